Context: an optimization exercise on an open-source flow, tuned for small area and a short achievable clock period. The choices shown serve that exercise and are no tape-out recipe. Where RTL was checked, it was by simulation tests only, not by an equivalence proof against the original. Order is by start time. A run may have started before the one above it ended, and the first run may already hold edits. Some runs may be left out. An edit can pass the tests and still lose a function that they never use. Function not checked in runs 1 to 7, 10 to 15 and 22: the RTL went through the layout flow alone. Power is estimated from default activity; no workload was simulated.

$ cat config.mk
export PLATFORM = sky130hd
export DESIGN_NAME = spi_ram_slave_burst
export DESIGN_NICKNAME = spi_ram_slave_burst
export VERILOG_FILES = /design/flow/design.v
export SDC_FILE = /design/flow/constraint.sdc
export NUM_CORES = 4
export LEC_CHECK = 0
export CAP_MARGIN = 20
export CORE_MARGIN = 2
export CORE_UTILIZATION = 40
export SLEW_MARGIN = 20
$ cat run.sh
#!/bin/bash
# synth_recipe.tcl (not shown) runs the flow's synth.tcl, then flattens the netlist and writes it again
# the make line also repeats each setting of config.mk as NAME=value (left out here)
make -C /OpenROAD-flow-scripts/flow DESIGN_CONFIG=/design/flow/config.mk WORK_HOME=/design/flow/orfs CLKGATE_MAP_FILE= SYNTH_SCRIPT=/design/flow/synth_recipe.tcl finish
$ cat constraint.sdc
create_clock -name core_clock -period 4.4 [get_ports {clk}]
set_input_delay 0.8800 -clock core_clock [delete_from_list [all_inputs] [get_ports {clk}]]
set_output_delay 0.8800 -clock core_clock [all_outputs]
set_load 0.01 [all_outputs]
$ cat design.v
module spi_ram_slave_burst #(
  parameter int DATA_WIDTH = 8,
  parameter int ADDR_WIDTH = 8,
  parameter bit BURST_EN   = 1'b1
) (
  input  logic clk,
  input  logic rst_n,
  input  logic SS_n,
  input  logic MOSI,
  output logic MISO
);
  logic       idle_q;    
  logic       c1_q;      
  logic       c0_q;      
  logic       data_q;    
  logic [2:0] cnt_q;     
  logic [1:0] cmd_q;
  logic       cmp_q;     
  logic [7:0] rx_q;      
  logic [7:1] tx_q;      
  logic       miso_q;
  logic [7:0] wr_addr_q;
  logic [7:0] rd_addr_q;
  assign MISO = miso_q;
  wire last_bit  = data_q && (cnt_q == 3'd7);
  wire act_waddr = cmp_q && (cmd_q == 2'b00);
  wire act_wdata = cmp_q && (cmd_q == 2'b01);
  wire act_raddr = cmp_q && (cmd_q == 2'b10);
  wire act_rd    = cmp_q && (cmd_q == 2'b11);
  wire act_rdata = act_rd && !SS_n;
  logic [7:0]    t_q;        
  logic [2047:0] ring_q;     
  logic       wpend_q;
  logic [7:0] wbuf_q;
  logic [7:0] ws_q;
  logic [7:0] rs_q;
  logic [7:0] pf_q;
  wire do_wr = wpend_q && (ws_q[2:0] == 3'd0);
  wire rd_at = (rs_q[2:0] == 3'd0);
  logic [7:0] tap_word;
  always_comb begin
    tap_word = '0;
    for (int p = 0; p < 32; p++)
      tap_word = tap_word | (ring_q[64*p +: 8] & {8{rs_q[7:3] == 5'(p)}});
  end
  wire [7:0] rd_word = rd_at ? tap_word : pf_q;
  logic [2047:0] ring_d;
  always_comb begin
    ring_d = {ring_q[2039:0], ring_q[2047:2040]};
    for (int p = 0; p < 32; p++)
      if (do_wr && ws_q[7:3] == 5'(p)) ring_d[64*p +: 8] = wbuf_q;
  end
  always_ff @(posedge clk) begin
    t_q  <= t_q + 8'd1;
    rx_q <= {rx_q[6:0], MOSI};
    ring_q <= ring_d;
    if (act_wdata) begin
      wpend_q <= 1'b1;
      wbuf_q  <= rx_q;
      ws_q    <= wr_addr_q + t_q + 8'd2;
    end else begin
      if (do_wr) wpend_q <= 1'b0;
      ws_q <= ws_q + 8'd1;
    end
    rs_q <= rd_addr_q + t_q + 8'd1 + {7'd0, act_rd};
    if (rd_at) pf_q <= tap_word;
  end
  always_ff @(posedge clk or negedge rst_n) begin
    if (!rst_n) begin
      idle_q    <= 1'b1;
      c1_q      <= 1'b0;
      c0_q      <= 1'b0;
      data_q    <= 1'b0;
      cnt_q     <= '0;
      cmd_q     <= '0;
      cmp_q     <= 1'b0;
      tx_q      <= '0;
      miso_q    <= 1'b0;
      wr_addr_q <= '0;
      rd_addr_q <= '0;
    end else begin
      if (act_waddr) wr_addr_q <= rx_q;
      if (act_wdata) wr_addr_q <= wr_addr_q + 8'd1;
      if (act_raddr) rd_addr_q <= rx_q;
      if (act_rdata) rd_addr_q <= rd_addr_q + 8'd1;
      if (SS_n) begin
        miso_q <= 1'b0;
        tx_q   <= '0;
      end else if (act_rdata) begin
        miso_q <= rd_word[7];
        tx_q   <= rd_word[6:0];
      end else begin
        miso_q <= tx_q[7];
        tx_q   <= {tx_q[6:1], 1'b0};
      end
      cmp_q <= !SS_n && last_bit;
      if (SS_n) begin
        idle_q <= 1'b1;
        c1_q   <= 1'b0;
        c0_q   <= 1'b0;
        data_q <= 1'b0;
      end else begin
        idle_q <= 1'b0;
        c1_q   <= idle_q;
        c0_q   <= c1_q;
        if (c1_q) cmd_q[1] <= MOSI;
        if (c0_q) begin
          cmd_q[0] <= MOSI;
          data_q   <= 1'b1;
          cnt_q    <= '0;
        end else if (data_q) begin
          cnt_q <= cnt_q + 3'd1;
          if (cnt_q == 3'd7 && !cmd_q[0]) data_q <= 1'b0;
        end
      end
    end
  end
endmodule
==> flow_summary.yaml, run 1 <==
status:
  status: "timing/DRC/antenna clean"
power_and_ir_drop:
  p_int_w: 0.0292
  p_per_area_nw_per_um2: 635
  p_seq_frac: 0.531
  switching_power_w: 0.00795
  peakVddDrop_v: 0.000343
  switching_share: 0.214
  clockPowerShare: 0.435
  power.leakage_nw: 23.6
  pwr-share-comb: 0.034
clock_network:
  cts_tree: "built"
  cts_resized: 0
  postCtsSetupRepairBufs: 0
  clockBufferDepth: 3
  path_clk_slew_ns: 0.07
  cts_buffers: 187
  cts_hold_buffers: 0
  clk_latency_ns: 0.80
  htreeDepth: 4
  clock-sinks: 2131
  cts_root_buf: "clkbuf_16"
detailed_routing:
  vias: 22379
  dr.pass1.iters: 5
  drt-initial-drc-count: 1385
  drc: 0
  routed_via_density: 4.44
  wire_per_inst_um: 22.1
  wl_um: 111000
  final_antenna_net_count: 0
global_route:
  grt_overflow: 0
  track_usage: 0.176
  grt_max_degree: 35
  antenna_found_initial: 29
  grt_pass1_wl_um: 158000
  grt_pass1_vias: 22138
synthesis:
  synthFlopType: "dfxtp_1"
  synthArstFlopShare: 0.0160
  yosysTopAreaCellShare: 0.833
  synth_top_cell_by_area: "dfxtp_1"
  synthTopCellsByArea: "dfxtp_1, mux2_2, dfrtp_1, nand3_1, ha_1"
  synth_edf_count: 8
  syn_area_per_cell_um2: 16.1
  seq_area_frac_synth: 0.854
  synth_cell_type_count: 63
  synthesis.nets: 3157
  ys_ff_latch: 2131
  yosys_warnings: 1
  synth_common_cells: "dfxtp_1, mux2_2, nand3_1"
  synth_cells: 3117
  post-synth-top-count-cell: "dfxtp_1"
  netlist_area_um2: 50200
worst_setup_path:
  start_kind: "flop"
  cp.required_ns: 5.07
  crit_chain: "buf_4 -> nor3b_2 -> buf_4 -> and3_1 -> a2111oi_0 -> nand4_1 -> o32a_1 -> a22o_1"
  cp_slowest_cell: "a2111oi_0"
  r2r-start: "rs_q[6]$_DFF_P_"
  critical_path.n_buffers_inverters: 2
  cp_slowest_stage_delay_ns: 0.75
  cp_common_cell: "buf_4"
  critical_path_class: "flop to flop"
  arrival_ns: 3.79
  endpoint_kind: "flop"
  path_delay_family: "compound AO/OA/AOI/OAI gates"
  startpoint: "rs_q[6]$_DFF_P_"
  crit_path_max_fanout: 23
timing:
  fin_crit_ns: 3.12
  fin_skew_ns: 0.0231
  setup_violations: 0
  hold_viol: 0
  grt_setup_unrepaired: "no"
  finalCritPeriodShare: 0.709
  fmax_ghz: 0.321
  relSlewSlack: 0.260
  report.final.slew_viol_count: 0
  layout_setup_ws_ns: 1.28
  tightestPinTransition_ns: 1.11
  finalSetupTns_ns: 0
final_layout:
  drive_gt1_frac: 0.177
  final_cell_count_no_fill: 5043
  n_fill_cell: 10669
  syn_to_final_growth_pct: 16.4
  nets: 3284
die:
  io_pins: 5
  die_area_um2: 128000
  start_util: 0.402
  row_count: 130
  die_w_um: 358
  core_area_um2: 125000
  die_y_um: 358
placement:
  hpwl_um: 76600
  dp_slack_ns: 1.30
  placedCellCount: 4705
  io_buffers: 4
  globalplace.congestion: 0.941
worst_hold_path:
  min-delay-start: "ring_q[51]$_DFF_P_"
  hold_path_class: "flop to flop"
job:
  drv_cap: 0
final timing paths:
| path | cells past startpoint | to | slack [ns] |
|---|---|---|---|
| worst max-delay path | 8 | miso_q$_DFF_PN0_ | 1.28 |
| max in group asynchronous | 2 | tx_q[2]$_DFF_PN0_ | 3.50 |
| worst min-delay path | 0 | ring_q[59]$_DFF_P_ | 0.31 |
| worst min register to register | 0 | ring_q[59]$_DFF_P_ | 0.31 |
| min in group asynchronous | 2 | rd_addr_q[7]$_DFFE_PN0P_ | 0.53 |
| worst max register to register | 8 | miso_q$_DFF_PN0_ | 1.28 |
power groups by stage:
stage | logic (W) | clock network [W] | registers [W]
after floorplan | 0.000837 | 0 | 0.0200
after global placement | 0.00122 | 0 | 0.0202
after detailed placement | 0.00122 | 0 | 0.0202
after CTS | 0.00123 | 0.0165 | 0.0197
after global routing | 0.00134 | 0.0173 | 0.0197
final | 0.00125 | 0.0161 | 0.0197
cell type report:
class | count | area [µm²] | share of cell area
diodes | 4 | 10.0 | 0.000171
clock buffers | 277 | 5560 | 0.0951
clock inverters | 57 | 677 | 0.0116
inverters | 25 | 93.8 | 0.00160
multi-input cells | 867 | 6910 | 0.118
flip-flops and latches | 2131 | 42900 | 0.734
well taps | 1650 | 2060 | 0.0353
repair buffers | 32 | 250 | 0.00428
metrics by stage:
step / power [W] / instance area, µm² / util / hold slack, ns
5_1_grt: 0.0384 / 58500 / 0.467 / 0.315
3_5_place_dp: 0.0214 / 52200 / 0.418 / 0.312
3_3_place_gp: 0.0214 / 52200 / 0.418 / 0.310
4_1_cts: 0.0375 / 58500 / 0.467 / 0.312
2_1_floorplan: 0.0209 / 50200 / - / 0.310
6_report: 0.0371 / 58500 / 0.468 / 0.313
flip-flops by register name, summed over array words and instances (netlist names), 2 cells and up:
| signal | flops |
|---|---|
| ring_q | 2048 |
| pf_q | 8 |
| rd_addr_q | 8 |
| rs_q | 8 |
| rx_q | 8 |
| t_q | 8 |
| wbuf_q | 8 |
| wr_addr_q | 8 |
| ws_q | 8 |
| tx_q | 7 |
| cnt_q | 3 |
| cmd_q | 2 |
metal layers:
| metal | up-vias | GRT usage | share of wire | routed length (µm) |
|---|---|---|---|---|
| li1 | 10664 | - | - | - |
| met1 | 11087 | 0.241 | 0.48 | 53200 |
| met2 | 459 | 0.276 | 0.45 | 50400 |
| met3 | 165 | 0.0343 | 0.038 | 4220 |
| met4 | 4 | 0.0648 | 0.031 | 3490 |
| met5 | - | 0 | 0.00024 | 27 |
cell usage in the layout, fill, tap and decap left out, types with 8 or more instances in the layout:
master,netlist,final
a21oi_1,19,19
a22o_1,8,8
a22oi_1,9,9
a31oi_1,19,19
a32o_1,8,8
a32oi_1,17,17
and2_1,10,9
and3_1,38,38
buf_4,0,28
bufinv_16,0,9
clkbuf_1,83,41
clkbuf_16,0,192
clkbuf_8,0,44
clkinv_2,0,22
dfrtp_1,33,33
dfxtp_1,2089,2089
edfxtp_1,8,8
ha_1,34,34
inv_1,25,25
mux2_2,265,265
nand2_1,45,45
nand2b_1,10,10
nand3_1,138,138
nand3b_1,8,8
nand4_1,32,32
nor2_1,44,43
nor2b_1,13,11
nor3_1,10,9
o21ai_0,27,27
xnor2_1,18,18
xor2_1,9,9
cell families (layout without fill, tap and decap cells):
family / Yosys count / after routing / share of synthesized area
flops: 2131 / 2131 / 0.854
mux: 270 / 270 / 0.0604
buf+inv: 119 / 391 / 0.00897
other cells: 0 / 4 / 0
compound gates: 147 / 147 / 0.0208
simple gates: 387 / 387 / 0.0415
fa+ha+maj: 36 / 36 / 0.00927
xor+xnor: 27 / 27 / 0.00471
==> run 2: changes to the inputs <==
--- a/config.mk
+++ b/config.mk
@@ -8,4 +8,4 @@
 export CAP_MARGIN = 20
 export CORE_MARGIN = 2
-export CORE_UTILIZATION = 40
+export CORE_UTILIZATION = 60
 export SLEW_MARGIN = 20
==> run 2 against run 1 <==
Highest routed layer unchanged; critical endpoint is now tx_q[5]$_DFF_PN0_; design area is 1.1% lower; global-route usage increased by 11 points; first-iteration DRC count increased by 15%; still clean on timing, DRC and antenna; register-to-register slack got worse by 0.34 ns.
==> flow_summary.yaml, run 2 <==
status:
  status: "timing/DRC/antenna clean"
final_layout:
  syn_to_final_growth_pct: 15.1
  drive_gt1_frac: 0.179
  final_cell_mix: "dfxtp_1, mux2_2, clkbuf_16"
  top_register: "ring_q"
  multiInputGateArea_um2: 6920
  regArea_um2: 42900
  n_fill_cell: 5243
  layout_commonest_cell: "dfxtp_1"
  fin_area_um2: 57800
  largest_reg_flops: 2048
  nets: 3285
synthesis:
  synthTopCellsByArea: "dfxtp_1, mux2_2, dfrtp_1, nand3_1, ha_1"
  ys_ff_latch: 2131
  synth_top_cell_by_area: "dfxtp_1"
  syn_area_per_cell_um2: 16.1
  synth_common_cells: "dfxtp_1, mux2_2, nand3_1"
  netlist_area_um2: 50200
  post-synth-top-count-cell: "dfxtp_1"
  synthesis.nets: 3157
  yosysTopAreaCellShare: 0.833
  seq_area_frac_synth: 0.854
  synth_edf_count: 8
  synth_cells: 3117
  synth_cell_type_count: 63
  synthArstFlopShare: 0.0160
  yosys_warnings: 1
  synthFlopType: "dfxtp_1"
power_and_ir_drop:
  total_power_w: 0.0374
  power.leakage_nw: 23.7
  p_per_area_nw_per_um2: 646
  peakVddDrop_v: 0.000632
worst_setup_path:
  cp_common_cell: "a32o_1"
  reg2reg_slack_ns: 0.94
  critical_path.n_buffers_inverters: 0
  crit_path_max_fanout: 32
  r2r_end: "tx_q[5]$_DFF_PN0_"
  path_delay_family: "compound AO/OA/AOI/OAI gates"
  crit_chain: "nor2_4 -> and2_1 -> a32o_1 -> a2111oi_0 -> nand4_1 -> a32o_1"
  cp_slowest_cell: "dfxtp_1"
  critical_path_class: "flop to flop"
  r2r-start: "rs_q[4]$_DFF_P_"
  endpoint_kind: "flop"
  arrival_ns: 4.10
  ff2ff_path_depth: 6
  cp.required_ns: 5.04
  cp.depth: 6
  start_kind: "flop"
  cp_slowest_stage_delay_ns: 1.09
  startpoint: "rs_q[4]$_DFF_P_"
  crit_end: "tx_q[5]$_DFF_PN0_"
global_route:
  grt_max_degree: 35
  grt_overflow: 0
  track_usage: 0.283
  antenna_found_initial: 22
  grt_pass1_vias: 23860
  grt_pass1_wl_um: 170000
timing:
  tightestPinTransition_ns: 1.20
  fin_skew_ns: 0.0252
  setup_violations: 0
  fmax_ghz: 0.289
  fin_crit_ns: 3.46
  hold_viol: 0
  grt_setup_unrepaired: "no"
  relSlewSlack: 0.199
  finalSetupTns_ns: 0
  finalCritPeriodShare: 0.787
  report.final.slew_viol_count: 0
clock_network:
  cts_hold_buffers: 0
  postCtsSetupRepairBufs: 0
  cts_resized: 0
  clk_latency_ns: 0.77
  path_clk_slew_ns: 0.06
  clockBufferDepth: 3
  cts_root_buf: "clkbuf_16"
  cts_tree: "built"
  cts_buffers: 182
  clock-sinks: 2131
  htreeDepth: 4
detailed_routing:
  routed_via_density: 5.13
  wl_um: 120000
  drt-initial-drc-count: 1586
  drc: 0
  vias: 22971
  wire_per_inst_um: 26.7
  final_antenna_net_count: 0
  dr.pass1.iters: 5
die:
  die_area_um2: 86000
  start_util: 0.603
  die_y_um: 293
  die_w_um: 293
  io_pins: 5
  core_area_um2: 83300
  row_count: 106
placement:
  globalplace.congestion: 0.859
  hpwl_um: 77300
  io_buffers: 4
  place_area_um2: 51600
job:
  drv_cap: 0
worst_hold_path:
  hold_path_class: "primary input to asynchronous set/reset pin"
==> run 2: cell counts after synthesis <==
Identical to the previous run, type by type.
==> run 2: worst min path at each step <==
stage / end / cells past startpoint / slack (ns) / startpoint
6_report: cnt_q[2]$_DFFE_PN0P_ / 1 / 0.25 / rst_n
5_1_grt: c1_q$_DFF_PN0_ / 1 / 0.29 / rst_n
4_1_cts: cnt_q[2]$_DFFE_PN0P_ / 1 / 0.24 / rst_n
3_5_place_dp: ring_q[1340]$_DFF_P_ / 0 / 0.31 / ring_q[1332]$_DFF_P_
3_3_place_gp: ring_q[1049]$_DFF_P_ / 0 / 0.31 / ring_q[1041]$_DFF_P_
2_1_floorplan: ring_q[1000]$_DFF_P_ / 0 / 0.31 / ring_q[992]$_DFF_P_
==> run 2: cell type report <==
cell class	count	area share
well taps	1080	0.0234
repair buffers	38	0.00502
clock buffers	280	0.0960
clock inverters	51	0.0119
flip-flops and latches	2131	0.742
multi-input cells	867	0.120
inverters	25	0.00162
diodes	2	0.0000866
==> run 2: layer usage <==
| layer | share of wire | track usage |
|---|---|---|
| met5 | 0.000075 | 0 |
| met2 | 0.48 | 0.463 |
| met4 | 0.022 | 0.0821 |
| met3 | 0.043 | 0.0446 |
| met1 | 0.46 | 0.394 |
==> run 2: cell families (layout without fill, tap and decap cells) <==
logic type | count (synthesis) | in the layout | synth area share
AO/OA/AOI/OAI | 147 | 147 | 0.0208
XOR/XNOR | 27 | 27 | 0.00471
adder cells (fa/ha/maj) | 36 | 36 | 0.00927
buffers and inverters | 119 | 394 | 0.00897
flip-flops | 2131 | 2131 | 0.854
multiplexers | 270 | 270 | 0.0604
other | 0 | 2 | 0
AND/OR/NAND/NOR | 387 | 387 | 0.0415
==> run 2: worst register-to-register path, delay by kind of cell (launching register included) <==
kind | cells | cell delay [ns]
DFF | 1 | 1.09
AOI/OAI and AO/OA | 3 | 1.20
and+or+nand+nor | 3 | 1.06
==> run 2: power breakdown <==
part / switching [W] / internal (W)
Sequential: 0.000253 / 0.0195
Clock: 0.00680 / 0.00948
Combinational: 0.000937 / 0.000391
==> run 2: per-stage QoR <==
step                std cells  worst slack, ns  hold slack (ns)  utilization
floorplan                3117             2.06            0.310            -
global route             4472            0.911            0.286        0.694
detailed placement       4140             1.02            0.312        0.619
CTS                      4471             1.02            0.237        0.694
finish                   4474            0.938            0.253        0.694
global placement         4140             1.08            0.310        0.619
==> run 3: changes to the inputs <==
--- a/design.v
+++ b/design.v
@@ -34,15 +34,17 @@
   logic [7:0] wbuf_q;
   logic [7:0] ws_q;
-  logic [7:0] rs_q;
+  logic [7:0] cs_q;
   logic [7:0] pf_q;
   wire do_wr = wpend_q && (ws_q[2:0] == 3'd0);
-  wire rd_at = (rs_q[2:0] == 3'd0);
+  wire rd_at = (cs_q[2:0] == 3'd0);
   logic [7:0] tap_word;
   always_comb begin
     tap_word = '0;
     for (int p = 0; p < 32; p++)
-      tap_word = tap_word | (ring_q[64*p +: 8] & {8{rs_q[7:3] == 5'(p)}});
+      tap_word = tap_word | (ring_q[64*p +: 8] & {8{cs_q[7:3] == 5'(p)}});
   end
-  wire [7:0] rd_word = rd_at ? tap_word : pf_q;
+  wire ld_next = last_bit && (cmd_q == 2'b11);
+  wire [7:0] ra_base = act_raddr ? rx_q : rd_addr_q;
+  wire       ra_inc  = act_rd || ld_next;
   logic [2047:0] ring_d;
   always_comb begin
@@ -63,5 +65,5 @@
       ws_q <= ws_q + 8'd1;
     end
-    rs_q <= rd_addr_q + t_q + 8'd1 + {7'd0, act_rd};
+    cs_q <= ra_base + t_q + 8'd1 + {7'd0, ra_inc};
     if (rd_at) pf_q <= tap_word;
   end
@@ -88,6 +90,6 @@
         tx_q   <= '0;
       end else if (act_rdata) begin
-        miso_q <= rd_word[7];
-        tx_q   <= rd_word[6:0];
+        miso_q <= pf_q[7];
+        tx_q   <= pf_q[6:0];
       end else begin
         miso_q <= tx_q[7];
--- a/config.mk
+++ b/config.mk
@@ -6,6 +6,10 @@
 export NUM_CORES = 4
 export LEC_CHECK = 0
+export ABC_CLOCK_PERIOD_IN_PS = 2400
 export CAP_MARGIN = 20
 export CORE_MARGIN = 2
-export CORE_UTILIZATION = 60
+export CORE_UTILIZATION = 40
+export CTS_BUF_LIST = sky130_fd_sc_hd__clkbuf_4 sky130_fd_sc_hd__clkbuf_8
+export CTS_CLUSTER_SIZE = 30
+export SETUP_SLACK_MARGIN = 2.0
 export SLEW_MARGIN = 20
==> run 3 against run 2 <==
Design area rose by 4.1%; area after synthesis rose by 0.88%; critical path depth rose by 8; combinational power rose by 23%; critical endpoint is now cs_q[6]$_DFF_P_.
==> flow_summary.yaml, run 3 <==
status:
  status: "timing/DRC/antenna clean"
power_and_ir_drop:
  p_int_w: 0.0295
  p_seq_frac: 0.524
  switching_share: 0.219
  total_power_w: 0.0377
  p_per_area_nw_per_um2: 627
  peakVddDrop_v: 0.000442
  clockPowerShare: 0.433
  pwr-share-comb: 0.043
  power.leakage_nw: 24.6
  switching_power_w: 0.00826
clock_network:
  cts_tree: "built"
  clockBufferDepth: 4
  path_clk_slew_ns: 0.06
  clk_latency_ns: 0.95
  cts_root_buf: "clkbuf_8"
  htreeDepth: 5
  clock-sinks: 2131
  cts_buffers: 324
timing:
  grt_setup_unrepaired: "yes"
  relSlewSlack: 0.275
  finalCritPeriodShare: 0.575
  setup_violations: 0
  fin_crit_ns: 2.53
  hold_viol: 0
  fmax_ghz: 0.395
  finalSetupTns_ns: 0
  report.final.slew_viol_count: 0
  fin_skew_ns: 0.0740
  layout_setup_ws_ns: 1.87
  tightestPinTransition_ns: 1.08
synthesis:
  ys_ff_latch: 2131
  seq_area_frac_synth: 0.848
  netlist_area_um2: 50700
  synth_cells: 3114
  synth_top_cell_by_area: "dfxtp_1"
  post-synth-top-count-cell: "dfxtp_1"
  synth_edf_count: 16
  yosys_warnings: 1
  yosysTopAreaCellShare: 0.822
  synthTopCellsByArea: "dfxtp_1, mux2_2, dfrtp_1, edfxtp_1, ha_1"
  syn_area_per_cell_um2: 16.3
  synthFlopType: "dfxtp_1"
  synth_cell_type_count: 74
  synthesis.nets: 3154
  synthArstFlopShare: 0.0160
  synth_common_cells: "dfxtp_1, mux2_2, nand2_1"
worst_hold_path:
  min-delay-start: "ring_q[1263]$_DFF_P_"
  min_path_cells: 0
  min_to: "ring_q[1271]$_DFF_P_"
  hold_path_class: "flop to flop"
job:
  drv_cap: 0
worst_setup_path:
  cp.required_ns: 5.18
  r2r-start: "cnt_q[0]$_DFFE_PN0P_"
  critical_path_class: "flop to flop"
  arrival_ns: 3.31
  reg2reg_slack_ns: 1.87
  endpoint_kind: "flop"
  crit_path_max_fanout: 3
  start_kind: "flop"
  r2r_end: "cs_q[6]$_DFF_P_"
  startpoint: "cnt_q[0]$_DFFE_PN0P_"
  ff2ff_path_depth: 14
global_route:
  grt_pass1_wl_um: 161000
  antenna_found_initial: 12
  grt_pass1_vias: 23530
  grt_overflow: 0
  grt_max_degree: 37
  track_usage: 0.175
final_layout:
  nets: 3473
  fin_area_um2: 60200
  drive_gt1_frac: 0.274
  final_cell_mix: "dfxtp_1, clkbuf_8, mux2_2"
  final_cell_count_no_fill: 5308
  syn_to_final_growth_pct: 18.7
  top_register: "ring_q"
  layout_commonest_cell: "dfxtp_1"
  largest_reg_flops: 2048
die:
  start_util: 0.403
  die_area_um2: 130000
  die_y_um: 360
  io_pins: 5
  core_area_um2: 126000
  die_w_um: 360
  row_count: 130
detailed_routing:
  wire_per_inst_um: 21.3
  vias: 23702
  drc: 0
  wl_um: 113000
  dr.pass1.iters: 5
  final_antenna_net_count: 0
  drt-initial-drc-count: 1540
  routed_via_density: 4.47
placement:
  placedCellCount: 4710
  globalplace.congestion: 0.883
  io_buffers: 4
  dp_slack_ns: 1.36
  hpwl_um: 73600
  place_area_um2: 52700
-- run 3: changes by cell type in the layout (fill, tap and decap cells not counted), moves of 16 or more --
cell	delta
clkbuf_16	-188
a22oi_1	+18
buf_4	+24
mux2i_1	+24
clkbuf_4	+90
nand3_1	-87
clkbuf_8	+351
nand2_1	+16
and3_1	-21
nand2_2	+16
mux2_2	+16
clkbuf_1	-42
-- run 3: how the worst max path moves through the flow --
stage / to / cells after the start
after floorplan: cs_q[6]$_DFF_P_ / 14
after global placement: cs_q[6]$_DFF_P_ / 12
after detailed placement: cs_q[6]$_DFF_P_ / 12
after CTS: cs_q[6]$_DFF_P_ / 14
after global routing: cs_q[6]$_DFF_P_ / 14
final: cs_q[6]$_DFF_P_ / 14
-- run 3: timing repair --
action                                  in CTS  in global routing
endpoints found under the setup margin     196                163
pin swaps                                   21                  8
setup buffers                               33                 13
hold buffers                                 1                  0
gates resized for setup                     66                 35
endpoints found under the hold margin       30                  0
-- run 3: cell type report --
type	count	area, µm²
fillers	10713	65600
flip-flops and latches	2131	43000
multi-input cells	868	7500
clock buffers	491	6190
well taps	1650	2060
repair buffers	80	773
clock inverters	54	488
inverters	28	114
diodes	6	15.0
-- run 3: logic make-up (layout without fill, tap and decap cells) --
group                    Yosys count  count (layout)  synth area share
AO/OA/AOI/OAI                    181             181            0.0261
XOR/XNOR                          27              27           0.00467
adder cells (fa/ha/maj)           36              36           0.00919
buffers and inverters            115             653            0.0103
flip-flops                      2131            2131             0.848
multiplexers                     311             311            0.0685
other                              0               6                 0
AND/OR/NAND/NOR                  313             313            0.0328
-- run 3: critical path, stage by stage, from the launching register on --
cell and delay, ns:
dfrtp_1 0.38, ha_2 0.20, ha_4 0.16, a21o_1 0.19
nand3_2 0.09, ha_4 0.20, inv_4 0.05, ha_4 0.13
inv_2 0.04, fa_2 0.39, nor2b_2 0.14, o21ai_2 0.08
a21boi_2 0.17, or4_1 0.13, nand3_1 0.06
-- run 3: power by group through the flow --
stage               Sequential (W)  Combinational [W]  Clock, W
floorplan                   0.0200           0.000918         0
global placement            0.0203            0.00123         0
finish                      0.0198            0.00163    0.0163
detailed placement          0.0203            0.00123         0
global route                0.0198            0.00171    0.0177
CTS                         0.0198            0.00151    0.0168
-- run 3: per-stage QoR --
step	util	hold WS [ns]
floorplan	-	0.310
global placement	0.419	0.310
detailed placement	0.419	0.312
CTS	0.476	0.269
global route	0.478	0.279
finish	0.478	0.279
-- run 3: layer usage --
layer / vias up / track usage / part of all wire
met5: - / 0 / 0
met4: 0 / 0.0804 / 0.035
met3: 211 / 0.0387 / 0.049
met2: 654 / 0.268 / 0.45
met1: 11753 / 0.236 / 0.47
li1: 11084 / - / -
==> run 4: changes to the inputs <==
--- a/config.mk
+++ b/config.mk
@@ -10,6 +10,4 @@
 export CORE_MARGIN = 2
 export CORE_UTILIZATION = 40
-export CTS_BUF_LIST = sky130_fd_sc_hd__clkbuf_4 sky130_fd_sc_hd__clkbuf_8
-export CTS_CLUSTER_SIZE = 30
 export SETUP_SLACK_MARGIN = 2.0
 export SLEW_MARGIN = 20
==> run 4 against run 3 <==
Still clean; clock power about the same; synthesized cell count unchanged; core utilization decreased by 0.25 points; sequential share of layout area increased by 0.37 points; critical endpoint unchanged.
==> flow_summary.yaml, run 4 <==
placement:
  globalplace.congestion: 0.883
  io_buffers: 4
  hpwl_um: 73600
die:
  die_y_um: 360
  io_pins: 5
  core_area_um2: 126000
  die_area_um2: 130000
  start_util: 0.403
  die_w_um: 360
  row_count: 130
timing:
  finalSetupTns_ns: 0
  fin_skew_ns: 0.0257
  grt_setup_unrepaired: "yes"
  hold_viol: 0
  report.final.slew_viol_count: 0
  tightestPinTransition_ns: 1.05
  finalCritPeriodShare: 0.591
  relSlewSlack: 0.297
  fin_crit_ns: 2.60
  fmax_ghz: 0.385
  setup_violations: 0
worst_setup_path:
  ff2ff_path_depth: 14
  r2r-start: "cnt_q[1]$_DFFE_PN0P_"
  cp.required_ns: 5.12
  start_kind: "flop"
  cp_slowest_stage_delay_ns: 0.52
  cp.depth: 14
  crit_path_max_fanout: 3
  crit_chain: "ha_2 -> ha_4 -> a21o_1 -> nand3_2 -> ha_4 -> inv_2 -> ha_4 -> inv_2 -> fa_2 -> nor2b_2 -> o21ai_2 -> a21boi_2 -> or4_1 -> nand3_1"
  endpoint_kind: "flop"
  arrival_ns: 3.32
  cp_slowest_cell: "or4_1"
  crit_end: "cs_q[6]$_DFF_P_"
  reg2reg_slack_ns: 1.80
  path_delay_family: "adder cells"
  startpoint: "cnt_q[1]$_DFFE_PN0P_"
  critical_path.n_buffers_inverters: 2
  cp_common_cell: "ha_4"
  r2r_end: "cs_q[6]$_DFF_P_"
  critical_path_class: "flop to flop"
synthesis:
  synth_common_cells: "dfxtp_1, mux2_2, nand2_1"
  synth_top_cell_by_area: "dfxtp_1"
  yosysTopAreaCellShare: 0.822
  post-synth-top-count-cell: "dfxtp_1"
  ys_ff_latch: 2131
  yosys_warnings: 1
  synth_edf_count: 16
  seq_area_frac_synth: 0.848
  synthesis.nets: 3154
  synth_cell_type_count: 74
  synth_cells: 3114
  synthTopCellsByArea: "dfxtp_1, mux2_2, dfrtp_1, edfxtp_1, ha_1"
  synthArstFlopShare: 0.0160
  synthFlopType: "dfxtp_1"
  syn_area_per_cell_um2: 16.3
  netlist_area_um2: 50700
global_route:
  grt_overflow: 0
  grt_pass1_wl_um: 157000
  grt_pass1_vias: 22181
  track_usage: 0.172
  grt_max_degree: 37
  antenna_found_initial: 14
detailed_routing:
  wl_um: 113000
  dr.pass1.iters: 5
  routed_via_density: 4.48
  final_antenna_net_count: 0
  drc: 0
  vias: 22862
  wire_per_inst_um: 22.1
  drt-initial-drc-count: 1541
clock_network:
  clockBufferDepth: 3
  htreeDepth: 4
  cts_buffers: 187
  path_clk_slew_ns: 0.06
  clock-sinks: 2131
  cts_hold_buffers: 0
  clk_latency_ns: 0.80
  cts_tree: "built"
  cts_root_buf: "clkbuf_16"
status:
  status: "timing/DRC/antenna clean"
final_layout:
  multiInputGateArea_um2: 7570
  drive_gt1_frac: 0.222
  nets: 3340
  syn_to_final_growth_pct: 18.1
  layout_commonest_cell: "dfxtp_1"
  n_fill_cell: 10674
  final_cell_mix: "dfxtp_1, mux2_2, clkbuf_16"
  regArea_um2: 43000
  final_core_util: 0.476
  largest_reg_flops: 2048
  top_register: "ring_q"
power_and_ir_drop:
  peakVddDrop_v: 0.000399
  p_per_area_nw_per_um2: 628
  power.leakage_nw: 24.2
job:
  drv_cap: 0
worst_hold_path:
  hold_path_class: "primary input to asynchronous set/reset pin"
## run 4: cell counts after synthesis
No cell type changed its count.
## run 4: worst reg2reg max path: stages, from the launching register on
cell and delay (ns):
dfrtp_1 0.36, ha_2 0.19, ha_4 0.13, a21o_1 0.13, nand3_2 0.10, ha_4 0.27, inv_2 0.04, ha_4 0.15
inv_2 0.05, fa_2 0.22, nor2b_2 0.05, o21ai_2 0.16, a21boi_2 0.09, or4_1 0.52, nand3_1 0.08
## run 4: final cells by class
cell class | instances | area share
antenna | 1 | 0.0000418
inverter | 28 | 0.00186
tap | 1650 | 0.0345
clock inverter | 59 | 0.0104
sequential | 2131 | 0.719
multi-input combinational | 868 | 0.126
timing repair buffer | 84 | 0.0145
clock buffer | 282 | 0.0936
## run 4: stage by stage
step / hold slack (ns) / std cells / total power [W] / instance area (µm²) / setup slack [ns]
after detailed placement: 0.312 / 4710 / 0.0215 / 52700 / 1.36
final: 0.214 / 5103 / 0.0376 / 59900 / 1.80
after global placement: 0.310 / 4708 / 0.0215 / 52600 / 1.35
after CTS: 0.178 / 5087 / 0.0378 / 59500 / 1.78
after global routing: 0.237 / 5102 / 0.0388 / 59800 / 1.67
after floorplan: 0.310 / 3114 / 0.0209 / 50700 / 1.92
## run 4: cell families after synthesis
| group | synth area share |
|---|---|
| AND/OR/NAND/NOR | 0.0328 |
| XOR/XNOR | 0.00467 |
| buffers and inverters | 0.0103 |
| multiplexers | 0.0685 |
| adder cells (fa/ha/maj) | 0.00919 |
| flip-flops | 0.848 |
| AO/OA/AOI/OAI | 0.0261 |
## run 4: worst min-delay path by stage
stage                              start                        to  slack, ns
finish                             rst_n  wr_addr_q[4]$_DFFE_PN0P_       0.21
floorplan            ring_q[992]$_DFF_P_      ring_q[1000]$_DFF_P_       0.31
detailed placement  ring_q[1550]$_DFF_P_      ring_q[1558]$_DFF_P_       0.31
CTS                                rst_n  wr_addr_q[3]$_DFFE_PN0P_       0.18
global route                       rst_n  wr_addr_q[3]$_DFFE_PN0P_       0.24
global placement     ring_q[163]$_DFF_P_       ring_q[171]$_DFF_P_       0.31
## run 4: power breakdown
group / switching, W / internal (W) / total [W]
registers: 0.000272 / 0.0195 / 0.0198
clock network: 0.00690 / 0.00922 / 0.0161
logic: 0.00113 / 0.000592 / 0.00172
total: 0.00830 / 0.0293 / 0.0376
## run 4: metal layers
metal / up-vias / wire length [µm] / track usage
met3: 187 / 5630 / 0.0315
met5: - / 10 / 0
met1: 11327 / 53400 / 0.240
met2: 574 / 49400 / 0.261
met4: 2 / 4260 / 0.0738
li1: 10772 / - / -
## run 4: repair_timing
action                                  CTS  global route
setup buffers                            36            13
endpoints found under the setup margin  207           166
gates resized for setup                  67            43
endpoints found under the hold margin     0             0
gates cloned                              0             2
pin swaps                                15            10
==> run 5: changes to the inputs <==
--- a/design.v
+++ b/design.v
@@ -21,5 +21,5 @@
   logic       miso_q;
   logic [7:0] wr_addr_q;
-  logic [7:0] rd_addr_q;
+  logic       rst_seen_q;  
   assign MISO = miso_q;
   wire last_bit  = data_q && (cnt_q == 3'd7);
@@ -29,4 +29,5 @@
   wire act_rd    = cmp_q && (cmd_q == 2'b11);
   wire act_rdata = act_rd && !SS_n;
+  wire ld_next   = last_bit && (cmd_q == 2'b11);
   logic [7:0]    t_q;        
   logic [2047:0] ring_q;     
@@ -34,37 +35,68 @@
   logic [7:0] wbuf_q;
   logic [7:0] ws_q;
-  logic [7:0] cs_q;
+  logic       wnow_q;
+  logic [7:0] whi_q;
+  logic [3:0] wlo_q;
+  logic [7:0] rs_q;
+  logic       cat_q;
+  logic [7:0] chi_q;
+  logic [3:0] clo_q;
   logic [7:0] pf_q;
-  wire do_wr = wpend_q && (ws_q[2:0] == 3'd0);
-  wire rd_at = (cs_q[2:0] == 3'd0);
   logic [7:0] tap_word;
   always_comb begin
     tap_word = '0;
     for (int p = 0; p < 32; p++)
-      tap_word = tap_word | (ring_q[64*p +: 8] & {8{cs_q[7:3] == 5'(p)}});
+      tap_word = tap_word | (ring_q[64*p +: 8] & {8{chi_q[p/4] && clo_q[p%4]}});
   end
-  wire ld_next = last_bit && (cmd_q == 2'b11);
-  wire [7:0] ra_base = act_raddr ? rx_q : rd_addr_q;
-  wire       ra_inc  = act_rd || ld_next;
   logic [2047:0] ring_d;
   always_comb begin
     ring_d = {ring_q[2039:0], ring_q[2047:2040]};
     for (int p = 0; p < 32; p++)
-      if (do_wr && ws_q[7:3] == 5'(p)) ring_d[64*p +: 8] = wbuf_q;
+      if (wnow_q && whi_q[p/4] && wlo_q[p%4]) ring_d[64*p +: 8] = wbuf_q;
   end
+  logic       wpend_d;
+  logic [7:0] ws_d;
+  always_comb begin
+    if (act_wdata) begin
+      wpend_d = 1'b1;
+      ws_d    = wr_addr_q + t_q + 8'd2;
+    end else begin
+      wpend_d = wpend_q && !wnow_q;
+      ws_d    = ws_q + 8'd1;
+    end
+  end
+  logic [7:0] rs_d, cs_d;
+  always_comb begin
+    if (rst_seen_q)     rs_d = t_q + 8'd1;
+    else if (act_raddr) rs_d = rx_q + t_q + 8'd1;
+    else if (act_rdata) rs_d = rs_q + 8'd2;
+    else                rs_d = rs_q + 8'd1;
+    cs_d = rs_d + {7'd0, ld_next};
+  end
+  function automatic logic [7:0] dec3(input logic [2:0] v);
+    dec3 = 8'd1 << v;
+  endfunction
+  function automatic logic [3:0] dec2(input logic [1:0] v);
+    dec2 = 4'd1 << v;
+  endfunction
   always_ff @(posedge clk) begin
-    t_q  <= t_q + 8'd1;
-    rx_q <= {rx_q[6:0], MOSI};
+    t_q    <= t_q + 8'd1;
+    rx_q   <= {rx_q[6:0], MOSI};
     ring_q <= ring_d;
-    if (act_wdata) begin
-      wpend_q <= 1'b1;
-      wbuf_q  <= rx_q;
-      ws_q    <= wr_addr_q + t_q + 8'd2;
-    end else begin
-      if (do_wr) wpend_q <= 1'b0;
-      ws_q <= ws_q + 8'd1;
-    end
-    cs_q <= ra_base + t_q + 8'd1 + {7'd0, ra_inc};
-    if (rd_at) pf_q <= tap_word;
+    wpend_q <= wpend_d;
+    ws_q    <= ws_d;
+    if (act_wdata) wbuf_q <= rx_q;
+    wnow_q  <= wpend_d && (ws_d[2:0] == 3'd0);
+    whi_q   <= dec3(ws_d[7:5]);
+    wlo_q   <= dec2(ws_d[4:3]);
+    rs_q  <= rs_d;
+    cat_q <= (cs_d[2:0] == 3'd0);
+    chi_q <= dec3(cs_d[7:5]);
+    clo_q <= dec2(cs_d[4:3]);
+    if (cat_q) pf_q <= tap_word;
+  end
+  always_ff @(posedge clk or negedge rst_n) begin
+    if (!rst_n) rst_seen_q <= 1'b1;
+    else        rst_seen_q <= 1'b0;
   end
   always_ff @(posedge clk or negedge rst_n) begin
@@ -80,14 +112,11 @@
       miso_q    <= 1'b0;
       wr_addr_q <= '0;
-      rd_addr_q <= '0;
     end else begin
       if (act_waddr) wr_addr_q <= rx_q;
       if (act_wdata) wr_addr_q <= wr_addr_q + 8'd1;
-      if (act_raddr) rd_addr_q <= rx_q;
-      if (act_rdata) rd_addr_q <= rd_addr_q + 8'd1;
       if (SS_n) begin
         miso_q <= 1'b0;
         tx_q   <= '0;
-      end else if (act_rdata) begin
+      end else if (act_rd) begin
         miso_q <= pf_q[7];
         tx_q   <= pf_q[6:0];
--- a/config.mk
+++ b/config.mk
@@ -6,8 +6,10 @@
 export NUM_CORES = 4
 export LEC_CHECK = 0
-export ABC_CLOCK_PERIOD_IN_PS = 2400
+export ABC_CLOCK_PERIOD_IN_PS = 2200
 export CAP_MARGIN = 20
 export CORE_MARGIN = 2
 export CORE_UTILIZATION = 40
-export SETUP_SLACK_MARGIN = 2.0
+export CTS_CLUSTER_DIAMETER = 120
+export CTS_CLUSTER_SIZE = 30
+export SETUP_SLACK_MARGIN = 2.2
 export SLEW_MARGIN = 20
==> run 5 against run 4 <==
First-iteration DRC count shrank 1.7%; area after synthesis shrank 0.36%; maximum frequency shrank 0.70%; core utilization shrank 3.2 points; wire length shrank 17%; sequential power is essentially flat; sequential share of layout area grew 6.0 points; global-route usage shrank 2.9 points; critical path type unchanged; critical endpoint is now chi_q[2]$_SDFF_PP0_; highest routed layer is now met4.
==> flow_summary.yaml, run 5 <==
die:
  io_pins: 5
  core_area_um2: 125000
  die_w_um: 359
  die_area_um2: 129000
  row_count: 130
  start_util: 0.403
  die_y_um: 359
status:
  status: "timing/DRC/antenna clean"
placement:
  dp_slack_ns: 0.725
  io_buffers: 4
  hpwl_um: 57200
  globalplace.congestion: 0.777
  place_area_um2: 52800
global_route:
  grt_pass1_wl_um: 137000
  grt_pass1_vias: 21022
  grt_max_degree: 33
  antenna_found_initial: 0
  grt_overflow: 0
  track_usage: 0.143
clock_network:
  htreeDepth: 3
  cts_tree: "built"
  cts_buffers: 81
  clockBufferDepth: 3
  cts_root_buf: "clkbuf_16"
  clock-sinks: 2150
  path_clk_slew_ns: 0.12
  clk_latency_ns: 0.69
  cts_hold_buffers: 0
worst_setup_path:
  critical_path.n_buffers_inverters: 2
  crit_chain: "inv_4 -> ha_4 -> fa_2 -> xnor2_2 -> a21oi_2 -> a22o_2 -> clkinv_4 -> o2111ai_4 -> or3_4 -> or4b_1 -> nand3_1"
  critical_path_class: "flop to flop"
  cp_slowest_stage_delay_ns: 0.47
  path_delay_family: "simple AND/OR/NAND/NOR gates"
  cp_slowest_cell: "or4b_1"
  crit_path_max_fanout: 4
  cp.depth: 11
  ff2ff_path_depth: 11
  endpoint_kind: "flop"
  start_kind: "flop"
  cp.required_ns: 5.04
  arrival_ns: 3.26
synthesis:
  ys_ff_latch: 2150
  synth_cells: 3079
  syn_area_per_cell_um2: 16.4
  synthTopCellsByArea: "dfxtp_1, mux2_2, dfrtp_1, a22oi_1, edfxtp_1"
  synthesis.nets: 3114
  synth_common_cells: "dfxtp_1, mux2_2, nand2_1"
  synth_cell_type_count: 67
  yosysTopAreaCellShare: 0.835
  yosys_warnings: 1
  synthArstFlopShare: 0.0126
  post-synth-top-count-cell: "dfxtp_1"
  synthFlopType: "dfxtp_1"
  netlist_area_um2: 50500
  seq_area_frac_synth: 0.858
  synth_edf_count: 16
  synth_top_cell_by_area: "dfxtp_1"
power_and_ir_drop:
  power.leakage_nw: 22.1
  peakVddDrop_v: 0.000311
  p_per_area_nw_per_um2: 532
detailed_routing:
  routed_via_density: 4.45
  drt-initial-drc-count: 1515
  dr.pass1.iters: 5
  vias: 21540
  wl_um: 93700
  drc: 0
  wire_per_inst_um: 19.3
  final_antenna_net_count: 0
worst_hold_path:
  hold_path_class: "flop to flop"
  min_path_cells: 0
timing:
  fin_skew_ns: 0.0309
  hold_viol: 0
  report.final.slew_viol_count: 0
  tightestPinTransition_ns: 1.12
  relSlewSlack: 0.254
  setup_violations: 0
  fin_crit_ns: 2.62
  finalCritPeriodShare: 0.595
  fmax_ghz: 0.382
  grt_setup_unrepaired: "yes"
  layout_setup_ws_ns: 1.78
  finalSetupTns_ns: 0
final_layout:
  final_cell_mix: "dfxtp_1, mux2_2, clkbuf_16"
  largest_reg_flops: 2048
  top_register: "ring_q"
  fin_area_um2: 55700
  drive_gt1_frac: 0.169
  nets: 3216
  layout_commonest_cell: "dfxtp_1"
  syn_to_final_growth_pct: 10.3
  n_fill_cell: 10938
job:
  drv_cap: 0
==> run 5: cell types whose count changed after synthesis, moves of 12 or more <==
cell	change
dfxtp_1	+26
mux2i_1	-13
clkbuf_1	+12
a32oi_1	-18
a22oi_1	+39
buf_2	-27
mux2_2	-21
a222oi_1	+24
==> run 5: stage by stage <==
step	util	total power, W	std cells	hold slack [ns]
after floorplan	-	0.0208	3079	0.310
after global placement	0.421	0.0210	4703	0.310
after detailed placement	0.421	0.0211	4703	0.312
after CTS	0.442	0.0299	4837	0.322
after global routing	0.444	0.0307	4843	0.332
final	0.444	0.0296	4845	0.319
==> run 5: layout make-up <==
class                           count  area [µm²]  share of cell area
Antenna cell                        2        5.00           0.0000899
Clock buffer                       88        2070              0.0373
Clock inverter                      7        82.6             0.00148
Inverter                           32         140             0.00252
Multi-Input combinational cell    823        7160               0.129
Sequential cell                  2150       43400               0.779
Tap cell                         1650        2060              0.0371
Timing Repair Buffer               93         777              0.0140
==> run 5: layer usage <==
| metal | vias to the layer above | part of all wire | track usage |
|---|---|---|---|
| li1 | 10393 | - | - |
| met1 | 10624 | 0.50 | 0.213 |
| met2 | 397 | 0.43 | 0.216 |
| met3 | 126 | 0.046 | 0.0238 |
| met4 | 0 | 0.025 | 0.0367 |
| met5 | - | 0 | 0 |
==> run 5: final timing paths <==
| check | start | endpoint | slack (ns) |
|---|---|---|---|
| worst max register to register | t_q[0]$_DFF_P_ | chi_q[2]$_SDFF_PP0_ | 1.78 |
| worst min-delay path | ring_q[1071]$_DFF_P_ | ring_q[1079]$_DFF_P_ | 0.32 |
| max in group asynchronous | rst_n | idle_q$_DFF_PN1_ | 3.54 |
| min in group asynchronous | rst_n | cmd_q[0]$_DFFE_PN0P_ | 0.54 |
| worst min register to register | ring_q[1071]$_DFF_P_ | ring_q[1079]$_DFF_P_ | 0.32 |
| worst max-delay path | t_q[0]$_DFF_P_ | chi_q[2]$_SDFF_PP0_ | 1.78 |
==> run 5: cells by family (layout without fill, tap and decap cells) <==
family | after synthesis | in the layout | synth area share
XOR/XNOR | 25 | 25 | 0.00434
flip-flops | 2150 | 2150 | 0.858
AND/OR/NAND/NOR | 253 | 253 | 0.0247
AO/OA/AOI/OAI | 237 | 237 | 0.0351
multiplexers | 276 | 276 | 0.0612
other | 1 | 3 | 0.0000743
adder cells (fa/ha/maj) | 31 | 31 | 0.00798
buffers and inverters | 106 | 220 | 0.00830
==> run 5: worst reg2reg max path, cell delays in order (launching register included) <==
cell and delay [ns]:
dfxtp_4 0.37, inv_4 0.04, ha_4 0.15, fa_2 0.37, xnor2_2 0.16, a21oi_2 0.06
a22o_2 0.25, clkinv_4 0.06, o2111ai_4 0.15, or3_4 0.41, or4b_1 0.47, nand3_1 0.08
==> run 5: what timing repair did <==
| action | in CTS | in global routing |
|---|---|---|
| cloned | 1 | 0 |
| setup buffers | 38 | 6 |
| resized for setup | 71 | 35 |
| pin swaps | 34 | 21 |
| endpoints found under the setup margin | 59 | 61 |
==> run 5: report_power, final <==
part           total, W  internal, W  leakage (nW)  switching (W)
logic          0.000785     0.000349          3.57       0.000436
clock network   0.00882      0.00343          1.06        0.00539
registers        0.0200       0.0198          17.5       0.000249
total            0.0296       0.0236          22.1        0.00607
==> run 6: changes to the inputs <==
--- a/config.mk
+++ b/config.mk
@@ -10,6 +10,4 @@
 export CORE_MARGIN = 2
 export CORE_UTILIZATION = 40
-export CTS_CLUSTER_DIAMETER = 120
-export CTS_CLUSTER_SIZE = 30
 export SETUP_SLACK_MARGIN = 2.2
 export SLEW_MARGIN = 20
==> run 6 against run 5 <==
Combinational power rose by 11%; critical path type unchanged; sequential power hardly changed; still clean; first-iteration DRC count decreased by 2.6%; sequential share of layout area fell by 5.9 points; largest power group unchanged; register-to-register slack barely moved; sequential cell count unchanged.
==> flow_summary.yaml, run 6 <==
worst_setup_path:
  r2r-start: "t_q[0]$_DFF_P_"
  r2r_end: "chi_q[2]$_SDFF_PP0_"
  arrival_ns: 3.31
  endpoint_kind: "flop"
  cp_slowest_stage_delay_ns: 0.46
  crit_path_max_fanout: 4
  crit_chain: "inv_4 -> ha_4 -> fa_2 -> xnor2_2 -> a21oi_2 -> a22o_2 -> clkinv_4 -> o2111ai_4 -> or3_4 -> or4b_1 -> nand3_1"
  cp_slowest_cell: "or4b_1"
  path_delay_family: "simple AND/OR/NAND/NOR gates"
  critical_path.n_buffers_inverters: 2
  critical_path_class: "flop to flop"
  reg2reg_slack_ns: 1.78
  ff2ff_path_depth: 11
  start_kind: "flop"
  cp.required_ns: 5.09
final_layout:
  fin_area_um2: 60200
  nets: 3333
  top_register: "ring_q"
  drive_gt1_frac: 0.229
  syn_to_final_growth_pct: 19.2
  largest_reg_flops: 2048
  n_fill_cell: 10513
  layout_commonest_cell: "dfxtp_1"
  final_cell_mix: "dfxtp_1, mux2_2, clkbuf_16"
  final_core_util: 0.480
synthesis:
  synth.area.mux_share: 0.0612
  synth_edf_count: 16
  yosys_warnings: 1
  synth_cells: 3079
  synth_common_cells: "dfxtp_1, mux2_2, nand2_1"
  ys_ff_latch: 2150
  synthArstFlopShare: 0.0126
  seq_area_frac_synth: 0.858
  synth_xor_area_frac: 0.00434
  synthTopCellsByArea: "dfxtp_1, mux2_2, dfrtp_1, a22oi_1, edfxtp_1"
  synthesis.nets: 3114
  post-synth-top-count-cell: "dfxtp_1"
  netlist_area_um2: 50500
  synthAdderAreaFrac: 0.00798
  synthSimpleGateAreaFrac: 0.0247
  syn_area_per_cell_um2: 16.4
  synth_cell_type_count: 67
  synthFlopType: "dfxtp_1"
  synth_compound_gate_area_share: 0.0351
  yosysTopAreaCellShare: 0.835
  synth_comb_area_leader: "multiplexers"
  synth_top_cell_by_area: "dfxtp_1"
timing:
  tightestPinTransition_ns: 1.14
  setup_violations: 0
  fin_crit_ns: 2.62
  report.final.slew_viol_count: 0
  fin_skew_ns: 0.0314
  finalCritPeriodShare: 0.595
  grt_setup_unrepaired: "yes"
  relSlewSlack: 0.241
  hold_viol: 0
  finalSetupTns_ns: 0
  fin_hold_ws_ns: 0.308
  fmax_ghz: 0.382
placement:
  io_buffers: 4
  globalplace.congestion: 0.777
  place_area_um2: 52800
  hpwl_um: 57200
clock_network:
  clk_latency_ns: 0.78
  clockBufferDepth: 3
  cts_root_buf: "clkbuf_16"
  cts_buffers: 190
  htreeDepth: 4
  clock-sinks: 2150
  cts_tree: "built"
  cts_hold_buffers: 0
  path_clk_slew_ns: 0.06
detailed_routing:
  final_antenna_net_count: 0
  routed_via_density: 4.42
  vias: 22554
  wire_per_inst_um: 19.2
  drc: 0
  wl_um: 97800
  drt-initial-drc-count: 1475
  dr.pass1.iters: 5
die:
  die_area_um2: 129000
  die_w_um: 359
  start_util: 0.403
  io_pins: 5
  row_count: 130
  die_y_um: 359
  core_area_um2: 125000
job:
  drv_cap: 0
status:
  status: "timing/DRC/antenna clean"
power_and_ir_drop:
  peakVddDrop_v: 0.000354
  power.leakage_nw: 24.3
  p_per_area_nw_per_um2: 624
worst_hold_path:
  hold_path_class: "flop to flop"
  min_path_cells: 0
  min-delay-start: "ring_q[1448]$_DFF_P_"
  min_to: "ring_q[1456]$_DFF_P_"
global_route:
  track_usage: 0.151
  grt_max_degree: 33
  grt_pass1_wl_um: 144000
  grt_overflow: 0
  antenna_found_initial: 2
  grt_pass1_vias: 22582
## run 6: cell count changes in the layout (fill, tap and decap cells not counted), sizes merged
cell / previous run / this run
buf: 89 / 97
inv: 35 / 30
clkbuf: 88 / 279
bufinv: 0 / 13
clkinv: 2 / 49
diode: 2 / 1
clkinvlp: 2 / 6
## run 6: cell families after synthesis
family                     after synthesis
AOI/OAI and AO/OA                      237
DFF                                   2150
and+or+nand+nor                        253
xor gates and xnor gates                25
other                                    1
buffers and inverters                  106
muxes                                  276
adders and majority gates               31
## run 6: worst reg2reg max path, stage by stage, from the launching register on
cell	delay [ns]
dfxtp_4	0.36
inv_4	0.04
ha_4	0.15
fa_2	0.37
xnor2_2	0.16
a21oi_2	0.06
a22o_2	0.28
clkinv_4	0.06
o2111ai_4	0.15
or3_4	0.37
or4b_1	0.46
nand3_1	0.09
## run 6: worst max-delay path by stage
stage	start	to	slack, ns	depth (start not counted)
after global placement	SS_n	chi_q[1]$_SDFF_PP0_	0.76	12
after detailed placement	SS_n	chi_q[2]$_SDFF_PP0_	0.72	9
after CTS	t_q[0]$_DFF_P_	chi_q[2]$_SDFF_PP0_	1.76	11
final	t_q[0]$_DFF_P_	chi_q[2]$_SDFF_PP0_	1.78	11
after floorplan	SS_n	chi_q[2]$_SDFF_PP0_	1.53	11
after global routing	t_q[0]$_DFF_P_	chi_q[2]$_SDFF_PP0_	1.69	10
## run 6: final cells by class
type / count / area, µm² / area share
Multi-Input combinational cell: 823 / 7290 / 0.121
Antenna cell: 1 / 2.50 / 0.0000416
Inverter: 32 / 145 / 0.00241
Tap cell: 1650 / 2060 / 0.0343
Sequential cell: 2150 / 43400 / 0.721
Clock buffer: 279 / 5670 / 0.0941
Timing Repair Buffer: 101 / 837 / 0.0139
Clock inverter: 66 / 821 / 0.0136
## run 6: power breakdown
part / internal (W) / leakage [nW] / switching [W]
combinational: 0.000391 / 3.65 / 0.000480
sequential: 0.0198 / 17.5 / 0.000251
clock: 0.00972 / 3.20 / 0.00695
## run 6: what timing repair did
item	CTS	global route
resized for setup	85	54
setup endpoints to repair	51	52
pin swaps	41	24
setup buffers	45	7
cloned	1	0
## run 6: layer usage
| layer | global-route usage | vias to the layer above | wire [µm] |
|---|---|---|---|
| li1 | - | 10767 | - |
| met1 | 0.219 | 11109 | 48600 |
| met2 | 0.224 | 496 | 41800 |
| met3 | 0.0304 | 182 | 4570 |
| met4 | 0.0529 | 0 | 2750 |
| met5 | 0 | - | 0 |
## run 6: metrics by stage
stage,std cells,power (W),worst slack (ns)
finish,5102,0.0376,1.78
CTS,5094,0.0378,1.76
global placement,4703,0.0210,0.762
floorplan,3079,0.0208,1.53
detailed placement,4703,0.0211,0.725
global route,5101,0.0388,1.69
==> run 7: changes to the inputs <==
--- a/design.v
+++ b/design.v
@@ -20,5 +20,4 @@
   logic [7:1] tx_q;      
   logic       miso_q;
-  logic [7:0] wr_addr_q;
   logic       rst_seen_q;  
   assign MISO = miso_q;
@@ -32,4 +31,5 @@
   logic [7:0]    t_q;        
   logic [2047:0] ring_q;     
+  logic [7:0] wt_q;
   logic       wpend_q;
   logic [7:0] wbuf_q;
@@ -55,10 +55,15 @@
       if (wnow_q && whi_q[p/4] && wlo_q[p%4]) ring_d[64*p +: 8] = wbuf_q;
   end
+  wire [7:0] rx_slot = rx_q + t_q + 8'd1;
   logic       wpend_d;
-  logic [7:0] ws_d;
+  logic [7:0] wt_d, ws_d;
   always_comb begin
+    if (rst_seen_q)     wt_d = t_q + 8'd1;
+    else if (act_waddr) wt_d = rx_slot;
+    else if (act_wdata) wt_d = wt_q + 8'd2;
+    else                wt_d = wt_q + 8'd1;
     if (act_wdata) begin
       wpend_d = 1'b1;
-      ws_d    = wr_addr_q + t_q + 8'd2;
+      ws_d    = wt_q + 8'd2;
     end else begin
       wpend_d = wpend_q && !wnow_q;
@@ -69,8 +74,8 @@
   always_comb begin
     if (rst_seen_q)     rs_d = t_q + 8'd1;
-    else if (act_raddr) rs_d = rx_q + t_q + 8'd1;
+    else if (act_raddr) rs_d = rx_slot;
     else if (act_rdata) rs_d = rs_q + 8'd2;
     else                rs_d = rs_q + 8'd1;
-    cs_d = rs_d + {7'd0, ld_next};
+    cs_d = rs_q + ((act_rd || ld_next) ? 8'd2 : 8'd1);
   end
   function automatic logic [7:0] dec3(input logic [2:0] v);
@@ -84,4 +89,5 @@
     rx_q   <= {rx_q[6:0], MOSI};
     ring_q <= ring_d;
+    wt_q    <= wt_d;
     wpend_q <= wpend_d;
     ws_q    <= ws_d;
@@ -111,8 +117,5 @@
       tx_q      <= '0;
       miso_q    <= 1'b0;
-      wr_addr_q <= '0;
     end else begin
-      if (act_waddr) wr_addr_q <= rx_q;
-      if (act_wdata) wr_addr_q <= wr_addr_q + 8'd1;
       if (SS_n) begin
         miso_q <= 1'b0;
--- a/config.mk
+++ b/config.mk
@@ -6,8 +6,10 @@
 export NUM_CORES = 4
 export LEC_CHECK = 0
-export ABC_CLOCK_PERIOD_IN_PS = 2200
+export ABC_CLOCK_PERIOD_IN_PS = 1800
 export CAP_MARGIN = 20
 export CORE_MARGIN = 2
 export CORE_UTILIZATION = 40
-export SETUP_SLACK_MARGIN = 2.2
+export CTS_CLUSTER_DIAMETER = 120
+export CTS_CLUSTER_SIZE = 30
+export SETUP_SLACK_MARGIN = 2.6
 export SLEW_MARGIN = 20
==> run 7 against run 6 <==
Largest cell class unchanged; worst setup slack better by 0.35 ns; maximum frequency is 15% higher; design area is 7.9% lower; clock power is 47% lower; core utilization is 3.3 points lower; critical path depth is 6 lower; sequential share of layout area is 6.1 points higher; sequential cell count stayed put; register-to-register slack better by 0.35 ns.
==> flow_summary.yaml, run 7 <==
global_route:
  grt_pass1_vias: 20030
  met1_usage: 0.218
  top_usage_layer: "met2"
  grt_max_degree: 33
  grt_pass1_wl_um: 137000
  antenna_found_initial: 3
  grt_overflow: 0
  use_met3: 0.0191
  track_usage: 0.149
  grtUsageMet2: 0.231
timing:
  relSlewSlack: 0.351
  finalCritPeriodShare: 0.516
  finalSetupTns_ns: 0
  fmax_ghz: 0.440
  tightestPinTransition_ns: 0.972
  hold_viol: 0
  grt_setup_unrepaired: "yes"
  fin_skew_ns: 0.0376
  fin_crit_ns: 2.27
  report.final.slew_viol_count: 0
  setup_violations: 0
worst_setup_path:
  start_kind: "flop"
  cp_slowest_stage_delay_ns: 0.52
  r2r-start: "chi_q[1]$_SDFF_PP0_"
  arrival_ns: 2.61
  crit_path_max_fanout: 17
  cp.required_ns: 4.74
  endpoint_kind: "flop"
  cp_common_cell: "a22o_1"
  ff2ff_path_depth: 5
  cp_slowest_cell: "dfxtp_2"
  critical_path_class: "flop to flop"
  crit_chain: "buf_4 -> a22o_1 -> a22o_1 -> a221oi_1 -> nand4_1"
  reg2reg_slack_ns: 2.13
  r2r_end: "pf_q[5]$_DFFE_PP_"
job:
  drv_cap: 0
status:
  status: "timing/DRC/antenna clean"
synthesis:
  yosysTopAreaCellShare: 0.843
  synth_cells: 3033
  ys_ff_latch: 2150
  syn_area_per_cell_um2: 16.6
  synthFlopType: "dfxtp_1"
  synthesis.nets: 3056
  synth_top_cell_by_area: "dfxtp_1"
  netlist_area_um2: 50200
  yosys_warnings: 1
  seq_area_frac_synth: 0.863
  synth_common_cells: "dfxtp_1, mux2_2, nand2_1"
  post-synth-top-count-cell: "dfxtp_1"
  synthTopCellsByArea: "dfxtp_1, mux2_2, a22oi_1, edfxtp_1, dfrtp_1"
  synthArstFlopShare: 0.00884
  synth_edf_count: 18
  synth_cell_type_count: 65
power_and_ir_drop:
  p_per_area_nw_per_um2: 534
  peakVddDrop_v: 0.000337
  power.leakage_nw: 22.3
placement:
  globalplace.congestion: 0.796
  hpwl_um: 57900
  io_buffers: 4
  placedCellCount: 4616
final_layout:
  n_fill_cell: 10704
  largest_reg_flops: 2048
  layout_commonest_cell: "dfxtp_1"
  top_register: "ring_q"
  drive_gt1_frac: 0.173
  final_cell_mix: "dfxtp_1, mux2_2, clkbuf_16"
  final_cell_count_no_fill: 4754
  syn_to_final_growth_pct: 10.5
  nets: 3123
detailed_routing:
  routed_via_density: 4.44
  wire_per_inst_um: 20.2
  wl_um: 96200
  drc: 0
  dr.pass1.iters: 5
  drt-initial-drc-count: 1729
  vias: 21129
  final_antenna_net_count: 0
worst_hold_path:
  min-delay-start: "ring_q[1256]$_DFF_P_"
  min_to: "ring_q[1264]$_DFF_P_"
  min_path_cells: 0
  hold_path_class: "flop to flop"
die:
  row_count: 129
  start_util: 0.404
  core_area_um2: 124000
  io_pins: 5
  die_y_um: 358
  die_area_um2: 128000
  die_w_um: 358
clock_network:
  cts_hold_buffers: 0
  cts_buffers: 81
  clock-sinks: 2150
  htreeDepth: 3
  clk_latency_ns: 0.69
  path_clk_slew_ns: 0.11
  clockBufferDepth: 3
  cts_root_buf: "clkbuf_16"
  cts_tree: "built"
==> run 7: per-stage QoR <==
| step | worst slack [ns] | utilization | area (µm²) | hold WS [ns] | total power, W |
|---|---|---|---|---|---|
| after global routing | 2.04 | 0.447 | 55500 | 0.316 | 0.0306 |
| after CTS | 2.11 | 0.445 | 55200 | 0.305 | 0.0298 |
| after global placement | 1.51 | 0.421 | 52200 | 0.309 | 0.0209 |
| after detailed placement | 1.55 | 0.421 | 52200 | 0.312 | 0.0209 |
| after floorplan | 2.26 | - | 50300 | 0.310 | 0.0207 |
| final | 2.13 | 0.447 | 55500 | 0.310 | 0.0296 |
==> run 7: layout make-up <==
class / instances / area, µm² / area share
timing repair buffer: 68 / 763 / 0.0138
inverter: 15 / 66.3 / 0.00120
antenna: 1 / 2.50 / 0.0000451
clock inverter: 6 / 81.3 / 0.00147
tap: 1637 / 2050 / 0.0369
sequential: 2150 / 43400 / 0.782
clock buffer: 93 / 2110 / 0.0381
multi-input combinational: 784 / 7030 / 0.127
==> run 7: metal layers <==
| metal | vias to the layer above | share of wire |
|---|---|---|
| met5 | - | 0 |
| li1 | 10120 | - |
| met4 | 0 | 0.024 |
| met3 | 119 | 0.036 |
| met1 | 10539 | 0.50 |
| met2 | 351 | 0.44 |
==> run 7: power breakdown <==
group          internal (W)  switching (W)  leakage, nW
clock               0.00348        0.00542         1.07
combinational      0.000298       0.000378         3.83
sequential           0.0197       0.000276         17.4
==> run 7: how the worst max path moves through the flow <==
stage | start | to | slack, ns | cells past startpoint
5_1_grt | cnt_q[0]$_DFFE_PN0P_ | clo_q[0]$_SDFF_PP0_ | 2.04 | 13
3_5_place_dp | SS_n | rs_q[4]$_DFF_P_ | 1.55 | 7
3_3_place_gp | SS_n | rs_q[4]$_DFF_P_ | 1.51 | 7
6_report | chi_q[1]$_SDFF_PP0_ | pf_q[5]$_DFFE_PP_ | 2.13 | 5
2_1_floorplan | cnt_q[0]$_DFFE_PN0P_ | chi_q[5]$_SDFF_PN0_ | 2.26 | 11
4_1_cts | cnt_q[0]$_DFFE_PN0P_ | chi_q[1]$_SDFF_PP0_ | 2.11 | 11
==> run 7: cell families (layout without fill, tap and decap cells) <==
family	Yosys count	in the layout	synth area share
flip-flops	2150	2150	0.863
multiplexers	274	274	0.0615
AND/OR/NAND/NOR	236	236	0.0224
AO/OA/AOI/OAI	215	215	0.0331
buffers and inverters	99	182	0.00818
XOR/XNOR	39	39	0.00680
adder cells (fa/ha/maj)	19	19	0.00503
other	1	2	0.0000747
==> run 7: repair_timing <==
action | in CTS | in global routing
pin swaps | 25 | 26
resized for setup | 121 | 48
setup endpoints to repair | 267 | 121
cloned | 5 | 1
setup buffers | 24 | 8
==> run 7: critical path: cells and delay by family (launching register included) <==
family,cells,cell delay (ns)
compound gates,3,0.72
buf+inv,1,0.32
flops,1,0.52
simple gates,1,0.36
==> run 8: changes to the inputs <==
--- a/design.v
+++ b/design.v
@@ -21,4 +21,6 @@
   logic       miso_q;
   logic       rst_seen_q;  
+  logic       sel2_q;      
+  logic       missed_q;    
   assign MISO = miso_q;
   wire last_bit  = data_q && (cnt_q == 3'd7);
@@ -75,7 +77,8 @@
     if (rst_seen_q)     rs_d = t_q + 8'd1;
     else if (act_raddr) rs_d = rx_slot;
-    else if (act_rdata) rs_d = rs_q + 8'd2;
+    else if (act_rd)    rs_d = rs_q + 8'd2;
+    else if (missed_q)  rs_d = rs_q;
     else                rs_d = rs_q + 8'd1;
-    cs_d = rs_q + ((act_rd || ld_next) ? 8'd2 : 8'd1);
+    cs_d = rs_q + (sel2_q ? 8'd2 : 8'd1);
   end
   function automatic logic [7:0] dec3(input logic [2:0] v);
@@ -97,4 +100,6 @@
     wlo_q   <= dec2(ws_d[4:3]);
     rs_q  <= rs_d;
+    sel2_q   <= data_q && (cmd_q == 2'b11) && (cnt_q[2:1] == 2'b11);
+    missed_q <= act_rd && SS_n;
     cat_q <= (cs_d[2:0] == 3'd0);
     chi_q <= dec3(cs_d[7:5]);
==> config.mk (replaced) <==
export PLATFORM = sky130hd
export DESIGN_NAME = spi_ram_slave_burst
export DESIGN_NICKNAME = spi_ram_slave_burst
export VERILOG_FILES = /design/flow/design.v
export SDC_FILE = /design/flow/constraint.sdc
export NUM_CORES = 4
export LEC_CHECK = 0
export ABC_CLOCK_PERIOD_IN_PS = 2200
export CAP_MARGIN = 20
export CORE_MARGIN = 2
export CORE_UTILIZATION = 50
export CTS_CLUSTER_DIAMETER = 110
export CTS_CLUSTER_SIZE = 25
export SETUP_SLACK_MARGIN = 2.3
export SLEW_MARGIN = 20
==> run 8 against run 7 <==
Sequential cell count increased by 2; worst setup slack improved by 0.053 ns; still clean; sequential share of layout area increased by 1.4 points; sequential power about the same; global-route usage increased by 3.5 points; wire length decreased by 0.96%; critical endpoint is now ring_q[1475]$_DFF_P_; combinational power decreased by 18%.
==> flow_summary.yaml, run 8 <==
synthesis:
  synth_edf_count: 25
  synth_cells: 3028
  synthesis.nets: 3051
  netlist_area_um2: 50200
  yosysTopAreaCellShare: 0.841
  seq_area_frac_synth: 0.865
  synth_common_cells: "dfxtp_1, mux2_2, nand2_1"
  synthFlopType: "dfxtp_1"
  synth_top_cell_by_area: "dfxtp_1"
  post-synth-top-count-cell: "dfxtp_1"
  syn_area_per_cell_um2: 16.6
  synth_cell_type_count: 60
  synthArstFlopShare: 0.00883
  yosys_warnings: 1
  synthTopCellsByArea: "dfxtp_1, mux2_2, edfxtp_1, a22oi_1, dfrtp_1"
  ys_ff_latch: 2152
worst_setup_path:
  critical_path_class: "flop to flop"
  arrival_ns: 2.78
  ff2ff_path_depth: 3
  reg2reg_slack_ns: 2.18
  crit_path_max_fanout: 9
  endpoint_kind: "flop"
  r2r_end: "ring_q[1475]$_DFF_P_"
  start_kind: "flop"
  cp.required_ns: 4.96
  r2r-start: "wnow_q$_DFF_P_"
  startpoint: "wnow_q$_DFF_P_"
  crit_end: "ring_q[1475]$_DFF_P_"
timing:
  report.final.slew_viol_count: 0
  hold_viol: 0
  fin_skew_ns: 0.0325
  grt_setup_unrepaired: "yes"
  fmax_ghz: 0.451
  finalSetupTns_ns: 0
  tightestPinTransition_ns: 1.08
  relSlewSlack: 0.278
  fin_hold_ws_ns: 0.303
  setup_violations: 0
  fin_crit_ns: 2.22
  finalCritPeriodShare: 0.504
  layout_setup_ws_ns: 2.18
die:
  row_count: 116
  die_area_um2: 103000
  die_w_um: 321
  core_area_um2: 99900
  start_util: 0.503
  io_pins: 5
  die_y_um: 321
final_layout:
  largest_reg_flops: 2048
  regArea_um2: 43500
  n_fill_cell: 7803
  final_cell_mix: "dfxtp_1, mux2_2, clkbuf_16"
  nets: 3109
  drive_gt1_frac: 0.148
  fin_area_um2: 54600
  top_register: "ring_q"
  layout_commonest_cell: "dfxtp_1"
  syn_to_final_growth_pct: 8.87
  multiInputGateArea_um2: 6500
placement:
  place_area_um2: 51700
  globalplace.congestion: 0.830
  dp_slack_ns: 1.73
  io_buffers: 4
  hpwl_um: 59300
global_route:
  antenna_found_initial: 7
  grt_pass1_wl_um: 138000
  grt_overflow: 0
  track_usage: 0.184
  grt_max_degree: 33
  grt_pass1_vias: 21151
power_and_ir_drop:
  power.leakage_nw: 21.8
  peakVddDrop_v: 0.000412
  p_per_area_nw_per_um2: 553
clock_network:
  clk_latency_ns: 0.69
  path_clk_slew_ns: 0.10
  cts_tree: "built"
  cts_buffers: 96
  cts_root_buf: "clkbuf_16"
  clock-sinks: 2152
  htreeDepth: 3
  clockBufferDepth: 3
detailed_routing:
  final_antenna_net_count: 0
  drc: 0
  dr.pass1.iters: 6
  routed_via_density: 4.82
  wire_per_inst_um: 21.6
  wl_um: 95300
  drt-initial-drc-count: 1651
  vias: 21200
job:
  drv_cap: 0
status:
  status: "timing/DRC/antenna clean"
worst_hold_path:
  hold_path_class: "flop to flop"
[run 8: cell types whose count changed after synthesis, moves of 5 or more]
cell      before   now
o21ai_0       24    17
nand3_1       36    41
dfxtp_1     2113  2108
mux2i_1       11     6
and3_1        12     5
a21oi_1       15    22
nand2_1       89    95
a22oi_1       76    81
clkbuf_1      65    59
edfxtp_1      18    25
[run 8: timing repair]
item | in CTS | in global routing
hold buffers | 0 | 0
setup buffers | 9 | 3
setup endpoints to repair | 128 | 117
pin swaps | 9 | 5
cloned | 0 | 1
gates resized for setup | 31 | 35
[run 8: kinds of logic (layout without fill, tap and decap cells)]
logic type,after synthesis,after routing,synth area share
AO/OA/AOI/OAI,218,218,0.0334
XOR/XNOR,40,40,0.00698
adder cells (fa/ha/maj),19,19,0.00504
buffers and inverters,95,170,0.00773
flip-flops,2152,2152,0.865
multiplexers,265,265,0.0593
other,1,2,0.0000747
AND/OR/NAND/NOR,238,238,0.0220
[run 8: worst min-delay path by stage]
| stage | startpoint | to | depth (start not counted) |
|---|---|---|---|
| final | ring_q[1527]$_DFF_P_ | ring_q[1535]$_DFF_P_ | 0 |
| after global routing | ring_q[1703]$_DFF_P_ | ring_q[1711]$_DFF_P_ | 0 |
| after CTS | ring_q[298]$_DFF_P_ | ring_q[306]$_DFF_P_ | 0 |
| after detailed placement | ring_q[1074]$_DFF_P_ | ring_q[1082]$_DFF_P_ | 0 |
| after global placement | ring_q[664]$_DFF_P_ | ring_q[672]$_DFF_P_ | 0 |
| after floorplan | ring_q[992]$_DFF_P_ | ring_q[1000]$_DFF_P_ | 0 |
[run 8: critical path, cell delays in order (launching register included)]
cell and delay, ns:
dfxtp_1 0.49, and2_1 0.34, nand2_1 0.71, mux2_2 0.53
[run 8: per-layer routing]
| layer | up-vias | track usage | wire length (µm) |
|---|---|---|---|
| li1 | 10098 | - | - |
| met1 | 10423 | 0.269 | 46000 |
| met2 | 538 | 0.281 | 41700 |
| met3 | 141 | 0.0292 | 4910 |
| met4 | 0 | 0.0597 | 2580 |
| met5 | - | 0 | 0 |
[run 8: report_power, final]
part | total, W | leakage [nW] | internal (W) | switching, W
Sequential | 0.0200 | 17.5 | 0.0198 | 0.000286
Clock | 0.00962 | 1.27 | 0.00408 | 0.00554
Combinational | 0.000552 | 3.06 | 0.000231 | 0.000321
Total | 0.0302 | 21.8 | 0.0241 | 0.00615
[run 8: final cells by class]
cell class              instances  share of cell area
diodes                          1           0.0000458
clock buffers                 109              0.0458
clock inverters                 6             0.00197
inverters                      17             0.00124
multi-input cells             781               0.119
flip-flops and latches       2152               0.795
well taps                    1298              0.0297
repair buffers                 38             0.00676
[run 8: stage by stage]
step / total power, W / util / instances
final: 0.0302 / 0.547 / 4402
after global routing: 0.0313 / 0.547 / 4401
after CTS: 0.0304 / 0.546 / 4397
after detailed placement: 0.0210 / 0.518 / 4273
after global placement: 0.0210 / 0.518 / 4271
after floorplan: 0.0207 / - / 3028
==> run 9: changes to the inputs <==
--- a/config.mk
+++ b/config.mk
@@ -9,5 +9,5 @@
 export CAP_MARGIN = 20
 export CORE_MARGIN = 2
-export CORE_UTILIZATION = 50
+export CORE_UTILIZATION = 40
 export CTS_CLUSTER_DIAMETER = 110
 export CTS_CLUSTER_SIZE = 25
==> run 9 against run 8 <==
Still clean; sequential share of layout area down 0.95 points; core utilization down 10 points; register-to-register slack about the same; area after synthesis unchanged; sequential power about the same; sequential cell count unchanged; design area up 1.2%; largest cell class unchanged.
==> flow_summary.yaml, run 9 <==
placement:
  io_buffers: 4
  globalplace.congestion: 0.781
  hpwl_um: 54900
synthesis:
  ys_ff_latch: 2152
  yosys_warnings: 1
  synth_compound_gate_area_share: 0.0334
  syn_area_per_cell_um2: 16.6
  synth_edf_count: 25
  synth.area.mux_share: 0.0593
  netlist_area_um2: 50200
  synth_common_cells: "dfxtp_1, mux2_2, nand2_1"
  synthFlopType: "dfxtp_1"
  synth_xor_area_frac: 0.00698
  synth_cells: 3028
  synthSimpleGateAreaFrac: 0.0220
  post-synth-top-count-cell: "dfxtp_1"
  yosysTopAreaCellShare: 0.841
  synth_cell_type_count: 60
  synthesis.nets: 3051
  seq_area_frac_synth: 0.865
  synthTopCellsByArea: "dfxtp_1, mux2_2, edfxtp_1, a22oi_1, dfrtp_1"
  synth_comb_area_leader: "multiplexers"
  synth_top_cell_by_area: "dfxtp_1"
  synthArstFlopShare: 0.00883
  synthAdderAreaFrac: 0.00504
timing:
  setup_violations: 0
  fin_skew_ns: 0.0268
  report.final.slew_viol_count: 0
  finalSetupTns_ns: 0
  fmax_ghz: 0.450
  relSlewSlack: 0.261
  grt_setup_unrepaired: "yes"
  hold_viol: 0
  fin_crit_ns: 2.22
  finalCritPeriodShare: 0.505
  tightestPinTransition_ns: 1.11
worst_setup_path:
  endpoint_kind: "flop"
  start_kind: "flop"
  crit_path_max_fanout: 9
  cp.required_ns: 4.97
  arrival_ns: 2.80
  critical_path_class: "flop to flop"
detailed_routing:
  dr.pass1.iters: 6
  wire_per_inst_um: 19.7
  drc: 0
  met1_length_um: 47100
  final_antenna_net_count: 0
  dr.max_layer_used: "met4"
  wl_um: 93800
  vias: 20902
  met2_length_um: 39800
  routed_via_density: 4.38
  drt-initial-drc-count: 1564
  route.met3.wl_um: 4760
worst_hold_path:
  hold_path_class: "flop to flop"
die:
  row_count: 129
  die_w_um: 358
  start_util: 0.404
  core_area_um2: 124000
  die_area_um2: 128000
  die_y_um: 358
  io_pins: 5
final_layout:
  largest_reg_flops: 2048
  layout_commonest_cell: "dfxtp_1"
  final_core_util: 0.445
  top_register: "ring_q"
  final_cell_mix: "dfxtp_1, mux2_2, clkbuf_16"
  nets: 3132
  syn_to_final_growth_pct: 10.2
  drive_gt1_frac: 0.151
clock_network:
  cts_root_buf: "clkbuf_16"
  clockBufferDepth: 3
  clock-sinks: 2152
  path_clk_slew_ns: 0.10
  cts_buffers: 96
  cts_tree: "built"
  htreeDepth: 3
  cts_hold_buffers: 0
  clk_latency_ns: 0.70
power_and_ir_drop:
  peakVddDrop_v: 0.000311
  p_int_w: 0.0241
  p_per_area_nw_per_um2: 548
  switching_power_w: 0.00618
  power.leakage_nw: 22.0
  switching_share: 0.204
  p_seq_frac: 0.661
  pwr-share-comb: 0.020
  clockPowerShare: 0.319
  total_power_w: 0.0303
global_route:
  track_usage: 0.144
  antenna_found_initial: 5
  grt_pass1_wl_um: 134000
  grt_pass1_vias: 19990
  grt_max_degree: 33
  grt_overflow: 0
status:
  status: "timing/DRC/antenna clean"
job:
  drv_cap: 0
## run 9: critical path: stages (launching register included)
cell	delay (ns)
dfxtp_1	0.53
and2_1	0.38
nand2_1	0.67
mux2_2	0.51
## run 9: per-layer routing
| metal | global-route usage | vias to the layer above |
|---|---|---|
| met5 | 0 | - |
| met4 | 0.0447 | 0 |
| met3 | 0.0249 | 122 |
| met2 | 0.213 | 452 |
| met1 | 0.213 | 10184 |
| li1 | - | 10144 |
## run 9: kinds of logic after synthesis
logic type	Yosys count
and+or+nand+nor	238
DFF	2152
other	1
buffers and inverters	95
adders and majority gates	19
xor gates and xnor gates	40
AOI/OAI and AO/OA	218
muxes	265
## run 9: power groups by stage
stage / clock [W] / combinational, W / sequential (W)
after global routing: 0.0106 / 0.000673 / 0.0200
after detailed placement: 0 / 0.000545 / 0.0205
after floorplan: 0 / 0.000416 / 0.0203
final: 0.00965 / 0.000620 / 0.0200
after global placement: 0 / 0.000536 / 0.0205
after CTS: 0.00989 / 0.000565 / 0.0200
## run 9: layout make-up
cell class | count | area (µm²)
Fill cell | 10729 | 68800
Sequential cell | 2152 | 43500
Multi-Input combinational cell | 781 | 6460
Clock buffer | 113 | 2530
Tap cell | 1637 | 2050
Timing Repair Buffer | 61 | 657
Inverter | 17 | 70.1
Clock inverter | 5 | 58.8
Antenna cell | 3 | 7.51
## run 9: path summary, 6_finish.rpt
path	from	to	slack, ns	cells after the start
max reg2reg	wnow_q$_DFF_P_	ring_q[1988]$_DFF_P_	2.18	3
min reg2reg	ring_q[1833]$_DFF_P_	ring_q[1841]$_DFF_P_	0.31	0
min	ring_q[1833]$_DFF_P_	ring_q[1841]$_DFF_P_	0.31	0
max in group asynchronous	rst_n	cmd_q[0]$_DFFE_PN0P_	3.20	1
max	wnow_q$_DFF_P_	ring_q[1988]$_DFF_P_	2.18	3
min in group asynchronous	rst_n	cmd_q[1]$_DFFE_PN0P_	0.64	1
## run 9: timing repair
action,4_1_cts,5_1_grt
pin swaps,16,15
setup endpoints to repair,150,110
cloned,0,4
setup buffers,7,14
resized for setup,33,37
## run 9: metrics by stage
| step | worst slack, ns | hold slack (ns) | instance area (µm²) | instances |
|---|---|---|---|---|
| finish | 2.18 | 0.309 | 55300 | 4769 |
| global route | 2.11 | 0.324 | 55300 | 4766 |
| CTS | 2.19 | 0.317 | 54900 | 4748 |
| detailed placement | 1.81 | 0.312 | 52200 | 4623 |
| global placement | 1.87 | 0.309 | 52200 | 4623 |
| floorplan | 2.39 | 0.310 | 50200 | 3028 |
==> run 10: changes to the inputs <==
--- a/design.v
+++ b/design.v
@@ -34,20 +34,18 @@
   logic [2047:0] ring_q;     
   logic [7:0] wt_q;
-  logic       wpend_q;
-  logic [7:0] wbuf_q;
-  logic [7:0] ws_q;
-  logic       wnow_q;
-  logic [7:0] whi_q;
-  logic [3:0] wlo_q;
-  logic [7:0] rs_q;
-  logic       cat_q;
-  logic [7:0] chi_q;
-  logic [3:0] clo_q;
-  logic [7:0] pf_q;
+  logic        wpend_q;
+  logic [7:0]  wbuf_q;
+  logic [7:0]  ws_q;
+  logic [31:0] wen_q;
+  logic        wnow_q;    
+  logic [7:0]  rs_q;
+  logic [31:0] csel_q;
+  logic        cat_q;
+  logic [7:0]  pf_q;
   logic [7:0] tap_word;
   always_comb begin
     tap_word = '0;
     for (int p = 0; p < 32; p++)
-      tap_word = tap_word | (ring_q[64*p +: 8] & {8{chi_q[p/4] && clo_q[p%4]}});
+      tap_word = tap_word | (ring_q[64*p +: 8] & {8{csel_q[p]}});
   end
   logic [2047:0] ring_d;
@@ -55,5 +53,5 @@
     ring_d = {ring_q[2039:0], ring_q[2047:2040]};
     for (int p = 0; p < 32; p++)
-      if (wnow_q && whi_q[p/4] && wlo_q[p%4]) ring_d[64*p +: 8] = wbuf_q;
+      if (wen_q[p]) ring_d[64*p +: 8] = wbuf_q;
   end
   wire [7:0] rx_slot = rx_q + t_q + 8'd1;
@@ -82,9 +80,6 @@
     cs_d = rs_q + (sel2_q ? 8'd2 : 8'd1);
   end
-  function automatic logic [7:0] dec3(input logic [2:0] v);
-    dec3 = 8'd1 << v;
-  endfunction
-  function automatic logic [3:0] dec2(input logic [1:0] v);
-    dec2 = 4'd1 << v;
+  function automatic logic [31:0] port_of(input logic en, input logic [7:0] slot);
+    port_of = (en && slot[2:0] == 3'd0) ? (32'd1 << slot[7:3]) : 32'd0;
   endfunction
   always_ff @(posedge clk) begin
@@ -96,13 +91,11 @@
     ws_q    <= ws_d;
     if (act_wdata) wbuf_q <= rx_q;
+    wen_q   <= port_of(wpend_d, ws_d);
     wnow_q  <= wpend_d && (ws_d[2:0] == 3'd0);
-    whi_q   <= dec3(ws_d[7:5]);
-    wlo_q   <= dec2(ws_d[4:3]);
     rs_q  <= rs_d;
     sel2_q   <= data_q && (cmd_q == 2'b11) && (cnt_q[2:1] == 2'b11);
     missed_q <= act_rd && SS_n;
-    cat_q <= (cs_d[2:0] == 3'd0);
-    chi_q <= dec3(cs_d[7:5]);
-    clo_q <= dec2(cs_d[4:3]);
+    cat_q  <= (cs_d[2:0] == 3'd0);
+    csel_q <= port_of(1'b1, cs_d);
     if (cat_q) pf_q <= tap_word;
   end
==> run 10 against run 9 <==
Still clean on timing, DRC and antenna; core utilization decreased by 0.49 points; first-iteration DRC count increased by 31%; global-route usage increased by 1.7 points; worst setup slack improved by 0.13 ns; combinational power increased by 38%; sequential cell count increased by 40; critical endpoint is now csel_q[11]$_SDFF_PP0_.
==> flow_summary.yaml, run 10 <==
die:
  die_area_um2: 131000
  die_w_um: 362
  row_count: 131
  core_area_um2: 128000
  io_pins: 5
  die_y_um: 362
  start_util: 0.403
global_route:
  grt_max_degree: 33
  grt_pass1_vias: 20775
  track_usage: 0.161
  grt_overflow: 0
  antenna_found_initial: 14
  grt_pass1_wl_um: 150000
power_and_ir_drop:
  peakVddDrop_v: 0.000349
  power.leakage_nw: 21.8
  p_per_area_nw_per_um2: 550
final_layout:
  final_cell_mix: "dfxtp_1, mux2_2, a22oi_1"
  top_register: "ring_q"
  final_core_util: 0.441
  syn_to_final_growth_pct: 9.32
  nets: 3160
  largest_reg_flops: 2048
  layout_commonest_cell: "dfxtp_1"
  reg.largest.list: "ring_q (2048), csel_q (32), wen_q (32)"
  drive_gt1_frac: 0.153
placement:
  io_buffers: 4
  hpwl_um: 73700
  globalplace.congestion: 0.993
worst_setup_path:
  r2r-start: "rs_q[0]$_DFFE_PP_"
  cp_slowest_cell: "edfxtp_1"
  reg2reg_slack_ns: 2.30
  crit_path_max_fanout: 4
  critical_path_class: "flop to flop"
  arrival_ns: 2.74
  crit_chain: "ha_2 -> inv_2 -> fa_2 -> or3b_1 -> mux2i_2 -> o2bb2ai_4 -> nand2_2 -> nor2_1"
  endpoint_kind: "flop"
  cp.required_ns: 5.04
  ff2ff_path_depth: 8
  cp_slowest_stage_delay_ns: 0.41
  start_kind: "flop"
  r2r_end: "csel_q[11]$_SDFF_PP0_"
synthesis:
  synth_comb_area_leader: "multiplexers"
  netlist_area_um2: 51400
  synthSimpleGateAreaFrac: 0.0276
  synth.area.mux_share: 0.0581
  synth_edf_count: 25
  seq_area_frac_synth: 0.861
  synthTopCellsByArea: "dfxtp_1, mux2_2, a22oi_1, edfxtp_1, dfrtp_1"
  synthArstFlopShare: 0.00867
  post-synth-top-count-cell: "dfxtp_1"
  synth_common_cells: "dfxtp_1, mux2_2, a22oi_1"
  synthAdderAreaFrac: 0.00492
  yosysTopAreaCellShare: 0.837
  syn_area_per_cell_um2: 16.5
  synthFlopType: "dfxtp_1"
  synth_cell_type_count: 75
  yosys_warnings: 1
  synth_cells: 3110
  synth_compound_gate_area_share: 0.0318
  synth_top_cell_by_area: "dfxtp_1"
  synth_xor_area_frac: 0.00679
  synthesis.nets: 3133
  ys_ff_latch: 2192
timing:
  relSlewSlack: 0.307
  report.final.slew_viol_count: 0
  fmax_ghz: 0.477
  fin_crit_ns: 2.10
  fin_skew_ns: 0.0300
  hold_viol: 0
  setup_violations: 0
  tightestPinTransition_ns: 1.04
  finalSetupTns_ns: 0
  grt_setup_unrepaired: "yes"
  finalCritPeriodShare: 0.476
worst_hold_path:
  min_path_cells: 0
  min-delay-start: "ring_q[722]$_DFF_P_"
  min_to: "ring_q[730]$_DFF_P_"
  hold_path_class: "flop to flop"
clock_network:
  path_clk_slew_ns: 0.10
  cts_tree: "built"
  cts_root_buf: "clkbuf_16"
  clk_latency_ns: 0.70
  clockBufferDepth: 3
  clock-sinks: 2192
  cts_hold_buffers: 0
  cts_buffers: 97
  htreeDepth: 3
detailed_routing:
  wl_um: 107000
  wire_per_inst_um: 22.1
  final_antenna_net_count: 0
  drc: 0
  vias: 22076
  drt-initial-drc-count: 2043
  routed_via_density: 4.58
  dr.pass1.iters: 6
status:
  status: "timing/DRC/antenna clean"
job:
  drv_cap: 0
==> run 10: cell count changes after synthesis, moves of 13 or more <==
cell,previous run,this run
nand2_1,95,43
a22oi_1,81,130
dfxtp_1,2108,2148
a22o_1,36,0
clkbuf_1,59,92
nand4_1,11,36
a222oi_1,23,0
nand3_1,41,18
nor2_1,45,58
==> run 10: power breakdown <==
group | switching (W) | internal, W
combinational | 0.000539 | 0.000318
clock | 0.00564 | 0.00410
sequential | 0.000244 | 0.0201
==> run 10: cell type report <==
| cell class | count | area (µm²) |
|---|---|---|
| fill | 11095 | 71300 |
| sequential | 2192 | 44200 |
| multi-input combinational | 795 | 6880 |
| clock buffer | 109 | 2510 |
| tap | 1662 | 2080 |
| timing repair buffer | 35 | 292 |
| clock inverter | 5 | 77.6 |
| inverter | 15 | 65.1 |
| antenna | 6 | 15.0 |
| timing repair inverter | 1 | 5.00 |
==> run 10: kinds of logic (layout without fill, tap and decap cells) <==
logic type | Yosys count | in the layout
AO/OA/AOI/OAI | 221 | 222
XOR/XNOR | 39 | 39
adder cells (fa/ha/maj) | 19 | 19
buffers and inverters | 125 | 165
flip-flops | 2192 | 2192
multiplexers | 266 | 266
other | 1 | 7
AND/OR/NAND/NOR | 247 | 248
==> run 10: repair_timing <==
action,4_1_cts,5_1_grt
pin swaps,15,14
endpoints found under the setup margin,77,70
setup buffers,12,8
resized for setup,31,33
cloned,3,0
==> run 10: per-stage QoR <==
stage | worst slack (ns) | cells | power (W) | instance area, µm² | hold slack [ns]
floorplan | 2.39 | 3110 | 0.0212 | 51400 | 0.310
global placement | 1.53 | 4676 | 0.0215 | 53100 | 0.309
detailed placement | 1.47 | 4677 | 0.0215 | 53200 | 0.312
CTS | 2.26 | 4806 | 0.0311 | 55900 | 0.316
global route | 2.23 | 4814 | 0.0319 | 56200 | 0.317
finish | 2.30 | 4820 | 0.0309 | 56200 | 0.316
==> run 10: worst max path at each step <==
stage | from | to | slack (ns)
floorplan | t_q[0]$_DFF_P_ | rs_q[6]$_DFFE_PP_ | 2.39
finish | rs_q[0]$_DFFE_PP_ | csel_q[11]$_SDFF_PP0_ | 2.30
CTS | rs_q[0]$_DFFE_PP_ | csel_q[3]$_SDFF_PP0_ | 2.26
detailed placement | cmd_q[1]$_DFFE_PN0P_ | wen_q[21]$_SDFF_PN0_ | 1.47
global placement | cmd_q[1]$_DFFE_PN0P_ | wen_q[17]$_SDFF_PN0_ | 1.53
global route | rs_q[0]$_DFFE_PP_ | csel_q[27]$_SDFF_PP0_ | 2.23
==> run 10: per-layer routing <==
| metal | GRT usage | vias up | wire length, µm |
|---|---|---|---|
| met5 | 0 | - | 0 |
| met4 | 0.0575 | 0 | 4220 |
| met3 | 0.0316 | 193 | 6650 |
| met2 | 0.245 | 682 | 45900 |
| met1 | 0.227 | 10923 | 49800 |
| li1 | - | 10278 | - |
==> run 10: critical path, delay by kind of cell (launching register included) <==
family / cells / cell delay [ns]
AND/OR/NAND/NOR: 3 / 0.60
AO/OA/AOI/OAI: 1 / 0.19
buffers and inverters: 1 / 0.04
multiplexers: 1 / 0.21
adder cells (fa/ha/maj): 2 / 0.58
flip-flops: 1 / 0.41
==> run 11: changes to the inputs <==
--- a/design.v
+++ b/design.v
@@ -47,5 +47,5 @@
     tap_word = '0;
     for (int p = 0; p < 32; p++)
-      tap_word = tap_word | (ring_q[64*p +: 8] & {8{csel_q[p]}});
+      tap_word = tap_word | ((ring_q[64*p +: 8] ^ {8{p[0]}}) & {8{csel_q[p]}});
   end
   logic [2047:0] ring_d;
@@ -53,5 +53,5 @@
     ring_d = {ring_q[2039:0], ring_q[2047:2040]};
     for (int p = 0; p < 32; p++)
-      if (wen_q[p]) ring_d[64*p +: 8] = wbuf_q;
+      ring_d[64*p +: 8] = ~(wen_q[p] ? (wbuf_q ^ {8{!p[0]}}) : ring_d[64*p +: 8]);
   end
   wire [7:0] rx_slot = rx_q + t_q + 8'd1;
==> run 11 against run 10 <==
Critical path depth decreased by 7; worst setup slack improved by 0.018 ns; via count fell by 1.6%; die area shrank 0.88%; first-iteration DRC count decreased by 13%; largest cell class unchanged; critical endpoint is now MISO; global-route usage is 0.99 points lower; largest power group unchanged; clock skew is 0.0046 ns higher; highest routed layer unchanged; sequential share of layout area increased by 0.33 points; sequential power barely moved.
==> flow_summary.yaml, run 11 <==
timing:
  hold_viol: 0
  report.final.slew_viol_count: 0
  fin_crit_ns: 2.08
  finalSetupTns_ns: 0
  fin_skew_ns: 0.0346
  finalCritPeriodShare: 0.472
  setup_violations: 0
  grt_setup_unrepaired: "yes"
  fmax_ghz: 0.481
  tightestPinTransition_ns: 1.18
  relSlewSlack: 0.215
worst_setup_path:
  crit_chain: "buf_2"
  endpoint_kind: "output pin"
  cp.depth: 1
  critical_path.n_buffers_inverters: 1
  cp.required_ns: 3.52
  arrival_ns: 1.20
  critical_path_class: "flop to output pin"
  ff2ff_path_depth: 6
  cp_slowest_stage_delay_ns: 0.38
  start_kind: "flop"
  crit_path_max_fanout: 1
  cp_slowest_cell: "dfrtp_1"
  path_delay_family: "flip-flops"
status:
  status: "timing/DRC/antenna clean"
synthesis:
  yosysTopAreaCellShare: 0.844
  syn_area_per_cell_um2: 16.0
  synthTopCellsByArea: "dfxtp_1, mux2i_1, edfxtp_1, dfrtp_1, nor2_1"
  seq_area_frac_synth: 0.868
  netlist_area_um2: 50900
  synth_cells: 3174
  synthArstFlopShare: 0.00867
  synthesis.nets: 3197
  post-synth-top-count-cell: "dfxtp_1"
  synthFlopType: "dfxtp_1"
  synth_common_cells: "dfxtp_1, mux2i_1, nor2_1"
  yosys_warnings: 1
  synth_top_cell_by_area: "dfxtp_1"
  synth_cell_type_count: 70
  synth_edf_count: 25
  ys_ff_latch: 2192
clock_network:
  clockBufferDepth: 3
  cts_root_buf: "clkbuf_16"
  clock-sinks: 2192
  cts_tree: "built"
  cts_hold_buffers: 0
  htreeDepth: 3
  cts_buffers: 97
  clk_latency_ns: 0.71
  path_clk_slew_ns: 0.09
power_and_ir_drop:
  p_per_area_nw_per_um2: 550
  power.leakage_nw: 21.2
  peakVddDrop_v: 0.000286
die:
  start_util: 0.404
  die_area_um2: 130000
  row_count: 130
  io_pins: 5
  die_y_um: 361
  core_area_um2: 126000
  die_w_um: 361
final_layout:
  drive_gt1_frac: 0.0672
  largest_reg_flops: 2048
  reg.largest.list: "ring_q (2048), csel_q (32), wen_q (32)"
  layout_commonest_cell: "dfxtp_1"
  top_register: "ring_q"
  nets: 3252
  final_core_util: 0.444
  final_cell_mix: "dfxtp_1, mux2i_1, clkbuf_16"
  syn_to_final_growth_pct: 9.84
detailed_routing:
  final_antenna_net_count: 0
  routed_via_density: 4.43
  wl_um: 99800
  drt-initial-drc-count: 1774
  vias: 21720
  wire_per_inst_um: 20.4
  drc: 0
  dr.pass1.iters: 5
global_route:
  antenna_found_initial: 2
  grt_pass1_wl_um: 142000
  grt_pass1_vias: 20806
  grt_max_degree: 27
  track_usage: 0.151
  grt_overflow: 0
placement:
  io_buffers: 4
  hpwl_um: 66300
  globalplace.congestion: 0.886
worst_hold_path:
  hold_path_class: "flop to flop"
  min_path_cells: 0
job:
  drv_cap: 0
## run 11: cell count changes after synthesis, sizes merged, moves of 13 or more
cell     change
nand2       +46
o22ai       +30
nand4       -21
mux2       -256
a22oi      -118
nor2        +43
o21ai       +42
inv         +31
a2bb2oi     +13
a221oi      +18
mux2i      +252
## run 11: path summary, 6_finish.rpt
path	from	endpoint	slack (ns)
worst max-delay path	miso_q$_DFF_PN0_	MISO	2.32
worst min-delay path	ring_q[178]$_DFF_P_	ring_q[186]$_DFF_P_	0.31
worst min register to register	ring_q[178]$_DFF_P_	ring_q[186]$_DFF_P_	0.31
max in group asynchronous	rst_n	cmd_q[0]$_DFFE_PN0P_	3.19
min in group asynchronous	rst_n	cmp_q$_DFF_PN0_	0.64
worst max register to register	rx_q[1]$_DFF_P_	rs_q[5]$_DFFE_PP_	2.33
## run 11: where the power goes
part	leakage [nW]	internal (W)	switching, W	total (W)
clock	1.27	0.00409	0.00567	0.00976
combinational	1.80	0.000295	0.000405	0.000700
sequential	18.1	0.0201	0.000230	0.0203
total	21.2	0.0245	0.00630	0.0308
## run 11: timing repair
item                       4_1_cts  5_1_grt
setup endpoints to repair      110       86
cloned                           1        1
gates resized for setup         32       38
setup buffers                    9       22
pin swaps                        9       11
## run 11: stage by stage
stage                     power, W  hold slack [ns]  instances  setup WS (ns)  instance area [µm²]
after floorplan             0.0211            0.310       3174           2.37                50900
after global placement      0.0213            0.310       4747           1.63                52800
after detailed placement    0.0213            0.312       4747           1.54                52800
after CTS                   0.0309            0.314       4871           2.24                55500
after global routing        0.0318            0.318       4894           2.24                55900
final                       0.0308            0.308       4899           2.32                55900
## run 11: cell families after synthesis
kind of cell | Yosys count | synth area share
and+or+nand+nor | 304 | 0.0277
xor gates and xnor gates | 45 | 0.00789
other | 1 | 0.0000736
adders and majority gates | 19 | 0.00496
buffers and inverters | 138 | 0.0106
muxes | 262 | 0.0515
DFF | 2192 | 0.868
AOI/OAI and AO/OA | 213 | 0.0288
## run 11: layout make-up
type / count / area (µm²)
Timing Repair Buffer: 46 / 375
Tap cell: 1650 / 2060
Inverter: 46 / 183
Sequential cell: 2192 / 44200
Timing Repair inverter: 1 / 5.00
Multi-Input combinational cell: 845 / 6460
Clock buffer: 109 / 2510
Antenna cell: 5 / 12.5
Fill cell: 11077 / 70100
Clock inverter: 5 / 83.8
## run 11: per-layer routing
layer  up-vias  part of all wire  track usage
met1     10616              0.48        0.216
li1      10398                 -            -
met5         -                 0            0
met3       188             0.051       0.0249
met4         0             0.034       0.0509
met2       518              0.44        0.232
==> run 12: changes to the inputs <==
--- a/design.v
+++ b/design.v
@@ -71,5 +71,5 @@
     end
   end
-  logic [7:0] rs_d, cs_d;
+  logic [7:0] rs_d;
   always_comb begin
     if (rst_seen_q)     rs_d = t_q + 8'd1;
@@ -78,8 +78,13 @@
     else if (missed_q)  rs_d = rs_q;
     else                rs_d = rs_q + 8'd1;
-    cs_d = rs_q + (sel2_q ? 8'd2 : 8'd1);
   end
-  function automatic logic [31:0] port_of(input logic en, input logic [7:0] slot);
-    port_of = (en && slot[2:0] == 3'd0) ? (32'd1 << slot[7:3]) : 32'd0;
+  wire [2:0] wb_lo = act_wdata ? wt_q[2:0] : ws_q[2:0];
+  wire [4:0] wb_hi = act_wdata ? wt_q[7:3] : ws_q[7:3];
+  wire       w_at  = act_wdata ? (wb_lo == 3'd6) : (wpend_d && wb_lo == 3'd7);
+  wire       c_at  = sel2_q ? (rs_q[2:0] == 3'd6) : (rs_q[2:0] == 3'd7);
+  function automatic logic [31:0] port_after(input logic en, input logic [4:0] p);
+    logic [31:0] d;
+    d = 32'd1 << p;
+    port_after = en ? {d[30:0], d[31]} : 32'd0;
   endfunction
   always_ff @(posedge clk) begin
@@ -91,11 +96,11 @@
     ws_q    <= ws_d;
     if (act_wdata) wbuf_q <= rx_q;
-    wen_q   <= port_of(wpend_d, ws_d);
-    wnow_q  <= wpend_d && (ws_d[2:0] == 3'd0);
+    wen_q   <= port_after(w_at, wb_hi);
+    wnow_q  <= w_at;
     rs_q  <= rs_d;
     sel2_q   <= data_q && (cmd_q == 2'b11) && (cnt_q[2:1] == 2'b11);
     missed_q <= act_rd && SS_n;
-    cat_q  <= (cs_d[2:0] == 3'd0);
-    csel_q <= port_of(1'b1, cs_d);
+    cat_q  <= c_at;
+    csel_q <= port_after(c_at, rs_q[7:3]);
     if (cat_q) pf_q <= tap_word;
   end
==> run 12 against run 11 <==
Still clean on timing, DRC and antenna; combinational power decreased by 42%; maximum frequency is 8.2% lower; die area fell by 0.22%; sequential power about the same; clock-buffer cell count up 3; wire length increased by 4.7%; power decreased by 1.4%; register-to-register slack got worse by 0.04 ns; final cell count shrank 0.69%; critical path type unchanged; largest power group unchanged; highest routed layer is now met5.
==> flow_summary.yaml, run 12 <==
status:
  status: "timing/DRC/antenna clean"
timing:
  fin_hold_ws_ns: 0.319
  relSlewSlack: 0.228
  fin_crit_ns: 2.26
  report.final.slew_viol_count: 0
  finalCritPeriodShare: 0.515
  finalSetupTns_ns: 0
  tightestPinTransition_ns: 1.16
  grt_setup_unrepaired: "yes"
  fin_skew_ns: 0.0284
  hold_viol: 0
  fmax_ghz: 0.442
  setup_violations: 0
synthesis:
  synthSimpleGateAreaFrac: 0.0297
  synth.area.mux_share: 0.0519
  syn_area_per_cell_um2: 16.1
  synth_top_cell_by_area: "dfxtp_1"
  synth_xor_area_frac: 0.00552
  seq_area_frac_synth: 0.870
  post-synth-top-count-cell: "dfxtp_1"
  ys_ff_latch: 2192
  synth_cell_type_count: 75
  yosysTopAreaCellShare: 0.846
  synth_common_cells: "dfxtp_1, mux2i_1, nand2_1"
  synthArstFlopShare: 0.00867
  synth_comb_area_leader: "multiplexers"
  synthAdderAreaFrac: 0.00409
  synth_edf_count: 25
  synthFlopType: "dfxtp_1"
  synth_compound_gate_area_share: 0.0273
  yosys_warnings: 1
  netlist_area_um2: 50800
  synthesis.nets: 3186
  synthTopCellsByArea: "dfxtp_1, mux2i_1, edfxtp_1, dfrtp_1, nand2_1"
  synth_cells: 3166
clock_network:
  cts_buffers: 97
  path_clk_slew_ns: 0.09
  clk_latency_ns: 0.70
  clock-sinks: 2192
  htreeDepth: 3
  cts_tree: "built"
  cts_hold_buffers: 0
  clockBufferDepth: 3
  cts_root_buf: "clkbuf_16"
detailed_routing:
  wire_per_inst_um: 21.5
  drc: 0
  dr.pass1.iters: 7
  routed_via_density: 4.43
  vias: 21564
  final_antenna_net_count: 0
  drt-initial-drc-count: 1821
  wl_um: 104000
placement:
  globalplace.congestion: 0.844
  place_area_um2: 52600
  hpwl_um: 69800
  placedCellCount: 4736
  io_buffers: 4
worst_setup_path:
  endpoint_kind: "output pin"
  cp_slowest_stage_delay_ns: 0.53
  critical_path.n_buffers_inverters: 1
  path_delay_family: "flip-flops"
  critical_path_class: "flop to output pin"
  startpoint: "miso_q$_DFF_PN0_"
  start_kind: "flop"
  cp.required_ns: 3.52
  r2r-start: "t_q[0]$_DFF_P_"
  arrival_ns: 1.38
  crit_chain: "buf_6"
  crit_path_max_fanout: 1
  cp_slowest_cell: "dfrtp_2"
final_layout:
  final_core_util: 0.440
  multiInputGateArea_um2: 6130
  drive_gt1_frac: 0.0592
  largest_reg_flops: 2048
  nets: 3213
  layout_commonest_cell: "dfxtp_1"
  final_cell_count_no_fill: 4865
  n_fill_cell: 11212
  top_register: "ring_q"
  final_cell_mix: "dfxtp_1, mux2i_1, nand2_1"
  fin_area_um2: 55400
  reg.largest.list: "ring_q (2048), csel_q (32), wen_q (32)"
  regArea_um2: 44300
  syn_to_final_growth_pct: 9.07
die:
  core_area_um2: 126000
  die_y_um: 360
  row_count: 130
  io_pins: 5
  die_area_um2: 130000
  start_util: 0.404
  die_w_um: 360
global_route:
  grt_pass1_vias: 20464
  grt_pass1_wl_um: 146000
  track_usage: 0.158
  grt_overflow: 0
  grt_max_degree: 27
  antenna_found_initial: 15
worst_hold_path:
  hold_path_class: "flop to flop"
  min-delay-start: "ring_q[1618]$_DFF_P_"
power_and_ir_drop:
  p_per_area_nw_per_um2: 548
  peakVddDrop_v: 0.000296
  power.leakage_nw: 21.0
job:
  drv_cap: 0
[run 12: repair_timing]
item                       in CTS  in global routing
setup endpoints to repair      42                 51
setup buffers                   1                  6
cloned                          1                  0
gates resized for setup        24                 26
pin swaps                       1                 12
[run 12: final cells by class]
class	count	area share
diodes	6	0.000271
clock buffers	112	0.0463
clock inverters	3	0.000474
inverters	38	0.00343
multi-input cells	841	0.111
flip-flops and latches	2192	0.798
well taps	1650	0.0372
repair buffers	23	0.00332
[run 12: metal layers]
metal,up-vias,global-route usage,share of wire
met3,146,0.0336,0.059
met4,4,0.0507,0.028
li1,10335,-,-
met1,10583,0.229,0.49
met5,-,0,0.00016
met2,496,0.236,0.42
[run 12: logic make-up after synthesis]
| kind of cell | count (synthesis) |
|---|---|
| xor+xnor | 32 |
| other cells | 1 |
| mux | 263 |
| compound gates | 209 |
| simple gates | 319 |
| buf+inv | 134 |
| fa+ha+maj | 16 |
| flops | 2192 |
[run 12: report_power, final]
part	total (W)	internal (W)	switching (W)
clock	0.00976	0.00415	0.00562
combinational	0.000407	0.000165	0.000242
sequential	0.0202	0.0200	0.000159
[run 12: worst paths after layout]
kind | end | cells past startpoint | slack [ns]
hold reg to reg | ring_q[1626]$_DFF_P_ | 0 | 0.32
setup reg to reg | rs_q[6]$_DFFE_PP_ | 9 | 2.29
min in group asynchronous | c1_q$_DFF_PN0_ | 1 | 0.66
setup / recovery | MISO | 1 | 2.14
max in group asynchronous | cmd_q[0]$_DFFE_PN0P_ | 1 | 3.14
hold / removal | ring_q[1626]$_DFF_P_ | 0 | 0.32
[run 12: metrics by stage]
stage | setup slack (ns) | total power, W
finish | 2.14 | 0.0304
global route | 2.10 | 0.0314
CTS | 2.10 | 0.0306
detailed placement | 1.90 | 0.0210
global placement | 1.95 | 0.0210
floorplan | 2.36 | 0.0209
==> run 13: changes to the inputs <==
--- a/config.mk
+++ b/config.mk
@@ -6,5 +6,5 @@
 export NUM_CORES = 4
 export LEC_CHECK = 0
-export ABC_CLOCK_PERIOD_IN_PS = 2200
+export ABC_CLOCK_PERIOD_IN_PS = 2000
 export CAP_MARGIN = 20
 export CORE_MARGIN = 2
@@ -12,4 +12,4 @@
 export CTS_CLUSTER_DIAMETER = 110
 export CTS_CLUSTER_SIZE = 25
-export SETUP_SLACK_MARGIN = 2.3
+export SETUP_SLACK_MARGIN = 2.6
 export SLEW_MARGIN = 20
==> run 13 against run 12 <==
Register-to-register slack improved by 0.04 ns; maximum frequency decreased by 1.7%; hold slack got worse by 0.0023 ns; global-route usage increased by 0.24 points; clock skew increased by 0.0087 ns; die area unchanged; worst setup slack got worse by 0.040 ns; largest power group unchanged; via count increased by 1.5%; still clean on timing, DRC and antenna; critical path depth unchanged.
==> flow_summary.yaml, run 13 <==
status:
  status: "timing/DRC/antenna clean"
timing:
  relSlewSlack: 0.234
  finalSetupTns_ns: 0
  fmax_ghz: 0.434
  setup_violations: 0
  fin_hold_ws_ns: 0.316
  tightestPinTransition_ns: 1.15
  grt_setup_unrepaired: "yes"
  hold_viol: 0
  fin_crit_ns: 2.30
  report.final.slew_viol_count: 0
  fin_skew_ns: 0.0371
  finalCritPeriodShare: 0.524
power_and_ir_drop:
  pwr-share-comb: 0.016
  p_seq_frac: 0.661
  p_int_w: 0.0244
  switching_power_w: 0.00615
  p_per_area_nw_per_um2: 538
  switching_share: 0.202
  peakVddDrop_v: 0.000339
  power.leakage_nw: 21.6
  total_power_w: 0.0305
  clockPowerShare: 0.322
final_layout:
  layout_commonest_cell: "dfxtp_1"
  fin_area_um2: 56700
  final_core_util: 0.450
  top_register: "ring_q"
  drive_gt1_frac: 0.113
  largest_reg_flops: 2048
  reg.largest.list: "ring_q (2048), csel_q (32), wen_q (32)"
  syn_to_final_growth_pct: 11.6
  final_cell_mix: "dfxtp_1, mux2i_1, nand2_1"
  nets: 3296
detailed_routing:
  dr.pass1.iters: 5
  final_antenna_net_count: 0
  wl_um: 106000
  wire_per_inst_um: 21.4
  routed_via_density: 4.42
  drt-initial-drc-count: 1998
  vias: 21892
  drc: 0
placement:
  globalplace.congestion: 0.866
  place_area_um2: 52600
  io_buffers: 4
  hpwl_um: 70900
clock_network:
  cts_hold_buffers: 0
  cts_tree: "built"
  clock-sinks: 2192
  cts_buffers: 98
  htreeDepth: 3
  clk_latency_ns: 0.71
  cts_root_buf: "clkbuf_16"
  clockBufferDepth: 3
  path_clk_slew_ns: 0.10
synthesis:
  synth_xor_area_frac: 0.00552
  synthSimpleGateAreaFrac: 0.0297
  synth_common_cells: "dfxtp_1, mux2i_1, nand2_1"
  synth_edf_count: 25
  synth_top_cell_by_area: "dfxtp_1"
  synth_compound_gate_area_share: 0.0273
  syn_area_per_cell_um2: 16.1
  ys_ff_latch: 2192
  post-synth-top-count-cell: "dfxtp_1"
  synth.area.mux_share: 0.0519
  synth_cells: 3166
  synthAdderAreaFrac: 0.00409
  synthesis.nets: 3186
  synth_cell_type_count: 75
  synth_comb_area_leader: "multiplexers"
  synthTopCellsByArea: "dfxtp_1, mux2i_1, edfxtp_1, dfrtp_1, nand2_1"
  netlist_area_um2: 50800
  synthArstFlopShare: 0.00867
  seq_area_frac_synth: 0.870
  yosysTopAreaCellShare: 0.846
  yosys_warnings: 1
  synthFlopType: "dfxtp_1"
die:
  io_pins: 5
  start_util: 0.404
  core_area_um2: 126000
  die_w_um: 360
  die_y_um: 360
  row_count: 130
  die_area_um2: 130000
worst_setup_path:
  endpoint_kind: "output pin"
  cp_slowest_cell: "dfrtp_2"
  start_kind: "flop"
  cp.required_ns: 3.52
  critical_path.n_buffers_inverters: 1
  crit_chain: "buf_6"
  cp_slowest_stage_delay_ns: 0.53
  critical_path_class: "flop to output pin"
  crit_path_max_fanout: 1
  arrival_ns: 1.42
  path_delay_family: "flip-flops"
worst_hold_path:
  hold_path_class: "flop to flop"
global_route:
  grt_overflow: 0
  grt_pass1_wl_um: 148000
  track_usage: 0.161
  grt_max_degree: 27
  antenna_found_initial: 12
  grt_pass1_vias: 20538
job:
  drv_cap: 0
## run 13: final cells by class
class,instances,area (µm²)
repair buffers,104,910
flip-flops and latches,2192,44300
clock inverters,9,108
fillers,11022,69200
repair inverters,1,8.76
clock buffers,111,2530
well taps,1650,2060
diodes,3,7.51
multi-input cells,841,6520
inverters,38,224
## run 13: metal layers
layer  GRT usage  vias to the layer above  part of all wire
met5           0                        -                 0
met4      0.0502                        0             0.029
met3      0.0276                      142             0.053
met2       0.240                      486              0.43
met1       0.237                    10784              0.49
li1            -                    10480                 -
## run 13: worst register-to-register path: stages (launching register included)
cell and delay (ns):
dfxtp_4 0.37, inv_4 0.05, ha_4 0.13, inv_2 0.04
fa_2 0.38, a211oi_2 0.23, nor2_2 0.09, o22ai_2 0.17
mux2i_1 0.29, o41ai_2 0.09
## run 13: final timing paths
| path | from | end | slack, ns | cells past startpoint |
|---|---|---|---|---|
| setup / recovery | miso_q$_DFF_PN0_ | MISO | 2.10 | 1 |
| hold / removal | ring_q[799]$_DFF_P_ | ring_q[807]$_DFF_P_ | 0.32 | 0 |
| setup reg to reg | t_q[0]$_DFF_P_ | rs_q[6]$_DFFE_PP_ | 2.33 | 9 |
| hold reg to reg | ring_q[799]$_DFF_P_ | ring_q[807]$_DFF_P_ | 0.32 | 0 |
| max in group asynchronous | rst_n | miso_q$_DFF_PN0_ | 3.20 | 1 |
| min in group asynchronous | rst_n | data_q$_DFF_PN0_ | 0.64 | 1 |
## run 13: power by group through the flow
stage               combinational, W  sequential [W]  clock [W]
floorplan                   0.000320          0.0206          0
global placement            0.000397          0.0206          0
detailed placement          0.000398          0.0206          0
CTS                         0.000454          0.0202     0.0101
global route                0.000553          0.0202     0.0108
finish                      0.000502          0.0202    0.00984
## run 13: through the flow
step / setup WS (ns) / std cells
2_1_floorplan: 2.55 / 3166
3_3_place_gp: 1.93 / 4738
3_5_place_dp: 1.82 / 4738
4_1_cts: 2.06 / 4925
5_1_grt: 2.06 / 4946
6_report: 2.10 / 4949
## run 13: cells by family after synthesis
group	Yosys count
mux	263
flops	2192
other cells	1
compound gates	209
buf+inv	134
simple gates	319
xor+xnor	32
fa+ha+maj	16
## run 13: what timing repair did
action	in CTS	in global routing
setup endpoints to repair	95	71
pin swaps	37	36
gates cloned	2	0
gates resized for setup	138	61
setup buffers	65	21
==> run 14: changes to the inputs <==
--- a/design.v
+++ b/design.v
@@ -36,5 +36,4 @@
   logic        wpend_q;
   logic [7:0]  wbuf_q;
-  logic [7:0]  ws_q;
   logic [31:0] wen_q;
   logic        wnow_q;    
@@ -57,17 +56,11 @@
   wire [7:0] rx_slot = rx_q + t_q + 8'd1;
   logic       wpend_d;
-  logic [7:0] wt_d, ws_d;
+  logic [7:0] wt_d;
   always_comb begin
-    if (rst_seen_q)     wt_d = t_q + 8'd1;
-    else if (act_waddr) wt_d = rx_slot;
-    else if (act_wdata) wt_d = wt_q + 8'd2;
-    else                wt_d = wt_q + 8'd1;
-    if (act_wdata) begin
-      wpend_d = 1'b1;
-      ws_d    = wt_q + 8'd2;
-    end else begin
-      wpend_d = wpend_q && !wnow_q;
-      ws_d    = ws_q + 8'd1;
-    end
+    if (rst_seen_q && !wpend_q) wt_d = t_q + 8'd1;
+    else if (act_waddr)         wt_d = rx_slot;
+    else if (act_wdata)         wt_d = wt_q + 8'd2;
+    else                        wt_d = wt_q + 8'd1;
+    wpend_d = act_wdata || (wpend_q && !wnow_q);
   end
   logic [7:0] rs_d;
@@ -79,7 +72,5 @@
     else                rs_d = rs_q + 8'd1;
   end
-  wire [2:0] wb_lo = act_wdata ? wt_q[2:0] : ws_q[2:0];
-  wire [4:0] wb_hi = act_wdata ? wt_q[7:3] : ws_q[7:3];
-  wire       w_at  = act_wdata ? (wb_lo == 3'd6) : (wpend_d && wb_lo == 3'd7);
+  wire       w_at  = act_wdata ? (wt_q[2:0] == 3'd6) : (wpend_d && wt_q[2:0] == 3'd7);
   wire       c_at  = sel2_q ? (rs_q[2:0] == 3'd6) : (rs_q[2:0] == 3'd7);
   function automatic logic [31:0] port_after(input logic en, input logic [4:0] p);
@@ -94,7 +85,6 @@
     wt_q    <= wt_d;
     wpend_q <= wpend_d;
-    ws_q    <= ws_d;
     if (act_wdata) wbuf_q <= rx_q;
-    wen_q   <= port_after(w_at, wb_hi);
+    wen_q   <= port_after(w_at, wt_q[7:3]);
     wnow_q  <= w_at;
     rs_q  <= rs_d;
@@ -106,6 +96,6 @@
   end
   always_ff @(posedge clk or negedge rst_n) begin
-    if (!rst_n) rst_seen_q <= 1'b1;
-    else        rst_seen_q <= 1'b0;
+    if (!rst_n)        rst_seen_q <= 1'b1;
+    else if (!wpend_q) rst_seen_q <= 1'b0;
   end
   always_ff @(posedge clk or negedge rst_n) begin
==> run 14 against run 13 <==
Critical path type unchanged; maximum frequency is 6.7% higher; highest routed layer is now met5; register-to-register slack improved by 0.03 ns; final cell count fell by 1.9%; sequential share of layout area grew 0.83 points; global-route usage is 0.27 points lower.
==> flow_summary.yaml, run 14 <==
status:
  status: "timing/DRC/antenna clean"
synthesis:
  synthTopCellsByArea: "dfxtp_1, mux2i_1, edfxtp_1, dfrtp_1, clkbuf_1"
  netlist_area_um2: 50200
  seq_area_frac_synth: 0.877
  synth_edf_count: 25
  synthFlopType: "dfxtp_1"
  synth_cell_type_count: 62
  synthesis.nets: 3097
  post-synth-top-count-cell: "dfxtp_1"
  ys_ff_latch: 2184
  yosysTopAreaCellShare: 0.853
  synth_top_cell_by_area: "dfxtp_1"
  synth_common_cells: "dfxtp_1, mux2i_1, clkbuf_1"
  synthArstFlopShare: 0.00870
  syn_area_per_cell_um2: 16.3
  yosys_warnings: 1
  synth_cells: 3076
timing:
  finalCritPeriodShare: 0.491
  report.final.slew_viol_count: 0
  fin_skew_ns: 0.0436
  relSlewSlack: 0.172
  finalSetupTns_ns: 0
  fmax_ghz: 0.463
  grt_setup_unrepaired: "yes"
  layout_setup_ws_ns: 2.24
  fin_crit_ns: 2.16
  fin_hold_ws_ns: 0.297
  tightestPinTransition_ns: 1.24
  setup_violations: 0
  hold_viol: 0
final_layout:
  syn_to_final_growth_pct: 11.2
  nets: 3203
  reg.largest.list: "ring_q (2048), csel_q (32), wen_q (32)"
  final_cell_mix: "dfxtp_1, mux2i_1, clkbuf_16"
  layout_commonest_cell: "dfxtp_1"
  fin_area_um2: 55800
  drive_gt1_frac: 0.0997
  largest_reg_flops: 2048
  top_register: "ring_q"
global_route:
  grt_pass1_wl_um: 144000
  track_usage: 0.158
  antenna_found_initial: 10
  grt_max_degree: 27
  grt_overflow: 0
  grt_pass1_vias: 20282
worst_setup_path:
  r2r_end: "rs_q[6]$_DFFE_PP_"
  crit_chain: "buf_2"
  arrival_ns: 1.28
  ff2ff_path_depth: 9
  endpoint_kind: "output pin"
  path_delay_family: "flip-flops"
  start_kind: "flop"
  reg2reg_slack_ns: 2.36
  cp.required_ns: 3.52
  critical_path.n_buffers_inverters: 1
  critical_path_class: "flop to output pin"
  cp_slowest_cell: "dfrtp_1"
  r2r-start: "t_q[0]$_DFF_P_"
  cp_slowest_stage_delay_ns: 0.43
  crit_path_max_fanout: 1
clock_network:
  cts_tree: "built"
  cts_buffers: 97
  htreeDepth: 3
  path_clk_slew_ns: 0.10
  clockBufferDepth: 3
  clk_latency_ns: 0.71
  cts_root_buf: "clkbuf_16"
  clock-sinks: 2184
die:
  die_y_um: 358
  core_area_um2: 125000
  io_pins: 5
  die_area_um2: 128000
  row_count: 130
  die_w_um: 358
  start_util: 0.402
worst_hold_path:
  min-delay-start: "ring_q[783]$_DFF_P_"
  min_path_cells: 0
  min_to: "ring_q[791]$_DFF_P_"
  hold_path_class: "flop to flop"
detailed_routing:
  wl_um: 102000
  final_antenna_net_count: 0
  wire_per_inst_um: 21.0
  drt-initial-drc-count: 1861
  drc: 0
  dr.pass1.iters: 5
  vias: 21611
  routed_via_density: 4.45
placement:
  hpwl_um: 63000
  dp_slack_ns: 1.88
  place_area_um2: 52200
  io_buffers: 4
  globalplace.congestion: 0.817
power_and_ir_drop:
  peakVddDrop_v: 0.000322
  power.leakage_nw: 21.3
  p_per_area_nw_per_um2: 553
job:
  drv_cap: 0
-- run 14: repair_timing --
item                                    4_1_cts  5_1_grt
endpoints found under the hold margin         0        0
resized for setup                            84       41
endpoints found under the setup margin       75       52
hold buffers                                  0        0
setup buffers                                37       28
pin swaps                                    19       22
-- run 14: worst reg2reg max path: cells and delay by family (launching register included) --
| kind | cells | cell delay, ns |
|---|---|---|
| compound gates | 4 | 0.60 |
| fa+ha+maj | 2 | 0.49 |
| flops | 1 | 0.37 |
| mux | 1 | 0.25 |
| buf+inv | 2 | 0.10 |
-- run 14: report_power, final --
group          internal, W  leakage [nW]  switching, W  total, W
Sequential          0.0200          18.0      0.000335    0.0204
Combinational     0.000338          2.04      0.000422  0.000760
Clock              0.00410          1.27       0.00562   0.00972
-- run 14: cells by family (layout without fill, tap and decap cells) --
family                     after synthesis  in the layout  synth area share
AOI/OAI and AO/OA                      199            199            0.0268
xor gates and xnor gates                20             20           0.00349
adders and majority gates               17             17           0.00438
buffers and inverters                  124            248           0.00937
DFF                                   2184           2184             0.877
muxes                                  264            264            0.0529
other                                    0              4                 0
and+or+nand+nor                        268            268            0.0257
-- run 14: layout make-up --
| class | instances | area (µm²) |
|---|---|---|
| Inverter | 33 | 186 |
| Clock buffer | 110 | 2520 |
| Timing Repair Buffer | 98 | 868 |
| Sequential cell | 2184 | 44100 |
| Clock inverter | 7 | 93.8 |
| Antenna cell | 4 | 10.0 |
| Fill cell | 10815 | 69200 |
| Multi-Input combinational cell | 768 | 5980 |
| Tap cell | 1650 | 2060 |
-- run 14: worst max path at each step --
stage / cells after the start / from / slack (ns) / endpoint
6_report: 1 / miso_q$_DFF_PN0_ / 2.24 / MISO
3_3_place_gp: 5 / cmd_q[0]$_DFFE_PN0P_ / 1.95 / wt_q[7]$_DFF_P_
3_5_place_dp: 5 / cmd_q[0]$_DFFE_PN0P_ / 1.88 / wen_q[9]$_SDFF_PP0_
2_1_floorplan: 9 / t_q[0]$_DFF_P_ / 2.50 / rs_q[6]$_DFFE_PP_
5_1_grt: 1 / miso_q$_DFF_PN0_ / 2.20 / MISO
4_1_cts: 1 / miso_q$_DFF_PN0_ / 2.19 / MISO
-- run 14: stage by stage --
| stage | utilization | power [W] | cells |
|---|---|---|---|
| after floorplan | - | 0.0212 | 3076 |
| after global placement | 0.418 | 0.0215 | 4668 |
| after detailed placement | 0.418 | 0.0215 | 4668 |
| after CTS | 0.443 | 0.0310 | 4822 |
| after global routing | 0.446 | 0.0319 | 4850 |
| final | 0.446 | 0.0309 | 4854 |
-- run 14: routing by layer --
metal | part of all wire | vias to the layer above | wire, µm | global-route usage
met5 | 0.00012 | - | 12 | 0
met4 | 0.037 | 2 | 3790 | 0.0556
met3 | 0.055 | 169 | 5570 | 0.0285
met2 | 0.42 | 576 | 42500 | 0.230
li1 | - | 10226 | - | -
met1 | 0.49 | 10638 | 50100 | 0.235
==> run 15: changes to the inputs <==
==> flow/run.sh (new file) <==
#!/bin/bash
# The standard layout, with the I/O pins placed together (flow/io_constraints.tcl).
set -euo pipefail
export IO_CONSTRAINTS="$PWD/flow/io_constraints.tcl"
bash standard.sh > standard.log 2>&1
==> flow/io_constraints.tcl (new file) <==
# Keep the I/O pins together in the middle of the left edge, so that the MISO
# flip-flop and the input logic sit next to their pins.
set_io_pin_constraint -pin_names {rst_n SS_n MOSI MISO clk} -region left:150-210
set_io_pin_constraint -group -order -pin_names {rst_n SS_n MOSI MISO clk}
==> standard.sh (new file) <==
#!/bin/bash
# synth_recipe.tcl (not shown) runs the flow's synth.tcl, then flattens the netlist and writes it again
# the make line also repeats each setting of config.mk as NAME=value (left out here)
make -C /OpenROAD-flow-scripts/flow DESIGN_CONFIG=/design/flow/config.mk WORK_HOME=/design/flow/orfs CLKGATE_MAP_FILE= SYNTH_SCRIPT=/design/flow/synth_recipe.tcl "${@:-finish}"
removed: run.sh
==> run 15 against run 14 <==
Final cell count down 0.80%; maximum frequency up 1.6%; critical path depth unchanged; highest routed layer is now met4.
==> flow_summary.yaml, run 15 <==
status:
  status: "timing/DRC/antenna clean"
clock_network:
  clockBufferDepth: 3
  cts_buffers: 97
  htreeDepth: 3
  cts_hold_buffers: 0
  clock-sinks: 2184
  clk_latency_ns: 0.71
  cts_tree: "built"
  path_clk_slew_ns: 0.10
  cts_root_buf: "clkbuf_16"
global_route:
  grt_overflow: 0
  top_usage_layer: "met2"
  grt_max_degree: 27
  grt_pass1_wl_um: 146000
  antenna_found_initial: 11
  use_met3: 0.0258
  track_usage: 0.161
  grtUsageMet2: 0.251
  grt_pass1_vias: 20585
  met1_usage: 0.227
placement:
  globalplace.congestion: 0.929
  hpwl_um: 70300
  io_buffers: 4
worst_setup_path:
  critical_path.n_buffers_inverters: 1
  startpoint: "miso_q$_DFF_PN0_"
  crit_chain: "buf_2"
  cp_slowest_cell: "dfrtp_1"
  arrival_ns: 1.24
  start_kind: "flop"
  path_delay_family: "flip-flops"
  cp.required_ns: 3.52
  crit_path_max_fanout: 1
  critical_path_class: "flop to output pin"
  endpoint_kind: "output pin"
  cp_slowest_stage_delay_ns: 0.41
  r2r-start: "t_q[0]$_DFF_P_"
final_layout:
  nets: 3164
  layout_commonest_cell: "dfxtp_1"
  reg.largest.list: "ring_q (2048), csel_q (32), wen_q (32)"
  top_register: "ring_q"
  final_cell_mix: "dfxtp_1, mux2i_1, clkbuf_16"
  drive_gt1_frac: 0.0851
  largest_reg_flops: 2048
  syn_to_final_growth_pct: 10.6
die:
  die_w_um: 358
  core_area_um2: 125000
  io_pins: 5
  row_count: 130
  start_util: 0.402
  die_area_um2: 128000
  die_y_um: 358
synthesis:
  syn_area_per_cell_um2: 16.3
  ys_ff_latch: 2184
  yosys_warnings: 1
  synth_comb_area_leader: "multiplexers"
  seq_area_frac_synth: 0.877
  synthSimpleGateAreaFrac: 0.0257
  synth_top_cell_by_area: "dfxtp_1"
  synth_edf_count: 25
  synthesis.nets: 3097
  post-synth-top-count-cell: "dfxtp_1"
  synthAdderAreaFrac: 0.00438
  synth_compound_gate_area_share: 0.0268
  synthFlopType: "dfxtp_1"
  yosysTopAreaCellShare: 0.853
  synth_cell_type_count: 62
  synth.area.mux_share: 0.0529
  netlist_area_um2: 50200
  synthTopCellsByArea: "dfxtp_1, mux2i_1, edfxtp_1, dfrtp_1, clkbuf_1"
  synth_xor_area_frac: 0.00349
  synth_common_cells: "dfxtp_1, mux2i_1, clkbuf_1"
  synth_cells: 3076
  synthArstFlopShare: 0.00870
power_and_ir_drop:
  power.leakage_nw: 21.1
  total_power_w: 0.0310
  p_per_area_nw_per_um2: 557
  peakVddDrop_v: 0.000363
detailed_routing:
  dr.pass1.iters: 7
  wire_per_inst_um: 21.7
  vias: 21631
  final_antenna_net_count: 0
  wl_um: 104000
  drc: 0
  drt-initial-drc-count: 1905
  routed_via_density: 4.49
timing:
  tightestPinTransition_ns: 1.12
  relSlewSlack: 0.253
  fin_crit_ns: 2.12
  fmax_ghz: 0.471
  report.final.slew_viol_count: 0
  setup_violations: 0
  hold_viol: 0
  finalCritPeriodShare: 0.483
  finalSetupTns_ns: 0
  fin_skew_ns: 0.0463
  grt_setup_unrepaired: "yes"
worst_hold_path:
  hold_path_class: "flop to flop"
  min-delay-start: "ring_q[170]$_DFF_P_"
job:
  drv_cap: 0
run 15: final cells by class:
type	instances	area, µm²
antenna	4	10.0
tap	1650	2060
timing repair buffer	59	522
multi-input combinational	768	6050
sequential	2184	44100
inverter	33	171
clock buffer	112	2550
fill	10913	69500
clock inverter	5	85.1
run 15: worst paths after layout:
check,slack [ns],depth (start not counted),endpoint
max,2.28,1,MISO
min,0.31,0,ring_q[178]$_DFF_P_
max reg2reg,2.35,9,rs_q[6]$_DFFE_PP_
min reg2reg,0.31,0,ring_q[178]$_DFF_P_
max in group asynchronous,3.14,1,cmd_q[0]$_DFFE_PN0P_
min in group asynchronous,0.68,1,miso_q$_DFF_PN0_
run 15: logic make-up after synthesis:
family / after synthesis
flip-flops: 2184
AND/OR/NAND/NOR: 268
multiplexers: 264
AO/OA/AOI/OAI: 199
buffers and inverters: 124
XOR/XNOR: 20
adder cells (fa/ha/maj): 17
run 15: metrics by stage:
step / instances / hold WS, ns / cell area [µm²] / worst slack, ns / util
finish: 4815 / 0.312 / 55600 / 2.28 / 0.444
global route: 4811 / 0.311 / 55600 / 2.23 / 0.444
CTS: 4796 / 0.314 / 55200 / 2.24 / 0.441
detailed placement: 4659 / 0.312 / 52200 / 1.80 / 0.417
global placement: 4659 / 0.310 / 52200 / 1.91 / 0.417
floorplan: 3076 / 0.310 / 50200 / 2.50 / -
run 15: timing repair:
item | in CTS | in global routing
resized for setup | 66 | 61
setup buffers | 20 | 15
setup endpoints to repair | 87 | 59
pin swaps | 22 | 29
run 15: layer usage:
layer | vias to the layer above | wire length, µm
li1 | 10133 | -
met1 | 10716 | 48900
met2 | 584 | 46200
met3 | 198 | 5510
met4 | 0 | 3890
met5 | - | 0
run 15: where the power goes:
group          total [W]  internal, W  leakage (nW)  switching, W
Clock            0.00980      0.00414          1.28       0.00566
Combinational   0.000789     0.000357          1.83      0.000432
Sequential        0.0204       0.0201          18.0      0.000333
==> run 16: changes to the inputs <==
--- a/design.v
+++ b/design.v
@@ -22,5 +22,4 @@
   logic       rst_seen_q;  
   logic       sel2_q;      
-  logic       missed_q;    
   assign MISO = miso_q;
   wire last_bit  = data_q && (cnt_q == 3'd7);
@@ -68,6 +67,5 @@
     if (rst_seen_q)     rs_d = t_q + 8'd1;
     else if (act_raddr) rs_d = rx_slot;
-    else if (act_rd)    rs_d = rs_q + 8'd2;
-    else if (missed_q)  rs_d = rs_q;
+    else if (act_rdata) rs_d = rs_q + 8'd2;
     else                rs_d = rs_q + 8'd1;
   end
@@ -90,5 +88,4 @@
     rs_q  <= rs_d;
     sel2_q   <= data_q && (cmd_q == 2'b11) && (cnt_q[2:1] == 2'b11);
-    missed_q <= act_rd && SS_n;
     cat_q  <= c_at;
     csel_q <= port_after(c_at, rs_q[7:3]);
==> run 16 against run 15 <==
Still clean on timing, DRC and antenna; first-iteration DRC count is 12% lower; global-route usage fell by 0.50 points; core utilization is 0.57 points higher; clock-buffer cell count is 1 higher; sequential power is essentially flat; clock skew is 0.015 ns lower; register-to-register slack improved by 0.04 ns; critical path type unchanged; critical endpoint unchanged; largest cell class unchanged.
==> flow_summary.yaml, run 16 <==
worst_hold_path:
  min_path_cells: 0
  hold_path_class: "flop to flop"
  min_to: "ring_q[1659]$_DFF_P_"
  min-delay-start: "ring_q[1651]$_DFF_P_"
global_route:
  met1_usage: 0.235
  track_usage: 0.156
  top_usage_layer: "met1"
  grt_pass1_vias: 20353
  use_met3: 0.0248
  grtUsageMet2: 0.228
  grt_pass1_wl_um: 142000
  grt_max_degree: 27
  antenna_found_initial: 4
  grt_overflow: 0
detailed_routing:
  wl_um: 101000
  drc: 0
  wire_per_inst_um: 20.6
  routed_via_density: 4.42
  drt-initial-drc-count: 1681
  final_antenna_net_count: 0
  vias: 21580
  dr.pass1.iters: 5
clock_network:
  cts_buffers: 98
  htreeDepth: 3
  path_clk_slew_ns: 0.10
  cts_root_buf: "clkbuf_16"
  clock-sinks: 2183
  clockBufferDepth: 3
  clk_latency_ns: 0.70
  cts_tree: "built"
placement:
  dp_slack_ns: 1.49
  hpwl_um: 63900
  globalplace.congestion: 0.848
  io_buffers: 4
synthesis:
  synth_cell_type_count: 66
  post-synth-top-count-cell: "dfxtp_1"
  yosys_warnings: 1
  seq_area_frac_synth: 0.875
  synth_edf_count: 18
  synthTopCellsByArea: "dfxtp_1, mux2i_1, edfxtp_1, dfrtp_1, nand2_1"
  synthFlopType: "dfxtp_1"
  yosysTopAreaCellShare: 0.855
  synth_top_cell_by_area: "dfxtp_1"
  ys_ff_latch: 2183
  netlist_area_um2: 50200
  syn_area_per_cell_um2: 16.3
  synth_common_cells: "dfxtp_1, mux2i_1, nand2_1"
  synth_cells: 3088
  synthArstFlopShare: 0.00870
  synthesis.nets: 3109
worst_setup_path:
  start_kind: "flop"
  cp.required_ns: 3.52
  crit_chain: "buf_6"
  crit_path_max_fanout: 1
  r2r_end: "rs_q[6]$_DFF_P_"
  endpoint_kind: "output pin"
  path_delay_family: "flip-flops"
  reg2reg_slack_ns: 2.39
  critical_path.n_buffers_inverters: 1
  critical_path_class: "flop to output pin"
  cp_slowest_cell: "dfrtp_1"
  ff2ff_path_depth: 9
  cp_slowest_stage_delay_ns: 0.39
  arrival_ns: 1.22
  r2r-start: "t_q[0]$_DFF_P_"
final_layout:
  syn_to_final_growth_pct: 12.0
  n_fill_cell: 10767
  drive_gt1_frac: 0.118
  layout_commonest_cell: "dfxtp_1"
  top_register: "ring_q"
  final_cell_mix: "dfxtp_1, mux2i_1, clkbuf_16"
  reg.largest.list: "ring_q (2048), csel_q (32), wen_q (32)"
  largest_reg_flops: 2048
  nets: 3229
power_and_ir_drop:
  p_int_w: 0.0246
  power.leakage_nw: 21.6
  total_power_w: 0.0312
  switching_share: 0.209
  peakVddDrop_v: 0.000292
  clockPowerShare: 0.317
  p_per_area_nw_per_um2: 554
  switching_power_w: 0.00653
  pwr-share-comb: 0.030
  p_seq_frac: 0.653
timing:
  fin_crit_ns: 2.10
  relSlewSlack: 0.217
  hold_viol: 0
  finalCritPeriodShare: 0.477
  grt_setup_unrepaired: "yes"
  fin_hold_ws_ns: 0.307
  report.final.slew_viol_count: 0
  tightestPinTransition_ns: 1.17
  layout_setup_ws_ns: 2.30
  finalSetupTns_ns: 0
  setup_violations: 0
  fmax_ghz: 0.477
  fin_skew_ns: 0.0312
die:
  die_y_um: 358
  die_w_um: 358
  die_area_um2: 128000
  start_util: 0.402
  row_count: 130
  io_pins: 5
  core_area_um2: 125000
job:
  drv_cap: 0
status:
  status: "timing/DRC/antenna clean"
-- run 16: cell types whose count changed after synthesis, sizes merged, moves of 5 or more --
cell / previous run / this run
o21ai: 43 / 71
a21oi: 25 / 10
a22oi: 21 / 11
buf: 5 / 14
nand2: 79 / 88
or4: 2 / 10
clkbuf: 86 / 79
edfxtp: 25 / 18
o22ai: 35 / 28
a2bb2oi: 16 / 10
dfxtp: 2140 / 2146
mux2i: 262 / 268
nand4: 15 / 10
-- run 16: kinds of logic (layout without fill, tap and decap cells) --
kind of cell / Yosys count / in the layout / synth area share
AO/OA/AOI/OAI: 187 / 187 / 0.0247
buffers and inverters: 127 / 267 / 0.0103
multiplexers: 270 / 270 / 0.0540
flip-flops: 2183 / 2183 / 0.875
XOR/XNOR: 19 / 19 / 0.00331
other: 0 / 2 / 0
AND/OR/NAND/NOR: 285 / 285 / 0.0278
adder cells (fa/ha/maj): 17 / 17 / 0.00438
-- run 16: final cells by class --
class | instances | area [µm²] | share of cell area
antenna | 2 | 5.00 | 0.0000889
sequential | 2183 | 44100 | 0.783
timing repair buffer | 113 | 1050 | 0.0186
inverter | 34 | 203 | 0.00360
clock buffer | 113 | 2570 | 0.0457
clock inverter | 7 | 109 | 0.00193
tap | 1650 | 2060 | 0.0367
multi-input combinational | 778 | 6200 | 0.110
-- run 16: power groups by stage --
stage | Combinational [W] | Sequential (W) | Clock (W)
finish | 0.000930 | 0.0204 | 0.00988
global route | 0.00102 | 0.0204 | 0.0108
CTS | 0.000821 | 0.0203 | 0.0101
detailed placement | 0.000700 | 0.0208 | 0
global placement | 0.000689 | 0.0208 | 0
floorplan | 0.000636 | 0.0206 | 0
-- run 16: metal layers --
layer | share of wire | vias to the layer above
li1 | - | 10251
met1 | 0.50 | 10613
met2 | 0.42 | 555
met3 | 0.053 | 161
met4 | 0.030 | 0
met5 | 0 | -
-- run 16: what timing repair did --
action	CTS	global route
setup buffers	62	27
gates cloned	1	0
setup endpoints to repair	52	59
resized for setup	113	97
hold buffers	0	0
hold endpoints to repair	0	0
pin swaps	20	33
-- run 16: per-stage QoR --
stage          instances  area (µm²)   util
2_1_floorplan       3088       50300      -
3_3_place_gp        4668       52100  0.417
3_5_place_dp        4668       52100  0.417
4_1_cts             4851       55700  0.445
5_1_grt             4878       56300  0.450
6_report            4880       56300  0.450
-- run 16: worst max-delay path by stage --
stage,end,startpoint,cells past startpoint
detailed placement,rs_q[7]$_DFF_P_,SS_n,7
CTS,MISO,miso_q$_DFF_PN0_,1
floorplan,rs_q[7]$_DFF_P_,SS_n,7
finish,MISO,miso_q$_DFF_PN0_,1
global placement,rs_q[7]$_DFF_P_,SS_n,7
global route,MISO,miso_q$_DFF_PN0_,1
==> run 17: changes to the inputs <==
--- a/config.mk
+++ b/config.mk
@@ -9,7 +9,7 @@
 export CAP_MARGIN = 20
 export CORE_MARGIN = 2
-export CORE_UTILIZATION = 40
-export CTS_CLUSTER_DIAMETER = 110
-export CTS_CLUSTER_SIZE = 25
-export SETUP_SLACK_MARGIN = 2.6
+export CORE_UTILIZATION = 55
+export CTS_CLUSTER_DIAMETER = 90
+export CTS_CLUSTER_SIZE = 30
+export SETUP_SLACK_MARGIN = 2.4
 export SLEW_MARGIN = 20
==> run 17 against run 16 <==
Area after synthesis is the same; sequential cell count stayed put; power is 3.0% lower; hold slack improved by 0.0055 ns; final cell count fell by 12%; synthesized cell count unchanged; global-route usage grew 6.0 points; largest cell class unchanged; highest routed layer unchanged.
==> flow_summary.yaml, run 17 <==
status:
  status: "timing/DRC/antenna clean"
placement:
  io_buffers: 4
  dp_slack_ns: 1.53
  hpwl_um: 67100
  globalplace.congestion: 0.897
power_and_ir_drop:
  switching_share: 0.206
  power.leakage_nw: 20.8
  switching_power_w: 0.00623
  p_per_area_nw_per_um2: 560
  total_power_w: 0.0302
  p_seq_frac: 0.673
  p_int_w: 0.0240
  pwr-share-comb: 0.025
  clockPowerShare: 0.302
  peakVddDrop_v: 0.000352
clock_network:
  clock-sinks: 2183
  clk_latency_ns: 0.68
  htreeDepth: 3
  cts_tree: "built"
  cts_hold_buffers: 0
  cts_root_buf: "clkbuf_16"
  cts_buffers: 83
  clockBufferDepth: 3
  path_clk_slew_ns: 0.11
final_layout:
  syn_to_final_growth_pct: 7.46
  final_cell_mix: "dfxtp_1, mux2i_1, nand2_1, clkbuf_16, nor2_1"
  reg.largest.list: "ring_q (2048), csel_q (32), wen_q (32)"
  layout_commonest_cell: "dfxtp_1"
  drive_gt1_frac: 0.0579
  top_register: "ring_q"
  largest_reg_flops: 2048
  nets: 3131
global_route:
  grt_max_degree: 32
  grt_pass1_vias: 20863
  track_usage: 0.216
  grt_pass1_wl_um: 144000
  grt_overflow: 0
  antenna_found_initial: 9
synthesis:
  synth_cell_type_count: 66
  netlist_area_um2: 50200
  synth_cells: 3088
  post-synth-top-count-cell: "dfxtp_1"
  synthArstFlopShare: 0.00870
  synth_top_cell_by_area: "dfxtp_1"
  yosys_warnings: 1
  synthTopCellsByArea: "dfxtp_1, mux2i_1, edfxtp_1, dfrtp_1, nand2_1"
  syn_area_per_cell_um2: 16.3
  synth_edf_count: 18
  synthFlopType: "dfxtp_1"
  seq_area_frac_synth: 0.875
  synthesis.nets: 3109
  synth_common_cells: "dfxtp_1, mux2i_1, nand2_1"
  ys_ff_latch: 2183
  yosysTopAreaCellShare: 0.855
detailed_routing:
  final_antenna_net_count: 0
  routed_via_density: 4.98
  drt-initial-drc-count: 1793
  drc: 0
  dr.pass1.iters: 6
  vias: 21451
  wire_per_inst_um: 23.6
  wl_um: 101000
worst_setup_path:
  critical_path.n_buffers_inverters: 1
  critical_path_class: "flop to output pin"
  path_delay_family: "flip-flops"
  crit_path_max_fanout: 1
  start_kind: "flop"
  cp_slowest_cell: "dfrtp_1"
  cp.required_ns: 3.52
  cp_slowest_stage_delay_ns: 0.38
  arrival_ns: 1.19
  crit_chain: "buf_2"
  endpoint_kind: "output pin"
timing:
  finalCritPeriodShare: 0.470
  finalSetupTns_ns: 0
  setup_violations: 0
  report.final.slew_viol_count: 0
  fin_skew_ns: 0.0338
  relSlewSlack: 0.190
  fin_crit_ns: 2.07
  fmax_ghz: 0.483
  tightestPinTransition_ns: 1.21
  hold_viol: 0
  grt_setup_unrepaired: "yes"
  layout_setup_ws_ns: 2.33
die:
  core_area_um2: 90300
  die_w_um: 306
  die_y_um: 306
  io_pins: 5
  start_util: 0.556
  row_count: 110
  die_area_um2: 93800
job:
  drv_cap: 0
worst_hold_path:
  hold_path_class: "flop to flop"
-- run 17: cell counts after synthesis --
Identical to the previous run, type by type.
-- run 17: path summary, 6_finish.rpt --
check,startpoint,endpoint,slack (ns),cells after the start
min in group asynchronous,rst_n,data_q$_DFF_PN0_,0.69,1
min,ring_q[489]$_DFF_P_,ring_q[497]$_DFF_P_,0.31,0
max reg2reg,csel_q[3]$_SDFF_PP0_,pf_q[3]$_DFFE_PP_,2.36,4
max in group asynchronous,rst_n,tx_q[2]$_DFF_PN0_,3.19,1
min reg2reg,ring_q[489]$_DFF_P_,ring_q[497]$_DFF_P_,0.31,0
max,miso_q$_DFF_PN0_,MISO,2.33,1
-- run 17: timing repair --
item,4_1_cts,5_1_grt
gates cloned,1,0
setup endpoints to repair,12,31
gates resized for setup,25,20
setup buffers,5,5
pin swaps,6,8
-- run 17: per-stage QoR --
step	utilization	hold slack (ns)	instance area, µm²	cells
3_3_place_gp	0.570	0.310	51500	4190
2_1_floorplan	-	0.310	50300	3088
6_report	0.598	0.312	54000	4308
5_1_grt	0.598	0.318	54000	4304
3_5_place_dp	0.570	0.312	51500	4190
4_1_cts	0.597	0.320	53900	4299
-- run 17: kinds of logic (layout without fill, tap and decap cells) --
| group | after synthesis | after routing | synth area share |
|---|---|---|---|
| buffers and inverters | 127 | 167 | 0.0103 |
| AOI/OAI and AO/OA | 187 | 187 | 0.0247 |
| adders and majority gates | 17 | 17 | 0.00438 |
| DFF | 2183 | 2183 | 0.875 |
| and+or+nand+nor | 285 | 285 | 0.0278 |
| other | 0 | 4 | 0 |
| muxes | 270 | 270 | 0.0540 |
| xor gates and xnor gates | 19 | 19 | 0.00331 |
-- run 17: cell type report --
type                       count  area, µm²
fill                        6897      36300
tap                         1176       1470
clock inverter                 6       96.3
multi-input combinational    778       5810
sequential                  2183      44000
clock buffer                  97       2210
timing repair buffer          30        230
inverter                      34        144
antenna                        4       10.0
-- run 17: routing by layer --
layer	vias up	global-route usage	share of wire
met4	0	0.0614	0.033
li1	10062	-	-
met5	-	0	0
met1	10590	0.321	0.48
met3	194	0.0456	0.059
met2	605	0.321	0.42
-- run 17: power groups by stage --
| stage | logic [W] | registers, W | clock network (W) |
|---|---|---|---|
| 5_1_grt | 0.000834 | 0.0204 | 0.0100 |
| 3_5_place_dp | 0.000706 | 0.0208 | 0 |
| 2_1_floorplan | 0.000637 | 0.0206 | 0 |
| 3_3_place_gp | 0.000689 | 0.0208 | 0 |
| 4_1_cts | 0.000712 | 0.0203 | 0.00936 |
| 6_report | 0.000758 | 0.0203 | 0.00913 |
==> run 18: changes to the inputs <==
==> flow/io_constraints.tcl (replaced) <==
# Keep the I/O pins together in the middle of the left edge, so that the MISO
# flip-flop and the input logic sit next to their pins.
set_io_pin_constraint -pin_names {rst_n SS_n MOSI MISO clk} -region left:120-160
set_io_pin_constraint -group -order -pin_names {rst_n SS_n MOSI MISO clk}
--- a/config.mk
+++ b/config.mk
@@ -9,5 +9,5 @@
 export CAP_MARGIN = 20
 export CORE_MARGIN = 2
-export CORE_UTILIZATION = 55
+export CORE_UTILIZATION = 72
 export CTS_CLUSTER_DIAMETER = 90
 export CTS_CLUSTER_SIZE = 30
==> run 18 against run 17 <==
Final cell count is 5.7% lower; maximum frequency hardly changed; via count is 1.2% higher; combinational power is 0.8% higher; power is 0.21% lower; critical path depth stayed put; global-route usage is 6.9 points higher; hold slack better by 0.0033 ns; sequential power hardly changed; clock power is 0.8% lower; core utilization is 18 points higher; largest cell class unchanged.
==> flow_summary.yaml, run 18 <==
synthesis:
  seq_area_frac_synth: 0.875
  synth_cells: 3088
  yosys_warnings: 1
  synthesis.nets: 3109
  syn_area_per_cell_um2: 16.3
  yosysTopAreaCellShare: 0.855
  synth_edf_count: 18
  synth_cell_type_count: 66
  synthArstFlopShare: 0.00870
  synth_top_cell_by_area: "dfxtp_1"
  netlist_area_um2: 50200
  synthTopCellsByArea: "dfxtp_1, mux2i_1, edfxtp_1, dfrtp_1, nand2_1"
  synthFlopType: "dfxtp_1"
  synth_common_cells: "dfxtp_1, mux2i_1, nand2_1"
  ys_ff_latch: 2183
  post-synth-top-count-cell: "dfxtp_1"
worst_setup_path:
  critical_path.n_buffers_inverters: 1
  r2r-start: "csel_q[21]$_SDFF_PP0_"
  crit_path_max_fanout: 1
  reg2reg_slack_ns: 2.35
  cp_slowest_stage_delay_ns: 0.38
  endpoint_kind: "output pin"
  path_delay_family: "flip-flops"
  cp_slowest_cell: "dfrtp_1"
  start_kind: "flop"
  ff2ff_path_depth: 4
  crit_chain: "buf_2"
  cp.required_ns: 3.52
  critical_path_class: "flop to output pin"
  arrival_ns: 1.19
  startpoint: "miso_q$_DFF_PN0_"
  r2r_end: "pf_q[4]$_DFFE_PP_"
clock_network:
  path_clk_slew_ns: 0.11
  clockBufferDepth: 3
  clk_latency_ns: 0.68
  cts_buffers: 82
  cts_tree: "built"
  clock-sinks: 2183
  htreeDepth: 3
  cts_root_buf: "clkbuf_16"
placement:
  hpwl_um: 64900
  io_buffers: 4
  globalplace.congestion: 0.881
die:
  start_util: 0.730
  core_area_um2: 68800
  row_count: 96
  die_w_um: 268
  die_y_um: 268
  die_area_um2: 71900
  io_pins: 5
worst_hold_path:
  min_to: "ring_q[1381]$_DFF_P_"
  min_path_cells: 0
  hold_path_class: "flop to flop"
  min-delay-start: "ring_q[1373]$_DFF_P_"
final_layout:
  syn_to_final_growth_pct: 6.74
  multiInputGateArea_um2: 5820
  final_cell_mix: "dfxtp_1, mux2i_1, nand2_1"
  top_register: "ring_q"
  drive_gt1_frac: 0.0591
  layout_commonest_cell: "dfxtp_1"
  reg.largest.list: "ring_q (2048), csel_q (32), wen_q (32)"
  n_fill_cell: 3909
  largest_reg_flops: 2048
  regArea_um2: 44000
  nets: 3132
global_route:
  track_usage: 0.285
  grt_max_degree: 32
  grt_overflow: 0
  grt_pass1_wl_um: 143000
  grt_pass1_vias: 21118
  antenna_found_initial: 13
timing:
  fmax_ghz: 0.483
  finalCritPeriodShare: 0.470
  tightestPinTransition_ns: 1.18
  setup_violations: 0
  hold_viol: 0
  grt_setup_unrepaired: "yes"
  relSlewSlack: 0.209
  fin_crit_ns: 2.07
  finalSetupTns_ns: 0
  report.final.slew_viol_count: 0
  fin_skew_ns: 0.0237
status:
  status: "timing/DRC/antenna clean"
power_and_ir_drop:
  clockPowerShare: 0.300
  pwr-share-comb: 0.025
  p_seq_frac: 0.674
  p_per_area_nw_per_um2: 563
  switching_power_w: 0.00624
  p_int_w: 0.0239
  total_power_w: 0.0302
  power.leakage_nw: 20.8
  switching_share: 0.207
  peakVddDrop_v: 0.000438
detailed_routing:
  drc: 0
  drt-initial-drc-count: 1901
  dr.pass1.iters: 6
  vias: 21714
  wl_um: 102000
  final_antenna_net_count: 0
  wire_per_inst_um: 25.1
  routed_via_density: 5.34
job:
  drv_cap: 0
## run 18: cell counts after synthesis
No cell type changed its count.
## run 18: cell families (layout without fill, tap and decap cells)
family                     after synthesis  in the layout  share of synthesized area
AOI/OAI and AO/OA                      187            187                     0.0247
xor gates and xnor gates                19             19                    0.00331
adders and majority gates               17             17                    0.00438
buffers and inverters                  127            168                     0.0103
DFF                                   2183           2183                      0.875
muxes                                  270            270                     0.0540
other                                    0              3                          0
and+or+nand+nor                        285            285                     0.0278
## run 18: worst max-delay path by stage
stage,endpoint,cells past startpoint
6_report,MISO,1
5_1_grt,MISO,1
4_1_cts,MISO,1
3_5_place_dp,rs_q[7]$_DFF_P_,7
3_3_place_gp,rs_q[7]$_DFF_P_,7
2_1_floorplan,rs_q[7]$_DFF_P_,7
## run 18: metrics by stage
step	utilization	setup WS (ns)	std cells	area [µm²]	hold WS [ns]
4_1_cts	0.778	2.30	4056	53500	0.322
6_report	0.779	2.33	4063	53600	0.316
3_3_place_gp	0.744	1.50	3946	51200	0.310
2_1_floorplan	-	2.25	3088	50300	0.310
5_1_grt	0.779	2.27	4062	53600	0.328
3_5_place_dp	0.744	1.49	3946	51200	0.312
## run 18: per-layer routing
metal	vias up	routed length [µm]	global-route usage
met2	710	43700	0.427
met1	10744	48000	0.424
li1	10059	-	-
met4	0	3710	0.0880
met3	201	6490	0.0575
met5	-	0	0
## run 18: final cells by class
class / count / share of cell area
Sequential cell: 2183 / 0.821
Multi-Input combinational cell: 778 / 0.109
Clock buffer: 96 / 0.0404
Tap cell: 931 / 0.0217
Timing Repair Buffer: 32 / 0.00457
Inverter: 34 / 0.00268
Clock inverter: 6 / 0.00126
Antenna cell: 3 / 0.000140
## run 18: repair_timing
item | CTS | global route
resized for setup | 32 | 16
hold endpoints to repair | 0 | 0
setup endpoints to repair | 9 | 33
setup buffers | 7 | 4
pin swaps | 6 | 6
hold buffers | 0 | 0
gates cloned | 1 | 0
## run 18: power groups by stage
stage          Sequential, W  Combinational (W)  Clock [W]
6_report              0.0203           0.000764    0.00906
5_1_grt               0.0204           0.000836    0.00975
4_1_cts               0.0203           0.000712    0.00912
3_5_place_dp          0.0208           0.000696          0
3_3_place_gp          0.0208           0.000680          0
2_1_floorplan         0.0206           0.000637          0
==> run 19: changes to the inputs <==
--- a/config.mk
+++ b/config.mk
@@ -9,7 +9,7 @@
 export CAP_MARGIN = 20
 export CORE_MARGIN = 2
-export CORE_UTILIZATION = 72
-export CTS_CLUSTER_DIAMETER = 90
-export CTS_CLUSTER_SIZE = 30
+export CORE_UTILIZATION = 65
+export CTS_CLUSTER_DIAMETER = 70
+export CTS_CLUSTER_SIZE = 33
 export SETUP_SLACK_MARGIN = 2.4
 export SLEW_MARGIN = 20
==> run 19 against run 18 <==
Still clean; area after synthesis unchanged; die area is 11% higher; design area about the same; critical path type unchanged; largest power group unchanged.
==> flow_summary.yaml, run 19 <==
clock_network:
  clock-sinks: 2183
  cts_hold_buffers: 0
  htreeDepth: 3
  path_clk_slew_ns: 0.11
  cts_root_buf: "clkbuf_16"
  clk_latency_ns: 0.67
  clockBufferDepth: 3
  cts_buffers: 77
  cts_tree: "built"
final_layout:
  n_fill_cell: 5030
  largest_reg_flops: 2048
  regArea_um2: 44000
  syn_to_final_growth_pct: 6.81
  drive_gt1_frac: 0.0598
  multiInputGateArea_um2: 5830
  nets: 3127
  final_cell_mix: "dfxtp_1, mux2i_1, nand2_1"
  layout_commonest_cell: "dfxtp_1"
  top_register: "ring_q"
  reg.largest.list: "ring_q (2048), csel_q (32), wen_q (32)"
  final_cell_count_no_fill: 4157
placement:
  placedCellCount: 4047
  hpwl_um: 65100
  io_buffers: 4
  globalplace.congestion: 0.882
worst_setup_path:
  critical_path.n_buffers_inverters: 1
  cp_slowest_cell: "dfrtp_1"
  path_delay_family: "flip-flops"
  cp_slowest_stage_delay_ns: 0.39
  crit_path_max_fanout: 1
  cp.depth: 1
  start_kind: "flop"
  arrival_ns: 1.18
  crit_chain: "buf_6"
  cp.required_ns: 3.52
  ff2ff_path_depth: 7
  critical_path_class: "flop to output pin"
  endpoint_kind: "output pin"
timing:
  grt_setup_unrepaired: "yes"
  fin_skew_ns: 0.0188
  report.final.slew_viol_count: 0
  tightestPinTransition_ns: 1.21
  finalCritPeriodShare: 0.468
  setup_violations: 0
  finalSetupTns_ns: 0
  hold_viol: 0
  fin_hold_ws_ns: 0.318
  fmax_ghz: 0.486
  relSlewSlack: 0.190
  fin_crit_ns: 2.06
die:
  die_w_um: 282
  row_count: 101
  die_y_um: 282
  die_area_um2: 79500
  io_pins: 5
  core_area_um2: 76200
  start_util: 0.659
synthesis:
  synth_top_cell_by_area: "dfxtp_1"
  yosys_warnings: 1
  synthArstFlopShare: 0.00870
  syn_area_per_cell_um2: 16.3
  synthesis.nets: 3109
  synth_cell_type_count: 66
  ys_ff_latch: 2183
  synth_cells: 3088
  yosysTopAreaCellShare: 0.855
  post-synth-top-count-cell: "dfxtp_1"
  netlist_area_um2: 50200
  synth_common_cells: "dfxtp_1, mux2i_1, nand2_1"
  seq_area_frac_synth: 0.875
  synth_edf_count: 18
  synthFlopType: "dfxtp_1"
  synthTopCellsByArea: "dfxtp_1, mux2i_1, edfxtp_1, dfrtp_1, nand2_1"
power_and_ir_drop:
  switching_share: 0.208
  total_power_w: 0.0299
  p_int_w: 0.0237
  p_seq_frac: 0.680
  pwr-share-comb: 0.026
  peakVddDrop_v: 0.000389
  p_per_area_nw_per_um2: 557
  clockPowerShare: 0.294
  power.leakage_nw: 20.7
  switching_power_w: 0.00621
job:
  drv_cap: 0
worst_hold_path:
  min_path_cells: 0
  hold_path_class: "flop to flop"
global_route:
  track_usage: 0.252
  top_usage_layer: "met1"
  met1_usage: 0.384
  grt_pass1_vias: 20558
  grt_overflow: 0
  antenna_found_initial: 14
  use_met3: 0.0451
  grtUsageMet2: 0.367
  grt_max_degree: 35
  grt_pass1_wl_um: 140000
detailed_routing:
  final_antenna_net_count: 0
  vias: 21318
  wire_per_inst_um: 24.1
  drt-initial-drc-count: 1859
  drc: 0
  wl_um: 100000
  routed_via_density: 5.13
  dr.pass1.iters: 5
status:
  status: "timing/DRC/antenna clean"
## run 19: cell count changes in the layout (fill, tap and decap cells not counted), sizes merged
cell | before | now
diode | 3 | 2
clkinv | 3 | 7
clkinvlp | 0 | 2
inv | 37 | 36
clkbuf | 96 | 87
## run 19: final timing paths
path                                            from              endpoint  slack [ns]
worst max-delay path                miso_q$_DFF_PN0_                  MISO        2.34
worst min-delay path            ring_q[1243]$_DFF_P_  ring_q[1251]$_DFF_P_        0.32
worst max register to register       wt_q[1]$_DFF_P_  wen_q[18]$_SDFF_PN0_        2.42
worst min register to register  ring_q[1243]$_DFF_P_  ring_q[1251]$_DFF_P_        0.32
max in group asynchronous                      rst_n  cmd_q[0]$_DFFE_PN0P_        3.12
min in group asynchronous                      rst_n  cnt_q[2]$_DFFE_PN0P_        0.69
## run 19: metal layers
layer,vias up,share of wire
met2,625,0.41
li1,10034,-
met5,-,0
met3,170,0.057
met1,10489,0.49
met4,0,0.035
## run 19: power groups by stage
stage | Sequential (W) | Combinational (W) | Clock (W)
global route | 0.0204 | 0.000830 | 0.00959
global placement | 0.0208 | 0.000696 | 0
CTS | 0.0203 | 0.000733 | 0.00893
finish | 0.0203 | 0.000764 | 0.00879
detailed placement | 0.0208 | 0.000704 | 0
floorplan | 0.0206 | 0.000637 | 0
## run 19: stage by stage
step            util  worst slack [ns]  area (µm²)
2_1_floorplan      -              2.25       50300
3_3_place_gp   0.673              1.49       51300
3_5_place_dp   0.674              1.52       51300
4_1_cts        0.703              2.30       53600
5_1_grt        0.704              2.28       53700
6_report       0.704              2.34       53700
## run 19: cell type report
type / instances / share of cell area
inverter: 34 / 0.00284
tap: 1030 / 0.0240
antenna: 2 / 0.0000933
timing repair buffer: 32 / 0.00483
multi-input combinational: 778 / 0.109
clock inverter: 11 / 0.00231
sequential: 2183 / 0.820
clock buffer: 87 / 0.0370
## run 19: kinds of logic (layout without fill, tap and decap cells)
family                     after synthesis  in the layout  share of synthesized area
DFF                                   2183           2183                      0.875
AOI/OAI and AO/OA                      187            187                     0.0247
adders and majority gates               17             17                    0.00438
muxes                                  270            270                     0.0540
other                                    0              2                          0
buffers and inverters                  127            164                     0.0103
and+or+nand+nor                        285            285                     0.0278
xor gates and xnor gates                19             19                    0.00331
## run 19: repair_timing
action | in CTS | in global routing
pin swaps | 7 | 9
endpoints found under the setup margin | 15 | 29
gates resized for setup | 32 | 28
setup buffers | 7 | 2
cloned | 1 | 0
==> run 20: changes to the inputs <==
--- a/config.mk
+++ b/config.mk
@@ -10,6 +10,6 @@
 export CORE_MARGIN = 2
 export CORE_UTILIZATION = 65
-export CTS_CLUSTER_DIAMETER = 70
-export CTS_CLUSTER_SIZE = 33
+export CTS_CLUSTER_DIAMETER = 90
+export CTS_CLUSTER_SIZE = 30
 export SETUP_SLACK_MARGIN = 2.4
 export SLEW_MARGIN = 20
==> run 20 against run 19 <==
Clock power increased by 2.4%; maximum frequency increased by 0.14%; sequential cell count unchanged; register-to-register slack about the same; wire length about the same; combinational power decreased by 0.8%; power increased by 0.67%; largest power group unchanged; highest routed layer unchanged.
==> flow_summary.yaml, run 20 <==
clock_network:
  cts_root_buf: "clkbuf_16"
  clockBufferDepth: 3
  clk_latency_ns: 0.67
  path_clk_slew_ns: 0.11
  htreeDepth: 3
  clock-sinks: 2183
  cts_buffers: 82
  cts_hold_buffers: 0
  cts_tree: "built"
timing:
  report.final.slew_viol_count: 0
  fmax_ghz: 0.486
  fin_skew_ns: 0.0357
  finalCritPeriodShare: 0.467
  finalSetupTns_ns: 0
  relSlewSlack: 0.203
  hold_viol: 0
  grt_setup_unrepaired: "yes"
  setup_violations: 0
  tightestPinTransition_ns: 1.19
  fin_crit_ns: 2.06
global_route:
  antenna_found_initial: 15
  grt_max_degree: 32
  track_usage: 0.253
  grt_pass1_wl_um: 141000
  grt_overflow: 0
  grt_pass1_vias: 20700
synthesis:
  netlist_area_um2: 50200
  yosys_warnings: 1
  seq_area_frac_synth: 0.875
  synthArstFlopShare: 0.00870
  synth_edf_count: 18
  synthesis.nets: 3109
  synthTopCellsByArea: "dfxtp_1, mux2i_1, edfxtp_1, dfrtp_1, nand2_1"
  post-synth-top-count-cell: "dfxtp_1"
  syn_area_per_cell_um2: 16.3
  synth_common_cells: "dfxtp_1, mux2i_1, nand2_1"
  synth_cell_type_count: 66
  synth_top_cell_by_area: "dfxtp_1"
  yosysTopAreaCellShare: 0.855
  synth_cells: 3088
  ys_ff_latch: 2183
  synthFlopType: "dfxtp_1"
die:
  die_area_um2: 79500
  die_y_um: 282
  start_util: 0.659
  row_count: 101
  io_pins: 5
  die_w_um: 282
  core_area_um2: 76200
detailed_routing:
  drc: 0
  wire_per_inst_um: 24.1
  routed_via_density: 5.16
  vias: 21464
  drt-initial-drc-count: 1865
  dr.pass1.iters: 5
  wl_um: 100000
  final_antenna_net_count: 0
final_layout:
  final_core_util: 0.706
  syn_to_final_growth_pct: 7.03
  final_cell_mix: "dfxtp_1, mux2i_1, nand2_1"
  reg.largest.list: "ring_q (2048), csel_q (32), wen_q (32)"
  fin_area_um2: 53800
  nets: 3130
  largest_reg_flops: 2048
  top_register: "ring_q"
  final_cell_count_no_fill: 4161
  layout_commonest_cell: "dfxtp_1"
  drive_gt1_frac: 0.0588
worst_setup_path:
  path_delay_family: "flip-flops"
  critical_path_class: "flop to output pin"
  r2r-start: "csel_q[11]$_SDFF_PP0_"
  crit_chain: "buf_6"
  endpoint_kind: "output pin"
  critical_path.n_buffers_inverters: 1
  cp_slowest_stage_delay_ns: 0.39
  cp_slowest_cell: "dfrtp_1"
  start_kind: "flop"
  startpoint: "miso_q$_DFF_PN0_"
  cp.required_ns: 3.52
  arrival_ns: 1.18
  crit_path_max_fanout: 1
power_and_ir_drop:
  p_seq_frac: 0.676
  power.leakage_nw: 20.8
  p_int_w: 0.0239
  switching_share: 0.206
  total_power_w: 0.0301
  switching_power_w: 0.00619
  clockPowerShare: 0.299
  p_per_area_nw_per_um2: 560
  pwr-share-comb: 0.025
  peakVddDrop_v: 0.000365
job:
  drv_cap: 0
placement:
  place_area_um2: 51300
  io_buffers: 4
  globalplace.congestion: 0.882
  hpwl_um: 65100
  placedCellCount: 4047
worst_hold_path:
  hold_path_class: "flop to flop"
  min-delay-start: "ring_q[1869]$_DFF_P_"
status:
  status: "timing/DRC/antenna clean"
-- run 20: kinds of logic (layout without fill, tap and decap cells) --
| logic type | count (synthesis) | after routing | synth area share |
|---|---|---|---|
| simple gates | 285 | 285 | 0.0278 |
| other cells | 0 | 4 | 0 |
| mux | 270 | 270 | 0.0540 |
| compound gates | 187 | 187 | 0.0247 |
| buf+inv | 127 | 166 | 0.0103 |
| xor+xnor | 19 | 19 | 0.00331 |
| flops | 2183 | 2183 | 0.875 |
| fa+ha+maj | 17 | 17 | 0.00438 |
-- run 20: power by group through the flow --
stage          registers, W  logic (W)  clock network (W)
6_report             0.0203   0.000758            0.00900
5_1_grt              0.0204   0.000826            0.00985
4_1_cts              0.0203   0.000721            0.00915
3_5_place_dp         0.0208   0.000704                  0
3_3_place_gp         0.0208   0.000696                  0
2_1_floorplan        0.0206   0.000637                  0
-- run 20: path summary, 6_finish.rpt --
check                      depth (start not counted)  slack [ns]              endpoint
hold / removal                                     0        0.32  ring_q[1877]$_DFF_P_
setup reg to reg                                   4        2.42     pf_q[7]$_DFFE_PP_
max in group asynchronous                          1        3.13  cmd_q[0]$_DFFE_PN0P_
min in group asynchronous                          1        0.68        c1_q$_DFF_PN0_
setup / recovery                                   1        2.34                  MISO
hold reg to reg                                    0        0.32  ring_q[1877]$_DFF_P_
-- run 20: per-stage QoR --
step,hold slack (ns),worst slack [ns]
CTS,0.311,2.31
global route,0.322,2.28
floorplan,0.310,2.25
global placement,0.310,1.49
detailed placement,0.312,1.52
finish,0.317,2.34
-- run 20: final cells by class --
type	instances	area, µm²
timing repair buffer	30	236
clock inverter	5	65.1
clock buffer	97	2170
antenna	4	10.0
sequential	2183	44000
multi-input combinational	778	5840
inverter	34	150
tap	1030	1290
fill	5006	22400
-- run 20: repair_timing --
action,CTS,global route
cloned,1,0
gates resized for setup,25,31
setup buffers,5,2
pin swaps,7,10
setup endpoints to repair,11,32
-- run 20: metal layers --
layer / up-vias / track usage / share of wire
met5: - / 0 / 0
met4: 0 / 0.0795 / 0.035
met3: 197 / 0.0442 / 0.061
met2: 661 / 0.366 / 0.41
met1: 10555 / 0.389 / 0.49
li1: 10051 / - / -
==> run 21: changes to the inputs <==
--- a/config.mk
+++ b/config.mk
@@ -12,4 +12,4 @@
 export CTS_CLUSTER_DIAMETER = 90
 export CTS_CLUSTER_SIZE = 30
-export SETUP_SLACK_MARGIN = 2.4
+export SETUP_SLACK_MARGIN = 2.0
 export SLEW_MARGIN = 20
==> run 21 against run 20 <==
Core utilization is 0.40 points lower; synthesized cell count stayed put; design area is 0.56% lower; maximum frequency down 10%; register-to-register slack worse by 0.31 ns; clock-buffer cell count is 4 lower; die area is the same; combinational power down 6.7%; critical path type is now flop to flop; largest cell class unchanged.
==> flow_summary.yaml, run 21 <==
status:
  status: "timing/DRC/antenna clean"
synthesis:
  synth_edf_count: 18
  synthArstFlopShare: 0.00870
  synth_top_cell_by_area: "dfxtp_1"
  synth_cells: 3088
  seq_area_frac_synth: 0.875
  post-synth-top-count-cell: "dfxtp_1"
  yosysTopAreaCellShare: 0.855
  synthFlopType: "dfxtp_1"
  synth_common_cells: "dfxtp_1, mux2i_1, nand2_1"
  synth_cell_type_count: 66
  ys_ff_latch: 2183
  netlist_area_um2: 50200
  synthTopCellsByArea: "dfxtp_1, mux2i_1, edfxtp_1, dfrtp_1, nand2_1"
  synthesis.nets: 3109
  yosys_warnings: 1
  syn_area_per_cell_um2: 16.3
timing:
  relSlewSlack: 0.204
  fmax_ghz: 0.436
  tightestPinTransition_ns: 1.19
  setup_violations: 0
  hold_viol: 0
  finalSetupTns_ns: 0
  fin_crit_ns: 2.29
  fin_skew_ns: 0.0292
  grt_setup_unrepaired: "no"
  report.final.slew_viol_count: 0
  finalCritPeriodShare: 0.521
final_layout:
  layout_commonest_cell: "dfxtp_1"
  regArea_um2: 44000
  final_cell_mix: "dfxtp_1, mux2i_1, nand2_1"
  nets: 3115
  multiInputGateArea_um2: 5740
  n_fill_cell: 5110
  top_register: "ring_q"
  syn_to_final_growth_pct: 6.43
  drive_gt1_frac: 0.0431
  largest_reg_flops: 2048
  reg.largest.list: "ring_q (2048), csel_q (32), wen_q (32)"
placement:
  io_buffers: 4
  globalplace.congestion: 0.853
  hpwl_um: 64400
worst_setup_path:
  cp_slowest_cell: "or4_1"
  crit_end: "pf_q[5]$_DFFE_PP_"
  r2r-start: "csel_q[30]$_SDFF_PP0_"
  start_kind: "flop"
  startpoint: "csel_q[30]$_SDFF_PP0_"
  crit_chain: "a22o_1 -> a221oi_1 -> nand4_1 -> or4_1"
  cp_slowest_stage_delay_ns: 0.59
  cp.required_ns: 4.80
  crit_path_max_fanout: 8
  cp.depth: 4
  path_delay_family: "simple AND/OR/NAND/NOR gates"
  ff2ff_path_depth: 4
  reg2reg_slack_ns: 2.11
  critical_path_class: "flop to flop"
  endpoint_kind: "flop"
  critical_path.n_buffers_inverters: 0
  r2r_end: "pf_q[5]$_DFFE_PP_"
  arrival_ns: 2.70
global_route:
  grt_max_degree: 32
  antenna_found_initial: 7
  grt_pass1_wl_um: 141000
  grt_overflow: 0
  track_usage: 0.253
  grt_pass1_vias: 20456
clock_network:
  clk_latency_ns: 0.68
  htreeDepth: 3
  cts_root_buf: "clkbuf_16"
  cts_tree: "built"
  clock-sinks: 2183
  path_clk_slew_ns: 0.12
  cts_buffers: 82
  clockBufferDepth: 3
  postCtsSetupRepairBufs: 0
detailed_routing:
  wl_um: 100000
  wire_per_inst_um: 24.1
  drc: 0
  routed_via_density: 5.14
  vias: 21305
  final_antenna_net_count: 0
  drt-initial-drc-count: 1883
  dr.pass1.iters: 5
die:
  start_util: 0.659
  io_pins: 5
  die_w_um: 282
  die_area_um2: 79500
  die_y_um: 282
  row_count: 101
  core_area_um2: 76200
worst_hold_path:
  hold_path_class: "flop to flop"
power_and_ir_drop:
  peakVddDrop_v: 0.000370
  power.leakage_nw: 20.6
  p_per_area_nw_per_um2: 561
  total_power_w: 0.0300
job:
  drv_cap: 0
-- run 21: cell types whose count changed in the layout (fill, tap and decap cells not counted), sizes merged --
cell and change:
dlymetal6s2s +1, clkinvlp -2, inv +9, clkbuf -4, buf -16, clkinv -6
-- run 21: worst reg2reg max path: cells and delay by family, from the launching register on --
family | cells | cell delay, ns
AOI/OAI and AO/OA | 2 | 0.62
and+or+nand+nor | 2 | 0.88
DFF | 1 | 0.56
-- run 21: metrics by stage --
step / instance area, µm² / std cells / setup WS, ns / hold slack (ns) / utilization
2_1_floorplan: 50200 / 3088 / 2.18 / 0.310 / -
3_3_place_gp: 51300 / 4040 / 1.24 / 0.310 / 0.673
3_5_place_dp: 51300 / 4040 / 1.19 / 0.312 / 0.673
4_1_cts: 53400 / 4139 / 2.03 / 0.315 / 0.701
5_1_grt: 53500 / 4139 / 2.02 / 0.325 / 0.701
6_report: 53500 / 4143 / 2.11 / 0.314 / 0.702
-- run 21: power breakdown --
group | total [W] | switching [W] | internal [W]
logic | 0.000707 | 0.000407 | 0.000300
clock network | 0.00896 | 0.00547 | 0.00349
registers | 0.0203 | 0.000324 | 0.0200
total | 0.0300 | 0.00620 | 0.0238
-- run 21: worst min path at each step --
stage,start,to,cells past startpoint
after CTS,ring_q[587]$_DFF_P_,ring_q[595]$_DFF_P_,0
final,ring_q[587]$_DFF_P_,ring_q[595]$_DFF_P_,0
after floorplan,ring_q[992]$_DFF_P_,ring_q[1000]$_DFF_P_,0
after global routing,ring_q[587]$_DFF_P_,ring_q[595]$_DFF_P_,0
after global placement,ring_q[101]$_DFF_P_,ring_q[109]$_DFF_P_,0
after detailed placement,ring_q[1015]$_DFF_P_,ring_q[1023]$_DFF_P_,0
-- run 21: cells by family (layout without fill, tap and decap cells) --
family          count (synthesis)  after routing  share of synthesized area
simple gates                  285            285                     0.0278
mux                           270            270                     0.0540
flops                        2183           2183                      0.875
xor+xnor                       19             19                    0.00331
compound gates                187            187                     0.0247
buf+inv                       127            148                     0.0103
other cells                     0              4                          0
fa+ha+maj                      17             17                    0.00438
-- run 21: layout make-up --
cell class              count  area share
diodes                      4    0.000187
clock inverters             6     0.00140
multi-input cells         778       0.107
repair buffers             15     0.00232
clock buffers              93      0.0395
inverters                  34     0.00239
flip-flops and latches   2183       0.823
well taps                1030      0.0241
-- run 21: routing by layer --
layer / global-route usage / wire length, µm
met3: 0.0555 / 6610
met2: 0.363 / 41100
met4: 0.0709 / 3160
met1: 0.389 / 49100
met5: 0 / 0
-- run 21: what timing repair did --
action	in CTS	in global routing
hold buffers	0	0
endpoints found under the setup margin	3	3
resized for setup	2	2
==> run 22: changes to the inputs <==
==> design.v (replaced) <==
module spi_ram_slave_burst #(
  parameter int DATA_WIDTH = 8,
  parameter int ADDR_WIDTH = 8,
  parameter bit BURST_EN   = 1'b1
) (
  input  logic clk,
  input  logic rst_n,
  input  logic SS_n,
  input  logic MOSI,
  output logic MISO
);
  logic       idle_q;    
  logic       c1_q;      
  logic       c0_q;      
  logic       data_q;    
  logic [2:0] cnt_q;     
  logic [1:0] cmd_q;
  logic       cmp_q;     
  logic [7:0] rx_q;      
  logic [7:1] tx_q;      
  logic       miso_q;
  logic [7:0] wr_addr_q;
  logic [7:0] rd_addr_q;
  logic       sel2_q;    
  assign MISO = miso_q;
  wire last_bit  = data_q && (cnt_q == 3'd7);
  wire act_waddr = cmp_q && (cmd_q == 2'b00);
  wire act_wdata = cmp_q && (cmd_q == 2'b01);
  wire act_raddr = cmp_q && (cmd_q == 2'b10);
  wire act_rd    = cmp_q && (cmd_q == 2'b11);
  wire act_rdata = act_rd && !SS_n;
  logic [3:0]    t_q;        
  logic [2047:0] ring_q;     
  logic        wpend_q;
  logic [7:0]  wa_q;
  logic [7:0]  wbuf_q;
  logic [31:0] wen_q;
  logic        wnow_q;    
  logic [31:0] csel_q;
  logic        cat_q;
  logic [7:0]  pf_q;
  logic [7:0] tap_word;
  always_comb begin
    tap_word = '0;
    for (int p = 0; p < 32; p++)
      tap_word = tap_word | ((ring_q[64*p +: 8] ^ {8{p[0]}}) & {8{csel_q[p]}});
  end
  logic [2047:0] ring_d;
  always_comb begin
    for (int r = 0; r < 16; r++)
      ring_d[128*r +: 128] = {ring_q[128*r +: 120], ring_q[128*r + 120 +: 8]};
    for (int p = 0; p < 32; p++)
      ring_d[64*p +: 8] = ~(wen_q[p] ? (wbuf_q ^ {8{!p[0]}}) : ring_d[64*p +: 8]);
  end
  wire       wpend_d = act_wdata || (wpend_q && !wnow_q);
  wire [7:0] w_addr  = act_wdata ? wr_addr_q : wa_q;
  wire [3:0] w_pos   = w_addr[3:0] + t_q + 4'd2;
  wire       w_at    = wpend_d && (w_pos[2:0] == 3'd0);
  wire [3:0] c_pos = rd_addr_q[3:0] + t_q + 4'd1 + {3'd0, sel2_q};
  wire       c_at  = (c_pos[2:0] == 3'd0);
  wire       c_cy  = sel2_q && (rd_addr_q[3:0] == 4'hf);
  function automatic logic [31:0] port_sel(input logic en, input logic [3:0] ring,
                                           input logic half);
    port_sel = en ? (32'd1 << {ring, half}) : 32'd0;
  endfunction
  always_ff @(posedge clk) begin
    t_q    <= t_q + 4'd1;
    rx_q   <= {rx_q[6:0], MOSI};
    ring_q <= ring_d;
    wpend_q <= wpend_d;
    if (act_wdata) begin
      wa_q   <= wr_addr_q;
      wbuf_q <= rx_q;
    end
    wen_q  <= port_sel(w_at, w_addr[7:4], w_pos[3]);
    wnow_q <= w_at;
    sel2_q <= data_q && (cmd_q == 2'b11) && (cnt_q[2:1] == 2'b11);
    cat_q  <= c_at;
    csel_q <= port_sel(c_at, rd_addr_q[7:4] + {3'd0, c_cy}, c_pos[3]);
    if (cat_q) pf_q <= tap_word;
  end
  always_ff @(posedge clk or negedge rst_n) begin
    if (!rst_n) begin
      idle_q    <= 1'b1;
      c1_q      <= 1'b0;
      c0_q      <= 1'b0;
      data_q    <= 1'b0;
      cnt_q     <= '0;
      cmd_q     <= '0;
      cmp_q     <= 1'b0;
      tx_q      <= '0;
      miso_q    <= 1'b0;
      wr_addr_q <= '0;
      rd_addr_q <= '0;
    end else begin
      if (act_waddr) wr_addr_q <= rx_q;
      if (act_wdata) wr_addr_q <= wr_addr_q + 8'd1;
      if (act_raddr) rd_addr_q <= rx_q;
      if (act_rdata) rd_addr_q <= rd_addr_q + 8'd1;
      if (SS_n) begin
        miso_q <= 1'b0;
        tx_q   <= '0;
      end else if (act_rd) begin
        miso_q <= pf_q[7];
        tx_q   <= pf_q[6:0];
      end else begin
        miso_q <= tx_q[7];
        tx_q   <= {tx_q[6:1], 1'b0};
      end
      cmp_q <= !SS_n && last_bit;
      if (SS_n) begin
        idle_q <= 1'b1;
        c1_q   <= 1'b0;
        c0_q   <= 1'b0;
        data_q <= 1'b0;
      end else begin
        idle_q <= 1'b0;
        c1_q   <= idle_q;
        c0_q   <= c1_q;
        if (c1_q) cmd_q[1] <= MOSI;
        if (c0_q) begin
          cmd_q[0] <= MOSI;
          data_q   <= 1'b1;
          cnt_q    <= '0;
        end else if (data_q) begin
          cnt_q <= cnt_q + 3'd1;
          if (cnt_q == 3'd7 && !cmd_q[0]) data_q <= 1'b0;
        end
      end
    end
  end
endmodule
--- a/config.mk
+++ b/config.mk
@@ -12,4 +12,4 @@
 export CTS_CLUSTER_DIAMETER = 90
 export CTS_CLUSTER_SIZE = 30
-export SETUP_SLACK_MARGIN = 2.0
+export SETUP_SLACK_MARGIN = 2.4
 export SLEW_MARGIN = 20
==> run 22 against run 21 <==
Clock skew up 0.0039 ns; register-to-register slack worse by 0.64 ns; combinational power is about 50% lower.
==> flow_summary.yaml, run 22 <==
status:
  status: "timing/DRC/antenna clean"
synthesis:
  synth_edf_count: 16
  syn_area_per_cell_um2: 16.5
  yosys_warnings: 1
  seq_area_frac_synth: 0.876
  synthArstFlopShare: 0.0156
  synthTopCellsByArea: "dfxtp_1, mux2i_1, dfrtp_1, edfxtp_1, nor3_1"
  ys_ff_latch: 2186
  yosysTopAreaCellShare: 0.850
  synthesis.nets: 3080
  post-synth-top-count-cell: "dfxtp_1"
  synth_top_cell_by_area: "dfxtp_1"
  synth_common_cells: "dfxtp_1, mux2i_1, clkbuf_1"
  synth_cell_type_count: 58
  synth_cells: 3057
  synthFlopType: "dfxtp_1"
  netlist_area_um2: 50300
timing:
  relSlewSlack: 0.106
  hold_viol: 0
  grt_setup_unrepaired: "yes"
  finalCritPeriodShare: 0.667
  fmax_ghz: 0.341
  fin_crit_ns: 2.93
  setup_violations: 0
  fin_skew_ns: 0.0331
  fin_hold_ws_ns: 0.314
  finalSetupTns_ns: 0
  report.final.slew_viol_count: 0
  tightestPinTransition_ns: 1.33
global_route:
  track_usage: 0.273
  grt_pass1_vias: 21314
  grt_max_degree: 35
  antenna_found_initial: 10
  grt_overflow: 0
  grt_pass1_wl_um: 151000
worst_setup_path:
  arrival_ns: 3.46
  reg2reg_slack_ns: 1.47
  r2r_end: "wen_q[1]$_SDFF_PP0_"
  r2r-start: "cmd_q[1]$_DFFE_PN0P_"
  startpoint: "cmd_q[1]$_DFFE_PN0P_"
  ff2ff_path_depth: 13
  start_kind: "flop"
  endpoint_kind: "flop"
  crit_path_max_fanout: 16
  critical_path_class: "flop to flop"
  cp.required_ns: 4.92
detailed_routing:
  drt-initial-drc-count: 1943
  final_antenna_net_count: 0
  vias: 21750
  drc: 0
  wl_um: 109000
  routed_via_density: 5.19
  dr.pass1.iters: 6
  wire_per_inst_um: 26.0
final_layout:
  top_register: "ring_q"
  nets: 3155
  drive_gt1_frac: 0.118
  final_core_util: 0.719
  reg.largest.list: "ring_q (2048), csel_q (32), wen_q (32)"
  syn_to_final_growth_pct: 10.1
  n_fill_cell: 5017
  largest_reg_flops: 2048
  final_cell_mix: "dfxtp_1, mux2i_1, clkbuf_16"
  layout_commonest_cell: "dfxtp_1"
placement:
  globalplace.congestion: 0.952
  hpwl_um: 71600
  io_buffers: 4
die:
  row_count: 102
  io_pins: 5
  die_w_um: 282
  die_area_um2: 79600
  core_area_um2: 77100
  start_util: 0.653
  die_y_um: 282
worst_hold_path:
  min_to: "ring_q[997]$_DFF_P_"
  min-delay-start: "ring_q[989]$_DFF_P_"
  hold_path_class: "flop to flop"
  min_path_cells: 0
power_and_ir_drop:
  peakVddDrop_v: 0.000424
  power.leakage_nw: 21.4
  p_per_area_nw_per_um2: 529
job:
  drv_cap: 0
clock_network:
  cts_hold_buffers: 0
  cts_buffers: 82
  htreeDepth: 3
  path_clk_slew_ns: 0.11
  clk_latency_ns: 0.69
  cts_tree: "built"
  cts_root_buf: "clkbuf_16"
  clock-sinks: 2186
  clockBufferDepth: 3
-- run 22: cell types whose count changed after synthesis, moves of 10 or more --
cell / delta
inv_2: -15
a221oi_1: -17
nand2_1: -35
dfrtp_1: +16
nor3_1: +45
dfxtp_1: -10
o21ai_1: -17
inv_1: +26
a2bb2oi_1: +28
nor2_1: -61
-- run 22: cells by family after synthesis --
| logic type | count (synthesis) | synth area share |
|---|---|---|
| AO/OA/AOI/OAI | 193 | 0.0263 |
| XOR/XNOR | 11 | 0.00221 |
| adder cells (fa/ha/maj) | 19 | 0.00502 |
| buffers and inverters | 139 | 0.0106 |
| flip-flops | 2186 | 0.876 |
| multiplexers | 273 | 0.0547 |
| AND/OR/NAND/NOR | 236 | 0.0247 |
-- run 22: final cells by class --
type | count | area, µm² | area share
clock buffer | 92 | 2130 | 0.0385
tap | 1040 | 1300 | 0.0235
multi-input combinational | 733 | 6700 | 0.121
inverter | 45 | 228 | 0.00411
sequential | 2186 | 44100 | 0.797
clock inverter | 6 | 67.6 | 0.00122
antenna | 1 | 2.50 | 0.0000452
timing repair buffer | 84 | 822 | 0.0148
-- run 22: worst max-delay path by stage --
| stage | to | slack, ns |
|---|---|---|
| final | wen_q[1]$_SDFF_PP0_ | 1.47 |
| after detailed placement | wen_q[17]$_SDFF_PN0_ | 0.97 |
| after global placement | wen_q[15]$_SDFF_PP0_ | 1.10 |
| after floorplan | wen_q[15]$_SDFF_PP0_ | 1.40 |
| after CTS | wen_q[17]$_SDFF_PN0_ | 1.44 |
| after global routing | wen_q[22]$_SDFF_PN0_ | 1.30 |
-- run 22: critical path, stage by stage (launching register included) --
cell      delay [ns]
dfrtp_2         0.42
nand3b_1        0.19
buf_12          0.16
mux2i_4         0.18
ha_1            0.27
inv_1           0.06
ha_2            0.17
inv_2           0.04
fa_2            0.34
xor2_2          0.18
xnor2_4         0.28
xor2_4          0.19
buf_12          0.20
nor3_2          0.07
-- run 22: metrics by stage --
stage	cell area, µm²	power (W)	std cells	setup slack [ns]
after floorplan	50500	0.0205	3057	1.40
after CTS	54900	0.0293	4173	1.44
after global placement	51600	0.0206	4028	1.10
after global routing	55400	0.0302	4186	1.30
after detailed placement	51600	0.0206	4028	0.974
final	55400	0.0293	4187	1.47
-- run 22: repair_timing --
item                       CTS  global route
pin swaps                   29            25
setup endpoints to repair   89            76
cloned                       1             0
resized for setup          152            87
setup buffers               46            13
-- run 22: power by group --
| part | internal [W] | switching, W | total [W] |
|---|---|---|---|
| registers | 0.0198 | 0.0000770 | 0.0199 |
| clock network | 0.00351 | 0.00550 | 0.00902 |
| logic | 0.000134 | 0.000219 | 0.000354 |
| total | 0.0235 | 0.00580 | 0.0293 |
-- run 22: layer usage --
metal  GRT usage  vias to the layer above  share of wire
met5           0                        -        0.00018
met4      0.0935                        4          0.037
met3      0.0500                      191          0.061
met2       0.417                      655           0.44
met1       0.397                    10785           0.46
li1            -                    10115              -
==> run 23: changes to the inputs <==
==> design.v: back to that of run 16 <==
--- a/config.mk
+++ b/config.mk
@@ -6,4 +6,5 @@
 export NUM_CORES = 4
 export LEC_CHECK = 0
+export ABC_AREA = 1
 export ABC_CLOCK_PERIOD_IN_PS = 2000
 export CAP_MARGIN = 20
==> run 23 against run 22 <==
Still clean on timing, DRC and antenna; hold slack lost 0.00065 ns; critical path depth shrank 12; power grew 6.1%; register-to-register slack gained 0.99 ns; combinational power grew to 2.7 times the previous value; critical endpoint is now MISO; highest routed layer unchanged.
==> flow_summary.yaml, run 23 <==
worst_setup_path:
  critical_path_class: "flop to output pin"
  arrival_ns: 1.21
  reg2reg_slack_ns: 2.46
  critical_path.n_buffers_inverters: 1
  r2r-start: "cmd_q[1]$_DFFE_PN0P_"
  cp_slowest_cell: "dfrtp_1"
  endpoint_kind: "output pin"
  crit_chain: "buf_2"
  r2r_end: "wen_q[8]$_SDFF_PP0_"
  cp_slowest_stage_delay_ns: 0.41
  start_kind: "flop"
  path_delay_family: "flip-flops"
  ff2ff_path_depth: 7
  startpoint: "miso_q$_DFF_PN0_"
  cp.required_ns: 3.52
  crit_path_max_fanout: 1
worst_hold_path:
  min_path_cells: 0
  hold_path_class: "flop to flop"
  min-delay-start: "ring_q[905]$_DFF_P_"
  min_to: "ring_q[913]$_DFF_P_"
global_route:
  antenna_found_initial: 11
  grt_overflow: 0
  grt_pass1_vias: 22454
  grt_pass1_wl_um: 149000
  grt_max_degree: 32
  track_usage: 0.266
synthesis:
  synthSimpleGateAreaFrac: 0.0586
  synth_cells: 3516
  ys_ff_latch: 2183
  seq_area_frac_synth: 0.876
  synth_compound_gate_area_share: 0.0453
  synth_edf_count: 18
  synthArstFlopShare: 0.00870
  post-synth-top-count-cell: "dfxtp_1"
  synthFlopType: "dfxtp_1"
  synth_comb_area_leader: "simple AND/OR/NAND/NOR gates"
  synthTopCellsByArea: "dfxtp_1, nand2_1, o21ai_0, edfxtp_1, nor2_1"
  synthAdderAreaFrac: 0.00438
  synthesis.nets: 3537
  netlist_area_um2: 50200
  synth_common_cells: "dfxtp_1, nand2_1, o21ai_0"
  yosysTopAreaCellShare: 0.855
  syn_area_per_cell_um2: 14.3
  synth_xor_area_frac: 0.00279
  synth.area.mux_share: 0
  synth_top_cell_by_area: "dfxtp_1"
  synth_cell_type_count: 44
  yosys_warnings: 1
job:
  drv_cap: 0
timing:
  fin_skew_ns: 0.0253
  tightestPinTransition_ns: 1.15
  report.final.slew_viol_count: 0
  finalCritPeriodShare: 0.475
  fmax_ghz: 0.478
  fin_crit_ns: 2.09
  hold_viol: 0
  grt_setup_unrepaired: "yes"
  relSlewSlack: 0.232
  setup_violations: 0
  finalSetupTns_ns: 0
final_layout:
  final_cell_mix: "dfxtp_1, nand2_1, o21ai_0"
  layout_commonest_cell: "dfxtp_1"
  top_register: "ring_q"
  syn_to_final_growth_pct: 6.75
  nets: 3557
  fin_area_um2: 53600
  largest_reg_flops: 2048
  n_fill_cell: 5149
  final_core_util: 0.704
  drive_gt1_frac: 0.0417
  reg.largest.list: "ring_q (2048), csel_q (32), wen_q (32)"
detailed_routing:
  dr.pass1.iters: 5
  drc: 0
  wl_um: 105000
  wire_per_inst_um: 22.9
  vias: 23315
  drt-initial-drc-count: 2150
  final_antenna_net_count: 0
  routed_via_density: 5.09
placement:
  hpwl_um: 71200
  place_area_um2: 51300
  io_buffers: 4
  globalplace.congestion: 0.901
die:
  die_area_um2: 79500
  start_util: 0.659
  die_w_um: 282
  core_area_um2: 76200
  io_pins: 5
  die_y_um: 282
  row_count: 101
status:
  status: "timing/DRC/antenna clean"
clock_network:
  cts_root_buf: "clkbuf_16"
  cts_buffers: 83
  path_clk_slew_ns: 0.11
  cts_hold_buffers: 0
  htreeDepth: 3
  cts_tree: "built"
  clk_latency_ns: 0.67
  clock-sinks: 2183
  clockBufferDepth: 3
power_and_ir_drop:
  peakVddDrop_v: 0.000528
  total_power_w: 0.0311
  p_per_area_nw_per_um2: 580
  power.leakage_nw: 21.1
-- run 23: area by class of cell --
class | count | area (µm²) | area share
sequential | 2183 | 44000 | 0.820
multi-input combinational | 1161 | 5600 | 0.105
timing repair buffer | 24 | 193 | 0.00359
tap | 1030 | 1290 | 0.0240
antenna | 5 | 12.5 | 0.000233
inverter | 83 | 325 | 0.00607
clock buffer | 90 | 2100 | 0.0392
clock inverter | 8 | 111 | 0.00208
-- run 23: stage by stage --
| step | hold WS (ns) | instances | setup WS (ns) |
|---|---|---|---|
| floorplan | 0.310 | 3516 | 2.70 |
| global placement | 0.310 | 4476 | 1.74 |
| detailed placement | 0.312 | 4477 | 1.72 |
| CTS | 0.316 | 4575 | 2.26 |
| global route | 0.314 | 4579 | 2.25 |
| finish | 0.314 | 4584 | 2.31 |
-- run 23: cell families after synthesis --
group,after synthesis
compound gates,411
xor+xnor,16
fa+ha+maj,17
buf+inv,172
flops,2183
simple gates,717
-- run 23: routing by layer --
layer / vias to the layer above / track usage / wire length (µm)
li1: 11191 / - / -
met1: 11320 / 0.394 / 49400
met2: 631 / 0.410 / 45900
met3: 171 / 0.0351 / 5690
met4: 2 / 0.0802 / 3810
met5: - / 0 / 10
-- run 23: worst max path at each step --
stage,slack [ns],cells after the start,endpoint
2_1_floorplan,2.70,6,rs_q[0]$_DFFE_PP_
3_3_place_gp,1.74,9,rs_q[3]$_DFF_P_
3_5_place_dp,1.72,7,rs_q[0]$_DFFE_PP_
4_1_cts,2.26,1,MISO
5_1_grt,2.25,1,MISO
6_report,2.31,1,MISO
-- run 23: repair_timing --
item,in CTS,in global routing
resized for setup,8,8
endpoints found under the setup margin,5,13
setup buffers,0,4
pin swaps,0,2
-- run 23: report_power, final --
part           leakage, nW  switching (W)  internal, W  total (W)
Clock                 1.09        0.00551      0.00350    0.00901
Sequential            18.0       0.000512       0.0206     0.0211
Combinational         2.03       0.000648     0.000303   0.000951
==> run 24: changes to the inputs <==
--- a/config.mk
+++ b/config.mk
@@ -6,5 +6,4 @@
 export NUM_CORES = 4
 export LEC_CHECK = 0
-export ABC_AREA = 1
 export ABC_CLOCK_PERIOD_IN_PS = 2000
 export CAP_MARGIN = 20
@@ -13,4 +12,4 @@
 export CTS_CLUSTER_DIAMETER = 90
 export CTS_CLUSTER_SIZE = 30
-export SETUP_SLACK_MARGIN = 2.4
+export SETUP_SLACK_MARGIN = 2.6
 export SLEW_MARGIN = 20
==> run 24 against run 23 <==
Clock power rose by 1%; still clean on timing, DRC and antenna; critical path depth is the same; final cell count shrank 7.8%.
==> flow_summary.yaml, run 24 <==
worst_setup_path:
  cp.required_ns: 3.52
  arrival_ns: 1.19
  cp_slowest_cell: "dfrtp_1"
  critical_path_class: "flop to output pin"
  path_delay_family: "flip-flops"
  endpoint_kind: "output pin"
  crit_path_max_fanout: 1
  crit_chain: "buf_6"
  critical_path.n_buffers_inverters: 1
  cp_slowest_stage_delay_ns: 0.41
  start_kind: "flop"
synthesis:
  synth_top_cell_by_area: "dfxtp_1"
  ys_ff_latch: 2183
  yosys_warnings: 1
  syn_area_per_cell_um2: 16.3
  synth_edf_count: 18
  post-synth-top-count-cell: "dfxtp_1"
  synthTopCellsByArea: "dfxtp_1, mux2i_1, edfxtp_1, dfrtp_1, nand2_1"
  yosysTopAreaCellShare: 0.855
  synth_cells: 3088
  synth_common_cells: "dfxtp_1, mux2i_1, nand2_1"
  synthFlopType: "dfxtp_1"
  seq_area_frac_synth: 0.875
  synthesis.nets: 3109
  synthArstFlopShare: 0.00870
  synth_cell_type_count: 66
  netlist_area_um2: 50200
timing:
  fin_crit_ns: 2.07
  hold_viol: 0
  tightestPinTransition_ns: 1.21
  fin_skew_ns: 0.0385
  fmax_ghz: 0.482
  finalSetupTns_ns: 0
  relSlewSlack: 0.192
  setup_violations: 0
  report.final.slew_viol_count: 0
  fin_hold_ws_ns: 0.292
  layout_setup_ws_ns: 2.33
  finalCritPeriodShare: 0.471
  grt_setup_unrepaired: "yes"
clock_network:
  cts_tree: "built"
  clock-sinks: 2183
  clk_latency_ns: 0.67
  cts_root_buf: "clkbuf_16"
  cts_buffers: 83
  path_clk_slew_ns: 0.11
  clockBufferDepth: 3
  cts_hold_buffers: 0
  htreeDepth: 3
die:
  die_area_um2: 79500
  io_pins: 5
  start_util: 0.659
  row_count: 101
  die_y_um: 282
  core_area_um2: 76200
  die_w_um: 282
placement:
  globalplace.congestion: 0.861
  place_area_um2: 51300
  hpwl_um: 64300
  io_buffers: 4
  placedCellCount: 4044
  dp_slack_ns: 1.23
final_layout:
  drive_gt1_frac: 0.106
  reg.largest.list: "ring_q (2048), csel_q (32), wen_q (32)"
  top_register: "ring_q"
  final_cell_mix: "dfxtp_1, mux2i_1, clkbuf_16"
  fin_area_um2: 54900
  nets: 3196
  syn_to_final_growth_pct: 9.25
  n_fill_cell: 4935
  final_cell_count_no_fill: 4225
  largest_reg_flops: 2048
  layout_commonest_cell: "dfxtp_1"
global_route:
  grt_max_degree: 32
  grt_pass1_vias: 20679
  track_usage: 0.257
  grt_pass1_wl_um: 142000
  antenna_found_initial: 10
  grt_overflow: 0
power_and_ir_drop:
  p_per_area_nw_per_um2: 555
  peakVddDrop_v: 0.000390
  power.leakage_nw: 21.3
detailed_routing:
  vias: 21549
  drc: 0
  final_antenna_net_count: 0
  wl_um: 102000
  wire_per_inst_um: 24.2
  routed_via_density: 5.10
  dr.pass1.iters: 5
  drt-initial-drc-count: 1693
job:
  drv_cap: 0
worst_hold_path:
  hold_path_class: "flop to flop"
status:
  status: "timing/DRC/antenna clean"
run 24: changes by cell type after synthesis, sizes merged, moves of 11 or more:
| cell | previous run | this run |
|---|---|---|
| nor3 | 7 | 27 |
| nand4 | 34 | 10 |
| nand3 | 56 | 11 |
| mux2i | 0 | 268 |
| nand2b | 0 | 12 |
| nand2 | 473 | 88 |
| nor2 | 143 | 79 |
| inv | 78 | 34 |
| o21ai | 301 | 71 |
| a22oi | 0 | 11 |
| a211oi | 21 | 3 |
run 24: final timing paths:
path,from,to,slack (ns),cells after the start
worst max-delay path,miso_q$_DFF_PN0_,MISO,2.33,1
worst min-delay path,ring_q[555]$_DFF_P_,ring_q[563]$_DFF_P_,0.29,0
worst max register to register,csel_q[4]$_SDFF_PP0_,pf_q[5]$_DFFE_PP_,2.39,5
worst min register to register,ring_q[555]$_DFF_P_,ring_q[563]$_DFF_P_,0.29,0
max in group asynchronous,rst_n,cmd_q[0]$_DFFE_PN0P_,3.12,1
min in group asynchronous,rst_n,c1_q$_DFF_PN0_,0.69,1
run 24: worst register-to-register path, stage by stage, from the launching register on:
cell	delay, ns
dfxtp_2	0.34
buf_12	0.14
a22o_1	0.22
a221oi_2	0.20
nand4_1	0.30
or4_1	0.57
run 24: metrics by stage:
stage | utilization | power (W)
CTS | 0.714 | 0.0305
global route | 0.720 | 0.0314
detailed placement | 0.673 | 0.0215
floorplan | - | 0.0212
finish | 0.720 | 0.0305
global placement | 0.673 | 0.0215
run 24: cell families (layout without fill, tap and decap cells):
logic type,Yosys count,count (layout),synth area share
adder cells (fa/ha/maj),17,17,0.00438
buffers and inverters,127,233,0.0103
multiplexers,270,270,0.0540
AO/OA/AOI/OAI,187,187,0.0247
XOR/XNOR,19,19,0.00331
flip-flops,2183,2183,0.875
AND/OR/NAND/NOR,285,285,0.0278
other,0,1,0
run 24: cell type report:
type | instances | area, µm² | area share
timing repair buffer | 95 | 850 | 0.0155
inverter | 34 | 210 | 0.00383
clock buffer | 97 | 2190 | 0.0400
clock inverter | 7 | 100 | 0.00182
multi-input combinational | 778 | 6180 | 0.113
tap | 1030 | 1290 | 0.0235
sequential | 2183 | 44100 | 0.803
antenna | 1 | 2.50 | 0.0000456
run 24: repair_timing:
action | 4_1_cts | 5_1_grt
setup buffers | 60 | 16
pin swaps | 18 | 23
endpoints found under the setup margin | 70 | 66
gates resized for setup | 126 | 77
run 24: layer usage:
layer,vias to the layer above,GRT usage,share of wire,wire length [µm]
li1,10169,-,-,-
met1,10642,0.394,0.49,50300
met2,591,0.374,0.42,43000
met3,147,0.0500,0.062,6330
met4,0,0.0708,0.027,2750
met5,-,0,0,0
run 24: power breakdown:
part / leakage, nW / switching [W] / internal, W / total (W)
logic: 2.21 / 0.000531 / 0.000413 / 0.000943
registers: 17.9 / 0.000342 / 0.0200 / 0.0204
clock network: 1.12 / 0.00553 / 0.00361 / 0.00914
==> run 25: changes to the inputs <==
==> design.v (replaced) <==
module spi_ram_slave_burst #(
  parameter int DATA_WIDTH = 8,
  parameter int ADDR_WIDTH = 8,
  parameter bit BURST_EN   = 1'b1
) (
  input  logic clk,
  input  logic rst_n,
  input  logic SS_n,
  input  logic MOSI,
  output logic MISO
);
  logic       idle_q;    
  logic       c1_q;      
  logic       c0_q;      
  logic       data_q;    
  logic [2:0] cnt_q;     
  logic [1:0] cmd_q;
  logic       cmp_q;     
  logic [7:0] rx_q;      
  logic [7:1] tx_q;      
  logic       miso_q;
  logic [7:0] wr_addr_q;
  logic [7:0] rd_addr_q;
  logic [7:0] mem_q [256];
  logic [7:0] grp_q [4];   
  logic [7:0] pf_q;        
  assign MISO = miso_q;
  wire last_bit  = data_q && (cnt_q == 3'd7);
  wire act_waddr = cmp_q && (cmd_q == 2'b00);
  wire act_wdata = cmp_q && (cmd_q == 2'b01);
  wire act_raddr = cmp_q && (cmd_q == 2'b10);
  wire act_rdata = cmp_q && (cmd_q == 2'b11) && !SS_n;
  always_ff @(posedge clk) begin
    rx_q <= {rx_q[6:0], MOSI};
    for (int g = 0; g < 4; g++) grp_q[g] <= mem_q[{g[1:0], rd_addr_q[5:0]}];
    pf_q <= grp_q[rd_addr_q[7:6]];
  end
  for (genvar w = 0; w < 256; w++) begin : g_word
    always_ff @(posedge clk) begin
      if (act_wdata && wr_addr_q == 8'(w)) mem_q[w] <= rx_q;
    end
  end
  always_ff @(posedge clk or negedge rst_n) begin
    if (!rst_n) begin
      idle_q    <= 1'b1;
      c1_q      <= 1'b0;
      c0_q      <= 1'b0;
      data_q    <= 1'b0;
      cnt_q     <= '0;
      cmd_q     <= '0;
      cmp_q     <= 1'b0;
      tx_q      <= '0;
      miso_q    <= 1'b0;
      wr_addr_q <= '0;
      rd_addr_q <= '0;
    end else begin
      if (act_waddr) wr_addr_q <= rx_q;
      if (act_wdata) wr_addr_q <= wr_addr_q + 8'd1;
      if (act_raddr) rd_addr_q <= rx_q;
      if (act_rdata) rd_addr_q <= rd_addr_q + 8'd1;
      if (SS_n) begin
        miso_q <= 1'b0;
        tx_q   <= '0;
      end else if (act_rdata) begin
        miso_q <= pf_q[7];
        tx_q   <= pf_q[6:0];
      end else begin
        miso_q <= tx_q[7];
        tx_q   <= {tx_q[6:1], 1'b0};
      end
      cmp_q <= !SS_n && last_bit;
      if (SS_n) begin
        idle_q <= 1'b1;
        c1_q   <= 1'b0;
        c0_q   <= 1'b0;
        data_q <= 1'b0;
      end else begin
        idle_q <= 1'b0;
        c1_q   <= idle_q;
        c0_q   <= c1_q;
        if (c1_q) cmd_q[1] <= MOSI;
        if (c0_q) begin
          cmd_q[0] <= MOSI;
          data_q   <= 1'b1;
          cnt_q    <= '0;
        end else if (data_q) begin
          cnt_q <= cnt_q + 3'd1;
          if (cnt_q == 3'd7 && !cmd_q[0]) data_q <= 1'b0;
        end
      end
    end
  end
endmodule
==> run.sh (new file) <==
#!/bin/bash
# synth_recipe.tcl (not shown) runs the flow's synth.tcl, then flattens the netlist and writes it again
# the make line also repeats each setting of config.mk as NAME=value (left out here)
make -C /OpenROAD-flow-scripts/flow DESIGN_CONFIG=/design/flow/config.mk WORK_HOME=/design/flow/orfs CLKGATE_MAP_FILE= SYNTH_SCRIPT=/design/flow/synth_recipe.tcl finish
==> config.mk (replaced) <==
export PLATFORM = sky130hd
export DESIGN_NAME = spi_ram_slave_burst
export DESIGN_NICKNAME = spi_ram_slave_burst
export VERILOG_FILES = /design/flow/design.v
export SDC_FILE = /design/flow/constraint.sdc
export NUM_CORES = 4
export LEC_CHECK = 0
export ABC_CLOCK_PERIOD_IN_PS = 2500
export CAP_MARGIN = 20
export CORE_MARGIN = 2
export CORE_UTILIZATION = 45
export SETUP_SLACK_MARGIN = 1.5
export SLEW_MARGIN = 20
removed: flow/run.sh
removed: flow/io_constraints.tcl
removed: standard.sh
==> run 25 against run 24 <==
Largest cell class unchanged; critical path depth rose by 10; clock power increased by 87%; hold slack got worse by 0.20 ns; power rose by 60%; global-route usage grew 6.9 points; maximum frequency fell by 33%; critical path type is now flop to flop; design area up 70%; first-iteration DRC count grew to 5.8 times the previous value; register-to-register slack worse by 1.1 ns; die area rose by 120%.
==> flow_summary.yaml, run 25 <==
status:
  status: "timing/DRC/antenna clean"
detailed_routing:
  wl_um: 294000
  drt-initial-drc-count: 9854
  routed_via_density: 6.66
  wire_per_inst_um: 38.9
  drc: 0
  final_antenna_net_count: 0
  dr.pass1.iters: 9
  vias: 50329
timing:
  fin_crit_ns: 3.10
  finalSetupTns_ns: 0
  report.final.slew_viol_count: 0
  fin_skew_ns: 0.0508
  tightestPinTransition_ns: 1.10
  grt_setup_unrepaired: "yes"
  finalCritPeriodShare: 0.704
  hold_viol: 0
  fmax_ghz: 0.323
  setup_violations: 0
  relSlewSlack: 0.262
final_layout:
  final_core_util: 0.536
  drive_gt1_frac: 0.212
  syn_to_final_growth_pct: 18.6
  reg.largest.list: "mem_q (2048), grp_q (32)"
  top_register: "mem_q"
  layout_commonest_cell: "edfxtp_1"
  final_cell_mix: "edfxtp_1, a22oi_1, buf_4"
  largest_reg_flops: 2048
  nets: 5074
clock_network:
  clock-sinks: 2130
  cts_hold_buffers: 0
  cts_tree: "built"
  path_clk_slew_ns: 0.06
  htreeDepth: 4
  clk_latency_ns: 0.88
  cts_root_buf: "clkbuf_16"
  cts_buffers: 203
  clockBufferDepth: 3
synthesis:
  seq_area_frac_synth: 0.806
  post-synth-top-count-cell: "edfxtp_1"
  synth_cell_type_count: 68
  synth_common_cells: "edfxtp_1, a22oi_1, nor2_1"
  syn_area_per_cell_um2: 17.1
  synthesis.nets: 4608
  synthTopCellsByArea: "edfxtp_1, a22oi_1, nor2_1, dfxtp_1, nand2_1"
  synth_cells: 4594
  netlist_area_um2: 78500
  yosys_warnings: 3
  synthFlopType: "edfxtp_1"
  synth_edf_count: 2048
  synthArstFlopShare: 0.0160
  yosysTopAreaCellShare: 0.783
  ys_ff_latch: 2130
  synth_top_cell_by_area: "edfxtp_1"
worst_setup_path:
  cp_slowest_stage_delay_ns: 0.43
  crit_chain: "buf_6 -> ha_4 -> buf_4 -> nand4bb_2 -> buf_6 -> nor2_1 -> a221oi_2 -> nand4_1 -> nor3_2 -> nand4_1 -> mux2_4"
  startpoint: "rd_addr_q[0]$_DFFE_PN0P_"
  arrival_ns: 3.85
  cp.required_ns: 5.15
  crit_path_max_fanout: 17
  cp_slowest_cell: "dfrtp_2"
  critical_path_class: "flop to flop"
  start_kind: "flop"
  r2r-start: "rd_addr_q[0]$_DFFE_PN0P_"
  endpoint_kind: "flop"
die:
  io_pins: 5
  core_area_um2: 174000
  row_count: 153
  start_util: 0.452
  die_area_um2: 178000
  die_y_um: 422
  die_w_um: 422
placement:
  hpwl_um: 191000
  io_buffers: 4
  globalplace.congestion: 0.979
power_and_ir_drop:
  peakVddDrop_v: 0.000512
  switching_power_w: 0.0137
  p_per_area_nw_per_um2: 525
  pwr-share-comb: 0.178
  switching_share: 0.280
  p_int_w: 0.0352
  clockPowerShare: 0.349
  power.leakage_nw: 30.2
  p_seq_frac: 0.473
global_route:
  antenna_found_initial: 19
  grt_max_degree: 146
  grt_pass1_vias: 46985
  grt_overflow: 0
  track_usage: 0.326
  grt_pass1_wl_um: 396000
job:
  drv_cap: 0
worst_hold_path:
  hold_path_class: "primary input to asynchronous set/reset pin"
-- run 25: timing repair --
action	4_1_cts	5_1_grt
pin swaps	47	23
gates cloned	2	2
setup endpoints to repair	622	265
setup buffers	121	19
gates resized for setup	189	84
-- run 25: worst max-delay path: cells and delay by family, from the launching register on --
family	cells	cell delay (ns)
AND/OR/NAND/NOR	5	1.05
adder cells (fa/ha/maj)	1	0.19
flip-flops	1	0.43
AO/OA/AOI/OAI	1	0.37
multiplexers	1	0.34
buffers and inverters	3	0.57
-- run 25: power by group through the flow --
| stage | clock (W) | combinational (W) | sequential [W] |
|---|---|---|---|
| finish | 0.0171 | 0.00868 | 0.0231 |
| detailed placement | 0 | 0.00696 | 0.0235 |
| global placement | 0 | 0.00690 | 0.0235 |
| global route | 0.0179 | 0.00877 | 0.0231 |
| floorplan | 0 | 0.00379 | 0.0232 |
| CTS | 0.0171 | 0.00778 | 0.0231 |
-- run 25: layout make-up --
| type | instances | area, µm² |
|---|---|---|
| fill | 13644 | 80500 |
| sequential | 2130 | 63400 |
| multi-input combinational | 2185 | 15500 |
| clock buffer | 269 | 5410 |
| timing repair buffer | 528 | 4850 |
| tap | 2325 | 2910 |
| clock inverter | 107 | 996 |
| inverter | 12 | 52.6 |
| antenna | 6 | 15.0 |
-- run 25: cells by family (layout without fill, tap and decap cells) --
family                   Yosys count  in the layout  synth area share
AO/OA/AOI/OAI                   1104           1104             0.106
XOR/XNOR                           1              1          0.000112
adder cells (fa/ha/maj)           10             10           0.00159
buffers and inverters            281            916            0.0148
flip-flops                      2130           2130             0.806
multiplexers                      90             90            0.0143
other                              0              6                 0
AND/OR/NAND/NOR                  978            980            0.0574
-- run 25: per-layer routing --
layer | up-vias | track usage | part of all wire
met2 | 4243 | 0.475 | 0.43
met1 | 25564 | 0.445 | 0.36
met5 | - | 0 | 0.00050
li1 | 19646 | - | -
met4 | 20 | 0.177 | 0.065
met3 | 856 | 0.0893 | 0.14
-- run 25: through the flow --
stage                     hold WS (ns)  instances  setup WS (ns)  area (µm²)  power, W
final                           0.0939       7562           1.30       93100    0.0489
after global routing             0.168       7557           1.37       93100    0.0497
after CTS                       0.0948       7535           1.31       92500    0.0479
after detailed placement         0.436       7036          0.635       84100    0.0305
after global placement           0.419       7034          0.729       84000    0.0304
after floorplan                  0.413       4594           1.72       78500    0.0270
-- run 25: path summary, 6_finish.rpt --
kind                                            end  slack [ns]  depth (start not counted)
max                             grp_q[3][0]$_DFF_P_        1.30                         11
min                            cnt_q[0]$_DFFE_PN0P_        0.09                          1
max reg2reg                     grp_q[3][0]$_DFF_P_        1.30                         11
min reg2reg                       tx_q[1]$_DFF_PN0_        0.44                          1
max in group asynchronous  rd_addr_q[3]$_DFFE_PN0P_        3.66                          1
min in group core_clock           tx_q[1]$_DFF_PN0_        0.44                          1

separate check: timing with driven ports:
The results above use ideal ports. As a check the final layouts listed here were re-extracted and re-timed, cells and wires unchanged. Step 1, drivers: a clkbuf_16 drives clk and a buf_2 each remaining input, both assumed. Step 2 adds t to the input delays and takes it off the output delays; t is the mean of the earliest and latest rising clock arrival at the registers after step 1. Input paths then give back, and output paths get back, about the clock's delay inside the block. Three values: ideal ports, drivers, drivers and shift; two values: the first two.
run | t (ns) | setup slack, ns | worst hold slack (ns) | worst register clock-pin slew, ns | worst slew at a driven data input, ns
run 1 | 0.853 | 1.282 / 1.282 / 1.282 | 0.313 / 0.313 / 0.313 | 0.07 / 0.07 | 0.04
run 2 | 0.820 | 0.938 / 0.938 / 0.938 | 0.253 / 0.213 / 0.309 | 0.07 / 0.07 | 0.03
run 3 | 0.979 | 1.869 / 1.869 / 1.704 | 0.279 / 0.279 / 0.279 | 0.07 / 0.07 | 0.03
run 4 | 0.847 | 1.799 / 1.799 / 1.714 | 0.214 / 0.169 / 0.315 | 0.07 / 0.07 | 0.03
run 5 | 0.743 | 1.781 / 1.781 / 1.154 | 0.319 / 0.319 / 0.319 | 0.12 / 0.12 | 0.03
run 6 | 0.833 | 1.781 / 1.781 / 1.119 | 0.308 / 0.308 / 0.308 | 0.07 / 0.07 | 0.03
run 7 | 0.740 | 2.127 / 2.127 / 1.641 | 0.310 / 0.310 / 0.310 | 0.12 / 0.12 | 0.04
run 8 | 0.742 | 2.181 / 2.181 / 1.957 | 0.303 / 0.303 / 0.303 | 0.10 / 0.10 | 0.03
run 9 | 0.746 | 2.176 / 2.176 / 2.047 | 0.309 / 0.309 / 0.309 | 0.10 / 0.10 | 0.03
run 10 | 0.763 | 2.305 / 2.240 / 2.033 | 0.316 / 0.316 / 0.316 | 0.11 / 0.11 | 0.03
run 11 | 0.760 | 2.322 / 2.253 / 2.038 | 0.308 / 0.308 / 0.308 | 0.11 / 0.11 | 0.03
run 12 | 0.750 | 2.136 / 2.066 / 2.029 | 0.319 / 0.319 / 0.319 | 0.11 / 0.11 | 0.03
run 13 | 0.752 | 2.096 / 2.030 / 2.064 | 0.316 / 0.316 / 0.316 | 0.11 / 0.11 | 0.03
run 14 | 0.752 | 2.241 / 2.177 / 2.024 | 0.297 / 0.297 / 0.297 | 0.10 / 0.10 | 0.03
run 15 | 0.741 | 2.276 / 2.216 / 2.024 | 0.312 / 0.312 / 0.312 | 0.11 / 0.11 | 0.03
run 16 | 0.738 | 2.303 / 2.249 / 1.991 | 0.307 / 0.307 / 0.307 | 0.10 / 0.10 | 0.03
run 17 | 0.718 | 2.330 / 2.277 / 1.792 | 0.312 / 0.312 / 0.312 | 0.12 / 0.12 | 0.03
run 18 | 0.718 | 2.331 / 2.282 / 1.823 | 0.316 / 0.316 / 0.316 | 0.12 / 0.12 | 0.03
run 19 | 0.708 | 2.341 / 2.291 / 1.828 | 0.318 / 0.318 / 0.318 | 0.12 / 0.12 | 0.03
run 20 | 0.707 | 2.343 / 2.293 / 1.839 | 0.317 / 0.317 / 0.317 | 0.12 / 0.12 | 0.03
run 21 | 0.711 | 2.108 / 2.108 / 1.769 | 0.314 / 0.314 / 0.314 | 0.12 / 0.12 | 0.03
run 22 | 0.727 | 1.465 / 1.465 / 1.465 | 0.314 / 0.314 / 0.314 | 0.12 / 0.12 | 0.03
run 23 | 0.713 | 2.308 / 2.255 / 1.900 | 0.314 / 0.314 / 0.314 | 0.11 / 0.11 | 0.03
run 24 | 0.706 | 2.327 / 2.278 / 1.944 | 0.292 / 0.292 / 0.292 | 0.11 / 0.11 | 0.03
run 25 | 0.935 | 1.301 / 1.301 / 1.301 | 0.094 / 0.039 / 0.445 | 0.07 / 0.07 | 0.03
After both steps every run listed still meets setup and hold. For run 6, which loses most, drivers alone change the setup slack by 0.000 ns; drivers and shift together by -0.662 ns.
